This is an optimization exercise on Yosys and OpenROAD, whose aim is small area, a short achievable clock period and few clock cycles per item, not a production implementation.
Only simulation tests tie the RTL to the original design; equivalence was not proved.
Order is by start time. A run may have started before the one above it ended, and the first run may already hold edits.
Some runs may be left out. An edit can pass the tests and still lose a function that they never use.
Power is estimated from default activity; no workload was simulated.

**flow/run.sh**
```bash
#!/bin/bash
# synth_recipe.tcl (not shown) runs the flow's synth.tcl, then flattens the netlist and writes it again
# the make line also repeats each setting of config.mk as NAME=value (left out here)
make -C /OpenROAD-flow-scripts/flow DESIGN_CONFIG=/design/flow/config.mk WORK_HOME=/design/flow/orfs CLKGATE_MAP_FILE= SYNTH_SCRIPT=/design/flow/synth_recipe.tcl finish
```
**flow/config.mk**
```make
export PLATFORM = sky130hd
export DESIGN_NAME = paged_framebuffer_refresh_top
export DESIGN_NICKNAME = paged_framebuffer_refresh_top
export VERILOG_FILES = /design/flow/design.v
export SDC_FILE = /design/flow/constraint.sdc
export NUM_CORES = 8
export LEC_CHECK = 0
export CAP_MARGIN = 20
export CORE_MARGIN = 2
export CORE_UTILIZATION = 50
export SLEW_MARGIN = 20
export SYNTH_MEMORY_MAX_BITS = 16384
```
**flow/constraint.sdc**
```tcl
create_clock -name core_clock -period 10.0 [get_ports {clock}]
set_input_delay 2.0000 -clock core_clock [delete_from_list [all_inputs] [get_ports {clock}]]
set_output_delay 2.0000 -clock core_clock [all_outputs]
set_load 0.01 [all_outputs]
```
**flow/design.v**
```verilog
package pfbr_pkg;
   localparam int PANEL_WIDTH  = 128;
   localparam int PANEL_HEIGHT = 64;
   localparam int PAGE_COUNT   = (PANEL_HEIGHT + 7) / 8;
   localparam int STORE_BYTES  = PANEL_WIDTH * PAGE_COUNT;
   localparam int STORE_AW     = $clog2(STORE_BYTES);
   localparam int COL_W        = $clog2(PANEL_WIDTH);
   localparam int PAGE_W       = (PAGE_COUNT > 1) ? $clog2(PAGE_COUNT) : 1;
   localparam logic [7:0] OP_PAGE      = 8'hB0;
   localparam logic [7:0] OP_COL_UPPER = 8'h10;
   localparam logic [7:0] OP_COL_LOWER = 8'h00;
   typedef enum logic [1:0] {
      CMD_SET_PIXEL  = 2'd0,
      CMD_GET_PIXEL  = 2'd1,
      CMD_WRITE_BYTE = 2'd2,
      CMD_REFRESH    = 2'd3
   } cmd_type;
   typedef enum logic [1:0] {
      PHASE_PAGE  = 2'd0,
      PHASE_UPPER = 2'd1,
      PHASE_LOWER = 2'd2,
      PHASE_DATA  = 2'd3
   } phase_type;
   typedef enum logic [1:0] {
      ST_CLEAR,
      ST_IDLE,
      ST_EXEC
   } state_type;
endpackage
module pfbr_ram #(
   parameter int WIDTH = 8,
   parameter int DEPTH = 1024
) (
   input  logic                     clock,
   input  logic                     wr_en,
   input  logic [$clog2(DEPTH)-1:0] wr_addr,
   input  logic [WIDTH-1:0]         wr_data,
   input  logic [$clog2(DEPTH)-1:0] rd_addr,
   output logic [WIDTH-1:0]         rd_data
);
   logic [WIDTH-1:0] mem_ff [DEPTH];
   logic [WIDTH-1:0] rd_data_ff;
   always_ff @(posedge clock) begin
      if (wr_en) begin
         mem_ff[wr_addr] <= wr_data;
      end
      rd_data_ff <= mem_ff[rd_addr];
   end
   assign rd_data = rd_data_ff;
endmodule
module paged_framebuffer_refresh_top (
   input  logic        clock,
   input  logic        reset,
   input  logic        start,
   output logic        busy,
   input  logic [1:0]  req_command,
   input  logic [7:0]  req_x_coord,
   input  logic [7:0]  req_y_coord,
   input  logic        req_pixel_on,
   input  logic [9:0]  req_byte_index,
   input  logic [7:0]  req_byte_value,
   output logic        rsp_strobe,
   output logic        rsp_pixel_value,
   output logic        rsp_bus_valid,
   output logic        rsp_bus_is_data,
   output logic [7:0]  rsp_bus_byte,
   output logic        rsp_frame_done
);
   pfbr_pkg::state_type state_ff, state_in;
   logic [pfbr_pkg::STORE_AW-1:0] clear_addr_ff, clear_addr_in;
   logic accept;
   logic [1:0]                    cmd_ff;
   logic [2:0]          bit_sel_ff;
   logic                pixel_on_ff;
   logic                in_range_ff;
   logic                index_ok_ff;
   logic [7:0]          byte_value_ff;
   logic [pfbr_pkg::STORE_AW-1:0] addr_ff;
   logic [pfbr_pkg::PAGE_W-1:0] page_ff, page_in;
   pfbr_pkg::phase_type         phase_ff, phase_in;
   logic [pfbr_pkg::COL_W-1:0]  column_ff, column_in;
   logic       rsp_strobe_ff;
   logic       pixel_value_ff, pixel_value_in;
   logic       bus_valid_ff, bus_valid_in;
   logic       bus_is_data_ff, bus_is_data_in;
   logic [7:0] bus_byte_ff, bus_byte_in;
   logic       frame_done_ff, frame_done_in;
   logic                ram_wr_en;
   logic [pfbr_pkg::STORE_AW-1:0] ram_wr_addr;
   logic [7:0]          ram_wr_data;
   logic [pfbr_pkg::STORE_AW-1:0] ram_rd_addr;
   logic [7:0]          ram_rd_data;
   logic                req_in_range;
   logic                req_index_ok;
   logic [pfbr_pkg::STORE_AW-1:0] pixel_addr;
   logic [pfbr_pkg::STORE_AW-1:0] refresh_addr;
   logic [7:0]          bit_mask;
   logic                exec_write;
   assign accept = start && (state_ff == pfbr_pkg::ST_IDLE);
   assign req_in_range = (32'(req_x_coord) < pfbr_pkg::PANEL_WIDTH) && (32'(req_y_coord) < pfbr_pkg::PANEL_HEIGHT);
   assign req_index_ok = 32'(req_byte_index) < pfbr_pkg::STORE_BYTES;
   assign pixel_addr   = pfbr_pkg::STORE_AW'(32'(req_y_coord[7:3]) * pfbr_pkg::PANEL_WIDTH + 32'(req_x_coord));
   assign refresh_addr = pfbr_pkg::STORE_AW'(32'(page_ff) * pfbr_pkg::PANEL_WIDTH + 32'(column_ff));
   always_comb begin
      case (req_command)
         pfbr_pkg::CMD_SET_PIXEL, pfbr_pkg::CMD_GET_PIXEL: ram_rd_addr = pixel_addr;
         pfbr_pkg::CMD_WRITE_BYTE:               ram_rd_addr = pfbr_pkg::STORE_AW'(req_byte_index);
         default:                      ram_rd_addr = refresh_addr;
      endcase
   end
   always_comb begin
      state_in      = state_ff;
      clear_addr_in = clear_addr_ff;
      unique case (state_ff)
         pfbr_pkg::ST_CLEAR: begin
            clear_addr_in = clear_addr_ff + 1'b1;
            if (32'(clear_addr_ff) == pfbr_pkg::STORE_BYTES - 1) begin
               state_in = pfbr_pkg::ST_IDLE;
            end
         end
         pfbr_pkg::ST_IDLE: begin
            if (start) begin
               state_in = pfbr_pkg::ST_EXEC;
            end
         end
         pfbr_pkg::ST_EXEC: state_in = pfbr_pkg::ST_IDLE;
         default: state_in = pfbr_pkg::ST_IDLE;
      endcase
   end
   assign bit_mask   = 8'(1) << bit_sel_ff;
   assign exec_write = ((cmd_ff == pfbr_pkg::CMD_SET_PIXEL) && in_range_ff)
                    || ((cmd_ff == pfbr_pkg::CMD_WRITE_BYTE) && index_ok_ff);
   always_comb begin
      busy        = 1'b1;
      ram_wr_en   = 1'b0;
      ram_wr_addr = addr_ff;
      ram_wr_data = byte_value_ff;
      unique case (state_ff)
         pfbr_pkg::ST_CLEAR: begin
            ram_wr_en   = 1'b1;
            ram_wr_addr = clear_addr_ff;
            ram_wr_data = 8'h00;
         end
         pfbr_pkg::ST_IDLE: busy = 1'b0;
         pfbr_pkg::ST_EXEC: begin
            ram_wr_en = exec_write;
            if (cmd_ff == pfbr_pkg::CMD_SET_PIXEL) begin
               ram_wr_data = pixel_on_ff ? (ram_rd_data | bit_mask)
                                         : (ram_rd_data & ~bit_mask);
            end
         end
         default: busy = 1'b1;
      endcase
   end
   always_comb begin
      page_in        = page_ff;
      phase_in       = phase_ff;
      column_in      = column_ff;
      pixel_value_in = 1'b0;
      bus_valid_in   = 1'b0;
      bus_is_data_in = 1'b0;
      bus_byte_in    = 8'h00;
      frame_done_in  = 1'b0;
      case (cmd_ff)
         pfbr_pkg::CMD_GET_PIXEL: pixel_value_in = in_range_ff && ram_rd_data[bit_sel_ff];
         pfbr_pkg::CMD_REFRESH: begin
            bus_valid_in = 1'b1;
            unique case (phase_ff)
               pfbr_pkg::PHASE_PAGE: begin
                  bus_byte_in = pfbr_pkg::OP_PAGE | {4'h0, 4'(page_ff)};
                  phase_in    = pfbr_pkg::PHASE_UPPER;
               end
               pfbr_pkg::PHASE_UPPER: begin
                  bus_byte_in = pfbr_pkg::OP_COL_UPPER;
                  phase_in    = pfbr_pkg::PHASE_LOWER;
               end
               pfbr_pkg::PHASE_LOWER: begin
                  bus_byte_in = pfbr_pkg::OP_COL_LOWER;
                  phase_in    = pfbr_pkg::PHASE_DATA;
                  column_in   = pfbr_pkg::COL_W'(pfbr_pkg::PANEL_WIDTH - 1);
               end
               default: begin
                  bus_is_data_in = 1'b1;
                  bus_byte_in    = ram_rd_data;
                  if (column_ff == '0) begin
                     phase_in  = pfbr_pkg::PHASE_PAGE;
                     column_in = pfbr_pkg::COL_W'(pfbr_pkg::PANEL_WIDTH - 1);
                     if (32'(page_ff) + 1 >= pfbr_pkg::PAGE_COUNT) begin
                        frame_done_in = 1'b1;
                        page_in       = '0;
                     end else begin
                        page_in = page_ff + 1'b1;
                     end
                  end else begin
                     column_in = column_ff - 1'b1;
                  end
               end
            endcase
         end
         default: ;
      endcase
   end
   always_ff @(posedge clock) begin
      if (reset) begin
         state_ff      <= pfbr_pkg::ST_CLEAR;
         clear_addr_ff <= '0;
         page_ff       <= '0;
         phase_ff      <= pfbr_pkg::PHASE_PAGE;
         column_ff     <= pfbr_pkg::COL_W'(pfbr_pkg::PANEL_WIDTH - 1);
         rsp_strobe_ff <= 1'b0;
      end else begin
         state_ff      <= state_in;
         clear_addr_ff <= clear_addr_in;
         rsp_strobe_ff <= (state_ff == pfbr_pkg::ST_EXEC);
         if (state_ff == pfbr_pkg::ST_EXEC) begin
            page_ff   <= page_in;
            phase_ff  <= phase_in;
            column_ff <= column_in;
         end
      end
   end
   always_ff @(posedge clock) begin
      if (accept) begin
         cmd_ff        <= req_command;
         bit_sel_ff    <= req_y_coord[2:0];
         pixel_on_ff   <= req_pixel_on;
         in_range_ff   <= req_in_range;
         index_ok_ff   <= req_index_ok;
         byte_value_ff <= req_byte_value;
         addr_ff       <= ram_rd_addr;
      end
      if (state_ff == pfbr_pkg::ST_EXEC) begin
         pixel_value_ff <= pixel_value_in;
         bus_valid_ff   <= bus_valid_in;
         bus_is_data_ff <= bus_is_data_in;
         bus_byte_ff    <= bus_byte_in;
         frame_done_ff  <= frame_done_in;
      end
   end
   pfbr_ram #(
      .WIDTH (8),
      .DEPTH (pfbr_pkg::STORE_BYTES)
   ) u_frame_store (
      .clock   (clock),
      .wr_en   (ram_wr_en),
      .wr_addr (ram_wr_addr),
      .wr_data (ram_wr_data),
      .rd_addr (ram_rd_addr),
      .rd_data (ram_rd_data)
   );
   assign rsp_strobe      = rsp_strobe_ff;
   assign rsp_pixel_value = pixel_value_ff;
   assign rsp_bus_valid   = bus_valid_ff;
   assign rsp_bus_is_data = bus_is_data_ff;
   assign rsp_bus_byte    = bus_byte_ff;
   assign rsp_frame_done  = frame_done_ff;
endmodule
```
==> reports/qor.csv, run 1 <==
metric;value;unit
grt_max_degree;187;
regToRegSetupSlack;3.90;ns
layout-area-overhead-vs-synth;10.7;%
synth_ff_type;edfxtp_1;
io-pin-count;54;
clock_path_buffers;4;
startpoint_type;primary input;
busiest_layer;met2;
hold_path.class;flip-flop to flip-flop;
ys_seq_area_share;75.5;%
rsz0062_at_grt;false;
period_share;74.8;%
ys_types;67;
gp_congestion;0.862;
wire_per_inst;31.4;um
antenna_found_initial;82;
cts_max_level;6;
synth_edf_count;8229;
postLayoutCoreUtil;55.6;%
worstMarginPinSlew;1.34;ns
path_max_fanout;131;
holdWs;0.513;ns
cts_made_buffers;816;
dieWidth;814;um
reg2reg_depth;7;
start_util;50.2;%
slew_violations;0;
ys_warn_count;2;
setup_slack;2.52;ns
worstSetupEndpointType;flip-flop;
cts-root-buf;clkbuf_16;
grt_pass1_vias;195000;
final_nets;24300;
routed_wl;1060000;um
core;654000;um^2
cts_sinks;8262;
p_per_area;201;nW/um^2
die_h;814;um
post_cts_buffers;0;
cap_viol_max_count;0;
gr-usage-met3;5.93;%
die_area;663000;um^2
peakVddDrop;0.191;mV
drt_iter0_drc;32200;
grt_pass1_wl;1480000;um
met2_usage;46.7;%
first_pass_iters;8;
whs_path_depth;2;
synth_nets;24500;
fill_cells;52500;
setup_viol;0;
post-dp-hpwl;601000;um
clk_pin_slew_worst_paths;0.06;ns
cts_tree;done;
drc;0;
status;timing/DRC/antenna clean;
netlist_area;328000;um^2
ant_nets;0;
grt_use_total;30.9;%
grt_overflow;0;
leakagePower;119;nW
path_class;primary input to flip-flop;
fmax;134;MHz
synth-seq-cells;8262;
vias;212000;
fin_skew;0.0695;ns
synthCells;24500;
place_ws;1.43;ns
clk-insertion-delay-late;1.19;ns
gr-usage-met1;43.6;%
drive_gt1_share;7.86;%
timing.final.crit_period;7.48;ns
syn_area_per_cell;13.4;um^2
cp.required;11.03;ns
rows;297;
maxSlewHeadroom;10.5;%
cp.arrival;8.51;ns
portBuffers;53;
cts.hold.buffers_added;0;
async_reset_ff_share;0;%
cts_resized;0;
viasPerCell;6.30;
hold_viol_final;0;
[Yosys cell counts, drive strengths merged, types with 42 or more instances]
library cell | count | area, um^2
edfxtp | 8229 | 247000
nand2 | 7157 | 26900
nand3 | 3667 | 18400
nor2 | 1140 | 4290
buf | 1075 | 6530
clkbuf | 629 | 2360
a32oi | 582 | 5100
a31oi | 542 | 3390
mux2i | 385 | 3850
a21oi | 272 | 1390
mux4 | 173 | 3920
o2111ai | 107 | 937
o21ai | 100 | 500
a22oi | 57 | 428
a221oi | 53 | 477
o211ai | 42 | 315
[registers in the layout (all words and copies together), names as in the netlist, 3 cells and up]
name	count
addr_ff	10
u_frame_store.rd_data_ff	8
byte_value_ff	8
column_ff	7
page_ff	3
bus_byte_ff	8
u_frame_store.mem_ff	8192
clear_addr_ff	10
bit_sel_ff	3
[placed cells by master (no fill, tap or decap), types with 141 or more instances in the layout]
cell type / netlist / final
clkbuf_1: 629 / 189
a32oi_1: 582 / 582
a21oi_1: 269 / 263
nor2_1: 1138 / 1117
buf_4: 230 / 419
clkinv_2: 0 / 141
mux4_2: 167 / 167
clkbuf_16: 0 / 831
nand3_1: 3667 / 3661
edfxtp_1: 8229 / 8229
clkinv_1: 0 / 218
buf_12: 6 / 148
a31oi_1: 542 / 538
mux2i_1: 385 / 385
nand2_1: 7157 / 7125
[logic make-up (layout without fill, tap and decap cells)]
group,Yosys count,count (layout),synth area share [%]
simple gates,12100,12100,15.3
flops,8262,8262,75.5
compound gates,1831,1831,4.02
buf+inv,1725,2142,2.73
mux,563,563,2.39
xor+xnor,16,16,0.0427
fa+ha+maj,9,9,0.0343
other cells,0,96,0
[report_power, final]
part	leakage, nW	internal, mW	total [mW]	switching [mW]
Combinational	35.9	1.43	5.52	4.09
Clock	12.6	16.8	30.0	13.2
Sequential	71.0	37.5	37.6	0.0662
Total	119	55.7	73.1	17.4
[per-layer routing]
metal	up-vias	wire length (um)
met5	-	247
met4	34	49100
met3	1973	116000
met2	13100	483000
met1	107000	408000
li1	89700	-
[critical path: stages]
cell,delay (ns)
clkdlybuf4s50_1,0.98
and2b_1,0.29
a21oi_4,0.60
buf_12,0.51
buf_12,0.52
mux4_2,0.59
o211ai_1,0.42
a221oi_1,0.24
a31oi_1,0.75
a31oi_1,0.22
nor4_1,0.85
buf_4,0.24
nand4b_1,0.09
[path summary, 6_finish.rpt]
| path | start | to |
|---|---|---|
| setup / recovery | req_command[1] | u_frame_store.rd_data_ff[0]$_DFF_P_ |
| hold / removal | column_ff[6]$_SDFFE_PP1P_ | column_ff[6]$_SDFFE_PP1P_ |
| setup reg to reg | state_ff[0]$_SDFFE_PP0P_ | u_frame_store.mem_ff[935][5]$_DFFE_PP_ |
| hold reg to reg | column_ff[6]$_SDFFE_PP1P_ | column_ff[6]$_SDFFE_PP1P_ |
[stage by stage]
stage          setup TNS [ns]  cell area (um^2)  instances  power [mW]
6_report                    0            364000      33700        73.1
5_1_grt                     0            363000      33600        74.7
4_1_cts                     0            363000      33600        73.1
3_5_place_dp                0            338000      32100        43.7
3_3_place_gp                0            337000      32100        43.7
2_1_floorplan        -6796.91            328000      24500        41.4
[cell type report]
cell class	count	area, um^2	share of cell area (%)
clock buffers	1030	21600	5.95
clock inverters	466	3980	1.09
repair buffers	625	6700	1.84
well taps	8671	10800	2.98
multi-input cells	14500	72200	19.9
inverters	21	123	0.0337
flip-flops and latches	8262	248000	68.2
diodes	96	240	0.0661
Testbench counts, summed over its fixed seeds: cycles 83,912, items 41,952.
==> inputs of run 2 (changes only) <==
==> flow/design.v (replaced) <==
package pfbr_pkg;
   localparam int PANEL_WIDTH  = 128;
   localparam int PANEL_HEIGHT = 64;
   localparam int PAGE_COUNT   = (PANEL_HEIGHT + 7) / 8;
   localparam int STORE_BYTES  = PANEL_WIDTH * PAGE_COUNT;
   localparam int STORE_AW     = $clog2(STORE_BYTES);
   localparam int COL_W        = $clog2(PANEL_WIDTH);
   localparam int PAGE_W       = (PAGE_COUNT > 1) ? $clog2(PAGE_COUNT) : 1;
   localparam int RING_LEN     = 8;
   localparam int RING_LW      = $clog2(RING_LEN);
   localparam int RING_COUNT   = STORE_BYTES / RING_LEN;
   localparam int RING_W       = $clog2(RING_COUNT);
   localparam int SB_DEPTH     = 12;
   localparam int SB_W         = $clog2(SB_DEPTH);
   localparam logic [7:0] OP_PAGE      = 8'hB0;
   localparam logic [7:0] OP_COL_UPPER = 8'h10;
   localparam logic [7:0] OP_COL_LOWER = 8'h00;
   typedef enum logic [1:0] {
      CMD_SET_PIXEL  = 2'd0,
      CMD_GET_PIXEL  = 2'd1,
      CMD_WRITE_BYTE = 2'd2,
      CMD_REFRESH    = 2'd3
   } cmd_type;
   typedef enum logic [1:0] {
      PHASE_PAGE  = 2'd0,
      PHASE_UPPER = 2'd1,
      PHASE_LOWER = 2'd2,
      PHASE_DATA  = 2'd3
   } phase_type;
endpackage
module pfbr_ram #(
   parameter int WIDTH = 8,
   parameter int RINGS = 128,
   parameter int LEN   = 8
) (
   input  logic                          clock,
   input  logic                          wr_en,
   input  logic                          wr_all,
   input  logic [$clog2(RINGS)-1:0]      wr_ring,
   input  logic [WIDTH-1:0]              wr_data,
   input  logic [$clog2(RINGS*LEN)-1:0]  rd_idx,
   output logic [WIDTH-1:0]              rd_data
);
   localparam int DEPTH = RINGS * LEN;
   logic [DEPTH-1:0][WIDTH-1:0] place_ff;
   logic [RINGS-1:0]            wr_sel;
   always_comb begin
      for (int r = 0; r < RINGS; r++)
         wr_sel[r] = wr_all || (wr_en && (wr_ring == $clog2(RINGS)'(r)));
   end
   always_ff @(posedge clock) begin
      for (int r = 0; r < RINGS; r++) begin
         place_ff[r*LEN] <= wr_sel[r] ? wr_data : place_ff[r*LEN + LEN - 1];
         for (int k = 1; k < LEN; k++) place_ff[r*LEN + k] <= place_ff[r*LEN + k - 1];
      end
   end
   logic [DEPTH-1:0] rd_sel;
   always_comb begin
      for (int i = 0; i < DEPTH; i++) rd_sel[i] = (rd_idx == $clog2(DEPTH)'(i));
   end
   always_comb begin
      rd_data = '0;
      for (int i = 0; i < DEPTH; i++) rd_data = rd_data | (place_ff[i] & {WIDTH{rd_sel[i]}});
   end
endmodule
module paged_framebuffer_refresh_top (
   input  logic        clock,
   input  logic        reset,
   input  logic        start,
   output logic        busy,
   input  logic [1:0]  req_command,
   input  logic [7:0]  req_x_coord,
   input  logic [7:0]  req_y_coord,
   input  logic        req_pixel_on,
   input  logic [9:0]  req_byte_index,
   input  logic [7:0]  req_byte_value,
   output logic        rsp_strobe,
   output logic        rsp_pixel_value,
   output logic        rsp_bus_valid,
   output logic        rsp_bus_is_data,
   output logic [7:0]  rsp_bus_byte,
   output logic        rsp_frame_done
);
   localparam int AW = pfbr_pkg::STORE_AW;
   localparam int LW = pfbr_pkg::RING_LW;
   localparam int RW = pfbr_pkg::RING_W;
   localparam int SD = pfbr_pkg::SB_DEPTH;
   localparam int SW = pfbr_pkg::SB_W;
   logic          clear_ff;
   logic [LW:0]   clear_cnt_ff;
   logic [LW-1:0] phase_ff;           
   logic          busy_ff;
   assign busy = busy_ff;
   logic [SD-1:0]         sb_valid;
   logic [RW-1:0]         sb_ring [SD];
   logic [LW-1:0]         sb_slot [SD];
   logic [7:0]            sb_byte [SD];
   logic       a_valid;
   logic [1:0] a_cmd;
   logic [7:0] a_x, a_y;
   logic       a_on;
   logic [9:0] a_idx;
   logic [7:0] a_val;
   always_ff @(posedge clock) begin
      if (reset) a_valid <= 1'b0;
      else       a_valid <= start && !busy_ff;
      a_cmd <= req_command;
      a_x   <= req_x_coord;
      a_y   <= req_y_coord;
      a_on  <= req_pixel_on;
      a_idx <= req_byte_index;
      a_val <= req_byte_value;
   end
   logic [pfbr_pkg::PAGE_W-1:0] page_ff;
   pfbr_pkg::phase_type         rphase_ff;
   logic [pfbr_pkg::COL_W-1:0]  column_ff;
   logic a_refresh, a_in_range;
   logic [AW-1:0] a_addr;
   logic [RW-1:0] a_ring;
   logic [LW-1:0] a_slot;
   logic          a_we;
   logic [7:0]    a_cbyte;       
   logic          a_is_data, a_frame_done;
   assign a_refresh  = (a_cmd == pfbr_pkg::CMD_REFRESH);
   assign a_in_range = !a_x[7] && (a_y[7:6] == 2'b00);
   always_comb begin
      case (a_cmd)
         pfbr_pkg::CMD_SET_PIXEL, pfbr_pkg::CMD_GET_PIXEL: a_addr = {a_y[5:3], a_x[6:0]};
         pfbr_pkg::CMD_WRITE_BYTE:                         a_addr = a_idx;
         default:                                          a_addr = {page_ff, column_ff};
      endcase
   end
   assign a_ring = a_addr[AW-1:LW];
   assign a_slot = a_addr[LW-1:0] ^ a_addr[AW-1:AW-LW];
   assign a_we = a_valid && (((a_cmd == pfbr_pkg::CMD_SET_PIXEL) && a_in_range)
                             || (a_cmd == pfbr_pkg::CMD_WRITE_BYTE));
   always_comb begin
      case (rphase_ff)
         pfbr_pkg::PHASE_PAGE:  a_cbyte = pfbr_pkg::OP_PAGE | {5'h0, page_ff};
         pfbr_pkg::PHASE_UPPER: a_cbyte = pfbr_pkg::OP_COL_UPPER;
         default:               a_cbyte = pfbr_pkg::OP_COL_LOWER;
      endcase
   end
   assign a_is_data    = (rphase_ff == pfbr_pkg::PHASE_DATA);
   assign a_frame_done = a_is_data && (column_ff == '0) && (page_ff == '1);
   always_ff @(posedge clock) begin
      if (reset) begin
         page_ff   <= '0;
         rphase_ff <= pfbr_pkg::PHASE_PAGE;
         column_ff <= pfbr_pkg::COL_W'(pfbr_pkg::PANEL_WIDTH - 1);
      end else if (a_valid && a_refresh) begin
         unique case (rphase_ff)
            pfbr_pkg::PHASE_PAGE:  rphase_ff <= pfbr_pkg::PHASE_UPPER;
            pfbr_pkg::PHASE_UPPER: rphase_ff <= pfbr_pkg::PHASE_LOWER;
            pfbr_pkg::PHASE_LOWER: rphase_ff <= pfbr_pkg::PHASE_DATA;
            default: begin
               column_ff <= column_ff - 1'b1;
               if (column_ff == '0) begin
                  rphase_ff <= pfbr_pkg::PHASE_PAGE;
                  page_ff   <= page_ff + 1'b1;
               end
            end
         endcase
      end
   end
   logic          b_valid, b_we;
   logic [1:0]    b_cmd;
   logic [RW-1:0] b_ring;
   logic [LW-1:0] b_slot;
   logic [LW-1:0] b_place;
   logic [2:0]    b_bit;
   logic          b_on, b_in_range;
   logic [7:0]    b_val;           
   logic          b_is_data, b_frame_done;
   always_ff @(posedge clock) begin
      if (reset) begin
         b_valid <= 1'b0;
         b_we    <= 1'b0;
      end else begin
         b_valid <= a_valid;
         b_we    <= a_we;
      end
      b_cmd        <= a_cmd;
      b_ring       <= a_ring;
      b_slot       <= a_slot;
      b_place      <= phase_ff - a_slot;
      b_bit        <= a_y[2:0];
      b_on         <= a_on;
      b_in_range   <= a_in_range;
      b_val        <= a_refresh ? a_cbyte : a_val;
      b_is_data    <= a_is_data;
      b_frame_done <= a_frame_done;
   end
   logic          rt_valid;        
   logic [SW-1:0] rt_entry;
   logic [7:0]    ram_rd_data;
   pfbr_ram #(
      .WIDTH (8),
      .RINGS (pfbr_pkg::RING_COUNT),
      .LEN   (pfbr_pkg::RING_LEN)
   ) u_frame_store (
      .clock   (clock),
      .wr_en   (rt_valid),
      .wr_all  (clear_ff),
      .wr_ring (sb_ring[rt_entry]),
      .wr_data (clear_ff ? 8'h00 : sb_byte[rt_entry]),
      .rd_idx  ({b_ring, b_place}),
      .rd_data (ram_rd_data)
   );
   logic          c_valid, c_we;
   logic [1:0]    c_cmd;
   logic [RW-1:0] c_ring;
   logic [LW-1:0] c_slot;
   logic [2:0]    c_bit;
   logic          c_on, c_in_range;
   logic [7:0]    c_val;
   logic          c_is_data, c_frame_done;
   logic [7:0]    c_rdata;
   logic          c_hit;           
   logic [SW-1:0] c_entry;
   logic [7:0]    c_wdata;
   logic [SW-1:0] c_wentry;        
   logic [7:0]    c_mask;
   logic          b_cmatch;
   logic          b_sbhit;
   logic [SW-1:0] b_sbentry;
   logic [7:0]    b_rdata;
   assign b_cmatch = c_we && (c_ring == b_ring) && (c_slot == b_slot);
   always_comb begin
      b_sbhit   = 1'b0;
      b_sbentry = '0;
      for (int e = 0; e < SD; e++) begin
         if (sb_valid[e] && (sb_ring[e] == b_ring) && (sb_slot[e] == b_slot)) begin
            b_sbhit   = 1'b1;
            b_sbentry = SW'(e);
         end
      end
   end
   always_comb begin
      if (b_cmatch)     b_rdata = c_wdata;
      else if (b_sbhit) b_rdata = sb_byte[b_sbentry];
      else              b_rdata = ram_rd_data;
   end
   always_ff @(posedge clock) begin
      if (reset) begin
         c_valid <= 1'b0;
         c_we    <= 1'b0;
      end else begin
         c_valid <= b_valid;
         c_we    <= b_we;
      end
      c_cmd        <= b_cmd;
      c_ring       <= b_ring;
      c_slot       <= b_slot;
      c_bit        <= b_bit;
      c_on         <= b_on;
      c_in_range   <= b_in_range;
      c_val        <= b_val;
      c_is_data    <= b_is_data;
      c_frame_done <= b_frame_done;
      c_rdata      <= b_rdata;
      c_hit        <= b_cmatch || b_sbhit;
      c_entry      <= b_cmatch ? c_wentry : b_sbentry;
   end
   assign c_mask = 8'(1) << c_bit;
   always_comb begin
      if (c_cmd == pfbr_pkg::CMD_SET_PIXEL)
         c_wdata = c_on ? (c_rdata | c_mask) : (c_rdata & ~c_mask);
      else
         c_wdata = c_val;
   end
   always_comb begin
      c_wentry = c_entry;
      if (!c_hit) begin
         c_wentry = '0;
         for (int e = SD - 1; e >= 0; e--) begin
            if (!sb_valid[e]) c_wentry = SW'(e);
         end
      end
   end
   logic          rt_next_valid;
   logic [SW-1:0] rt_next_entry;
   logic [LW-1:0] phase_next;
   assign phase_next = phase_ff + 1'b1;
   always_comb begin
      rt_next_valid = 1'b0;
      rt_next_entry = '0;
      for (int e = SD - 1; e >= 0; e--) begin
         if (sb_valid[e] && (sb_slot[e] == phase_next)) begin
            rt_next_valid = 1'b1;
            rt_next_entry = SW'(e);
         end
      end
   end
   logic [SW+1:0] sb_need;
   always_comb begin
      sb_need = (SW+2)'(c_we) + (SW+2)'(b_we) + (SW+2)'(a_we) + (SW+2)'(!busy_ff);
      for (int e = 0; e < SD; e++) sb_need = sb_need + (SW+2)'(sb_valid[e]);
   end
   always_ff @(posedge clock) begin
      if (reset) begin
         sb_valid <= '0;
         rt_valid <= 1'b0;
      end else begin
         for (int e = 0; e < SD; e++) begin
            if (c_we && (c_wentry == SW'(e)))
               sb_valid[e] <= 1'b1;
            else if (rt_valid && (rt_entry == SW'(e)))
               sb_valid[e] <= 1'b0;
         end
         rt_valid <= rt_next_valid;
      end
      rt_entry <= rt_next_entry;
      for (int e = 0; e < SD; e++) begin
         if (c_we && (c_wentry == SW'(e))) begin
            sb_ring[e] <= c_ring;
            sb_slot[e] <= c_slot;
            sb_byte[e] <= c_wdata;
         end
      end
   end
   always_ff @(posedge clock) begin
      if (reset) begin
         phase_ff     <= '0;
         clear_ff     <= 1'b1;
         clear_cnt_ff <= '0;
         busy_ff      <= 1'b1;
      end else begin
         phase_ff <= phase_ff + 1'b1;
         if (clear_ff) begin
            clear_cnt_ff <= clear_cnt_ff + 1'b1;
            if (clear_cnt_ff == (LW+1)'(pfbr_pkg::RING_LEN)) clear_ff <= 1'b0;
         end
         busy_ff <= (clear_ff && (clear_cnt_ff != (LW+1)'(pfbr_pkg::RING_LEN)))
                 || (sb_need >= (SW+2)'(SD));
      end
   end
   logic       rsp_strobe_ff;
   logic       pixel_value_ff;
   logic       bus_valid_ff;
   logic       bus_is_data_ff;
   logic [7:0] bus_byte_ff;
   logic       frame_done_ff;
   always_ff @(posedge clock) begin
      if (reset) rsp_strobe_ff <= 1'b0;
      else       rsp_strobe_ff <= c_valid;
   end
   always_ff @(posedge clock) begin
      pixel_value_ff <= (c_cmd == pfbr_pkg::CMD_GET_PIXEL) && c_in_range && c_rdata[c_bit];
      bus_valid_ff   <= (c_cmd == pfbr_pkg::CMD_REFRESH);
      bus_is_data_ff <= (c_cmd == pfbr_pkg::CMD_REFRESH) && c_is_data;
      if (c_cmd != pfbr_pkg::CMD_REFRESH) bus_byte_ff <= 8'h00;
      else if (c_is_data)                 bus_byte_ff <= c_rdata;
      else                                bus_byte_ff <= c_val;
      frame_done_ff  <= (c_cmd == pfbr_pkg::CMD_REFRESH) && c_frame_done;
   end
   assign rsp_strobe      = rsp_strobe_ff;
   assign rsp_pixel_value = pixel_value_ff;
   assign rsp_bus_valid   = bus_valid_ff;
   assign rsp_bus_is_data = bus_is_data_ff;
   assign rsp_bus_byte    = bus_byte_ff;
   assign rsp_frame_done  = frame_done_ff;
endmodule
--- a/flow/config.mk
+++ b/flow/config.mk
@@ -8,5 +8,8 @@
 export CAP_MARGIN = 20
 export CORE_MARGIN = 2
 export CORE_UTILIZATION = 50
+export CTS_CLUSTER_DIAMETER = 150
+export CTS_CLUSTER_SIZE = 20
+export SETUP_SLACK_MARGIN = 5
 export SLEW_MARGIN = 20
 export SYNTH_MEMORY_MAX_BITS = 16384
==> reports/qor.csv, run 2 <==
metric;value;unit;change
grt_pass1_wl;3810000;um;
post-dp-hpwl;2030000;um;+240%
synthCells;20700;;-15%
synth_compound_area_share;16.0;%;+12 points
portBuffers;53;;unchanged
synthSimpleGateAreaFrac;10.9;%;-4.4 points
gp_congestion;1.88;;+120%
synthXorXnorAreaFrac;0.606;%;+0.56 points
synth_fa_ha_area_share;0.173;%;+0.14 points
cts-root-buf;clkbuf_16;;
place_ws;3.00;ns;+1.57 ns
ys_types;99;;+48%
rows;261;;-12%
synth_ff_type;dfxtp_1;;
grt_overflow;90700;;
synth_nets;20800;;-15%
async_reset_ff_share;0;%;unchanged
error_line;[ERROR GRT-0116] Global routing finished with congestion. Check the congestion regions in the DRC Viewer.;;
synth_top_area_cell;dfxtp_1;;
ys_warn_count;8;;+6
yosysTopAreaCellShare;65.9;%;-9.4 points
syn_area_per_cell;12.3;um^2;-8.6%
synth_common_cells;8355 x dfxtp_1, 1871 x a22oi_1, 1010 x a32oi_1;;
clock_path_buffers;4;;unchanged
grt_pass1_vias;276000;;
die_h;716;um;-12%
cts_made_buffers;468;;-43%
synth_comb_area_leader;compound AO/OA/AOI/OAI gates;;
cts_sinks;8571;;+3.7%
synth_most_common_cell;dfxtp_1;;
cts.hold.buffers_added;0;;unchanged
yosys-top-cells-area;dfxtp_1 66%, a22oi_1 5.5%, a32oi_1 3.5%;;
dp_cells;28000;;-13%
synth_mux_area_share;1.48;%;-0.91 points
grt_use_total;117;%;
grt_max_degree;193;;
dieWidth;716;um;-12%
synth_edf_count;216;;-97%
cts_max_level;5;;-1
ys_seq_area_share;68.5;%;-7.0 points
failed_stage;global routing (5_1_grt);;
netlist_area;254000;um^2;-23%
io-pin-count;54;;unchanged
status;did not finish;;
synth-seq-cells;8571;;+3.7%
start_util;50.2;%;about the same
==> run 2: changes by cell type after synthesis, sizes merged, moves of 825 or more <==
cell    previous run  this run
a22oi             57      1871
dfxtp             33      8355
edfxtp          8229       216
nand2           7157       576
nand3           3667       594
o21ai            100       925
==> run 2: how the worst max path moves through the flow <==
stage / endpoint / slack, ns / cells after the start
2_1_floorplan: busy_ff$_SDFF_PP1_ / 6.20 / 14
3_3_place_gp: c_rdata[6]$_DFF_P_ / 2.89 / 14
3_5_place_dp: c_rdata[4]$_DFF_P_ / 3.00 / 13
4_1_cts: c_rdata[4]$_DFF_P_ / 4.57 / 17
==> run 2: timing repair <==
action / in CTS
endpoints found under the setup margin: 467
gates resized for setup: 418
gates cloned: 26
hold endpoints to repair: 0
setup buffers: 142
pin swaps: 56
==> run 2: per-stage QoR <==
| stage | hold slack, ns | area (um^2) |
|---|---|---|
| after floorplan | 0.310 | 254000 |
| after global placement | 0.311 | 277000 |
| after detailed placement | 0.312 | 278000 |
| after CTS | 0.258 | 295000 |
==> run 2: kinds of logic after synthesis <==
| kind of cell | Yosys count |
|---|---|
| DFF | 8571 |
| AOI/OAI and AO/OA | 5393 |
| and+or+nand+nor | 4798 |
| buffers and inverters | 1377 |
| muxes | 366 |
| xor gates and xnor gates | 174 |
| adders and majority gates | 29 |
==> run 2: power groups by stage <==
stage	Clock [mW]	Sequential [mW]	Combinational, mW
after floorplan	0	35.1	1.47
after global placement	0	35.2	4.90
after detailed placement	0	35.2	4.95
after CTS	19.7	34.4	5.47
==> run 2: metal layers <==
layer / overflow / track usage, %
met1: 24000 / 112
met2: 46300 / 140
met3: 10900 / 103
met4: 8345 / 106
met5: 1228 / 94.8
Testbench counts for the RTL of run 2, summed over its fixed seeds: cycles 42,134, items 41,952.
==> inputs of run 3 (changes only) <==
--- a/flow/config.mk
+++ b/flow/config.mk
@@ -7,7 +7,7 @@
 export LEC_CHECK = 0
 export CAP_MARGIN = 20
 export CORE_MARGIN = 2
-export CORE_UTILIZATION = 50
+export CORE_UTILIZATION = 65
 export CTS_CLUSTER_DIAMETER = 150
 export CTS_CLUSTER_SIZE = 20
 export SETUP_SLACK_MARGIN = 5
==> reports/qor.csv, run 3 <==
metric;value;unit;change
synth_top_area_cell;dfxtp_1;;
error_line;[ERROR GRT-0116] Global routing finished with congestion. Check the congestion regions in the DRC Viewer.;;
ys_types;99;;unchanged
yosys-top-cells-area;dfxtp_1 66%, a22oi_1 5.5%, a32oi_1 3.5%;;
synthXorXnorAreaFrac;0.606;%;unchanged
synth_mux_area_share;1.48;%;unchanged
syn_area_per_cell;12.3;um^2;unchanged
grt_use_total;134;%;
dieWidth;629;um;-12%
synth_common_cells;8355 x dfxtp_1, 1871 x a22oi_1, 1010 x a32oi_1;;
cts_sinks;8571;;unchanged
rows;229;;-12%
synth_compound_area_share;16.0;%;unchanged
synth_ff_type;dfxtp_1;;
grt_max_degree;152;;
io-pin-count;54;;unchanged
grt_overflow;106000;;
synth_most_common_cell;dfxtp_1;;
synth_comb_area_leader;compound AO/OA/AOI/OAI gates;;
async_reset_ff_share;0;%;unchanged
grt_pass1_wl;3350000;um;
yosysTopAreaCellShare;65.9;%;unchanged
synth_fa_ha_area_share;0.173;%;unchanged
synthSimpleGateAreaFrac;10.9;%;unchanged
failed_stage;global routing (5_1_grt);;
cts-root-buf;clkbuf_16;;
ys_warn_count;8;;unchanged
synth-seq-cells;8571;;unchanged
die_h;629;um;-12%
portBuffers;53;;unchanged
synth_nets;20800;;unchanged
status;did not finish;;
synth_edf_count;216;;unchanged
synthCells;20700;;unchanged
cts_made_buffers;466;;-0.43%
clock_path_buffers;4;;unchanged
gp_congestion;1.98;;+5.1%
netlist_area;254000;um^2;unchanged
ys_seq_area_share;68.5;%;unchanged
post-dp-hpwl;1870000;um;-7.8%
grt_pass1_vias;263000;;
cts_max_level;5;;unchanged
cts.hold.buffers_added;0;;unchanged
start_util;65.3;%;+15 points
[run 3: power by group through the flow]
stage | combinational [mW] | sequential [mW] | clock [mW]
CTS | 5.28 | 34.4 | 19.1
floorplan | 1.47 | 35.1 | 0
detailed placement | 4.74 | 35.2 | 0
global placement | 4.68 | 35.2 | 0
[run 3: cell families after synthesis]
logic type | after synthesis
compound gates | 5393
xor+xnor | 174
mux | 366
flops | 8571
buf+inv | 1377
fa+ha+maj | 29
simple gates | 4798
[run 3: what timing repair did]
item	4_1_cts
setup buffers	128
gates cloned	34
gates resized for setup	308
setup endpoints to repair	417
pin swaps	50
[run 3: how the worst min path moves through the flow]
stage / from / endpoint / slack [ns] / cells past startpoint
after floorplan: a_y[0]$_DFF_P_ / b_bit[0]$_DFF_P_ / 0.31 / 0
after global placement: b_bit[1]$_DFF_P_ / c_bit[1]$_DFF_P_ / 0.31 / 0
after detailed placement: b_in_range$_DFF_P_ / c_in_range$_DFF_P_ / 0.31 / 0
after CTS: u_frame_store.place_ff[6769]$_DFF_P_ / u_frame_store.place_ff[6777]$_DFF_P_ / 0.32 / 0
[run 3: layer usage]
metal	overflow	GRT usage, %
met4	8166	116
met2	53300	164
met5	1370	105
met3	12400	114
met1	30800	130
[run 3: through the flow]
| stage | cells | hold WS, ns | setup slack [ns] | util, % | area [um^2] |
|---|---|---|---|---|---|
| after global placement | 26300 | 0.310 | 2.49 | 70.6 | 274000 |
| after CTS | 27000 | 0.323 | 4.63 | 74.8 | 291000 |
| after floorplan | 20700 | 0.310 | 6.20 | - | 254000 |
| after detailed placement | 26300 | 0.312 | 2.92 | 70.8 | 275000 |
==> inputs of run 4 (changes only) <==
--- a/flow/design.v
+++ b/flow/design.v
@@ -10,7 +10,7 @@
    localparam int RING_LW      = $clog2(RING_LEN);
    localparam int RING_COUNT   = STORE_BYTES / RING_LEN;
    localparam int RING_W       = $clog2(RING_COUNT);
-   localparam int SB_DEPTH     = 12;
+   localparam int SB_DEPTH     = 13;
    localparam int SB_W         = $clog2(SB_DEPTH);
    localparam logic [7:0] OP_PAGE      = 8'hB0;
    localparam logic [7:0] OP_COL_UPPER = 8'h10;
@@ -31,36 +31,56 @@
 module pfbr_ram #(
    parameter int WIDTH = 8,
    parameter int RINGS = 128,
-   parameter int LEN   = 8
+   parameter int LEN   = 8,
+   parameter int GROUP = 8
 ) (
-   input  logic                          clock,
-   input  logic                          wr_en,
-   input  logic                          wr_all,
-   input  logic [$clog2(RINGS)-1:0]      wr_ring,
-   input  logic [WIDTH-1:0]              wr_data,
-   input  logic [$clog2(RINGS*LEN)-1:0]  rd_idx,
-   output logic [WIDTH-1:0]              rd_data
+   input  logic                        clock,
+   input  logic                        wr_en,
+   input  logic                        wr_all,
+   input  logic [$clog2(RINGS)-1:0]    wr_ring,
+   input  logic [WIDTH-1:0]            wr_data,
+   input  logic [$clog2(RINGS)-1:0]    rd_ring,
+   input  logic [$clog2(LEN)-1:0]      rd_place,
+   output logic [WIDTH-1:0]            rd_data
 );
-   localparam int DEPTH = RINGS * LEN;
-   logic [DEPTH-1:0][WIDTH-1:0] place_ff;
-   logic [RINGS-1:0]            wr_sel;
+   localparam int GROUPS = RINGS / GROUP;
+   logic [RINGS-1:0][LEN-1:0][WIDTH-1:0] place_ff;
+   logic [GROUPS-1:0][WIDTH-1:0]         part_ff;
+   logic [RINGS-1:0]                     wr_sel;
+   logic [RINGS-1:0]                     rd_ring_sel;
+   logic [LEN-1:0]                       rd_place_sel;
    always_comb begin
-      for (int r = 0; r < RINGS; r++)
-         wr_sel[r] = wr_all || (wr_en && (wr_ring == $clog2(RINGS)'(r)));
+      for (int r = 0; r < RINGS; r++) begin
+         wr_sel[r]      = wr_all || (wr_en && (wr_ring == $clog2(RINGS)'(r)));
+         rd_ring_sel[r] = (rd_ring == $clog2(RINGS)'(r));
+      end
+      for (int k = 0; k < LEN; k++) rd_place_sel[k] = (rd_place == $clog2(LEN)'(k));
    end
    always_ff @(posedge clock) begin
       for (int r = 0; r < RINGS; r++) begin
-         place_ff[r*LEN] <= wr_sel[r] ? wr_data : place_ff[r*LEN + LEN - 1];
-         for (int k = 1; k < LEN; k++) place_ff[r*LEN + k] <= place_ff[r*LEN + k - 1];
+         place_ff[r][0] <= wr_sel[r] ? wr_data
+                                     : {place_ff[r][LEN-1][WIDTH-2:0], place_ff[r][LEN-1][WIDTH-1]};
+         for (int k = 1; k < LEN; k++)
+            place_ff[r][k] <= {place_ff[r][k-1][WIDTH-2:0], place_ff[r][k-1][WIDTH-1]};
       end
    end
-   logic [DEPTH-1:0] rd_sel;
+   logic [RINGS-1:0][WIDTH-1:0]  ring_out;
+   logic [GROUPS-1:0][WIDTH-1:0] part_in;
    always_comb begin
-      for (int i = 0; i < DEPTH; i++) rd_sel[i] = (rd_idx == $clog2(DEPTH)'(i));
+      for (int r = 0; r < RINGS; r++) begin
+         ring_out[r] = '0;
+         for (int k = 0; k < LEN; k++)
+            ring_out[r] = ring_out[r] | (place_ff[r][k] & {WIDTH{rd_place_sel[k]}});
+      end
+      part_in = '0;
+      for (int g = 0; g < GROUPS; g++)
+         for (int i = 0; i < GROUP; i++)
+            part_in[g] = part_in[g] | (ring_out[g*GROUP + i] & {WIDTH{rd_ring_sel[g*GROUP + i]}});
    end
+   always_ff @(posedge clock) part_ff <= part_in;
    always_comb begin
       rd_data = '0;
-      for (int i = 0; i < DEPTH; i++) rd_data = rd_data | (place_ff[i] & {WIDTH{rd_sel[i]}});
+      for (int g = 0; g < GROUPS; g++) rd_data = rd_data | part_ff[g];
    end
 endmodule
 module paged_framebuffer_refresh_top (
@@ -82,6 +102,7 @@
    output logic        rsp_frame_done
 );
    localparam int AW = pfbr_pkg::STORE_AW;
+   localparam int LN = pfbr_pkg::RING_LEN;
    localparam int LW = pfbr_pkg::RING_LW;
    localparam int RW = pfbr_pkg::RING_W;
    localparam int SD = pfbr_pkg::SB_DEPTH;
@@ -91,10 +112,14 @@
    logic [LW-1:0] phase_ff;           
    logic          busy_ff;
    assign busy = busy_ff;
-   logic [SD-1:0]         sb_valid;
-   logic [RW-1:0]         sb_ring [SD];
-   logic [LW-1:0]         sb_slot [SD];
-   logic [7:0]            sb_byte [SD];
+   logic [SD-1:0] sb_valid;
+   logic [RW-1:0] sb_ring [SD];
+   logic [LW-1:0] sb_slot [SD];
+   logic [7:0]    sb_byte [SD];
+   logic          rt_valid;
+   logic [SW-1:0] rt_entry;
+   logic [RW-1:0] rt_ring;
+   logic [7:0]    rt_byte;
    logic       a_valid;
    logic [1:0] a_cmd;
    logic [7:0] a_x, a_y;
@@ -163,49 +188,48 @@
          endcase
       end
    end
-   logic          b_valid, b_we;
-   logic [1:0]    b_cmd;
-   logic [RW-1:0] b_ring;
-   logic [LW-1:0] b_slot;
-   logic [LW-1:0] b_place;
-   logic [2:0]    b_bit;
-   logic          b_on, b_in_range;
-   logic [7:0]    b_val;           
-   logic          b_is_data, b_frame_done;
+   logic          b1_valid, b1_we;
+   logic [1:0]    b1_cmd;
+   logic [RW-1:0] b1_ring;
+   logic [LW-1:0] b1_slot;
+   logic [LW-1:0] b1_place;
+   logic [2:0]    b1_bit;
+   logic          b1_on, b1_in_range;
+   logic [7:0]    b1_val;           
+   logic          b1_is_data, b1_frame_done;
    always_ff @(posedge clock) begin
       if (reset) begin
-         b_valid <= 1'b0;
-         b_we    <= 1'b0;
+         b1_valid <= 1'b0;
+         b1_we    <= 1'b0;
       end else begin
-         b_valid <= a_valid;
-         b_we    <= a_we;
+         b1_valid <= a_valid;
+         b1_we    <= a_we;
       end
-      b_cmd        <= a_cmd;
-      b_ring       <= a_ring;
-      b_slot       <= a_slot;
-      b_place      <= phase_ff - a_slot;
-      b_bit        <= a_y[2:0];
-      b_on         <= a_on;
-      b_in_range   <= a_in_range;
-      b_val        <= a_refresh ? a_cbyte : a_val;
-      b_is_data    <= a_is_data;
-      b_frame_done <= a_frame_done;
+      b1_cmd        <= a_cmd;
+      b1_ring       <= a_ring;
+      b1_slot       <= a_slot;
+      b1_place      <= phase_ff - a_slot;
+      b1_bit        <= a_y[2:0];
+      b1_on         <= a_on;
+      b1_in_range   <= a_in_range;
+      b1_val        <= a_refresh ? a_cbyte : a_val;
+      b1_is_data    <= a_is_data;
+      b1_frame_done <= a_frame_done;
    end
-   logic          rt_valid;        
-   logic [SW-1:0] rt_entry;
-   logic [7:0]    ram_rd_data;
+   logic [7:0] ram_rd_data;        
    pfbr_ram #(
       .WIDTH (8),
       .RINGS (pfbr_pkg::RING_COUNT),
-      .LEN   (pfbr_pkg::RING_LEN)
+      .LEN   (LN)
    ) u_frame_store (
-      .clock   (clock),
-      .wr_en   (rt_valid),
-      .wr_all  (clear_ff),
-      .wr_ring (sb_ring[rt_entry]),
-      .wr_data (clear_ff ? 8'h00 : sb_byte[rt_entry]),
-      .rd_idx  ({b_ring, b_place}),
-      .rd_data (ram_rd_data)
+      .clock     (clock),
+      .wr_en     (rt_valid),
+      .wr_all    (clear_ff),
+      .wr_ring   (rt_ring),
+      .wr_data   (clear_ff ? 8'h00 : rt_byte),
+      .rd_ring   (b1_ring),
+      .rd_place  (b1_place),
+      .rd_data   (ram_rd_data)
    );
    logic          c_valid, c_we;
    logic [1:0]    c_cmd;
@@ -221,46 +245,84 @@
    logic [7:0]    c_wdata;
    logic [SW-1:0] c_wentry;        
    logic [7:0]    c_mask;
-   logic          b_cmatch;
-   logic          b_sbhit;
-   logic [SW-1:0] b_sbentry;
-   logic [7:0]    b_rdata;
-   assign b_cmatch = c_we && (c_ring == b_ring) && (c_slot == b_slot);
+   logic          b1_cmatch;
+   logic          b1_sbhit;
+   logic [SW-1:0] b1_sbentry;
+   assign b1_cmatch = c_we && (c_ring == b1_ring) && (c_slot == b1_slot);
    always_comb begin
-      b_sbhit   = 1'b0;
-      b_sbentry = '0;
+      b1_sbhit   = 1'b0;
+      b1_sbentry = '0;
       for (int e = 0; e < SD; e++) begin
-         if (sb_valid[e] && (sb_ring[e] == b_ring) && (sb_slot[e] == b_slot)) begin
-            b_sbhit   = 1'b1;
-            b_sbentry = SW'(e);
+         if (sb_valid[e] && (sb_ring[e] == b1_ring) && (sb_slot[e] == b1_slot)) begin
+            b1_sbhit   = 1'b1;
+            b1_sbentry = SW'(e);
          end
       end
    end
-   always_comb begin
-      if (b_cmatch)     b_rdata = c_wdata;
-      else if (b_sbhit) b_rdata = sb_byte[b_sbentry];
-      else              b_rdata = ram_rd_data;
+   logic          b2_valid, b2_we;
+   logic [1:0]    b2_cmd;
+   logic [RW-1:0] b2_ring;
+   logic [LW-1:0] b2_slot;
+   logic [LW-1:0] b2_place;
+   logic [2:0]    b2_bit;
+   logic          b2_on, b2_in_range;
+   logic [7:0]    b2_val;
+   logic          b2_is_data, b2_frame_done;
+   logic          b2_fwd;          
+   logic [7:0]    b2_fwd_byte;
+   logic          b2_hit;          
+   logic [SW-1:0] b2_entry;
+   always_ff @(posedge clock) begin
+      if (reset) begin
+         b2_valid <= 1'b0;
+         b2_we    <= 1'b0;
+      end else begin
+         b2_valid <= b1_valid;
+         b2_we    <= b1_we;
+      end
+      b2_cmd        <= b1_cmd;
+      b2_ring       <= b1_ring;
+      b2_slot       <= b1_slot;
+      b2_place      <= b1_place;
+      b2_bit        <= b1_bit;
+      b2_on         <= b1_on;
+      b2_in_range   <= b1_in_range;
+      b2_val        <= b1_val;
+      b2_is_data    <= b1_is_data;
+      b2_frame_done <= b1_frame_done;
+      b2_fwd        <= b1_cmatch || b1_sbhit;
+      b2_fwd_byte   <= b1_cmatch ? c_wdata : sb_byte[b1_sbentry];
+      b2_hit        <= b1_cmatch || (b1_sbhit && !(rt_valid && (rt_entry == b1_sbentry)));
+      b2_entry      <= b1_cmatch ? c_wentry : b1_sbentry;
+   end
+   logic          b2_cmatch;
+   logic [7:0]    b2_rdata;
+   assign b2_cmatch = c_we && (c_ring == b2_ring) && (c_slot == b2_slot);
+   always_comb begin
+      if (b2_cmatch)   b2_rdata = c_wdata;
+      else if (b2_fwd) b2_rdata = b2_fwd_byte;
+      else             b2_rdata = {ram_rd_data, ram_rd_data} >> b2_place;
    end
    always_ff @(posedge clock) begin
       if (reset) begin
          c_valid <= 1'b0;
          c_we    <= 1'b0;
       end else begin
-         c_valid <= b_valid;
-         c_we    <= b_we;
+         c_valid <= b2_valid;
+         c_we    <= b2_we;
       end
-      c_cmd        <= b_cmd;
-      c_ring       <= b_ring;
-      c_slot       <= b_slot;
-      c_bit        <= b_bit;
-      c_on         <= b_on;
-      c_in_range   <= b_in_range;
-      c_val        <= b_val;
-      c_is_data    <= b_is_data;
-      c_frame_done <= b_frame_done;
-      c_rdata      <= b_rdata;
-      c_hit        <= b_cmatch || b_sbhit;
-      c_entry      <= b_cmatch ? c_wentry : b_sbentry;
+      c_cmd        <= b2_cmd;
+      c_ring       <= b2_ring;
+      c_slot       <= b2_slot;
+      c_bit        <= b2_bit;
+      c_on         <= b2_on;
+      c_in_range   <= b2_in_range;
+      c_val        <= b2_val;
+      c_is_data    <= b2_is_data;
+      c_frame_done <= b2_frame_done;
+      c_rdata      <= b2_rdata;
+      c_hit        <= b2_cmatch || b2_hit;
+      c_entry      <= b2_cmatch ? c_wentry : b2_entry;
    end
    assign c_mask = 8'(1) << c_bit;
    always_comb begin
@@ -292,10 +354,17 @@
          end
       end
    end
+   logic [SW:0]   sb_used_ff;
+   logic          sb_take, sb_free;
    logic [SW+1:0] sb_need;
-   always_comb begin
-      sb_need = (SW+2)'(c_we) + (SW+2)'(b_we) + (SW+2)'(a_we) + (SW+2)'(!busy_ff);
-      for (int e = 0; e < SD; e++) sb_need = sb_need + (SW+2)'(sb_valid[e]);
+   assign sb_take = c_we && !sb_valid[c_wentry];
+   assign sb_free = rt_valid && !(c_we && (c_wentry == rt_entry));
+   assign sb_need = (SW+2)'(sb_used_ff)
+                  + (SW+2)'(c_we) + (SW+2)'(b2_we) + (SW+2)'(b1_we) + (SW+2)'(a_we)
+                  + (SW+2)'(!busy_ff);
+   always_ff @(posedge clock) begin
+      if (reset) sb_used_ff <= '0;
+      else       sb_used_ff <= sb_used_ff + (SW+1)'(sb_take) - (SW+1)'(sb_free);
    end
    always_ff @(posedge clock) begin
       if (reset) begin
@@ -311,6 +380,8 @@
          rt_valid <= rt_next_valid;
       end
       rt_entry <= rt_next_entry;
+      rt_ring  <= sb_ring[rt_next_entry];
+      rt_byte  <= (c_we && (c_wentry == rt_next_entry)) ? c_wdata : sb_byte[rt_next_entry];
       for (int e = 0; e < SD; e++) begin
          if (c_we && (c_wentry == SW'(e))) begin
             sb_ring[e] <= c_ring;
@@ -329,9 +400,9 @@
          phase_ff <= phase_ff + 1'b1;
          if (clear_ff) begin
             clear_cnt_ff <= clear_cnt_ff + 1'b1;
-            if (clear_cnt_ff == (LW+1)'(pfbr_pkg::RING_LEN)) clear_ff <= 1'b0;
+            if (clear_cnt_ff == (LW+1)'(LN)) clear_ff <= 1'b0;
          end
-         busy_ff <= (clear_ff && (clear_cnt_ff != (LW+1)'(pfbr_pkg::RING_LEN)))
+         busy_ff <= (clear_ff && (clear_cnt_ff != (LW+1)'(LN)))
                  || (sb_need >= (SW+2)'(SD));
       end
    end
==> flow/flow/run.sh (new file) <==
#!/bin/bash
set -euo pipefail
W=$PWD
MARGIN=${MARGIN:-6.3}

bash standard.sh synth > synth.log 2>&1

make -C "$FLOW_HOME" DESIGN_CONFIG="$FLOW_CONFIG" WORK_HOME="$W/orfs" CLKGATE_MAP_FILE= \
   SYNTH_SCRIPT="$W/synth_recipe.tcl" SETUP_SLACK_MARGIN=$MARGIN finish > layout.log 2>&1

R=$W/orfs/results/$FLOW_PLATFORM/paged_framebuffer_refresh_top/base
: # left out here: write the final layout as DEF
==> flow/standard.sh (new file) <==
#!/bin/bash
# synth_recipe.tcl (not shown) runs the flow's synth.tcl, then flattens the netlist and writes it again
# the make line also repeats each setting of config.mk as NAME=value (left out here)
make -C /OpenROAD-flow-scripts/flow DESIGN_CONFIG=/design/flow/config.mk WORK_HOME=/design/flow/orfs CLKGATE_MAP_FILE= SYNTH_SCRIPT=/design/flow/synth_recipe.tcl "${@:-finish}"
--- a/flow/config.mk
+++ b/flow/config.mk
@@ -7,9 +7,9 @@
 export LEC_CHECK = 0
 export CAP_MARGIN = 20
 export CORE_MARGIN = 2
-export CORE_UTILIZATION = 65
-export CTS_CLUSTER_DIAMETER = 150
-export CTS_CLUSTER_SIZE = 20
+export CORE_UTILIZATION = 50
+export CTS_CLUSTER_DIAMETER = 100
+export CTS_CLUSTER_SIZE = 24
 export SETUP_SLACK_MARGIN = 5
 export SLEW_MARGIN = 20
 export SYNTH_MEMORY_MAX_BITS = 16384
removed: flow/run.sh
==> reports/qor.csv, run 4 <==
metric;value;unit;change
grt_use_total;31.2;%;
clk-insertion-delay-late;1.07;ns;
drc;0;;
fmax;267;MHz;
synth_compound_area_share;19.5;%;+3.5 points
grt_overflow;0;;
grt_pass1_wl;1180000;um;
synth_ff_type;dfxtp_1;;
startpoint_type;flip-flop;;
netlist_area;250000;um^2;-1.3%
syn_area_per_cell;12.2;um^2;-0.40%
cp.arrival;4.68;ns;
path_class;flip-flop to flip-flop;;
path_max_fanout;115;;
routed_wl;827000;um;
synthCells;20500;;-0.93%
ant_nets;0;;
busiest_layer;met2;;
synth_common_cells;8550 x dfxtp_1, 2514 x a22oi_1, 1336 x nand2_1;;
gp_congestion;0.941;;-52%
cts_tree;done;;
synth_nets;20600;;-0.93%
cts_sinks;8784;;+2.5%
rsz0062_at_grt;true;;
cp.required;10.93;ns;
worstSetupEndpointType;flip-flop;;
cts_made_buffers;405;;-13%
cap_viol_max_count;0;;
status;timing/DRC/antenna clean;;
clk_pin_slew_worst_paths;0.10;ns;
holdWs;0.295;ns;
worstMarginPinSlew;1.24;ns;
fin_tns_setup;0;ns;
synth_fa_ha_area_share;0.150;%;-0.023 points
gr-usage-met1;43.9;%;
async_reset_ff_share;0;%;unchanged
dieWidth;712;um;+13%
peakVddDrop;0.178;mV;
synth_comb_area_leader;compound AO/OA/AOI/OAI gates;;
synth_most_common_cell;dfxtp_1;;
leakagePower;90.5;nW;
clock_path_buffers;4;;unchanged
yosysTopAreaCellShare;68.4;%;+2.4 points
core;498000;um^2;
synth_mux_area_share;0.790;%;-0.68 points
timing.final.crit_period;3.75;ns;
layout-area-overhead-vs-synth;7.50;%;
drive_gt1_share;5.34;%;
gr-usage-met3;5.84;%;
yosys-top-cells-area;dfxtp_1 68%, a22oi_1 7.5%, a221oi_1 2.9%;;
setup_viol;0;;
met2_usage;47.5;%;
viasPerCell;6.43;;
p_per_area;227;nW/um^2;
start_util;50.3;%;-15 points
synthXorXnorAreaFrac;0.813;%;+0.21 points
cts_max_level;5;;unchanged
final_common_cell;dfxtp_1;;
top_regs;u_frame_store.place_ff (8192), u_frame_store.part_ff (128), sb_byte (104);;
antenna_found_initial;41;;
io-pin-count;54;;unchanged
most-common-layout-cells;8515 x dfxtp_1, 2514 x a22oi_1, 1321 x nand2_1;;
die_area;506000;um^2;
portBuffers;53;;unchanged
die_h;712;um;+13%
drt_iter0_drc;21700;;
wire_per_inst;31.1;um;
ys_seq_area_share;71.2;%;+2.7 points
fin_skew;0.0723;ns;
largest_reg_flops;8192;;
ys_types;104;;+5.1%
cts-root-buf;clkbuf_16;;
final_nets;20000;;
synth_edf_count;234;;+8.3%
rows;259;;+13%
top_register;u_frame_store.place_ff;;
hold_viol_final;0;;
synthSimpleGateAreaFrac;5.18;%;-5.7 points
vias;171000;;
synth-seq-cells;8784;;+2.5%
grt_max_degree;144;;
period_share;37.5;%;
cts.hold.buffers_added;0;;unchanged
synth_top_area_cell;dfxtp_1;;
maxSlewHeadroom;17.1;%;
slew_violations;0;;
first_pass_iters;7;;
hold_path.class;flip-flop to flip-flop;;
post-dp-hpwl;515000;um;-72%
grt_pass1_vias;165000;;
ys_warn_count;5;;-3
[run 4: cell count changes after synthesis, moves of 643 or more]
cell | before | now
a22oi_1 | 1871 | 2514
a31oi_1 | 30 | 738
a221oi_1 | 123 | 821
nand2_1 | 572 | 1336
a21oi_1 | 186 | 1234
nand3b_1 | 794 | 9
nor3_1 | 794 | 45
a32oi_1 | 1010 | 3
[run 4: metal layers]
metal / wire length, um / vias up
met2: 365000 / 8794
li1: - / 74400
met1: 349000 / 86700
met5: 84 / -
met3: 77100 / 1349
met4: 36400 / 12
[run 4: area by class of cell]
class | instances | area (um^2)
clock inverters | 26 | 463
repair buffers | 445 | 4510
well taps | 6655 | 8330
fillers | 42200 | 229000
multi-input cells | 10200 | 67000
clock buffers | 426 | 10300
diodes | 23 | 57.6
inverters | 71 | 267
flip-flops and latches | 8784 | 178000
[run 4: kinds of logic after synthesis]
group,Yosys count
adder cells (fa/ha/maj),27
buffers and inverters,1522
AO/OA/AOI/OAI,6947
XOR/XNOR,214
flip-flops,8784
multiplexers,194
AND/OR/NAND/NOR,2828
[run 4: timing repair]
action	4_1_cts	5_1_grt
setup buffers	25	12
gates resized for setup	115	59
gates cloned	6	0
setup endpoints to repair	221	89
pin swaps	10	6
[run 4: through the flow]
step	setup slack [ns]	std cells	instance area (um^2)	util, %	power, mW
finish	6.25	26600	269000	54.0	61.2
global route	6.08	26600	269000	54.0	62.6
CTS	6.22	26600	269000	54.0	61.0
detailed placement	4.81	26100	257000	51.7	43.3
global placement	4.93	26100	257000	51.6	43.3
floorplan	6.38	20500	250000	-	39.5
[run 4: final timing paths]
path	startpoint	to	slack, ns	depth (start not counted)
hold / removal	u_frame_store.place_ff[1346]$_DFF_P_	u_frame_store.place_ff[1355]$_DFF_P_	0.30	0
setup reg to reg	b1_place[2]$_DFF_P_	u_frame_store.part_ff[8]$_DFF_P_	6.25	9
setup / recovery	b1_place[2]$_DFF_P_	u_frame_store.part_ff[8]$_DFF_P_	6.25	9
hold reg to reg	u_frame_store.place_ff[1346]$_DFF_P_	u_frame_store.place_ff[1355]$_DFF_P_	0.30	0
[run 4: power by group]
group,internal (mW),switching [mW]
sequential,35.2,0.441
combinational,0.955,6.31
clock,7.45,10.8
[run 4: worst max-delay path, cell delays in order, from the launching register on]
cell and delay (ns):
dfxtp_4 0.65, nor3_4 0.13, buf_4 0.16, buf_4 0.34, buf_12 0.32, a22o_1 0.44
a221oi_1 0.28, nand3_1 0.22, a2111oi_0 0.59, nand3_1 0.14
Testbench counts for the RTL of run 4, summed over its fixed seeds: cycles 42,098, items 41,952.
==> inputs of run 5 (changes only) <==
--- a/flow/config.mk
+++ b/flow/config.mk
@@ -7,7 +7,7 @@
 export LEC_CHECK = 0
 export CAP_MARGIN = 20
 export CORE_MARGIN = 2
-export CORE_UTILIZATION = 50
+export CORE_UTILIZATION = 65
 export CTS_CLUSTER_DIAMETER = 100
 export CTS_CLUSTER_SIZE = 24
 export SETUP_SLACK_MARGIN = 5
==> reports/qor.csv, run 5 <==
metric;value;unit;change
status;timing/DRC/antenna clean;;
top_regs;u_frame_store.place_ff (8192), u_frame_store.part_ff (128), sb_byte (104);;
grt_overflow;0;;unchanged
synth_comb_area_leader;compound AO/OA/AOI/OAI gates;;
drt_iter0_drc;23200;;+7.3%
layout-area-overhead-vs-synth;6.38;%;
cts.hold.buffers_added;0;;unchanged
crit_slowest_cell;a2111oi_0;;
setup_viol;0;;unchanged
grt_max_degree;180;;+25%
cts_tree;done;;
leakagePower;90.1;nW;-0.44%
holdWs;0.308;ns;+0.0131 ns
fin_tns_setup;0;ns;unchanged
path_class;flip-flop to flip-flop;;
p_per_area;228;nW/um^2;+0.16%
wire_per_inst;31.8;um;+2.4%
cts_max_level;5;;unchanged
ys_seq_area_share;71.2;%;unchanged
slew_violations;0;;unchanged
io-pin-count;54;;unchanged
drc;0;;unchanged
hold_path.class;flip-flop to flip-flop;;
top_register;u_frame_store.place_ff;;
synth_edf_count;234;;unchanged
hold_viol_final;0;;unchanged
cts_sinks;8784;;unchanged
ant_nets;0;;unchanged
drive_gt1_share;4.87;%;-0.47 points
maxSlewHeadroom;9.73;%;-7.3 points
worstMarginPinSlew;1.35;ns;+0.110 ns
worstSetupEndpointType;flip-flop;;
synth_nets;20600;;unchanged
rows;227;;-12%
netlist_area;250000;um^2;unchanged
most-common-layout-cells;8517 x dfxtp_1, 2514 x a22oi_1, 1322 x nand2_1;;
grt_use_total;39.0;%;+7.8 points
async_reset_ff_share;0;%;unchanged
vias;173000;;+0.98%
clk-insertion-delay-late;1.03;ns;-0.04 ns
cts_made_buffers;404;;-0.25%
yosysTopAreaCellShare;68.4;%;unchanged
gp_congestion;0.957;;+1.6%
final_common_cell;dfxtp_1;;
antenna_found_initial;43;;+4.9%
period_share;38.5;%;+1.1 points
synth-seq-cells;8784;;unchanged
cpMostUsedCell;nand3_1;;
synthCells;20500;;unchanged
rsz0062_at_grt;true;;
die_area;390000;um^2;-23%
peakVddDrop;0.233;mV;+31%
cp.required;10.85;ns;-0.08 ns
path_cells;and3_4 > buf_12 > buf_16 > a22o_1 > a221oi_1 > nand3_1 > a2111oi_0 > nand3_1;;
synth_ff_type;dfxtp_1;;
critPathMaxStageDelay;0.87;ns;+0.22 ns
path_max_fanout;115;;unchanged
cts-root-buf;clkbuf_16;;
synthXorXnorAreaFrac;0.813;%;unchanged
startpoint_type;flip-flop;;
synth_common_cells;8550 x dfxtp_1, 2514 x a22oi_1, 1336 x nand2_1;;
synth_top_area_cell;dfxtp_1;;
grt_pass1_vias;165000;;+0.33%
core;383000;um^2;-23%
syn_area_per_cell;12.2;um^2;unchanged
dieWidth;625;um;-12%
synth_compound_area_share;19.5;%;unchanged
synth_mux_area_share;0.790;%;unchanged
start_util;65.4;%;+15 points
grt_pass1_wl;1140000;um;-3.6%
synth_fa_ha_area_share;0.150;%;unchanged
synthSimpleGateAreaFrac;5.18;%;unchanged
ys_warn_count;5;;unchanged
clk_pin_slew_worst_paths;0.10;ns;about the same
yosys-top-cells-area;dfxtp_1 68%, a22oi_1 7.5%, a221oi_1 2.9%;;
clock_path_buffers;4;;unchanged
fmax;259;MHz;-2.8%
timing.final.crit_period;3.85;ns;+0.108 ns
post-dp-hpwl;490000;um;-4.9%
fin_skew;0.0543;ns;-0.0180 ns
cap_viol_max_count;0;;unchanged
first_pass_iters;7;;unchanged
portBuffers;53;;unchanged
routed_wl;793000;um;-4.1%
ys_types;104;;unchanged
die_h;625;um;-12%
final_nets;19900;;-0.37%
largest_reg_flops;8192;;unchanged
synth_most_common_cell;dfxtp_1;;
cp.arrival;4.70;ns;+0.02 ns
viasPerCell;6.93;;+7.8%
## run 5: stage by stage
step	cell area [um^2]	power (mW)	cells	util [%]	setup slack, ns
floorplan	250000	39.5	20500	-	6.38
CTS	266000	60.3	24900	69.4	6.24
global route	266000	61.8	24900	69.6	6.09
global placement	255000	43.0	24500	66.6	5.37
detailed placement	255000	43.0	24500	66.6	5.32
finish	266000	60.6	25000	69.6	6.15
## run 5: logic make-up (layout without fill, tap and decap cells)
group / after synthesis / count (layout)
other cells: 0 / 32
flops: 8784 / 8784
mux: 194 / 194
simple gates: 2828 / 2830
xor+xnor: 214 / 214
buf+inv: 1522 / 895
compound gates: 6947 / 6947
fa+ha+maj: 27 / 27
## run 5: cell type report
class                   count  area, um^2
fillers                 27800      116000
well taps                5038        6300
clock inverters            24         407
flip-flops and latches   8784      178000
inverters                  71         267
repair buffers            374        3830
diodes                     32        80.1
clock buffers             426       10300
multi-input cells       10200       66900
## run 5: per-layer routing
layer,wire (um),GRT usage (%),up-vias
met5,250,0,-
met1,322000,54.6,86400
li1,-,-,74300
met4,40600,18.2,36
met3,84500,8.51,1853
met2,346000,58.0,10200
## run 5: final timing paths
| path | slack, ns | depth (start not counted) | end | start |
|---|---|---|---|---|
| worst max-delay path | 6.15 | 8 | u_frame_store.part_ff[5]$_DFF_P_ | b1_place[0]$_DFF_P_ |
| worst min-delay path | 0.31 | 0 | c_val[0]$_DFF_P_ | b2_val[0]$_DFF_P_ |
| worst max register to register | 6.15 | 8 | u_frame_store.part_ff[5]$_DFF_P_ | b1_place[0]$_DFF_P_ |
| worst min register to register | 0.31 | 0 | c_val[0]$_DFF_P_ | b2_val[0]$_DFF_P_ |
## run 5: critical path: cells and delay by family, from the launching register on
family                 cells  cell delay [ns]
DFF                        1             0.47
AOI/OAI and AO/OA          3             1.38
and+or+nand+nor            3             0.73
buffers and inverters      2             0.79
## run 5: repair_timing
action / CTS / global route
pin swaps: 4 / 8
cloned: 1 / 3
setup buffers: 10 / 11
endpoints found under the hold margin: 0 / 0
setup endpoints to repair: 203 / 277
resized for setup: 53 / 65
## run 5: power breakdown
part	internal [mW]	switching (mW)
registers	35.2	0.412
logic	0.869	6.10
clock network	7.42	10.6
==> inputs of run 6 (changes only) <==
--- a/flow/design.v
+++ b/flow/design.v
@@ -6,11 +6,11 @@
    localparam int STORE_AW     = $clog2(STORE_BYTES);
    localparam int COL_W        = $clog2(PANEL_WIDTH);
    localparam int PAGE_W       = (PAGE_COUNT > 1) ? $clog2(PAGE_COUNT) : 1;
-   localparam int RING_LEN     = 8;
+   localparam int RING_LEN     = 16;
    localparam int RING_LW      = $clog2(RING_LEN);
    localparam int RING_COUNT   = STORE_BYTES / RING_LEN;
    localparam int RING_W       = $clog2(RING_COUNT);
-   localparam int SB_DEPTH     = 13;
+   localparam int SB_DEPTH     = 16;
    localparam int SB_W         = $clog2(SB_DEPTH);
    localparam logic [7:0] OP_PAGE      = 8'hB0;
    localparam logic [7:0] OP_COL_UPPER = 8'h10;
@@ -110,6 +110,7 @@
    logic          clear_ff;
    logic [LW:0]   clear_cnt_ff;
    logic [LW-1:0] phase_ff;           
+   logic [LW-1:0] phase_next;         
    logic          busy_ff;
    assign busy = busy_ff;
    logic [SD-1:0] sb_valid;
@@ -126,16 +127,13 @@
    logic       a_on;
    logic [9:0] a_idx;
    logic [7:0] a_val;
-   always_ff @(posedge clock) begin
-      if (reset) a_valid <= 1'b0;
-      else       a_valid <= start && !busy_ff;
-      a_cmd <= req_command;
-      a_x   <= req_x_coord;
-      a_y   <= req_y_coord;
-      a_on  <= req_pixel_on;
-      a_idx <= req_byte_index;
-      a_val <= req_byte_value;
-   end
+   assign a_valid = start && !busy_ff;
+   assign a_cmd   = req_command;
+   assign a_x     = req_x_coord;
+   assign a_y     = req_y_coord;
+   assign a_on    = req_pixel_on;
+   assign a_idx   = req_byte_index;
+   assign a_val   = req_byte_value;
    logic [pfbr_pkg::PAGE_W-1:0] page_ff;
    pfbr_pkg::phase_type         rphase_ff;
    logic [pfbr_pkg::COL_W-1:0]  column_ff;
@@ -301,7 +299,7 @@
    always_comb begin
       if (b2_cmatch)   b2_rdata = c_wdata;
       else if (b2_fwd) b2_rdata = b2_fwd_byte;
-      else             b2_rdata = {ram_rd_data, ram_rd_data} >> b2_place;
+      else             b2_rdata = {ram_rd_data, ram_rd_data} >> b2_place[2:0];
    end
    always_ff @(posedge clock) begin
       if (reset) begin
@@ -342,8 +340,6 @@
    end
    logic          rt_next_valid;
    logic [SW-1:0] rt_next_entry;
-   logic [LW-1:0] phase_next;
-   assign phase_next = phase_ff + 1'b1;
    always_comb begin
       rt_next_valid = 1'b0;
       rt_next_entry = '0;
@@ -360,8 +356,7 @@
    assign sb_take = c_we && !sb_valid[c_wentry];
    assign sb_free = rt_valid && !(c_we && (c_wentry == rt_entry));
    assign sb_need = (SW+2)'(sb_used_ff)
-                  + (SW+2)'(c_we) + (SW+2)'(b2_we) + (SW+2)'(b1_we) + (SW+2)'(a_we)
-                  + (SW+2)'(!busy_ff);
+                  + (SW+2)'(c_we) + (SW+2)'(b2_we) + (SW+2)'(b1_we) + (SW+2)'(!busy_ff);
    always_ff @(posedge clock) begin
       if (reset) sb_used_ff <= '0;
       else       sb_used_ff <= sb_used_ff + (SW+1)'(sb_take) - (SW+1)'(sb_free);
@@ -393,11 +388,13 @@
    always_ff @(posedge clock) begin
       if (reset) begin
          phase_ff     <= '0;
+         phase_next   <= LW'(1);
          clear_ff     <= 1'b1;
          clear_cnt_ff <= '0;
          busy_ff      <= 1'b1;
       end else begin
-         phase_ff <= phase_ff + 1'b1;
+         phase_ff   <= phase_next;
+         phase_next <= phase_next + 1'b1;
          if (clear_ff) begin
             clear_cnt_ff <= clear_cnt_ff + 1'b1;
             if (clear_cnt_ff == (LW+1)'(LN)) clear_ff <= 1'b0;
--- a/flow/config.mk
+++ b/flow/config.mk
@@ -7,7 +7,7 @@
 export LEC_CHECK = 0
 export CAP_MARGIN = 20
 export CORE_MARGIN = 2
-export CORE_UTILIZATION = 65
+export CORE_UTILIZATION = 50
 export CTS_CLUSTER_DIAMETER = 100
 export CTS_CLUSTER_SIZE = 24
 export SETUP_SLACK_MARGIN = 5
==> reports/qor.csv, run 6 <==
metric;value;unit;change
status;timing/DRC/antenna clean;;
cts.hold.buffers_added;0;;unchanged
top_regs;u_frame_store.place_ff (8192), sb_byte (128), sb_ring (96);;
synth_top_area_cell;dfxtp_1;;
largest_reg_flops;8192;;unchanged
fill_cells;40400;;+45%
layout-area-overhead-vs-synth;8.06;%;
cts_made_buffers;404;;unchanged
cap_viol_max_count;0;;unchanged
hold_viol_final;0;;unchanged
dpl_cell_area;249000;um^2;-2.1%
post-dp-hpwl;512000;um;+4.4%
hold_path.class;flip-flop to flip-flop;;
worstMarginPinSlew;1.28;ns;-0.0710 ns
synthCells;18500;;-9.8%
synth_edf_count;288;;+23%
reg2reg_to;u_frame_store.part_ff[51]$_DFF_P_;;
io-pin-count;54;;unchanged
period_share;37.8;%;-0.72 points
grt_use_total;32.1;%;-7.0 points
setup_viol;0;;unchanged
ant_nets;0;;unchanged
yosys-top-cells-area;dfxtp_1 70%, a22oi_1 5.5%, a221oi_1 4.3%;;
vias;160000;;-7.6%
reg2reg_depth;10;;+2
critPathMaxStageDelay;0.58;ns;-0.29 ns
path_max_fanout;82;;-29%
synth_nets;18600;;-9.8%
drt_iter0_drc;21400;;-8.1%
cp.arrival;4.70;ns;about the same
fin_skew;0.0472;ns;-0.00711 ns
drc;0;;unchanged
cp-startpoint;b1_place[2]$_DFF_P_;;
p_per_area;220;nW/um^2;-3.1%
clock_path_buffers;4;;unchanged
fmax;264;MHz;+1.9%
async_reset_ff_share;0;%;unchanged
place_ws;5.13;ns;-0.183 ns
drive_gt1_share;5.77;%;+0.89 points
netlist_area;242000;um^2;-3.2%
ys_warn_count;5;;unchanged
rows;255;;+12%
leakagePower;91.7;nW;+1.7%
antenna_found_initial;29;;-33%
rsz0062_at_grt;true;;
yosysTopAreaCellShare;69.9;%;+1.5 points
path_cells;nand2b_4 > nor2_4 > buf_12 > buf_12 > a22o_1 > a221oi_1 > and3_1 > a31oi_1 > or4_1 > or4_1;;
multi_input_area;59800;um^2;-11%
layout.area.seq;178000;um^2;-0.13%
slew_violations;0;;unchanged
cts_tree;done;;
routed_wl;829000;um;+4.4%
path_buf_inv;2;;unchanged
ys_seq_area_share;73.4;%;+2.3 points
synth_most_common_cell;dfxtp_1;;
cts_sinks;8745;;-0.44%
synth_ff_type;dfxtp_1;;
cp.required;10.92;ns;+0.07 ns
die_h;700;um;+12%
clk-insertion-delay-late;1.07;ns;+0.04 ns
syn_area_per_cell;13.1;um^2;+7.3%
maxSlewHeadroom;13.7;%;+3.9 points
first_pass_iters;8;;+1
viasPerCell;6.49;;-6.2%
ys_types;88;;-15%
clk_pin_slew_worst_paths;0.10;ns;about the same
path_class;flip-flop to flip-flop;;
cts_max_level;5;;unchanged
timing.final.crit_period;3.78;ns;-0.0718 ns
startpoint_type;flip-flop;;
top_register;u_frame_store.place_ff;;
fin_tns_setup;0;ns;unchanged
holdPathEnd;u_frame_store.place_ff[1288]$_DFF_P_;;
crit_slowest_cell;or4_1;;
r2r_start;b1_place[2]$_DFF_P_;;
grt_overflow;0;;unchanged
wire_per_inst;33.7;um;+5.9%
die_area;490000;um^2;+26%
worstSetupEndpointType;flip-flop;;
design_area;262000;um^2;-1.7%
regToRegSetupSlack;6.22;ns;+0.07 ns
hold_start;u_frame_store.place_ff[1287]$_DFF_P_;;
grt_pass1_wl;1150000;um;+0.98%
final_nets;18200;;-8.7%
most-common-layout-cells;8423 x dfxtp_1, 1785 x a22oi_1, 1183 x a221oi_1;;
synth_common_cells;8457 x dfxtp_1, 1785 x a22oi_1, 1184 x a221oi_1;;
grt_max_degree;115;;-36%
path_delay_family;simple AND/OR/NAND/NOR gates;;
gp_congestion;0.922;;-3.7%
core;482000;um^2;+26%
synth-seq-cells;8745;;-0.44%
start_util;50.2;%;-15 points
grt_pass1_vias;156000;;-5.4%
portBuffers;53;;unchanged
whs_path_depth;0;;unchanged
setup_slack;6.22;ns;+0.0718 ns
peakVddDrop;0.172;mV;-26%
cts-root-buf;clkbuf_16;;
dieWidth;700;um;+12%
cp.depth;10;;+2
final_common_cell;dfxtp_1;;
run 6: cell types whose count changed after synthesis, sizes merged, moves of 311 or more:
| cell | previous run | this run |
|---|---|---|
| a21oi | 1236 | 442 |
| a22oi | 2514 | 1785 |
| nand2 | 1338 | 629 |
| o21ai | 640 | 63 |
| clkbuf | 1179 | 650 |
| a31oi | 740 | 269 |
| a22o | 818 | 1182 |
| a221oi | 823 | 1184 |
| buf | 272 | 583 |
run 6: where the power goes:
part	leakage, nW	total, mW	internal, mW	switching, mW
combinational	15.7	4.42	0.657	3.76
clock	5.23	18.1	7.37	10.7
sequential	70.7	35.2	35.1	0.117
total	91.7	57.7	43.1	14.6
run 6: area by class of cell:
type,count,share of cell area (%)
Antenna cell,22,0.0210
Clock buffer,425,3.92
Clock inverter,28,0.165
Inverter,56,0.0817
Multi-Input combinational cell,8465,22.8
Sequential cell,8745,68.0
Tap cell,6425,3.07
Timing Repair Buffer,440,1.90
run 6: routing by layer:
layer / vias up / global-route usage, % / share of wire (%)
met1: 80800 / 44.7 / 42
met3: 1695 / 6.49 / 10
met2: 9552 / 49.1 / 44
met4: 6 / 12.4 / 4.3
li1: 67800 / - / -
met5: - / 0 / 0.0049
run 6: cell families (layout without fill, tap and decap cells):
kind of cell    after synthesis  after routing  synth area share (%)
flops                      8745           8745                  73.4
compound gates             5193           5193                  16.7
simple gates               2742           2742                  5.55
buf+inv                    1289            949                  2.21
xor+xnor                    275            275                 0.994
mux                         228            228                 0.958
fa+ha+maj                    27             27                 0.149
other cells                   0             22                     0
run 6: how the worst max path moves through the flow:
stage                                        end  slack (ns)
2_1_floorplan                b1_place[3]$_DFF_P_        6.29
6_report       u_frame_store.part_ff[51]$_DFF_P_        6.22
5_1_grt                 sb_used_ff[4]$_SDFF_PP0_        6.08
3_5_place_dp                 b1_place[3]$_DFF_P_        5.13
3_3_place_gp                 b1_place[3]$_DFF_P_        5.00
4_1_cts                       rt_ring[0]$_DFF_P_        6.30
run 6: stage by stage:
step                power [mW]  std cells  utilization, %  hold slack [ns]
CTS                       57.5      24500            54.1            0.310
floorplan                 37.9      18500               -            0.310
global placement          40.0      24100            51.7            0.310
finish                    57.7      24600            54.3            0.310
global route              59.0      24600            54.3            0.328
detailed placement        40.0      24100            51.7            0.312
run 6: what timing repair did:
item / CTS / global route
setup endpoints to repair: 105 / 66
resized for setup: 133 / 84
gates cloned: 2 / 12
setup buffers: 31 / 24
pin swaps: 14 / 9
run 6: worst reg2reg max path, cell delays in order, from the launching register on:
cell and delay, ns:
dfxtp_4 0.50, nand2b_4 0.27, nor2_4 0.12, buf_12 0.25
buf_12 0.36, a22o_1 0.58, a221oi_1 0.21, and3_1 0.19
a31oi_1 0.15, or4_1 0.58, or4_1 0.43
Testbench counts for the RTL of run 6, summed over its fixed seeds: cycles 42,267, items 41,952.
==> inputs of run 7 (changes only) <==
--- a/flow/design.v
+++ b/flow/design.v
@@ -40,7 +40,7 @@
    input  logic [$clog2(RINGS)-1:0]    wr_ring,
    input  logic [WIDTH-1:0]            wr_data,
    input  logic [$clog2(RINGS)-1:0]    rd_ring,
-   input  logic [$clog2(LEN)-1:0]      rd_place,
+   input  logic [LEN-1:0]              rd_place_sel,    
    output logic [WIDTH-1:0]            rd_data
 );
    localparam int GROUPS = RINGS / GROUP;
@@ -48,13 +48,11 @@
    logic [GROUPS-1:0][WIDTH-1:0]         part_ff;
    logic [RINGS-1:0]                     wr_sel;
    logic [RINGS-1:0]                     rd_ring_sel;
-   logic [LEN-1:0]                       rd_place_sel;
    always_comb begin
       for (int r = 0; r < RINGS; r++) begin
          wr_sel[r]      = wr_all || (wr_en && (wr_ring == $clog2(RINGS)'(r)));
          rd_ring_sel[r] = (rd_ring == $clog2(RINGS)'(r));
       end
-      for (int k = 0; k < LEN; k++) rd_place_sel[k] = (rd_place == $clog2(LEN)'(k));
    end
    always_ff @(posedge clock) begin
       for (int r = 0; r < RINGS; r++) begin
@@ -191,6 +189,7 @@
    logic [RW-1:0] b1_ring;
    logic [LW-1:0] b1_slot;
    logic [LW-1:0] b1_place;
+   logic [LN-1:0] b1_place_sel;     
    logic [2:0]    b1_bit;
    logic          b1_on, b1_in_range;
    logic [7:0]    b1_val;           
@@ -207,6 +206,7 @@
       b1_ring       <= a_ring;
       b1_slot       <= a_slot;
       b1_place      <= phase_ff - a_slot;
+      for (int k = 0; k < LN; k++) b1_place_sel[k] <= ((phase_ff - a_slot) == LW'(k));
       b1_bit        <= a_y[2:0];
       b1_on         <= a_on;
       b1_in_range   <= a_in_range;
@@ -226,7 +226,7 @@
       .wr_ring   (rt_ring),
       .wr_data   (clear_ff ? 8'h00 : rt_byte),
       .rd_ring   (b1_ring),
-      .rd_place  (b1_place),
+      .rd_place_sel (b1_place_sel),
       .rd_data   (ram_rd_data)
    );
    logic          c_valid, c_we;
--- a/flow/flow/run.sh
+++ b/flow/flow/run.sh
@@ -1,7 +1,7 @@
 #!/bin/bash
 set -euo pipefail
 W=$PWD
-MARGIN=${MARGIN:-6.3}
+MARGIN=${MARGIN:-6.5}
 
 bash standard.sh synth > synth.log 2>&1
 
==> reports/qor.csv, run 7 <==
metric;value;unit;change
path_cells;buf_4 > buf_4 > buf_12 > a22oi_1 > and3_1 > a31oi_1 > nor4_1 > o2111ai_1;;
vias;162000;;+1.5%
maxSlewHeadroom;15.0;%;+1.4 points
hold_viol_final;0;;unchanged
dp_cells;24400;;+1.6%
grt_use_total;32.8;%;+0.73 points
synth_nets;18900;;+1.9%
cp.arrival;4.49;ns;-0.21 ns
portBuffers;53;;unchanged
start_util;50.1;%;-0.11 points
core;485000;um^2;+0.52%
cts-root-buf;clkbuf_16;;
rsz0062_at_grt;true;;
drive_gt1_share;6.43;%;+0.67 points
most-common-layout-cells;8410 x dfxtp_1, 2333 x a22oi_1, 935 x nand3_1;;
cts_sinks;8760;;+0.17%
regToRegSetupSlack;6.35;ns;+0.13 ns
period_share;36.5;%;-1.3 points
clk-insertion-delay-late;1.09;ns;+0.02 ns
yosysTopAreaCellShare;69.8;%;-0.084 points
largest_reg_flops;8192;;unchanged
antenna_found_initial;50;;+72%
path_max_fanout;62;;-24%
cts_made_buffers;405;;+0.25%
viasPerCell;6.47;;-0.43%
ys_seq_area_share;73.3;%;-0.094 points
netlist_area;243000;um^2;+0.30%
synth_edf_count;288;;unchanged
wire_per_inst;33.7;um;about the same
p_per_area;219;nW/um^2;-0.48%
reg2reg_depth;8;;-2
startpoint_type;flip-flop;;
top_register;u_frame_store.place_ff;;
cts_tree;done;;
first_pass_iters;10;;+2
holdPathEnd;u_frame_store.place_ff[3485]$_DFF_P_;;
grt_max_degree;121;;+5.2%
fill_cells;40600;;+0.63%
design_area;264000;um^2;+0.75%
layout-area-overhead-vs-synth;8.54;%;
place_ws;4.35;ns;-0.781 ns
synth_most_common_cell;dfxtp_1;;
worstSetupEndpointType;flip-flop;;
drt_iter0_drc;21800;;+1.9%
leakagePower;93.5;nW;+2.0%
synth_ff_type;dfxtp_1;;
final_nets;18600;;+2.3%
final_common_cell;dfxtp_1;;
setup_slack;6.35;ns;+0.134 ns
finalPower;57.9;mW;+0.27%
ys_types;96;;+9.1%
dpl_cell_area;250000;um^2;+0.40%
async_reset_ff_share;0;%;unchanged
grt_pass1_vias;160000;;+2.0%
worstMarginPinSlew;1.26;ns;-0.0193 ns
synth_top_area_cell;dfxtp_1;;
cp.required;10.84;ns;-0.08 ns
rows;256;;+0.39%
syn_area_per_cell;12.9;um^2;-1.6%
clk_pin_slew_worst_paths;0.09;ns;about the same
critPathMaxStageDelay;0.79;ns;+0.21 ns
cts_max_level;5;;unchanged
gp_congestion;0.977;;+6.0%
synth-seq-cells;8760;;+0.17%
routed_wl;844000;um;+1.9%
die_area;492000;um^2;+0.30%
io-pin-count;54;;unchanged
ant_nets;0;;unchanged
dieWidth;701;um;+0.15%
cpMostUsedCell;buf_4;;
fmax;274;MHz;+3.7%
crit_slowest_cell;nor4_1;;
cap_viol_max_count;0;;unchanged
drc;0;;unchanged
setup_viol;0;;unchanged
ys_warn_count;5;;unchanged
peakVddDrop;0.199;mV;+16%
r2r_start;b1_place_sel[14]$_DFF_P_;;
fin_skew;0.0738;ns;+0.0266 ns
yosys-top-cells-area;dfxtp_1 70%, a22oi_1 7.2%, edfxtp_1 3.6%;;
slew_violations;0;;unchanged
post-dp-hpwl;528000;um;+3.1%
grt_pass1_wl;1170000;um;+2.0%
status;timing/DRC/antenna clean;;
synth_common_cells;8472 x dfxtp_1, 2333 x a22oi_1, 941 x nand3_1;;
top_regs;u_frame_store.place_ff (8192), sb_byte (128), sb_ring (96);;
hold_path.class;flip-flop to flip-flop;;
die_h;701;um;+0.15%
fin_tns_setup;0;ns;unchanged
grt_overflow;0;;unchanged
timing.final.crit_period;3.65;ns;-0.134 ns
hold_start;u_frame_store.place_ff[3476]$_DFF_P_;;
whs_path_depth;0;;unchanged
reg2reg_to;u_frame_store.part_ff[28]$_DFF_P_;;
clock_path_buffers;4;;unchanged
path_class;flip-flop to flip-flop;;
cts.hold.buffers_added;0;;unchanged
fin_cells;25100;;+1.9%
synthCells;18900;;+1.9%
[run 7: changes by cell type in the layout (fill, tap and decap cells not counted), moves of 80 or more]
cell / delta
a221oi_1: -276
a22o_1: -277
a22oi_1: +548
a31oi_1: -125
and3_1: -101
nand3_1: +205
nor2_1: +170
o22ai_1: +80
[run 7: timing repair]
item	in CTS	in global routing
endpoints found under the setup margin	294	89
pin swaps	31	48
gates resized for setup	238	144
cloned	5	3
setup buffers	57	58
[run 7: power by group]
group / leakage, nW / internal, mW / switching [mW]
clock: 5.31 / 7.53 / 10.7
sequential: 70.9 / 35.1 / 0.283
combinational: 17.3 / 0.605 / 3.61
[run 7: worst max-delay path, delay by kind of cell, from the launching register on]
family | cells | cell delay, ns
buffers and inverters | 3 | 1.03
DFF | 1 | 0.47
AOI/OAI and AO/OA | 3 | 0.77
and+or+nand+nor | 2 | 0.97
[run 7: cells by family after synthesis]
logic type,share of synthesized area [%]
flops,73.3
compound gates,16.2
simple gates,6.19
buf+inv,2.10
xor+xnor,1.01
mux,1.02
fa+ha+maj,0.143
[run 7: routing by layer]
layer | track usage (%) | vias up | wire [um]
met5 | 0 | - | 162
met2 | 50.2 | 9734 | 370000
met4 | 13.5 | 24 | 37200
met3 | 6.81 | 1846 | 86500
met1 | 45.3 | 81700 | 350000
li1 | - | 68800 | -
[run 7: metrics by stage]
step           hold WS, ns  utilization (%)
2_1_floorplan        0.310                -
3_3_place_gp         0.312             51.6
3_5_place_dp         0.312             51.6
4_1_cts              0.299             54.1
5_1_grt              0.320             54.4
6_report             0.304             54.4
[run 7: how the worst max path moves through the flow]
stage,start,to,depth (start not counted)
finish,b1_place_sel[14]$_DFF_P_,u_frame_store.part_ff[28]$_DFF_P_,8
global route,sb_valid[15]$_SDFFE_PP0P_,sb_used_ff[4]$_SDFF_PP0_,22
CTS,busy_ff$_SDFF_PP1_,busy,1
detailed placement,req_command[0],b1_place_sel[9]$_DFF_P_,13
global placement,req_command[0],b1_place_sel[15]$_DFF_P_,13
floorplan,req_command[0],b1_place_sel[11]$_DFF_P_,14
[run 7: area by class of cell]
class                      count  area [um^2]  share of cell area [%]
antenna                       36         90.1                  0.0342
timing repair inverter         1         6.26                 0.00237
inverter                      64          258                  0.0977
sequential                  8760       178000                    67.6
timing repair buffer         501         5370                    2.04
clock buffer                 442        10600                    4.00
tap                         6450         8070                    3.06
multi-input combinational   8795        60800                    23.0
clock inverter                25          258                  0.0977
Testbench counts for the RTL of run 7, summed over its fixed seeds: cycles 42,267, items 41,952.
==> inputs of run 8 (changes only) <==
--- a/flow/design.v
+++ b/flow/design.v
@@ -32,7 +32,8 @@
    parameter int WIDTH = 8,
    parameter int RINGS = 128,
    parameter int LEN   = 8,
-   parameter int GROUP = 8
+   parameter int GROUP = 8,
+   parameter int PARTS = 4
 ) (
    input  logic                        clock,
    input  logic                        wr_en,
@@ -40,7 +41,7 @@
    input  logic [$clog2(RINGS)-1:0]    wr_ring,
    input  logic [WIDTH-1:0]            wr_data,
    input  logic [$clog2(RINGS)-1:0]    rd_ring,
-   input  logic [LEN-1:0]              rd_place_sel,    
+   input  logic [PARTS-1:0][LEN-1:0]   rd_place_sel,    
    output logic [WIDTH-1:0]            rd_data
 );
    localparam int GROUPS = RINGS / GROUP;
@@ -68,7 +69,7 @@
       for (int r = 0; r < RINGS; r++) begin
          ring_out[r] = '0;
          for (int k = 0; k < LEN; k++)
-            ring_out[r] = ring_out[r] | (place_ff[r][k] & {WIDTH{rd_place_sel[k]}});
+            ring_out[r] = ring_out[r] | (place_ff[r][k] & {WIDTH{rd_place_sel[r / (RINGS / PARTS)][k]}});
       end
       part_in = '0;
       for (int g = 0; g < GROUPS; g++)
@@ -164,6 +165,14 @@
    end
    assign a_is_data    = (rphase_ff == pfbr_pkg::PHASE_DATA);
    assign a_frame_done = a_is_data && (column_ff == '0) && (page_ff == '1);
+   logic [7:0] a_val2;
+   always_comb begin
+      case (a_cmd)
+         pfbr_pkg::CMD_SET_PIXEL, pfbr_pkg::CMD_GET_PIXEL: a_val2 = {3'b000, a_in_range, a_on, a_y[2:0]};
+         pfbr_pkg::CMD_WRITE_BYTE:                         a_val2 = a_val;
+         default:                                          a_val2 = a_cbyte;
+      endcase
+   end
    always_ff @(posedge clock) begin
       if (reset) begin
          page_ff   <= '0;
@@ -189,9 +198,7 @@
    logic [RW-1:0] b1_ring;
    logic [LW-1:0] b1_slot;
    logic [LW-1:0] b1_place;
-   logic [LN-1:0] b1_place_sel;     
-   logic [2:0]    b1_bit;
-   logic          b1_on, b1_in_range;
+   logic [3:0][LN-1:0] b1_place_sel;  
    logic [7:0]    b1_val;           
    logic          b1_is_data, b1_frame_done;
    always_ff @(posedge clock) begin
@@ -206,11 +213,10 @@
       b1_ring       <= a_ring;
       b1_slot       <= a_slot;
       b1_place      <= phase_ff - a_slot;
-      for (int k = 0; k < LN; k++) b1_place_sel[k] <= ((phase_ff - a_slot) == LW'(k));
-      b1_bit        <= a_y[2:0];
-      b1_on         <= a_on;
-      b1_in_range   <= a_in_range;
-      b1_val        <= a_refresh ? a_cbyte : a_val;
+      for (int p = 0; p < 4; p++)
+         for (int k = 0; k < LN; k++)
+            b1_place_sel[p][k] <= (a_ring[RW-1:RW-2] == 2'(p)) && ((phase_ff - a_slot) == LW'(k));
+      b1_val        <= a_val2;
       b1_is_data    <= a_is_data;
       b1_frame_done <= a_frame_done;
    end
@@ -218,7 +224,9 @@
    pfbr_ram #(
       .WIDTH (8),
       .RINGS (pfbr_pkg::RING_COUNT),
-      .LEN   (LN)
+      .LEN   (LN),
+      .GROUP (8),
+      .PARTS (4)
    ) u_frame_store (
       .clock     (clock),
       .wr_en     (rt_valid),
@@ -233,8 +241,6 @@
    logic [1:0]    c_cmd;
    logic [RW-1:0] c_ring;
    logic [LW-1:0] c_slot;
-   logic [2:0]    c_bit;
-   logic          c_on, c_in_range;
    logic [7:0]    c_val;
    logic          c_is_data, c_frame_done;
    logic [7:0]    c_rdata;
@@ -261,9 +267,7 @@
    logic [1:0]    b2_cmd;
    logic [RW-1:0] b2_ring;
    logic [LW-1:0] b2_slot;
-   logic [LW-1:0] b2_place;
-   logic [2:0]    b2_bit;
-   logic          b2_on, b2_in_range;
+   logic [2:0]    b2_place;        
    logic [7:0]    b2_val;
    logic          b2_is_data, b2_frame_done;
    logic          b2_fwd;          
@@ -281,10 +285,7 @@
       b2_cmd        <= b1_cmd;
       b2_ring       <= b1_ring;
       b2_slot       <= b1_slot;
-      b2_place      <= b1_place;
-      b2_bit        <= b1_bit;
-      b2_on         <= b1_on;
-      b2_in_range   <= b1_in_range;
+      b2_place      <= b1_place[2:0];
       b2_val        <= b1_val;
       b2_is_data    <= b1_is_data;
       b2_frame_done <= b1_frame_done;
@@ -299,7 +300,7 @@
    always_comb begin
       if (b2_cmatch)   b2_rdata = c_wdata;
       else if (b2_fwd) b2_rdata = b2_fwd_byte;
-      else             b2_rdata = {ram_rd_data, ram_rd_data} >> b2_place[2:0];
+      else             b2_rdata = {ram_rd_data, ram_rd_data} >> b2_place;
    end
    always_ff @(posedge clock) begin
       if (reset) begin
@@ -312,9 +313,6 @@
       c_cmd        <= b2_cmd;
       c_ring       <= b2_ring;
       c_slot       <= b2_slot;
-      c_bit        <= b2_bit;
-      c_on         <= b2_on;
-      c_in_range   <= b2_in_range;
       c_val        <= b2_val;
       c_is_data    <= b2_is_data;
       c_frame_done <= b2_frame_done;
@@ -322,10 +320,10 @@
       c_hit        <= b2_cmatch || b2_hit;
       c_entry      <= b2_cmatch ? c_wentry : b2_entry;
    end
-   assign c_mask = 8'(1) << c_bit;
+   assign c_mask = 8'(1) << c_val[2:0];
    always_comb begin
       if (c_cmd == pfbr_pkg::CMD_SET_PIXEL)
-         c_wdata = c_on ? (c_rdata | c_mask) : (c_rdata & ~c_mask);
+         c_wdata = c_val[3] ? (c_rdata | c_mask) : (c_rdata & ~c_mask);
       else
          c_wdata = c_val;
    end
@@ -414,7 +412,7 @@
       else       rsp_strobe_ff <= c_valid;
    end
    always_ff @(posedge clock) begin
-      pixel_value_ff <= (c_cmd == pfbr_pkg::CMD_GET_PIXEL) && c_in_range && c_rdata[c_bit];
+      pixel_value_ff <= (c_cmd == pfbr_pkg::CMD_GET_PIXEL) && c_val[4] && c_rdata[c_val[2:0]];
       bus_valid_ff   <= (c_cmd == pfbr_pkg::CMD_REFRESH);
       bus_is_data_ff <= (c_cmd == pfbr_pkg::CMD_REFRESH) && c_is_data;
       if (c_cmd != pfbr_pkg::CMD_REFRESH) bus_byte_ff <= 8'h00;
==> reports/qor.csv, run 8 <==
metric;value;unit;change
portBuffers;53;;unchanged
path_buf_inv;1;;-2
drt_iter0_drc;20700;;-5.1%
top_register;u_frame_store.place_ff;;
maxSlewHeadroom;12.3;%;-2.8 points
drive_gt1_share;6.84;%;+0.41 points
p_per_area;209;nW/um^2;-4.5%
dieWidth;702;um;+0.14%
setup_viol;0;;unchanged
routed_wl;834000;um;-1.2%
netlist_area;244000;um^2;+0.29%
setup_slack;6.38;ns;+0.0283 ns
post-dp-hpwl;529000;um;+0.25%
final_common_cell;dfxtp_1;;
antenna_found_initial;50;;unchanged
slew_violations;0;;unchanged
postLayoutCoreUtil;54.4;%;about the same
viasPerCell;6.41;;-0.93%
combPwrFrac;2.8;%;-4.5 points
synth_common_cells;8505 x dfxtp_1, 2182 x a22oi_1, 983 x a22o_1;;
fin_cells;25000;;-0.29%
wire_per_inst;33.4;um;-0.89%
yosys-top-cells-area;dfxtp_1 70%, a22oi_1 6.7%, edfxtp_1 3.5%;;
syn_area_per_cell;13.0;um^2;+0.48%
cap_viol_max_count;0;;unchanged
vias;160000;;-1.2%
drc;0;;unchanged
grt_pass1_wl;1170000;um;-0.55%
cts_tree;done;;
cp.depth;7;;-1
cts.hold.buffers_added;0;;unchanged
critPathMaxStageDelay;0.90;ns;+0.11 ns
startpoint_type;flip-flop;;
path_delay_family;simple AND/OR/NAND/NOR gates;;
design_area;265000;um^2;+0.27%
rsz0062_at_grt;true;;
ys_warn_count;5;;unchanged
grt_pass1_vias;158000;;-0.95%
hold_path.class;flip-flop to flip-flop;;
ant_nets;0;;unchanged
rows;256;;unchanged
cts_sinks;8793;;+0.38%
layout-area-overhead-vs-synth;8.53;%;about the same
path_max_fanout;12;;-81%
die_area;493000;um^2;+0.28%
reg2reg_depth;7;;-1
ys_seq_area_share;73.4;%;about the same
switching_power;12.2;mW;-16%
synth_nets;18900;;-0.19%
peakVddDrop;0.157;mV;-21%
period_share;36.2;%;-0.28 points
clock_path_buffers;4;;unchanged
crit_slowest_cell;nor2_4;;
cts_made_buffers;405;;unchanged
synth-seq-cells;8793;;+0.38%
core;486000;um^2;+0.20%
largest_reg_flops;8192;;unchanged
worstSetupEndpointType;flip-flop;;
dp_cells;24400;;-0.16%
synth_top_area_cell;dfxtp_1;;
cts-root-buf;clkbuf_16;;
cp.arrival;4.60;ns;+0.11 ns
p_int;43.2;mW;-0.21%
cts_max_level;5;;unchanged
leakagePower;93.4;nW;about the same
async_reset_ff_share;0;%;unchanged
cp.required;10.98;ns;+0.14 ns
most-common-layout-cells;8398 x dfxtp_1, 2182 x a22oi_1, 983 x a22o_1;;
netSwitchingFraction;22.1;%;-3.2 points
clk-insertion-delay-late;1.08;ns;about the same
grt_use_total;32.5;%;-0.26 points
p_seq_share;64.1;%;+2.9 points
place_ws;4.08;ns;-0.272 ns
whs_path_depth;0;;unchanged
grt_max_degree;116;;-4.1%
dpl_cell_area;251000;um^2;+0.25%
synth_edf_count;288;;unchanged
die_h;702;um;+0.14%
top_regs;u_frame_store.place_ff (8192), sb_byte (128), sb_ring (96);;
ys_types;97;;+1.0%
synth_ff_type;dfxtp_1;;
synthCells;18800;;-0.19%
fmax;276;MHz;+0.78%
timing.final.crit_period;3.62;ns;-0.0283 ns
start_util;50.2;%;about the same
clk_pin_slew_worst_paths;0.10;ns;about the same
fin_tns_setup;0;ns;unchanged
io-pin-count;54;;unchanged
final_nets;18500;;-0.26%
synth_most_common_cell;dfxtp_1;;
first_pass_iters;8;;-2
hold_viol_final;0;;unchanged
path_class;flip-flop to flip-flop;;
fin_skew;0.0527;ns;-0.0210 ns
worstMarginPinSlew;1.31;ns;+0.0491 ns
path_cells;bufbuf_16 > nand2b_1 > nor2_4 > nand2_1 > a31oi_1 > or4_1 > or3_1;;
power.clock.fraction;33.1;%;+1.6 points
grt_overflow;0;;unchanged
fill_cells;40500;;-0.32%
gp_congestion;0.941;;-3.7%
yosysTopAreaCellShare;69.9;%;+0.072 points
status;timing/DRC/antenna clean;;
-- run 8: cell types whose count changed after synthesis, moves of 13 or more --
cell and delta:
o22ai_1 -13, and3_1 +21, or3_1 -14, a22oi_1 -151
mux2_2 +17, dfxtp_1 +33, a31oi_1 +36, nor2_1 +21
a22o_1 +78, nand3_1 -75, a221oi_1 +70, clkbuf_1 -77
buf_1 +65
-- run 8: worst register-to-register path, stage by stage (launching register included) --
cell and delay [ns]:
dfxtp_2 0.38, bufbuf_16 0.32, nand2b_1 0.30, nor2_4 0.90, nand2_1 0.64, a31oi_1 0.51
or4_1 0.34, or3_1 0.18
-- run 8: repair_timing --
action                                  in CTS  in global routing
resized for setup                          255                131
setup buffers                               63                 42
cloned                                       7                  4
endpoints found under the setup margin     225                172
pin swaps                                   48                 54
-- run 8: logic make-up (layout without fill, tap and decap cells) --
| family | Yosys count | count (layout) | synth area share (%) |
|---|---|---|---|
| other | 0 | 15 | 0 |
| buffers and inverters | 1278 | 1000 | 2.06 |
| AOI/OAI and AO/OA | 5140 | 5140 | 16.2 |
| and+or+nand+nor | 3043 | 3044 | 6.06 |
| xor gates and xnor gates | 276 | 276 | 0.995 |
| muxes | 257 | 257 | 1.10 |
| DFF | 8793 | 8793 | 73.4 |
| adders and majority gates | 27 | 27 | 0.148 |
-- run 8: layout make-up --
type	instances	area, um^2	share of cell area, %
sequential	8793	179000	67.8
inverter	60	245	0.0927
timing repair buffer	475	4810	1.82
clock buffer	443	10500	3.98
antenna	15	37.5	0.0142
tap	6450	8070	3.05
clock inverter	22	379	0.143
multi-input combinational	8744	61200	23.1
-- run 8: metal layers --
metal  up-vias  part of all wire, %  global-route usage, %
met2      8793                   44                   50.3
li1      68700                    -                      -
met3      1731                  9.3                   6.61
met5         -                0.045                      0
met4        34                  4.4                   13.0
met1     80900                   42                   44.8
-- run 8: path summary, 6_finish.rpt --
check                                       start                                   end  slack [ns]
max                            b1_ring[1]$_DFF_P_     u_frame_store.part_ff[26]$_DFF_P_        6.38
min reg2reg  u_frame_store.place_ff[5153]$_DFF_P_  u_frame_store.place_ff[5162]$_DFF_P_        0.33
min          u_frame_store.place_ff[5153]$_DFF_P_  u_frame_store.place_ff[5162]$_DFF_P_        0.33
max reg2reg                    b1_ring[1]$_DFF_P_     u_frame_store.part_ff[26]$_DFF_P_        6.38
-- run 8: power by group through the flow --
stage               combinational [mW]  sequential (mW)  clock, mW
global placement                  1.38             36.3          0
floorplan                        0.818             36.1          0
CTS                               1.46             35.5       18.4
global route                      1.58             35.5       19.6
finish                            1.56             35.5       18.3
detailed placement                1.37             36.3          0
-- run 8: per-stage QoR --
| stage | power, mW | hold WS [ns] |
|---|---|---|
| after floorplan | 36.9 | 0.310 |
| after global placement | 37.7 | 0.312 |
| after detailed placement | 37.7 | 0.312 |
| after CTS | 55.4 | 0.323 |
| after global routing | 56.8 | 0.333 |
| final | 55.4 | 0.325 |
Testbench counts for the RTL of run 8, summed over its fixed seeds: cycles 42,267, items 41,952.
==> inputs of run 9 (changes only) <==
--- a/flow/flow/run.sh
+++ b/flow/flow/run.sh
@@ -1,7 +1,7 @@
 #!/bin/bash
 set -euo pipefail
 W=$PWD
-MARGIN=${MARGIN:-6.5}
+MARGIN=${MARGIN:-6.7}
 
 bash standard.sh synth > synth.log 2>&1
 
==> reports/qor.csv, run 9 <==
metric;value;unit;change
worstSetupEndpointType;output port;;
p_seq_share;63.8;%;-0.3 points
viasPerCell;6.45;;+0.67%
clock_path_buffers;4;;unchanged
synth_edf_count;288;;unchanged
timing.final.crit_period;3.56;ns;-0.0572 ns
hold_viol_final;0;;unchanged
synth_nets;18900;;unchanged
dp_cells;24400;;+0.0041%
path_delay_family;flip-flops;;
ant_nets;0;;unchanged
most-common-layout-cells;8402 x dfxtp_1, 2178 x a22oi_1, 983 x a22o_1;;
clk_pin_slew_worst_paths;0.09;ns;about the same
path_buf_inv;1;;unchanged
routed_wl;844000;um;+1.1%
maxSlewHeadroom;19.3;%;+7.0 points
fin_cells;25200;;+0.80%
setup_viol;0;;unchanged
ys_warn_count;5;;unchanged
slew_violations;0;;unchanged
die_area;493000;um^2;unchanged
crit_slowest_cell;dfxtp_4;;
switching_power;12.3;mW;+1.0%
cts_made_buffers;408;;+0.74%
setup_slack;6.44;ns;+0.0572 ns
wire_per_inst;33.5;um;+0.33%
yosys-top-cells-area;dfxtp_1 70%, a22oi_1 6.7%, edfxtp_1 3.5%;;
met2_wirelength;371000;um;+0.23%
fmax;281;MHz;+1.6%
holdWs;0.313;ns;-0.0118 ns
async_reset_ff_share;0;%;unchanged
reg2reg_depth;4;;-3
whs_path_depth;0;;unchanged
postLayoutCoreUtil;55.2;%;+0.74 points
largest_reg_flops;8192;;unchanged
cts_sinks;8793;;unchanged
final_common_cell;dfxtp_1;;
cts-root-buf;clkbuf_16;;
power.clock.fraction;33.0;%;about the same
cap_viol_max_count;0;;unchanged
syn_area_per_cell;13.0;um^2;unchanged
cp.required;8.00;ns;-2.98 ns
io-pin-count;54;;unchanged
synth_most_common_cell;dfxtp_1;;
dieWidth;702;um;unchanged
layout-area-overhead-vs-synth;10.0;%;
cts_max_level;5;;unchanged
grt_pass1_wl;1170000;um;+0.55%
post-dp-hpwl;528000;um;-0.11%
path_max_fanout;2;;-10
vias;163000;;+1.5%
die_h;702;um;unchanged
synth_top_area_cell;dfxtp_1;;
synth_ff_type;dfxtp_1;;
ys_seq_area_share;73.4;%;unchanged
fin_tns_setup;0;ns;unchanged
grt_max_degree;102;;-12%
critPathMaxStageDelay;0.40;ns;-0.50 ns
hold_path.class;flip-flop to flip-flop;;
final_nets;18700;;+1.0%
cp.arrival;1.56;ns;-3.04 ns
clk-insertion-delay-late;1.08;ns;about the same
design_area;268000;um^2;+1.4%
rsz0062_at_grt;true;;
cts_tree;done;;
combPwrFrac;3.2;%;+0.4 points
p_int;43.3;mW;+0.30%
drive_gt1_share;8.55;%;+1.7 points
top_regs;u_frame_store.place_ff (8192), sb_byte (128), sb_ring (96);;
rows;256;;unchanged
dpl_cell_area;251000;um^2;about the same
cts.hold.buffers_added;0;;unchanged
finalPower;55.7;mW;+0.46%
peakVddDrop;0.161;mV;+2.7%
netSwitchingFraction;22.2;%;+0.12 points
grt_pass1_vias;159000;;+0.76%
top_layer_used;met5;;
antenna_found_initial;51;;+2.0%
wl_met1;349000;um;-0.12%
portBuffers;53;;unchanged
synth_common_cells;8505 x dfxtp_1, 2182 x a22oi_1, 983 x a22o_1;;
core;486000;um^2;unchanged
leakagePower;95.0;nW;+1.7%
top_register;u_frame_store.place_ff;;
first_pass_iters;6;;-2
drt_iter0_drc;21400;;+3.9%
start_util;50.2;%;unchanged
p_per_area;208;nW/um^2;-0.88%
wl_met3;81300;um;+4.3%
drc;0;;unchanged
ys_types;97;;unchanged
synth-seq-cells;8793;;unchanged
worstMarginPinSlew;1.21;ns;-0.104 ns
fin_skew;0.0454;ns;-0.00735 ns
netlist_area;244000;um^2;unchanged
status;timing/DRC/antenna clean;;
grt_overflow;0;;unchanged
gp_congestion;0.962;;+2.2%
period_share;35.6;%;-0.57 points
path_cells;buf_6;;
yosysTopAreaCellShare;69.9;%;unchanged
fill_cells;40000;;-1.3%
path_class;flip-flop to output port;;
cp.depth;1;;-6
place_ws;3.60;ns;-0.482 ns
startpoint_type;flip-flop;;
synthCells;18800;;unchanged
grt_use_total;32.7;%;+0.21 points
## run 9: cell counts after synthesis
No cell type changed its count.
## run 9: routing by layer
layer	track usage (%)	vias up
li1	-	69100
met1	45.0	82000
met2	50.3	9410
met3	6.55	1939
met4	14.2	32
met5	0	-
## run 9: kinds of logic (layout without fill, tap and decap cells)
kind of cell,count (synthesis),after routing,share of synthesized area (%)
simple gates,3043,3043,6.06
compound gates,5140,5140,16.2
mux,257,257,1.10
fa+ha+maj,27,27,0.148
flops,8793,8793,73.4
xor+xnor,276,276,0.995
buf+inv,1278,1197,2.06
other cells,0,19,0
## run 9: power by group through the flow
stage / Combinational (mW) / Clock [mW] / Sequential, mW
after CTS: 1.57 / 18.5 / 35.5
after floorplan: 0.818 / 0 / 36.1
after global routing: 1.81 / 19.7 / 35.5
after global placement: 1.39 / 0 / 36.3
final: 1.79 / 18.4 / 35.5
after detailed placement: 1.39 / 0 / 36.3
## run 9: layout make-up
class	count	area, um^2	area share, %
flip-flops and latches	8793	179000	66.9
multi-input cells	8743	62200	23.2
diodes	19	47.5	0.0177
repair buffers	665	7280	2.71
clock inverters	24	357	0.133
clock buffers	448	10600	3.95
well taps	6450	8070	3.01
inverters	60	273	0.102
## run 9: worst paths after layout
kind	end	slack (ns)	start
setup / recovery	busy	6.44	busy_ff$_SDFF_PP1_
hold / removal	b2_val[5]$_DFF_P_	0.31	b1_val[5]$_DFF_P_
setup reg to reg	u_frame_store.place_ff[1927]$_DFF_P_	6.49	rt_ring[2]$_DFF_P_
hold reg to reg	b2_val[5]$_DFF_P_	0.31	b1_val[5]$_DFF_P_
## run 9: what timing repair did
item | 4_1_cts | 5_1_grt
pin swaps | 138 | 126
setup endpoints to repair | 285 | 217
resized for setup | 446 | 296
setup buffers | 183 | 93
cloned | 17 | 7
==> inputs of run 10 (changes only) <==
--- a/flow/design.v
+++ b/flow/design.v
@@ -225,7 +225,7 @@
       .WIDTH (8),
       .RINGS (pfbr_pkg::RING_COUNT),
       .LEN   (LN),
-      .GROUP (8),
+      .GROUP (16),
       .PARTS (4)
    ) u_frame_store (
       .clock     (clock),
==> reports/qor.csv, run 10 <==
metric;value;unit;change
grt_pass1_wl;1180000;um;+0.16%
vias;162000;;-0.49%
rsz0062_at_grt;true;;
leakagePower;92.8;nW;-2.3%
cp.arrival;1.61;ns;+0.05 ns
gp_congestion;0.928;;-3.5%
top_register;u_frame_store.place_ff;;
hold_path.class;flip-flop to flip-flop;;
cts_max_level;5;;unchanged
first_pass_iters;18;;+12
syn_area_per_cell;13.1;um^2;+1.2%
setup_viol;0;;unchanged
yosysTopAreaCellShare;69.8;%;about the same
routed_wl;848000;um;+0.54%
synth_mux_area_share;1.16;%;+0.065 points
portBuffers;53;;unchanged
design_area;267000;um^2;-0.53%
reg2reg_to;u_frame_store.part_ff[4]$_DFF_P_;;
grt_pass1_vias;158000;;-0.86%
status;timing/DRC/antenna clean;;
ys_warn_count;5;;unchanged
synthXorXnorAreaFrac;0.999;%;+0.0040 points
cts_tree;done;;
synth-seq-cells;8761;;-0.36%
path_buf_inv;1;;unchanged
dpl_cell_area;250000;um^2;-0.32%
drive_gt1_share;8.90;%;+0.35 points
regToRegSetupSlack;6.48;ns;about the same
r2r_start;b1_ring[1]$_DFF_P_;;
yosys-top-cells-area;dfxtp_1 70%, a22oi_1 5.4%, a221oi_1 4.4%;;
reg2reg_depth;8;;+4
synth_ff_type;dfxtp_1;;
cap_viol_max_count;0;;unchanged
layout-area-overhead-vs-synth;9.80;%;
grt_use_total;32.9;%;+0.19 points
crit_slowest_cell;dfxtp_4;;
wl_met3;86800;um;+6.8%
netlist_area;243000;um^2;-0.35%
fin_skew;0.0798;ns;+0.0344 ns
top_regs;u_frame_store.place_ff (8192), sb_byte (128), sb_ring (96);;
viasPerCell;6.49;;+0.71%
synth_comb_area_leader;compound AO/OA/AOI/OAI gates;;
synth_most_common_cell;dfxtp_1;;
hold_viol_final;0;;unchanged
start_util;50.3;%;+0.12 points
wire_per_inst;34.1;um;+1.8%
post-dp-hpwl;537000;um;+1.7%
path_max_fanout;2;;unchanged
hold_start;u_frame_store.place_ff[5045]$_DFF_P_;;
postLayoutCoreUtil;55.2;%;about the same
drt_iter0_drc;21200;;-1.0%
dieWidth;701;um;-0.17%
cts-root-buf;clkbuf_16;;
wl_met1;348000;um;about the same
peakVddDrop;0.196;mV;+21%
grt_overflow;0;;unchanged
synthCells;18500;;-1.5%
critPathMaxStageDelay;0.41;ns;about the same
cts_made_buffers;406;;-0.49%
holdPathEnd;u_frame_store.place_ff[5054]$_DFF_P_;;
die_area;491000;um^2;-0.35%
clk-insertion-delay-late;1.07;ns;about the same
whs_path_depth;0;;unchanged
antenna_found_initial;40;;-22%
die_h;701;um;-0.17%
p_per_area;208;nW/um^2;+0.19%
fin_tns_setup;0;ns;unchanged
async_reset_ff_share;0;%;unchanged
holdWs;0.305;ns;-0.00856 ns
worstSetupEndpointType;output port;;
clk_pin_slew_worst_paths;0.09;ns;about the same
cp.required;8.00;ns;about the same
synth_nets;18600;;-1.5%
final_common_cell;dfxtp_1;;
cts_sinks;8761;;-0.36%
final_nets;18500;;-1.4%
period_share;36.1;%;+0.47 points
ys_types;91;;-6.2%
io-pin-count;54;;unchanged
ant_nets;0;;unchanged
worstMarginPinSlew;1.19;ns;-0.0200 ns
most-common-layout-cells;8368 x dfxtp_1, 1740 x a22oi_1, 1206 x a22o_1;;
fmax;277;MHz;-1.3%
synth_fa_ha_area_share;0.148;%;+0.00052 points
ys_seq_area_share;73.4;%;about the same
path_class;flip-flop to output port;;
synth_edf_count;288;;unchanged
startpoint_type;flip-flop;;
core;483000;um^2;-0.59%
rows;255;;-0.39%
grt_max_degree;116;;+14%
top_layer_used;met5;;
synth_compound_area_share;16.7;%;+0.46 points
synthSimpleGateAreaFrac;5.52;%;-0.54 points
clock_path_buffers;4;;unchanged
slew_violations;0;;unchanged
path_delay_family;flip-flops;;
timing.final.crit_period;3.61;ns;+0.0472 ns
path_cells;buf_6;;
met2_wirelength;371000;um;about the same
drc;0;;unchanged
synth_top_area_cell;dfxtp_1;;
largest_reg_flops;8192;;unchanged
maxSlewHeadroom;20.8;%;+1.4 points
synth_common_cells;8473 x dfxtp_1, 1744 x a22oi_1, 1207 x a221oi_1;;
run 10: cell types whose count changed in the layout (fill, tap and decap cells not counted), sizes merged, moves of 30 or more:
| cell | delta |
|---|---|
| and3 | +190 |
| nand3 | -269 |
| nor2 | -170 |
| a31oi | +156 |
| nor3 | +41 |
| o22ai | -63 |
| a22o | +223 |
| nand4 | -107 |
| a22oi | -437 |
| or4 | -45 |
| a221oi | +228 |
| nor4 | +30 |
| dfxtp | -32 |
run 10: what timing repair did:
action | in CTS | in global routing
cloned | 11 | 11
pin swaps | 100 | 141
setup endpoints to repair | 419 | 181
hold endpoints to repair | 0 | 0
setup buffers | 111 | 170
gates resized for setup | 412 | 273
hold buffers | 0 | 0
run 10: layer usage:
layer  GRT usage [%]  vias to the layer above
li1                -                    68400
met1            45.1                    81800
met2            50.3                     9666
met3            7.21                     1878
met4            14.4                       38
met5               0                        -
run 10: report_power, final:
part	internal (mW)	switching, mW	leakage, nW
clock	7.50	10.9	5.34
combinational	0.437	1.25	16.5
sequential	35.1	0.291	70.9
run 10: layout make-up:
cell class | instances | area (um^2)
repair buffers | 671 | 6720
inverters | 63 | 243
flip-flops and latches | 8761 | 179000
multi-input cells | 8498 | 62100
clock buffers | 434 | 10400
fillers | 40000 | 216000
clock inverters | 30 | 546
well taps | 6425 | 8040
diodes | 20 | 50.0
run 10: kinds of logic after synthesis:
logic type | count (synthesis)
AND/OR/NAND/NOR | 2717
adder cells (fa/ha/maj) | 27
buffers and inverters | 1278
XOR/XNOR | 277
multiplexers | 264
flip-flops | 8761
AO/OA/AOI/OAI | 5209
run 10: how the worst max path moves through the flow:
| stage | cells past startpoint | to | startpoint | slack [ns] |
|---|---|---|---|---|
| 5_1_grt | 18 | sb_used_ff[4]$_SDFF_PP0_ | sb_valid[15]$_SDFFE_PP0P_ | 6.29 |
| 4_1_cts | 1 | busy | busy_ff$_SDFF_PP1_ | 6.33 |
| 3_5_place_dp | 14 | b1_place_sel[22]$_DFF_P_ | req_command[0] | 4.02 |
| 3_3_place_gp | 14 | b1_place_sel[6]$_DFF_P_ | req_command[0] | 3.98 |
| 6_report | 1 | busy | busy_ff$_SDFF_PP1_ | 6.39 |
| 2_1_floorplan | 14 | b1_place_sel[22]$_DFF_P_ | req_command[0] | 5.94 |
run 10: stage by stage:
step	total power, mW	setup slack, ns	instances
6_report	55.5	6.39	24900
4_1_cts	55.3	6.33	24700
3_3_place_gp	37.6	3.98	24100
3_5_place_dp	37.6	4.02	24100
5_1_grt	56.8	6.29	24900
2_1_floorplan	36.8	5.94	18500
Testbench counts for the RTL of run 10, summed over its fixed seeds: cycles 42,267, items 41,952.
==> inputs of run 11 (changes only) <==
--- a/flow/flow/run.sh
+++ b/flow/flow/run.sh
@@ -1,7 +1,7 @@
 #!/bin/bash
 set -euo pipefail
 W=$PWD
-MARGIN=${MARGIN:-6.7}
+MARGIN=${MARGIN:-6.85}
 
 bash standard.sh synth > synth.log 2>&1
 
==> reports/qor.csv, run 11 <==
metric;value;unit;change
status;timing/DRC/antenna clean;;
p_int;43.0;mW;about the same
ant_nets;0;;unchanged
grt_pass1_vias;157000;;-0.38%
vias;162000;;+0.29%
synth_most_common_cell;dfxtp_1;;
viasPerCell;6.52;;+0.41%
ys_warn_count;5;;unchanged
drc;0;;unchanged
startpoint_type;flip-flop;;
synth-seq-cells;8761;;unchanged
die_area;491000;um^2;unchanged
synth_top_area_cell;dfxtp_1;;
cts_tree;done;;
peakVddDrop;0.178;mV;-9.2%
finalPower;55.4;mW;about the same
first_pass_iters;9;;-9
cap_viol_max_count;0;;unchanged
synth_nets;18600;;unchanged
cts_made_buffers;406;;unchanged
dieWidth;701;um;unchanged
p_per_area;208;nW/um^2;-0.14%
yosysTopAreaCellShare;69.8;%;unchanged
worstMarginPinSlew;1.26;ns;+0.0688 ns
clock_path_buffers;4;;unchanged
synth_edf_count;288;;unchanged
portBuffers;53;;unchanged
leakagePower;92.6;nW;-0.21%
path_cells;a31oi_1 > o211ai_1 > a31oi_2 > o31ai_4 > mux4_2 > nand3_2 > nand4b_1 > ha_4 > inv_2 > ha_4 > inv_2 > fa_2 > inv_1 > a21o_1 > a21oi_2 > xnor2_1 > nor2_1;;
critPathMaxStageDelay;0.55;ns;+0.14 ns
syn_area_per_cell;13.1;um^2;unchanged
clk_pin_slew_worst_paths;0.10;ns;about the same
timing.final.crit_period;3.62;ns;+0.0120 ns
cp.arrival;4.56;ns;+2.95 ns
crit_slowest_cell;mux4_2;;
hold_viol_final;0;;unchanged
cts.hold.buffers_added;0;;unchanged
drive_gt1_share;9.05;%;+0.15 points
grt_use_total;33.2;%;+0.24 points
rsz0062_at_grt;true;;
gp_congestion;0.922;;-0.67%
switching_power;12.4;mW;-0.20%
path_max_fanout;7;;+5
yosys-top-cells-area;dfxtp_1 70%, a22oi_1 5.4%, a221oi_1 4.4%;;
hold_path.class;flip-flop to flip-flop;;
setup_viol;0;;unchanged
netlist_area;243000;um^2;unchanged
power.clock.fraction;33.1;%;about the same
layout-area-overhead-vs-synth;9.86;%;about the same
worstSetupEndpointType;flip-flop;;
clk-insertion-delay-late;1.06;ns;about the same
async_reset_ff_share;0;%;unchanged
final_common_cell;dfxtp_1;;
path_class;flip-flop to flip-flop;;
combPwrFrac;3.0;%;about the same
fin_tns_setup;0;ns;unchanged
dp_cells;24100;;-0.017%
ys_seq_area_share;73.4;%;unchanged
post-dp-hpwl;541000;um;+0.74%
fmax;276;MHz;-0.33%
cts-root-buf;clkbuf_16;;
p_seq_share;63.9;%;about the same
cts_sinks;8761;;unchanged
grt_pass1_wl;1180000;um;+0.55%
largest_reg_flops;8192;;unchanged
netSwitchingFraction;22.3;%;-0.025 points
synthCells;18500;;unchanged
synth_ff_type;dfxtp_1;;
fin_cells;24900;;-0.12%
fin_skew;0.0635;ns;-0.0164 ns
path_buf_inv;3;;+2
io-pin-count;54;;unchanged
maxSlewHeadroom;15.8;%;-5.0 points
path_delay_family;compound AO/OA/AOI/OAI gates;;
top_register;u_frame_store.place_ff;;
antenna_found_initial;55;;+38%
cp.required;10.93;ns;+2.93 ns
slew_violations;0;;unchanged
grt_max_degree;116;;unchanged
cts_max_level;5;;unchanged
core;483000;um^2;unchanged
drt_iter0_drc;22300;;+4.8%
ys_types;91;;unchanged
wire_per_inst;34.2;um;+0.39%
routed_wl;851000;um;+0.27%
start_util;50.3;%;unchanged
final_nets;18400;;-0.17%
synth_common_cells;8473 x dfxtp_1, 1744 x a22oi_1, 1207 x a221oi_1;;
top_regs;u_frame_store.place_ff (8192), sb_byte (128), sb_ring (96);;
die_h;701;um;unchanged
grt_overflow;0;;unchanged
rows;255;;unchanged
period_share;36.2;%;+0.12 points
most-common-layout-cells;8362 x dfxtp_1, 1737 x a22oi_1, 1206 x a22o_1;;
==> run 11: cell counts after synthesis <==
No cell type changed its count.
==> run 11: power groups by stage <==
stage,clock network [mW],logic [mW],registers (mW)
CTS,18.3,1.56,35.4
global placement,0,1.37,36.2
global route,19.6,1.70,35.4
detailed placement,0,1.36,36.2
floorplan,0,0.813,36.0
finish,18.3,1.69,35.4
==> run 11: cell families after synthesis <==
logic type | share of synthesized area, %
compound gates | 16.7
xor+xnor | 0.999
fa+ha+maj | 0.148
buf+inv | 2.07
flops | 73.4
mux | 1.16
simple gates | 5.52
==> run 11: timing repair <==
item,4_1_cts,5_1_grt
endpoints found under the setup margin,484,273
setup buffers,183,76
gates cloned,14,1
gates resized for setup,587,204
pin swaps,154,101
==> run 11: per-stage QoR <==
| step | utilization (%) | area, um^2 | hold slack, ns | setup slack (ns) |
|---|---|---|---|---|
| floorplan | - | 243000 | 0.310 | 5.94 |
| global placement | 51.7 | 250000 | 0.311 | 4.02 |
| detailed placement | 51.8 | 250000 | 0.312 | 4.11 |
| CTS | 54.9 | 265000 | 0.291 | 6.36 |
| global route | 55.2 | 267000 | 0.317 | 6.28 |
| finish | 55.2 | 267000 | 0.292 | 6.38 |
==> run 11: final timing paths <==
path | startpoint | to | slack [ns] | cells after the start
worst max-delay path | sb_valid[13]$_SDFFE_PP0P_ | sb_used_ff[4]$_SDFF_PP0_ | 6.38 | 17
worst min-delay path | u_frame_store.place_ff[65]$_DFF_P_ | u_frame_store.place_ff[74]$_DFF_P_ | 0.29 | 0
worst max register to register | sb_valid[13]$_SDFFE_PP0P_ | sb_used_ff[4]$_SDFF_PP0_ | 6.38 | 17
worst min register to register | u_frame_store.place_ff[65]$_DFF_P_ | u_frame_store.place_ff[74]$_DFF_P_ | 0.29 | 0
==> run 11: routing by layer <==
| metal | routed length, um | part of all wire, % | track usage (%) | vias up |
|---|---|---|---|---|
| met5 | 507 | 0.060 | 0 | - |
| met4 | 37100 | 4.4 | 13.2 | 34 |
| met3 | 89400 | 11 | 7.11 | 1760 |
| met2 | 369000 | 43 | 49.9 | 9844 |
| met1 | 355000 | 42 | 46.7 | 82200 |
| li1 | - | - | - | 68300 |
==> run 11: worst register-to-register path, delay by kind of cell (launching register included) <==
kind	cells	cell delay [ns]
flops	1	0.42
buf+inv	3	0.13
xor+xnor	1	0.13
simple gates	3	0.40
mux	1	0.55
fa+ha+maj	3	0.72
compound gates	6	1.15
==> run 11: layout make-up <==
type	count	area, um^2
antenna	21	52.6
clock buffer	438	10400
clock inverter	27	472
fill	39900	216000
inverter	63	265
multi-input combinational	8496	62400
sequential	8761	179000
tap	6425	8040
timing repair buffer	641	6530
==> inputs of run 12 (changes only) <==
--- a/flow/flow/run.sh
+++ b/flow/flow/run.sh
@@ -1,7 +1,7 @@
 #!/bin/bash
 set -euo pipefail
 W=$PWD
-MARGIN=${MARGIN:-6.85}
+MARGIN=${MARGIN:-6.7}
 
 bash standard.sh synth > synth.log 2>&1
 
--- a/flow/config.mk
+++ b/flow/config.mk
@@ -10,6 +10,7 @@
 export CORE_UTILIZATION = 50
 export CTS_CLUSTER_DIAMETER = 100
 export CTS_CLUSTER_SIZE = 24
+export GPL_ROUTABILITY_DRIVEN = 0
 export SETUP_SLACK_MARGIN = 5
 export SLEW_MARGIN = 20
 export SYNTH_MEMORY_MAX_BITS = 16384
==> reports/qor.csv, run 12 <==
metric;value;unit;change
cp.required;8.00;ns;-2.93 ns
cp.arrival;1.55;ns;-3.01 ns
drive_gt1_share;8.73;%;-0.32 points
drt_iter0_drc;22400;;+0.88%
netlist_area;243000;um^2;unchanged
finalPower;55.3;mW;-0.15%
die_area;491000;um^2;unchanged
synth_common_cells;8473 x dfxtp_1, 1744 x a22oi_1, 1207 x a221oi_1;;
rows;255;;unchanged
cts.hold.buffers_added;0;;unchanged
portBuffers;53;;unchanged
maxSlewHeadroom;15.8;%;+0.052 points
largest_reg_flops;8192;;unchanged
rsz0062_at_grt;true;;
hold_path.class;flip-flop to flip-flop;;
clk_pin_slew_worst_paths;0.09;ns;about the same
fin_skew;0.0658;ns;+0.00234 ns
path_cells;buf_6;;
vias;162000;;-0.15%
async_reset_ff_share;0;%;unchanged
startpoint_type;flip-flop;;
ys_seq_area_share;73.4;%;unchanged
worstMarginPinSlew;1.26;ns;+0.00508 ns
die_h;701;um;unchanged
clk-insertion-delay-late;1.07;ns;about the same
hold_viol_final;0;;unchanged
critPathMaxStageDelay;0.40;ns;-0.15 ns
grt_use_total;33.1;%;-0.11 points
dieWidth;701;um;unchanged
cts_made_buffers;406;;unchanged
peakVddDrop;0.171;mV;-3.7%
grt_pass1_vias;158000;;+0.45%
regToRegSetupSlack;6.48;ns;+0.10 ns
setup_viol;0;;unchanged
routed_wl;852000;um;+0.11%
cts-root-buf;clkbuf_16;;
ys_warn_count;5;;unchanged
place_ws;4.03;ns;-0.0840 ns
ant_nets;0;;unchanged
grt_pass1_wl;1180000;um;-0.23%
synth_edf_count;288;;unchanged
fill_cells;40000;;+0.17%
ys_types;91;;unchanged
setup_slack;6.45;ns;+0.0709 ns
core;483000;um^2;unchanged
top_regs;u_frame_store.place_ff (8192), sb_byte (128), sb_ring (96);;
most-common-layout-cells;8361 x dfxtp_1, 1736 x a22oi_1, 1206 x a22o_1;;
post-dp-hpwl;539000;um;-0.45%
path_class;flip-flop to output port;;
wl_met3;89000;um;-0.47%
synth-seq-cells;8761;;unchanged
multi_input_area;62000;um^2;-0.63%
worstSetupEndpointType;output port;;
period_share;35.5;%;-0.71 points
slew_violations;0;;unchanged
fin_tns_setup;0;ns;unchanged
leakagePower;92.4;nW;-0.19%
top_layer_used;met5;;
cap_viol_max_count;0;;unchanged
crit_slowest_cell;dfxtp_4;;
synth_top_area_cell;dfxtp_1;;
syn_area_per_cell;13.1;um^2;unchanged
layout.area.seq;179000;um^2;about the same
viasPerCell;6.51;;-0.11%
synthCells;18500;;unchanged
start_util;50.3;%;unchanged
p_per_area;208;nW/um^2;+0.13%
timing.final.crit_period;3.55;ns;-0.0709 ns
fmax;282;MHz;+2.0%
yosys-top-cells-area;dfxtp_1 70%, a22oi_1 5.4%, a221oi_1 4.4%;;
cts_max_level;5;;unchanged
grt_max_degree;101;;-13%
final_common_cell;dfxtp_1;;
synth_ff_type;dfxtp_1;;
first_pass_iters;7;;-2
status;timing/DRC/antenna clean;;
io-pin-count;54;;unchanged
cts_sinks;8761;;unchanged
cts_tree;done;;
grt_overflow;0;;unchanged
path_delay_family;flip-flops;;
drc;0;;unchanged
synth_most_common_cell;dfxtp_1;;
clock_path_buffers;4;;unchanged
synth_nets;18600;;unchanged
antenna_found_initial;42;;-24%
wire_per_inst;34.3;um;+0.16%
path_buf_inv;1;;-2
top_register;u_frame_store.place_ff;;
path_max_fanout;2;;-5
layout-area-overhead-vs-synth;9.56;%;
final_nets;18400;;-0.087%
met2_wirelength;372000;um;+0.80%
yosysTopAreaCellShare;69.8;%;unchanged
wl_met1;349000;um;-1.6%
-- run 12: cell count changes in the layout (fill, tap and decap cells not counted), sizes merged, moves of 2 or more --
cell	change
clkinv	+4
clkinvlp	-6
buf	-22
diode	+3
clkbuf	+3
dlymetal6s2s	+2
clkdlybuf4s15	-2
and2	+2
inv	+6
-- run 12: cell type report --
type	count	share of cell area (%)
antenna	24	0.0226
clock buffer	435	3.88
clock inverter	31	0.175
inverter	63	0.0908
multi-input combinational	8497	23.3
sequential	8761	67.1
tap	6425	3.02
timing repair buffer	624	2.36
-- run 12: per-stage QoR --
stage / cell area (um^2) / hold slack (ns) / util [%] / instances
2_1_floorplan: 243000 / 0.310 / - / 18500
3_3_place_gp: 250000 / 0.310 / 51.7 / 24100
3_5_place_dp: 250000 / 0.312 / 51.8 / 24100
4_1_cts: 263000 / 0.299 / 54.5 / 24700
5_1_grt: 266000 / 0.305 / 55.1 / 24800
6_report: 266000 / 0.302 / 55.1 / 24900
-- run 12: timing repair --
item | 4_1_cts | 5_1_grt
pin swaps | 77 | 135
gates cloned | 8 | 8
gates resized for setup | 373 | 313
setup buffers | 141 | 115
endpoints found under the setup margin | 543 | 173
-- run 12: power breakdown --
group          leakage (nW)  internal, mW  switching [mW]
Combinational          16.2         0.417            1.25
Clock                  5.28          7.43            10.8
Sequential             70.9          35.1           0.304
Total                  92.4          43.0            12.4
-- run 12: cells by family after synthesis --
kind of cell | Yosys count | synth area share [%]
xor gates and xnor gates | 277 | 0.999
DFF | 8761 | 73.4
adders and majority gates | 27 | 0.148
and+or+nand+nor | 2717 | 5.52
AOI/OAI and AO/OA | 5209 | 16.7
muxes | 264 | 1.16
buffers and inverters | 1278 | 2.07
-- run 12: path summary, 6_finish.rpt --
| kind | to | depth (start not counted) | startpoint |
|---|---|---|---|
| setup / recovery | busy | 1 | busy_ff$_SDFF_PP1_ |
| hold / removal | u_frame_store.place_ff[5051]$_DFF_P_ | 0 | u_frame_store.place_ff[5042]$_DFF_P_ |
| setup reg to reg | sb_used_ff[2]$_SDFF_PP0_ | 21 | sb_valid[14]$_SDFFE_PP0P_ |
| hold reg to reg | u_frame_store.place_ff[5051]$_DFF_P_ | 0 | u_frame_store.place_ff[5042]$_DFF_P_ |
-- run 12: routing by layer --
layer  track usage [%]  up-vias
li1                  -    68200
met1              45.8    81700
met2              50.4    10100
met3              6.78     1857
met4              14.0       26
met5                 0        -
==> inputs of run 13 (changes only) <==
--- a/flow/config.mk
+++ b/flow/config.mk
@@ -7,10 +7,9 @@
 export LEC_CHECK = 0
 export CAP_MARGIN = 20
 export CORE_MARGIN = 2
-export CORE_UTILIZATION = 50
+export CORE_UTILIZATION = 58
 export CTS_CLUSTER_DIAMETER = 100
 export CTS_CLUSTER_SIZE = 24
-export GPL_ROUTABILITY_DRIVEN = 0
 export SETUP_SLACK_MARGIN = 5
 export SLEW_MARGIN = 20
 export SYNTH_MEMORY_MAX_BITS = 16384
==> reports/qor.csv, run 13 <==
metric;value;unit;change
grt_max_degree;123;;+22%
leakagePower;92.3;nW;-0.16%
startpoint_type;flip-flop;;
die_area;424000;um^2;-14%
fin_tns_setup;0;ns;unchanged
antenna_found_initial;38;;-9.5%
clock_path_buffers;4;;unchanged
grt_pass1_vias;156000;;-1.0%
whs_path_depth;0;;unchanged
ant_nets;0;;unchanged
finalPower;55.1;mW;-0.37%
setup_slack;6.23;ns;-0.222 ns
timing.final.crit_period;3.77;ns;+0.222 ns
place_ws;4.28;ns;+0.250 ns
hold_viol_final;0;;unchanged
dieWidth;651;um;-7.1%
top_register;u_frame_store.place_ff;;
portBuffers;53;;unchanged
period_share;37.7;%;+2.2 points
cts_tree;done;;
path_class;flip-flop to output port;;
drc;0;;unchanged
grt_overflow;0;;unchanged
ys_seq_area_share;73.4;%;unchanged
first_pass_iters;14;;+7
critPathMaxStageDelay;0.55;ns;+0.15 ns
clk-insertion-delay-late;1.07;ns;about the same
path_max_fanout;1;;-1
yosys-top-cells-area;dfxtp_1 70%, a22oi_1 5.4%, a221oi_1 4.4%;;
cts.hold.buffers_added;0;;unchanged
rows;237;;-7.1%
syn_area_per_cell;13.1;um^2;unchanged
async_reset_ff_share;0;%;unchanged
path_cells;buf_6;;
peakVddDrop;0.173;mV;+0.90%
cp.depth;1;;unchanged
cts_sinks;8761;;unchanged
synthCells;18500;;unchanged
rsz0062_at_grt;true;;
dp_cells;23200;;-3.8%
cap_viol_max_count;0;;unchanged
die_h;651;um;-7.1%
hold_path.class;flip-flop to flip-flop;;
wire_per_inst;35.2;um;+2.6%
viasPerCell;6.75;;+3.7%
grt_use_total;38.0;%;+4.9 points
drive_gt1_share;8.28;%;-0.45 points
cts_made_buffers;404;;-0.49%
synth-seq-cells;8761;;unchanged
crit_slowest_cell;dfxtp_4;;
drt_iter0_drc;21800;;-2.8%
maxSlewHeadroom;19.4;%;+3.6 points
core;417000;um^2;-14%
cp.required;8.00;ns;about the same
io-pin-count;54;;unchanged
worstSetupEndpointType;output port;;
top_regs;u_frame_store.place_ff (8192), sb_byte (128), sb_ring (96);;
synth_top_area_cell;dfxtp_1;;
clk_pin_slew_worst_paths;0.11;ns;+0.02 ns
yosysTopAreaCellShare;69.8;%;unchanged
synth_edf_count;288;;unchanged
path_delay_family;flip-flops;;
p_per_area;209;nW/um^2;+0.33%
netlist_area;243000;um^2;unchanged
largest_reg_flops;8192;;unchanged
status;timing/DRC/antenna clean;;
fin_skew;0.0650;ns;-0.000841 ns
post-dp-hpwl;534000;um;-0.93%
fmax;265;MHz;-5.9%
slew_violations;0;;unchanged
fin_cells;23900;;-3.8%
path_buf_inv;1;;unchanged
synth_common_cells;8473 x dfxtp_1, 1744 x a22oi_1, 1207 x a221oi_1;;
vias;161000;;-0.31%
synth_nets;18600;;unchanged
synth_ff_type;dfxtp_1;;
cts_max_level;5;;unchanged
final_nets;18400;;-0.071%
reg2reg_depth;17;;-19%
routed_wl;841000;um;-1.3%
worstMarginPinSlew;1.20;ns;-0.0584 ns
ys_warn_count;5;;unchanged
layout-area-overhead-vs-synth;8.79;%;
gp_congestion;0.951;;
cts-root-buf;clkbuf_16;;
synth_most_common_cell;dfxtp_1;;
most-common-layout-cells;8365 x dfxtp_1, 1739 x a22oi_1, 1206 x a22o_1;;
cp.arrival;1.77;ns;+0.22 ns
setup_viol;0;;unchanged
final_common_cell;dfxtp_1;;
grt_pass1_wl;1170000;um;-1.0%
start_util;58.3;%;+8.0 points
ys_types;91;;unchanged
[run 13: cell count changes in the layout (fill, tap and decap cells not counted), moves of 7 or more]
cell / change
xor2_1: +7
buf_6: -11
nor3_1: +9
buf_12: -11
nor3_2: -14
xor2_2: -7
[run 13: per-stage QoR]
step / instance area [um^2] / hold WS [ns] / utilization (%)
finish: 264000 / 0.321 / 63.4
global route: 264000 / 0.336 / 63.4
CTS: 262000 / 0.321 / 62.8
detailed placement: 249000 / 0.312 / 59.7
global placement: 249000 / 0.312 / 59.7
floorplan: 243000 / 0.310 / -
[run 13: kinds of logic after synthesis]
| group | Yosys count | synth area share (%) |
|---|---|---|
| DFF | 8761 | 73.4 |
| AOI/OAI and AO/OA | 5209 | 16.7 |
| and+or+nand+nor | 2717 | 5.52 |
| buffers and inverters | 1278 | 2.07 |
| xor gates and xnor gates | 277 | 0.999 |
| muxes | 264 | 1.16 |
| adders and majority gates | 27 | 0.148 |
[run 13: cell type report]
| class | count | area [um^2] |
|---|---|---|
| fillers | 32200 | 153000 |
| clock buffers | 441 | 10400 |
| diodes | 19 | 47.5 |
| multi-input cells | 8498 | 61700 |
| well taps | 5497 | 6880 |
| clock inverters | 15 | 240 |
| flip-flops and latches | 8761 | 179000 |
| repair buffers | 612 | 6120 |
| inverters | 63 | 246 |
[run 13: layer usage]
layer	track usage [%]	vias to the layer above	routed length, um
met3	7.89	1936	86400
met5	0	-	212
met1	52.4	81200	343000
met2	57.4	9961	365000
li1	-	68300	-
met4	18.0	32	45600
[run 13: final timing paths]
| path | endpoint | slack (ns) | startpoint |
|---|---|---|---|
| worst max-delay path | rsp_frame_done | 6.23 | frame_done_ff$_DFF_P_ |
| worst min-delay path | c_ring[4]$_DFF_P_ | 0.32 | b2_ring[4]$_DFF_P_ |
| worst max register to register | sb_used_ff[4]$_SDFF_PP0_ | 6.46 | sb_valid[12]$_SDFFE_PP0P_ |
| worst min register to register | c_ring[4]$_DFF_P_ | 0.32 | b2_ring[4]$_DFF_P_ |
[run 13: power breakdown]
group | switching [mW] | internal (mW) | total, mW
sequential | 0.274 | 35.1 | 35.4
clock | 10.7 | 7.42 | 18.1
combinational | 1.23 | 0.421 | 1.65
[run 13: repair_timing]
action / 4_1_cts / 5_1_grt
gates resized for setup: 344 / 262
setup buffers: 102 / 114
pin swaps: 72 / 121
gates cloned: 11 / 9
endpoints found under the setup margin: 307 / 120

==> static timing again, ports no longer ideal <==
Ports are ideal in the flow. The routed layouts listed here were re-timed in OpenROAD.
Step 1, drivers: a clkbuf_16 drives clock and a buf_2 each remaining input, both assumed.
Step 2 moves the port delays by t, midway between the first and last clock arrival at a register: inputs arrive t later, outputs are due t later. That takes back most of the time a late clock gives input paths.
a / b / c = ideal / step 1 / step 2; a / b = the first two.
run | t (ns) | setup slack, ns | worst hold slack (ns) | worst setup path after step 2
run 1 | 1.296 | 2.519 / 2.627 / 1.330 | 0.513 / 0.513 / 0.513 | input to register
run 4 | 1.162 | 6.254 / 6.242 / 6.254 | 0.295 / 0.295 / 0.295 | register to register
run 5 | 1.114 | 6.146 / 6.146 / 6.146 | 0.308 / 0.308 / 0.308 | register to register
run 6 | 1.165 | 6.218 / 6.218 / 5.443 | 0.310 / 0.310 / 0.310 | input to register
run 7 | 1.175 | 6.351 / 6.333 / 5.574 | 0.304 / 0.304 / 0.304 | input to register
run 8 | 1.183 | 6.380 / 6.291 / 5.431 | 0.325 / 0.325 / 0.325 | input to register
run 9 | 1.169 | 6.437 / 6.318 / 5.336 | 0.313 / 0.313 / 0.313 | input to register
run 10 | 1.163 | 6.390 / 6.265 / 5.416 | 0.305 / 0.305 / 0.305 | input to register
run 11 | 1.156 | 6.378 / 6.290 / 5.328 | 0.292 / 0.292 / 0.292 | input to register
run 12 | 1.154 | 6.449 / 6.322 / 5.483 | 0.302 / 0.302 / 0.302 | input to register
run 13 | 1.151 | 6.227 / 6.118 / 5.361 | 0.321 / 0.321 / 0.321 | input to register
After both steps setup and hold are still met in every run listed. The setup slack of run 1, which loses most, moves by +0.108 ns with the drivers and by -1.189 ns with both steps.
